Context: an optimization exercise on an open-source flow, tuned for small area, a short achievable clock period and few clock cycles. The choices shown serve that exercise and are no tape-out recipe. At most, simulation tests tie the RTL to the original design; equivalence was not proved. The runs stand in the order in which they began. Some may have run side by side, so a run need not build on the results above it, and the first need not be the original design. Not every run is shown, and edits may drop behaviour that the tests do not exercise. Function not checked in runs 3 to 5: the RTL went through the layout flow alone. Power and IR drop assume default switching activity. No driver is modelled on the clock port, so clocking that relies on it looks cheaper here than on a real chip.

==> flow/design.v <==
`timescale 1ns/1ps
`default_nettype none
package pcie_queue_pkg;
    localparam int DWORD_W       = 32;
    localparam int PCIE_ADDR_W   = 18;
    localparam int PAGE_LSB      = 12;
    localparam int LINE_LSB      = 6;
    localparam int REGS_PER_PAGE = 4;
    localparam int DEF_NB_QUEUES = 8;
    localparam int RB_BRAM_OFFSET = 512;
    typedef logic [DWORD_W-1:0]                 dword_t;
    typedef logic [2*DWORD_W-1:0]               kmem_addr_t;
    typedef logic [PCIE_ADDR_W-1:0]             pcie_addr_t;
    typedef logic [8*(1<<LINE_LSB)-1:0]         line_t;
    typedef logic [(1<<LINE_LSB)-1:0]           byte_en_t;
    typedef logic [REGS_PER_PAGE*DWORD_W-1:0]   page_t;
    typedef logic [PCIE_ADDR_W-LINE_LSB-1:0]    frb_addr_t;
    typedef logic [4:0]                         qcount_t;
endpackage
`default_nettype wire
`timescale 1ns/1ps
`default_nettype none
module queue_rr_counter #(
    parameter int  NB_QUEUES = pcie_queue_pkg::DEF_NB_QUEUES,
    parameter int  QW        = (NB_QUEUES > 1) ? $clog2(NB_QUEUES) : 1
) (
    input  logic                     pcie_clk,
    input  logic                     pcie_reset_n,
    input  pcie_queue_pkg::qcount_t  nb_queues,
    input  logic                     advance,
    output logic [QW-1:0]            next_queue
);
    logic last_queue;
    assign last_queue = (int'(next_queue) + 1 >= int'(nb_queues)) ||
                        (int'(next_queue) + 1 >= NB_QUEUES);
    always_ff @(posedge pcie_clk) begin
        if (!pcie_reset_n) begin
            next_queue <= (nb_queues > pcie_queue_pkg::qcount_t'(1) && NB_QUEUES > 1) ? QW'(1) : '0;
        end else if (advance) begin
            if (last_queue) begin
                next_queue <= '0;
            end else begin
                next_queue <= next_queue + QW'(1);
            end
        end
    end
endmodule
`default_nettype wire
`timescale 1ns/1ps
`default_nettype none
module queue_switch_fsm #(
    parameter int  NB_QUEUES = pcie_queue_pkg::DEF_NB_QUEUES,
    parameter int  QW        = (NB_QUEUES > 1) ? $clog2(NB_QUEUES) : 1
) (
    input  logic                     pcie_clk,
    input  logic                     pcie_reset_n,
    input  pcie_queue_pkg::qcount_t  nb_queues,
    input  logic                     dma_done,
    input  pcie_queue_pkg::dword_t   new_tail,
    output logic [QW-1:0]            cur_queue,
    output logic                     tail_we,
    output pcie_queue_pkg::dword_t   tail_data
);
    localparam logic [1:0] IDLE         = 2'd0;
    localparam logic [1:0] BRAM_DELAY_1 = 2'd1;
    localparam logic [1:0] BRAM_DELAY_2 = 2'd2;
    localparam logic [1:0] SWITCH_QUEUE = 2'd3;
    logic [1:0]    state;
    logic          accept;
    logic          advance;
    logic [QW-1:0] next_queue;
    queue_rr_counter #(
        .NB_QUEUES (NB_QUEUES),
        .QW        (QW)
    ) u_rr_counter (
        .pcie_clk     (pcie_clk),
        .pcie_reset_n (pcie_reset_n),
        .nb_queues    (nb_queues),
        .advance      (advance),
        .next_queue   (next_queue)
    );
    assign accept  = (state == IDLE) && dma_done && !tail_we;
    assign advance = (state == SWITCH_QUEUE);
    always_ff @(posedge pcie_clk) begin
        if (!pcie_reset_n) begin
            state     <= IDLE;
            cur_queue <= '0;
            tail_we   <= 1'b0;
        end else begin
            tail_we <= 1'b0;
            case (state)
                IDLE: begin
                    if (tail_we) begin
                        state <= BRAM_DELAY_1;
                    end else if (accept) begin
                        tail_we <= 1'b1;
                    end
                end
                BRAM_DELAY_1: begin
                    state <= BRAM_DELAY_2;
                end
                BRAM_DELAY_2: begin
                    state <= SWITCH_QUEUE;
                end
                SWITCH_QUEUE: begin
                    cur_queue <= next_queue;
                    state     <= IDLE;
                end
                default: begin
                    state <= IDLE;
                end
            endcase
        end
    end
    always_ff @(posedge pcie_clk) begin
        if (accept) begin
            tail_data <= new_tail;
        end
    end
endmodule
`default_nettype wire
`timescale 1ns/1ps
`default_nettype none
module queue_reg_file #(
    parameter int  NB_QUEUES = pcie_queue_pkg::DEF_NB_QUEUES,
    parameter int  QW        = (NB_QUEUES > 1) ? $clog2(NB_QUEUES) : 1
) (
    input  logic                       pcie_clk,
    input  logic                       pcie_reset_n,
    input  pcie_queue_pkg::pcie_addr_t pcie_address,
    input  logic                       pcie_write,
    input  pcie_queue_pkg::line_t      pcie_writedata,
    input  pcie_queue_pkg::byte_en_t   pcie_byteenable,
    input  logic [QW-1:0]              rd_page,
    output pcie_queue_pkg::page_t      rd_words,
    output logic [QW-1:0]              active_queue,
    output pcie_queue_pkg::dword_t     active_tail,
    output pcie_queue_pkg::dword_t     active_head,
    output pcie_queue_pkg::kmem_addr_t active_kmem_addr,
    input  logic [QW-1:0]              cur_queue,
    input  logic                       tail_we,
    input  pcie_queue_pkg::dword_t     tail_data
);
    pcie_queue_pkg::dword_t                           sel_tail;
    pcie_queue_pkg::dword_t                           sel_head;
    pcie_queue_pkg::kmem_addr_t                       sel_kmem_addr;
    localparam int BE_PER_DWORD = pcie_queue_pkg::DWORD_W / 8;
    pcie_queue_pkg::dword_t                           regs [NB_QUEUES][pcie_queue_pkg::REGS_PER_PAGE];
    logic [pcie_queue_pkg::PCIE_ADDR_W-pcie_queue_pkg::PAGE_LSB-1:0]  wr_page_num;
    logic [QW-1:0]                    wr_page;
    logic                             wr_hit;
    assign wr_page_num = pcie_address[pcie_queue_pkg::PCIE_ADDR_W-1:pcie_queue_pkg::PAGE_LSB];
    assign wr_page     = wr_page_num[QW-1:0];
    assign wr_hit = pcie_write
        && (int'(pcie_address[pcie_queue_pkg::PCIE_ADDR_W-1:pcie_queue_pkg::LINE_LSB]) < pcie_queue_pkg::RB_BRAM_OFFSET)
        && (int'(wr_page_num) < NB_QUEUES);
    always_ff @(posedge pcie_clk) begin
        if (!pcie_reset_n) begin
            for (int q = 0; q < NB_QUEUES; q++) begin
                for (int j = 0; j < pcie_queue_pkg::REGS_PER_PAGE; j++) begin
                    regs[q][j] <= '0;
                end
            end
        end else begin
            if (tail_we) begin
                regs[cur_queue][0] <= tail_data;
            end
            if (wr_hit) begin
                for (int j = 1; j < pcie_queue_pkg::REGS_PER_PAGE; j++) begin
                    if (&pcie_byteenable[j*BE_PER_DWORD +: BE_PER_DWORD]) begin
                        regs[wr_page][j] <= pcie_writedata[j*pcie_queue_pkg::DWORD_W +: pcie_queue_pkg::DWORD_W];
                    end
                end
            end
        end
    end
    assign sel_tail      = regs[cur_queue][0];
    assign sel_head      = regs[cur_queue][1];
    assign sel_kmem_addr = {regs[cur_queue][3], regs[cur_queue][2]};
    always_comb begin
        rd_words = '0;
        if (int'(rd_page) < NB_QUEUES) begin
            for (int j = 0; j < pcie_queue_pkg::REGS_PER_PAGE; j++) begin
                rd_words[j*pcie_queue_pkg::DWORD_W +: pcie_queue_pkg::DWORD_W] = regs[rd_page][j];
            end
        end
    end
    always_ff @(posedge pcie_clk) begin
        if (!pcie_reset_n) begin
            active_queue     <= '0;
            active_tail      <= '0;
            active_head      <= '0;
            active_kmem_addr <= '0;
        end else begin
            active_queue     <= cur_queue;
            active_tail      <= sel_tail;
            active_head      <= sel_head;
            active_kmem_addr <= sel_kmem_addr;
        end
    end
endmodule
`default_nettype wire
`timescale 1ns/1ps
`default_nettype none
module pio_read_path #(
    parameter int  NB_QUEUES = pcie_queue_pkg::DEF_NB_QUEUES,
    parameter int  QW        = (NB_QUEUES > 1) ? $clog2(NB_QUEUES) : 1
) (
    input  logic                       pcie_clk,
    input  logic                       pcie_reset_n,
    input  pcie_queue_pkg::pcie_addr_t pcie_address,
    input  logic                       pcie_read,
    input  pcie_queue_pkg::page_t      rd_words,
    input  pcie_queue_pkg::line_t      frb_readdata,
    input  logic                       frb_readvalid,
    output logic [QW-1:0]              rd_page,
    output logic                       frb_read,
    output pcie_queue_pkg::frb_addr_t  frb_address,
    output pcie_queue_pkg::line_t      pcie_readdata,
    output logic                       pcie_readdatavalid
);
    pcie_queue_pkg::frb_addr_t line_idx;
    logic      reg_region;
    logic      region_r1;
    logic      region_r2;
    logic      read_r1;
    logic      read_r2;
    pcie_queue_pkg::page_t     page_data;
    assign line_idx   = pcie_address[pcie_queue_pkg::PCIE_ADDR_W-1:pcie_queue_pkg::LINE_LSB];
    assign reg_region = line_idx < pcie_queue_pkg::frb_addr_t'(pcie_queue_pkg::RB_BRAM_OFFSET);
    always_ff @(posedge pcie_clk) begin
        rd_page <= pcie_address[pcie_queue_pkg::PAGE_LSB +: QW];
    end
    assign frb_read    = pcie_read & ~reg_region;
    assign frb_address = line_idx - pcie_queue_pkg::frb_addr_t'(pcie_queue_pkg::RB_BRAM_OFFSET);
    always_ff @(posedge pcie_clk) begin
        if (!pcie_reset_n) begin
            region_r1 <= 1'b0;
            region_r2 <= 1'b0;
            read_r1   <= 1'b0;
            read_r2   <= 1'b0;
        end else begin
            region_r1 <= reg_region;
            region_r2 <= region_r1;
            read_r1   <= pcie_read;
            read_r2   <= read_r1;
        end
    end
    always_ff @(posedge pcie_clk) begin
        page_data <= rd_words;
    end
    always_ff @(posedge pcie_clk) begin
        if (!pcie_reset_n) begin
            pcie_readdatavalid <= 1'b0;
        end else if (read_r2 && region_r2) begin
            pcie_readdatavalid <= 1'b1;
        end else begin
            pcie_readdatavalid <= frb_readvalid;
        end
    end
    always_ff @(posedge pcie_clk) begin
        if (read_r2 && region_r2) begin
            pcie_readdata <= pcie_queue_pkg::line_t'(page_data);
        end else begin
            pcie_readdata <= frb_readdata;
        end
    end
endmodule
`default_nettype wire
`timescale 1ns/1ps
`default_nettype none
module pcie_queue_top (
    input  logic           pcie_clk,
    input  logic           pcie_reset_n,
    input  logic [4:0]     nb_queues,
    input  logic [17:0]    pcie_address,
    input  logic           pcie_write,
    input  logic           pcie_read,
    input  logic [511:0]   pcie_writedata,
    input  logic [63:0]    pcie_byteenable,
    output logic [511:0]   pcie_readdata,
    output logic           pcie_readdatavalid,
    input  logic           dma_done,
    input  logic [31:0]    new_tail,
    output logic [2:0]     active_queue,
    output logic [31:0]    active_tail,
    output logic [31:0]    active_head,
    output logic [63:0]    active_kmem_addr,
    output logic           frb_read,
    output logic [11:0]    frb_address,
    input  logic [511:0]   frb_readdata,
    input  logic           frb_readvalid
);
    localparam int NB_QUEUES = pcie_queue_pkg::DEF_NB_QUEUES;
    localparam int QW        = (NB_QUEUES > 1) ? $clog2(NB_QUEUES) : 1;
    logic [QW-1:0] rd_page;
    pcie_queue_pkg::page_t         rd_words;
    logic [QW-1:0] cur_queue;
    logic          tail_we;
    pcie_queue_pkg::dword_t        tail_data;
    queue_switch_fsm #(
        .NB_QUEUES (NB_QUEUES),
        .QW        (QW)
    ) u_switch_fsm (
        .pcie_clk     (pcie_clk),
        .pcie_reset_n (pcie_reset_n),
        .nb_queues    (nb_queues),
        .dma_done     (dma_done),
        .new_tail     (new_tail),
        .cur_queue    (cur_queue),
        .tail_we      (tail_we),
        .tail_data    (tail_data)
    );
    queue_reg_file #(
        .NB_QUEUES (NB_QUEUES),
        .QW        (QW)
    ) u_reg_file (
        .pcie_clk         (pcie_clk),
        .pcie_reset_n     (pcie_reset_n),
        .pcie_address     (pcie_address),
        .pcie_write       (pcie_write),
        .pcie_writedata   (pcie_writedata),
        .pcie_byteenable  (pcie_byteenable),
        .rd_page          (rd_page),
        .rd_words         (rd_words),
        .active_queue     (active_queue),
        .active_tail      (active_tail),
        .active_head      (active_head),
        .active_kmem_addr (active_kmem_addr),
        .cur_queue        (cur_queue),
        .tail_we          (tail_we),
        .tail_data        (tail_data)
    );
    pio_read_path #(
        .NB_QUEUES (NB_QUEUES),
        .QW        (QW)
    ) u_read_path (
        .pcie_clk           (pcie_clk),
        .pcie_reset_n       (pcie_reset_n),
        .pcie_address       (pcie_address),
        .pcie_read          (pcie_read),
        .rd_words           (rd_words),
        .frb_readdata       (frb_readdata),
        .frb_readvalid      (frb_readvalid),
        .rd_page            (rd_page),
        .frb_read           (frb_read),
        .frb_address        (frb_address),
        .pcie_readdata      (pcie_readdata),
        .pcie_readdatavalid (pcie_readdatavalid)
    );
endmodule
`default_nettype wire
==> flow/run.sh <==
#!/bin/bash
# synth_recipe.tcl (not shown) runs the flow's synth.tcl, then flattens the netlist and writes it again
# the make line also repeats each setting of config.mk as NAME=value (left out here)
make -C /OpenROAD-flow-scripts/flow DESIGN_CONFIG=/design/flow/config.mk WORK_HOME=/design/flow/orfs CLKGATE_MAP_FILE= SYNTH_SCRIPT=/design/flow/synth_recipe.tcl finish
==> flow/config.mk <==
export PLATFORM = sky130hd
export DESIGN_NAME = pcie_queue_top
export DESIGN_NICKNAME = pcie_queue_top
export VERILOG_FILES = /design/flow/design.v
export SDC_FILE = /design/flow/constraint.sdc
export NUM_CORES = 4
export LEC_CHECK = 0
export CAP_MARGIN = 20
export CORE_AREA = 10 10 650 650
export DIE_AREA = 0 0 660 660
export SLEW_MARGIN = 20
==> flow/constraint.sdc <==
create_clock -name core_clock -period 5.0 [get_ports {pcie_clk}]
set_input_delay 1.0000 -clock core_clock [delete_from_list [all_inputs] [get_ports {pcie_clk}]]
set_output_delay 1.0000 -clock core_clock [all_outputs]
set_load 0.01 [all_outputs]
==> results of run 1 <==
-- cells in the final DEF (no fill, tap or decap), types with 230 or more instances in the layout --
cell	instances
sky130_fd_sc_hd__nor2_1	551
sky130_fd_sc_hd__nand2_1	486
sky130_fd_sc_hd__clkdlybuf4s50_1	1318
sky130_fd_sc_hd__clkbuf_16	230
sky130_fd_sc_hd__mux4_2	256
sky130_fd_sc_hd__o22ai_1	256
sky130_fd_sc_hd__and2_1	872
sky130_fd_sc_hd__mux2i_1	516
sky130_fd_sc_hd__dfxtp_1	781
sky130_fd_sc_hd__edfxtp_1	1059
-- Yosys cell counts --
library cell and n:
sky130_fd_sc_hd__o2bb2ai_1 1, sky130_fd_sc_hd__inv_1 9, sky130_fd_sc_hd__nand3b_1 4, sky130_fd_sc_hd__nor2b_1 6, sky130_fd_sc_hd__nand4_1 1, sky130_fd_sc_hd__or2_1 2, sky130_fd_sc_hd__mux2i_1 516, sky130_fd_sc_hd__buf_2 114
sky130_fd_sc_hd__nor3_1 3, sky130_fd_sc_hd__or3b_2 1, sky130_fd_sc_hd__buf_4 10, sky130_fd_sc_hd__edfxtp_1 1059, sky130_fd_sc_hd__buf_6 4, sky130_fd_sc_hd__nand2_1 488, sky130_fd_sc_hd__o21a_1 129, sky130_fd_sc_hd__xor2_1 2
sky130_fd_sc_hd__or3_1 1, sky130_fd_sc_hd__nand3_1 5, sky130_fd_sc_hd__buf_1 21, sky130_fd_sc_hd__o31a_1 1, sky130_fd_sc_hd__ha_1 10, sky130_fd_sc_hd__mux2_2 128, sky130_fd_sc_hd__nand3_2 2, sky130_fd_sc_hd__nor4b_4 1
sky130_fd_sc_hd__o311a_1 1, sky130_fd_sc_hd__o22ai_1 256, sky130_fd_sc_hd__and2_1 873, sky130_fd_sc_hd__nand2b_1 9, sky130_fd_sc_hd__o21ai_0 30, sky130_fd_sc_hd__clkbuf_1 250, sky130_fd_sc_hd__or4_1 1, sky130_fd_sc_hd__clkbuf_2 5
sky130_fd_sc_hd__nor4_1 1, sky130_fd_sc_hd__dfxtp_1 785, sky130_fd_sc_hd__mux4_2 256, sky130_fd_sc_hd__and3_1 1, sky130_fd_sc_hd__nor2_2 1, sky130_fd_sc_hd__or2_2 4, sky130_fd_sc_hd__a2111oi_0 1, sky130_fd_sc_hd__and4_1 5
sky130_fd_sc_hd__nor2_1 559
-- sequential cells by signal, summed over array words and instances (netlist names) --
name,cells
u_reg_file.regs,1024
u_read_path.pcie_readdata,512
u_read_path.page_data,128
u_reg_file.active_kmem_addr,64
u_reg_file.active_head,32
u_reg_file.active_tail,32
u_switch_fsm.tail_data,32
u_read_path.rd_page,3
u_reg_file.active_queue,3
u_switch_fsm.cur_queue,3
u_switch_fsm.u_rr_counter.next_queue,3
u_switch_fsm.state,2
u_read_path.pcie_readdatavalid,1
u_read_path.read_r1,1
u_read_path.read_r2,1
u_read_path.region_r1,1
u_read_path.region_r2,1
u_switch_fsm.tail_we,1
-- report_power, final --
group	leakage [nW]	internal (mW)	switching, mW
registers	16.9	17.0	0.620
clock network	3.72	9.84	7.11
logic	13.7	2.14	2.36
total	34.3	29.0	10.1
-- cell type report --
class | count | area (um2) | area share
flip-flops and latches | 1844 | 47500 | 0.465
clock buffers | 300 | 6290 | 0.0616
repair buffers | 1449 | 14600 | 0.143
multi-input cells | 3299 | 25400 | 0.249
diodes | 61 | 153 | 0.00149
well taps | 5428 | 6790 | 0.0664
inverters | 9 | 33.8 | 0.000331
clock inverters | 121 | 1350 | 0.0132
-- through the flow --
stage	instances	hold WS, ps	power (mW)	utilization	setup slack, ps
after floorplan	5556	392	19.7	-	214
after global placement	12029	407	22.5	0.232	954
after detailed placement	12029	403	22.5	0.232	953
after CTS	12450	413	39.6	0.251	1410
after global routing	12473	434	40.3	0.251	1380
final	12511	416	39.1	0.251	1390
-- worst max-delay path: cells and delay by family --
family                   cells  cell delay [ps]
XOR/XNOR                     1              140
adder cells (fa/ha/maj)      1              210
buffers and inverters        3             1270
-- logic make-up (layout without fill, tap and decap cells) --
kind of cell / count (synthesis) / after routing
AO/OA/AOI/OAI: 419 / 419
adder cells (fa/ha/maj): 10 / 10
multiplexers: 900 / 900
other: 0 / 61
flip-flops: 1844 / 1844
buffers and inverters: 413 / 1879
XOR/XNOR: 2 / 2
AND/OR/NAND/NOR: 1968 / 1968
-- routing by layer --
layer / vias up / wire length (um) / global-route usage
met5: - / 506 / 0
li1: 22427 / - / -
met1: 25603 / 144000 / 0.192
met2: 2312 / 190000 / 0.290
met3: 594 / 29600 / 0.0414
met4: 78 / 24500 / 0.0941
-- worst max path at each step --
| stage | from | end | slack (ps) | cells after the start |
|---|---|---|---|---|
| final | pcie_address[15] | frb_address[11] | 1390 | 5 |
| after global routing | pcie_address[15] | frb_address[11] | 1380 | 5 |
| after CTS | pcie_address[15] | frb_address[11] | 1410 | 5 |
| after detailed placement | pcie_address[17] | u_reg_file.regs[5][14] | 950 | 7 |
| after global placement | pcie_address[17] | u_reg_file.regs[5][14] | 950 | 7 |
| after floorplan | pcie_address[13] | u_reg_file.regs[17][0] | 210 | 5 |
==> impl_results.html, run 1 <==
<table>
<tr><th>Metric</th><th>Value</th></tr>
<tr><th colspan="2">Critical path</th></tr>
<tr><td>Reg-to-Reg Start</td><td>u_switch_fsm.cur_queue[0]</td></tr>
<tr><td>Register-to-register setup slack</td><td>2130 ps</td></tr>
<tr><td>Required time of the critical path</td><td>roughly 4000 ps</td></tr>
<tr><td>Path type of the worst setup path</td><td>in2out</td></tr>
<tr><td>Slowest-stage cell, CP</td><td>sky130_fd_sc_hd__clkdlybuf4s50_1</td></tr>
<tr><td>Slowest Stage Delay on Critical Path</td><td>620 ps</td></tr>
<tr><td>Endpoint class of the critical path</td><td>primary output</td></tr>
<tr><td>Cells along the critical path</td><td>clkdlybuf4s50_1 -&gt; inv_1 -&gt; ha_1 -&gt; xor2_1 -&gt; clkdlybuf4s50_1</td></tr>
<tr><td>Crit-path most repeated cell</td><td>sky130_fd_sc_hd__clkdlybuf4s50_1</td></tr>
<tr><td>Max FO, Critical Path</td><td>3</td></tr>
<tr><td>Arrival time at the worst endpoint</td><td>2610 ps</td></tr>
<tr><td>Worst Reg-to-Reg Cells</td><td>4</td></tr>
<tr><td>Critical path startpoint category</td><td>primary input</td></tr>
<tr><td>Endpoint of the most critical register-to-register path</td><td>u_reg_file.active_kmem_addr[25]</td></tr>
<tr><th colspan="2">Place</th></tr>
<tr><td>Number of buffer cells added on primary ports</td><td>about 1,300</td></tr>
<tr><td>Instance area at placement</td><td>around 94,000 um2</td></tr>
<tr><td>Post-detailed-placement half-perimeter wirelength</td><td>approximately 290,000 um</td></tr>
<tr><td>Placer Congestion</td><td>roughly 0.97</td></tr>
<tr><th colspan="2">Global route</th></tr>
<tr><td>Antenna violations before repair</td><td>roughly 190</td></tr>
<tr><td>Maximum number of pins on one net before global-route repair</td><td>about 100</td></tr>
<tr><td>Remaining Overflow, GRT</td><td>0</td></tr>
<tr><td>First-pass GRT wire length</td><td>slightly below 500,000 um</td></tr>
<tr><td>Total GRT Usage</td><td>0.169</td></tr>
<tr><td>Number of global-route vias before repair</td><td>a little over 50,000</td></tr>
<tr><th colspan="2">Floorplanning</th></tr>
<tr><td>Starting utilization of the core area</td><td>0.182</td></tr>
<tr><td>Die extent in x</td><td>between 600 and 700 um</td></tr>
<tr><td>Area of the core</td><td>roughly 400,000 um2</td></tr>
<tr><td>Die ar.</td><td>about 440,000 um2</td></tr>
<tr><td>Die H</td><td>about 660 um</td></tr>
<tr><td>IO Pins</td><td>roughly 1,800</td></tr>
<tr><td>Row count</td><td>between 200 and 250</td></tr>
<tr><th colspan="2">Route</th></tr>
<tr><td>DRT Wirelength</td><td>between 300,000 and 400,000 um</td></tr>
<tr><td>Number of remaining DRC errors</td><td>0</td></tr>
<tr><td>Routed via count</td><td>approximately 51,000</td></tr>
<tr><td>Ratio of routed vias to standard cells</td><td>4.08</td></tr>
<tr><td>Post-DRT Antenna Nets</td><td>0</td></tr>
<tr><td>Detailed-routing iteration count for the pre-antenna-repair pass</td><td>6</td></tr>
<tr><td>Initial drt markers</td><td>approximately 4,800</td></tr>
<tr><td>Post-detailed-route wirelength per cell</td><td>around 31 um</td></tr>
<tr><th colspan="2">Hold path</th></tr>
<tr><td>Count of cells along the worst hold path</td><td>2</td></tr>
<tr><td>Worst Min Path Start</td><td>u_read_path.page_data[107]</td></tr>
<tr><td>HP Class</td><td>reg2reg</td></tr>
<tr><td>Hold worst-path end</td><td>u_read_path.pcie_readdata[107]</td></tr>
<tr><th colspan="2">Outcome</th></tr>
<tr><td>Run status</td><td>no timing/DRC/antenna violations</td></tr>
<tr><th colspan="2">CTS</th></tr>
<tr><td>Clock Root Buffer</td><td>sky130_fd_sc_hd__clkbuf_16</td></tr>
<tr><td>Clock insertion delay at the later pin of the skew report</td><td>900 ps</td></tr>
<tr><td>Total clock buffers created by CTS</td><td>approximately 230</td></tr>
<tr><td>Post-CTS repair timing setup buffer count</td><td>0</td></tr>
<tr><td>Post-CTS resize count</td><td>0</td></tr>
<tr><td>TritonCTS clock tree</td><td>done</td></tr>
<tr><td>Count of hold-fix buffers inserted at cts</td><td>0</td></tr>
<tr><td>Sinks on Clock Net</td><td>between 1,500 and 2,000</td></tr>
<tr><td>CTS max path bufs</td><td>4</td></tr>
<tr><td>Level count of the clock H-tree</td><td>4</td></tr>
<tr><td>Clock-pin slew on the worst setup and hold paths</td><td>60 ps</td></tr>
<tr><th colspan="2">Logic synthesis</th></tr>
<tr><td>Post-synthesis share of cell area spent on xor and xnor gates</td><td>0.000236</td></tr>
<tr><td>Post-synthesis share of cell area spent on full adders, half adders and majority gates</td><td>0.00168</td></tr>
<tr><td>Total nets after synthesis</td><td>~6,700</td></tr>
<tr><td>Synth unique cells</td><td>between 40 and 50</td></tr>
<tr><td>Flip-flop and latch count after synthesis</td><td>1,844</td></tr>
<tr><td>Main combinational cell family by area after synthesis</td><td>multiplexers</td></tr>
<tr><td>Proportion of synthesized area in mux cells</td><td>0.167</td></tr>
<tr><td>Yosys warnings</td><td>4</td></tr>
<tr><td>Compound-cell area share of the yosys netlist</td><td>0.0371</td></tr>
<tr><td>Sequential fraction of the synthesis area</td><td>0.640</td></tr>
<tr><td>Synthesized-area fraction occupied by and/or/nand/nor cells</td><td>0.131</td></tr>
<tr><td>Summed instance area of the synthesized netlist</td><td>roughly 74,000 um2</td></tr>
<tr><td>Post-Synthesis Cells</td><td>between 5,000 and 6,000</td></tr>
<tr><td>Avg Inst Size Synth</td><td>13.4 um2</td></tr>
<tr><td>Largest area contributor in the synthesized netlist</td><td>sky130_fd_sc_hd__edfxtp_1</td></tr>
<tr><td>Top cell type's share of synthesized area</td><td>0.428</td></tr>
<tr><td>Leading post-synthesis cells by cell area</td><td>sky130_fd_sc_hd__edfxtp_1 (43%), sky130_fd_sc_hd__dfxtp_1 (21%), sky130_fd_sc_hd__mux4_2 (7.8%)</td></tr>
<tr><th colspan="2">STA</th></tr>
<tr><td>Setup TNS</td><td>0 ps</td></tr>
<tr><td>Unrepaired setup endpoints after global routing</td><td>no</td></tr>
<tr><td>Setup clock skew after layout</td><td>slightly above 70 ps</td></tr>
<tr><td>Final-report max-slew violation count</td><td>0</td></tr>
<tr><td>Ratio of final minimum period to clock period</td><td>0.723</td></tr>
<tr><td>Max Fclk</td><td>between 200 and 300 MHz</td></tr>
<tr><td>Transition time at the pin with the least slew margin</td><td>1040 ps</td></tr>
<tr><td>Hold Fails Final Rpt</td><td>0</td></tr>
<tr><td>Final Critical Period</td><td>between 3000 and 4000 ps</td></tr>
<tr><td>Number of failing setup endpoints in the final timing report</td><td>0</td></tr>
<tr><td>Worst rel slew slack</td><td>0.304</td></tr>
<tr><th colspan="2">Finish</th></tr>
<tr><td>Final cell area excluding filler cells</td><td>approximately 100,000 um2</td></tr>
<tr><td>Net count, final</td><td>approximately 8,000</td></tr>
<tr><td>Share of final-layout standard cells stronger than drive strength 1</td><td>0.134</td></tr>
<tr><td>Fill count</td><td>42,373</td></tr>
<tr><td>Area growth from synthesis to layout</td><td>37.6%</td></tr>
<tr><th colspan="2">Pwr</th></tr>
<tr><td>Peak VDD IR</td><td>roughly 0.0003 V</td></tr>
<tr><td>Standby leakage power</td><td>34.3 nW</td></tr>
<tr><td>Power density over the cells</td><td>around 380 nW/um2</td></tr>
<tr><th colspan="2">Job</th></tr>
<tr><td>Max-cap violations</td><td>0</td></tr>
</table>
Testbench counts, summed over its fixed seeds: cycles 19,208.
==> inputs of run 2 (changes only) <==
==> flow/design.v (replaced) <==
`timescale 1ns/1ps
`default_nettype none
package pcie_queue_pkg;
    localparam int DWORD_W       = 32;
    localparam int PCIE_ADDR_W   = 18;
    localparam int PAGE_LSB      = 12;
    localparam int LINE_LSB      = 6;
    localparam int REGS_PER_PAGE = 4;
    localparam int DEF_NB_QUEUES = 8;
    localparam int RB_BRAM_OFFSET = 512;
endpackage
`default_nettype wire
`timescale 1ns/1ps
`default_nettype none
module queue_rr_counter (
    input  logic       pcie_clk,
    input  logic       pcie_reset_n,
    input  logic [4:0] nb_queues,
    input  logic       advance,
    output logic [2:0] cur_queue,
    output logic [2:0] next_queue
);
    logic last_queue;
    assign last_queue = ({2'b00, next_queue} + 5'd1 >= nb_queues) || (next_queue == 3'd7);
    always_ff @(posedge pcie_clk) begin
        if (!pcie_reset_n) begin
            cur_queue  <= 3'd0;
            next_queue <= (nb_queues > 5'd1) ? 3'd1 : 3'd0;
        end else if (advance) begin
            cur_queue  <= next_queue;
            next_queue <= last_queue ? 3'd0 : next_queue + 3'd1;
        end
    end
endmodule
`default_nettype wire
`timescale 1ns/1ps
`default_nettype none
module queue_switch_fsm (
    input  logic        pcie_clk,
    input  logic        pcie_reset_n,
    input  logic [4:0]  nb_queues,
    input  logic        dma_done,
    output logic [2:0]  cur_queue,
    output logic [7:0]  cur_onehot,
    output logic [7:0]  view_onehot
);
    logic [2:0] next_queue;
    queue_rr_counter u_rr_counter (
        .pcie_clk     (pcie_clk),
        .pcie_reset_n (pcie_reset_n),
        .nb_queues    (nb_queues),
        .advance      (dma_done),
        .cur_queue    (cur_queue),
        .next_queue   (next_queue)
    );
    always_comb begin
        for (int q = 0; q < 8; q++) begin
            cur_onehot[q]  = (cur_queue == 3'(q));
            view_onehot[q] = dma_done ? (next_queue == 3'(q)) : (cur_queue == 3'(q));
        end
    end
endmodule
`default_nettype wire
`timescale 1ns/1ps
`default_nettype none
module queue_reg_file (
    input  logic           pcie_clk,
    input  logic           pcie_reset_n,
    input  logic [17:0]    pcie_address,
    input  logic           pcie_write,
    input  logic [511:0]   pcie_writedata,
    input  logic [63:0]    pcie_byteenable,
    input  logic           dma_done,
    input  logic [31:0]    new_tail,
    input  logic [7:0]     cur_onehot,
    input  logic [7:0]     view_onehot,
    input  logic [7:0]     rd_onehot,
    output logic [127:0]   rd_words,
    output logic [31:0]    active_tail,
    output logic [31:0]    active_head,
    output logic [63:0]    active_kmem_addr
);
    logic [31:0] regs  [8][4];
    logic [3:0]  valid [8];
    logic        wr_hit;
    logic [3:0]  we    [8];
    logic [3:0]  vsel  [8];
    logic [3:0]  rsel  [8];
    logic [127:0] view;
    assign wr_hit = pcie_write && (pcie_address[17:15] == 3'd0);
    always_comb begin
        for (int q = 0; q < 8; q++) begin
            we[q][0] = dma_done && cur_onehot[q];
            for (int j = 1; j < 4; j++) begin
                we[q][j] = wr_hit && (pcie_address[14:12] == 3'(q)) && (&pcie_byteenable[4*j +: 4]);
            end
        end
    end
    always_ff @(posedge pcie_clk) begin
        for (int q = 0; q < 8; q++) begin
            if (we[q][0]) regs[q][0] <= new_tail;
            for (int j = 1; j < 4; j++) begin
                if (we[q][j]) regs[q][j] <= pcie_writedata[32*j +: 32];
            end
        end
    end
    always_ff @(posedge pcie_clk) begin
        for (int q = 0; q < 8; q++) begin
            if (!pcie_reset_n) valid[q] <= 4'd0;
            else               valid[q] <= valid[q] | we[q];
        end
    end
    always_comb begin
        for (int q = 0; q < 8; q++) begin
            for (int j = 0; j < 4; j++) begin
                vsel[q][j] = view_onehot[q] && valid[q][j] && pcie_reset_n;
                rsel[q][j] = rd_onehot[q] && valid[q][j];
            end
        end
        view     = '0;
        rd_words = '0;
        for (int q = 0; q < 8; q++) begin
            for (int j = 0; j < 4; j++) begin
                view[32*j +: 32]     = view[32*j +: 32]     | (regs[q][j] & {32{vsel[q][j]}});
                rd_words[32*j +: 32] = rd_words[32*j +: 32] | (regs[q][j] & {32{rsel[q][j]}});
            end
        end
    end
    always_ff @(posedge pcie_clk) begin
        active_tail      <= view[31:0];
        active_head      <= view[63:32];
        active_kmem_addr <= view[127:64];
    end
endmodule
`default_nettype wire
`timescale 1ns/1ps
`default_nettype none
module pio_read_path (
    input  logic           pcie_clk,
    input  logic           pcie_reset_n,
    input  logic [17:0]    pcie_address,
    input  logic           pcie_read,
    input  logic [127:0]   rd_words,
    input  logic [511:0]   frb_readdata,
    input  logic           frb_readvalid,
    output logic [7:0]     rd_onehot,
    output logic           frb_read,
    output logic [11:0]    frb_address,
    output logic [511:0]   pcie_readdata,
    output logic           pcie_readdatavalid
);
    logic         reg_region;
    logic [2:0]   rd_page;
    logic         rd_r1;
    logic         rd_r2;
    logic [127:0] page_data;
    assign reg_region = (pcie_address[17:15] == 3'd0);
    assign frb_read    = pcie_read && !reg_region;
    assign frb_address = {pcie_address[17:15] - 3'd1, pcie_address[14:6]};
    always_ff @(posedge pcie_clk) begin
        rd_page <= pcie_address[14:12];
        if (!pcie_reset_n) begin
            rd_r1 <= 1'b0;
            rd_r2 <= 1'b0;
        end else begin
            rd_r1 <= pcie_read && reg_region;
            rd_r2 <= rd_r1;
        end
    end
    always_comb begin
        for (int q = 0; q < 8; q++) rd_onehot[q] = rd_r1 && (rd_page == 3'(q));
    end
    always_ff @(posedge pcie_clk) begin
        page_data <= rd_words;
    end
    always_ff @(posedge pcie_clk) begin
        if (!pcie_reset_n) pcie_readdatavalid <= 1'b0;
        else               pcie_readdatavalid <= rd_r2 || frb_readvalid;
        pcie_readdata[127:0]   <= page_data | (frb_readdata[127:0] & {128{!rd_r2}});
        pcie_readdata[511:128] <= frb_readdata[511:128] & {384{!rd_r2}};
    end
endmodule
`default_nettype wire
`timescale 1ns/1ps
`default_nettype none
module pcie_queue_top (
    input  logic           pcie_clk,
    input  logic           pcie_reset_n,
    input  logic [4:0]     nb_queues,
    input  logic [17:0]    pcie_address,
    input  logic           pcie_write,
    input  logic           pcie_read,
    input  logic [511:0]   pcie_writedata,
    input  logic [63:0]    pcie_byteenable,
    output logic [511:0]   pcie_readdata,
    output logic           pcie_readdatavalid,
    input  logic           dma_done,
    input  logic [31:0]    new_tail,
    output logic [2:0]     active_queue,
    output logic [31:0]    active_tail,
    output logic [31:0]    active_head,
    output logic [63:0]    active_kmem_addr,
    output logic           frb_read,
    output logic [11:0]    frb_address,
    input  logic [511:0]   frb_readdata,
    input  logic           frb_readvalid
);
    logic [7:0]   cur_onehot;
    logic [7:0]   view_onehot;
    logic [7:0]   rd_onehot;
    logic [127:0] rd_words;
    queue_switch_fsm u_switch_fsm (
        .pcie_clk     (pcie_clk),
        .pcie_reset_n (pcie_reset_n),
        .nb_queues    (nb_queues),
        .dma_done     (dma_done),
        .cur_queue    (active_queue),
        .cur_onehot   (cur_onehot),
        .view_onehot  (view_onehot)
    );
    queue_reg_file u_reg_file (
        .pcie_clk         (pcie_clk),
        .pcie_reset_n     (pcie_reset_n),
        .pcie_address     (pcie_address),
        .pcie_write       (pcie_write),
        .pcie_writedata   (pcie_writedata),
        .pcie_byteenable  (pcie_byteenable),
        .dma_done         (dma_done),
        .new_tail         (new_tail),
        .cur_onehot       (cur_onehot),
        .view_onehot      (view_onehot),
        .rd_onehot        (rd_onehot),
        .rd_words         (rd_words),
        .active_tail      (active_tail),
        .active_head      (active_head),
        .active_kmem_addr (active_kmem_addr)
    );
    pio_read_path u_read_path (
        .pcie_clk           (pcie_clk),
        .pcie_reset_n       (pcie_reset_n),
        .pcie_address       (pcie_address),
        .pcie_read          (pcie_read),
        .rd_words           (rd_words),
        .frb_readdata       (frb_readdata),
        .frb_readvalid      (frb_readvalid),
        .rd_onehot          (rd_onehot),
        .frb_read           (frb_read),
        .frb_address        (frb_address),
        .pcie_readdata      (pcie_readdata),
        .pcie_readdatavalid (pcie_readdatavalid)
    );
endmodule
`default_nettype wire
==> run 2 against run 1 <==
Global-route usage down 0.34 points. Hold slack worse by 33 ps. Highest routed layer unchanged. Worst setup slack worse by 17 ps. Synthesized cell count down 5.6%. Total power down 9.9%. Cell count down 2.0%. Clock skew up 51 ps. Via count up 6.0%. Register-to-register slack worse by 760 ps. Routed wire length down 1.2%. Clock power down 3%.
==> impl_results.html, run 2 <==
<table>
<tr><th>Metric</th><th>Value</th></tr>
<tr><th colspan="2">Outcome</th></tr>
<tr><td>Run status</td><td>no timing/DRC/antenna violations</td></tr>
<tr><th colspan="2">Logic synthesis</th></tr>
<tr><td>Total nets after synthesis</td><td>between 6,000 and 7,000</td></tr>
<tr><td>Proportion of synthesized area in mux cells</td><td>0.000446</td></tr>
<tr><td>Flip-flop and latch count after synthesis</td><td>1,836</td></tr>
<tr><td>Leading post-synthesis cells by cell area</td><td>sky130_fd_sc_hd__edfxtp_1 (46%), sky130_fd_sc_hd__dfxtp_1 (24%), sky130_fd_sc_hd__a22oi_1 (4.1%)</td></tr>
<tr><td>Main combinational cell family by area after synthesis</td><td>compound AO/OA/AOI/OAI gates</td></tr>
<tr><td>Most used flip-flop cell after synthesis</td><td>sky130_fd_sc_hd__edfxtp_1</td></tr>
<tr><td>Number of synthesized flops with an enable pin</td><td>1,027</td></tr>
<tr><td>Post-synthesis share of cell area spent on xor and xnor gates</td><td>0.000130</td></tr>
<tr><td>Largest area contributor in the synthesized netlist</td><td>sky130_fd_sc_hd__edfxtp_1</td></tr>
<tr><td>Cell types with the highest counts after synthesis</td><td>sky130_fd_sc_hd__edfxtp_1 (1,027), sky130_fd_sc_hd__dfxtp_1 (809), sky130_fd_sc_hd__nand3_1 (548), sky130_fd_sc_hd__a21oi_1 (406), sky130_fd_sc_hd__nor2b_1 (386)</td></tr>
<tr><td>Sequential fraction of the synthesis area</td><td>0.698</td></tr>
<tr><td>Summed instance area of the synthesized netlist</td><td>67,400 um2</td></tr>
<tr><td>Synth unique cells</td><td>55</td></tr>
<tr><td>Most common cell in the netlist</td><td>sky130_fd_sc_hd__edfxtp_1</td></tr>
<tr><td>Synthesized-area fraction occupied by and/or/nand/nor cells</td><td>0.131</td></tr>
<tr><td>Avg Inst Size Synth</td><td>about 13 um2</td></tr>
<tr><td>Post-Synthesis Cells</td><td>between 5,000 and 6,000</td></tr>
<tr><td>Post-synth ARST share</td><td>0</td></tr>
<tr><td>Compound-cell area share of the yosys netlist</td><td>0.136</td></tr>
<tr><td>Post-synthesis share of cell area spent on full adders, half adders and majority gates</td><td>0.00223</td></tr>
<tr><td>Top cell type's share of synthesized area</td><td>0.458</td></tr>
<tr><td>Yosys warnings</td><td>9</td></tr>
<tr><th colspan="2">Critical path</th></tr>
<tr><td>Max FO, Critical Path</td><td>18</td></tr>
<tr><td>Worst Reg-to-Reg Cells</td><td>5</td></tr>
<tr><td>Family with the most delay on the worst path</td><td>simple AND/OR/NAND/NOR gates</td></tr>
<tr><td>Required time of the critical path</td><td>about 5600 ps</td></tr>
<tr><td>Count of buffer and inverter cells on the critical path</td><td>1</td></tr>
<tr><td>Reg-to-Reg Start</td><td>u_read_path.rd_page[2]</td></tr>
<tr><td>Register-to-register setup slack</td><td>~1400 ps</td></tr>
<tr><td>Path type of the worst setup path</td><td>reg2reg</td></tr>
<tr><td>Arrival time at the worst endpoint</td><td>roughly 4300 ps</td></tr>
<tr><td>Endpoint class of the critical path</td><td>flip-flop</td></tr>
<tr><td>Slowest-stage cell, CP</td><td>sky130_fd_sc_hd__and4b_2</td></tr>
<tr><td>Cells along the critical path</td><td>and4b_2 -&gt; and2_1 -&gt; buf_4 -&gt; a22oi_1 -&gt; nand3_1</td></tr>
<tr><td>Critical path startpoint category</td><td>flip-flop</td></tr>
<tr><td>Slowest Stage Delay on Critical Path</td><td>~750 ps</td></tr>
<tr><td>Endpoint of the most critical register-to-register path</td><td>u_read_path.page_data[2]</td></tr>
<tr><th colspan="2">Finish</th></tr>
<tr><td>Net count, final</td><td>~7,700</td></tr>
<tr><td>Number of cells in the finished layout apart from fillers</td><td>12,265</td></tr>
<tr><td>Most frequent standard cell in the layout excluding fill and tap cells</td><td>sky130_fd_sc_hd__clkdlybuf4s50_1</td></tr>
<tr><td>Fill count</td><td>roughly 43,000</td></tr>
<tr><td>Largest registers</td><td>u_reg_file.regs x1024, u_read_path.pcie_readdata x512, u_read_path.page_data x128</td></tr>
<tr><td>Share of final-layout standard cells stronger than drive strength 1</td><td>0.0962</td></tr>
<tr><td>Final cell area excluding filler cells</td><td>roughly 96,000 um2</td></tr>
<tr><td>Top register by number of flip-flops</td><td>u_reg_file.regs</td></tr>
<tr><td>Largest register FFs</td><td>a little over 1,000</td></tr>
<tr><td>Area growth from synthesis to layout</td><td>41.8%</td></tr>
<tr><td>Most used cells in the layout excluding fill and tap cells</td><td>sky130_fd_sc_hd__clkdlybuf4s50_1 (1,318), sky130_fd_sc_hd__edfxtp_1 (1,027), sky130_fd_sc_hd__dfxtp_1 (798)</td></tr>
<tr><th colspan="2">Global route</th></tr>
<tr><td>Maximum number of pins on one net before global-route repair</td><td>126</td></tr>
<tr><td>Antenna violations before repair</td><td>around 180</td></tr>
<tr><td>Total GRT Usage</td><td>0.166</td></tr>
<tr><td>Remaining Overflow, GRT</td><td>0</td></tr>
<tr><td>Number of global-route vias before repair</td><td>~51,000</td></tr>
<tr><td>First-pass GRT wire length</td><td>between 400,000 and 500,000 um</td></tr>
<tr><th colspan="2">Pwr</th></tr>
<tr><td>Standby leakage power</td><td>between 30 and 40 nW</td></tr>
<tr><td>Peak VDD IR</td><td>between 0.0002 and 0.0003 V</td></tr>
<tr><td>Power density over the cells</td><td>369 nW/um2</td></tr>
<tr><th colspan="2">Place</th></tr>
<tr><td>Instance area at placement</td><td>87,900 um2</td></tr>
<tr><td>Placer Congestion</td><td>around 0.91</td></tr>
<tr><td>Number of buffer cells added on primary ports</td><td>around 1,300</td></tr>
<tr><td>Dpl cells</td><td>11,730</td></tr>
<tr><td>Post-detailed-placement half-perimeter wirelength</td><td>around 280,000 um</td></tr>
<tr><td>Setup slack after placement</td><td>907 ps</td></tr>
<tr><th colspan="2">STA</th></tr>
<tr><td>Number of failing setup endpoints in the final timing report</td><td>0</td></tr>
<tr><td>Setup clock skew after layout</td><td>roughly 120 ps</td></tr>
<tr><td>Final Critical Period</td><td>between 3000 and 4000 ps</td></tr>
<tr><td>Final-report max-slew violation count</td><td>0</td></tr>
<tr><td>Worst rel slew slack</td><td>0.188</td></tr>
<tr><td>Hold Fails Final Rpt</td><td>0</td></tr>
<tr><td>Unrepaired setup endpoints after global routing</td><td>no</td></tr>
<tr><td>Smallest hold slack</td><td>about 380 ps</td></tr>
<tr><td>Ratio of final minimum period to clock period</td><td>0.726</td></tr>
<tr><td>Max Fclk</td><td>between 200 and 300 MHz</td></tr>
<tr><td>Setup TNS</td><td>0 ps</td></tr>
<tr><td>Transition time at the pin with the least slew margin</td><td>about 1200 ps</td></tr>
<tr><td>PnR worst setup slack</td><td>roughly 1400 ps</td></tr>
<tr><th colspan="2">Hold path</th></tr>
<tr><td>HP Class</td><td>reg2reg</td></tr>
<tr><td>Worst Min Path Start</td><td>u_read_path.page_data[18]</td></tr>
<tr><td>Hold worst-path end</td><td>u_read_path.pcie_readdata[18]</td></tr>
<tr><td>Count of cells along the worst hold path</td><td>1</td></tr>
<tr><th colspan="2">Route</th></tr>
<tr><td>Initial drt markers</td><td>around 7,300</td></tr>
<tr><td>Post-DRT Antenna Nets</td><td>0</td></tr>
<tr><td>DRT Wirelength</td><td>approximately 380,000 um</td></tr>
<tr><td>Number of remaining DRC errors</td><td>0</td></tr>
<tr><td>Routed via count</td><td>around 54,000</td></tr>
<tr><td>Post-detailed-route wirelength per cell</td><td>~31 um</td></tr>
<tr><td>Ratio of routed vias to standard cells</td><td>~4.4</td></tr>
<tr><td>Detailed-routing iteration count for the pre-antenna-repair pass</td><td>8</td></tr>
<tr><th colspan="2">Floorplanning</th></tr>
<tr><td>Die H</td><td>between 600 and 700 um</td></tr>
<tr><td>Row count</td><td>between 200 and 250</td></tr>
<tr><td>IO Pins</td><td>about 1,800</td></tr>
<tr><td>Die extent in x</td><td>between 600 and 700 um</td></tr>
<tr><td>Area of the core</td><td>~400,000 um2</td></tr>
<tr><td>Starting utilization of the core area</td><td>0.165</td></tr>
<tr><td>Die ar.</td><td>approximately 440,000 um2</td></tr>
<tr><th colspan="2">Job</th></tr>
<tr><td>Max-cap violations</td><td>0</td></tr>
<tr><th colspan="2">CTS</th></tr>
<tr><td>Level count of the clock H-tree</td><td>4</td></tr>
<tr><td>Sinks on Clock Net</td><td>1,836</td></tr>
<tr><td>Post-CTS repair timing setup buffer count</td><td>0</td></tr>
<tr><td>TritonCTS clock tree</td><td>done</td></tr>
<tr><td>CTS max path bufs</td><td>4</td></tr>
<tr><td>Clock Root Buffer</td><td>sky130_fd_sc_hd__clkbuf_16</td></tr>
<tr><td>Count of hold-fix buffers inserted at cts</td><td>0</td></tr>
<tr><td>Total clock buffers created by CTS</td><td>~220</td></tr>
<tr><td>Post-CTS resize count</td><td>0</td></tr>
<tr><td>Clock-pin slew on the worst setup and hold paths</td><td>~60 ps</td></tr>
<tr><td>Clock insertion delay at the later pin of the skew report</td><td>between 900 and 1000 ps</td></tr>
</table>
==> run 2: changes by cell type in the layout (fill, tap and decap cells not counted), sizes merged, moves of 128 or more <==
cell	before	now
o22ai	256	0
a21o	0	128
nor2b	6	386
nand2	488	196
mux4	256	0
nor2	560	55
and3	1	285
a21oi	0	417
mux2i	516	3
nand3	7	550
mux2	128	0
and2	873	29
a2111oi	1	193
a22oi	0	368
==> run 2: layout make-up <==
type,instances,area [um2],area share
Sequential cell,1836,47100,0.492
Antenna cell,132,330,0.00346
Timing Repair Buffer,1514,15200,0.159
Inverter,46,178,0.00186
Tap cell,5428,6790,0.0711
Multi-Input combinational cell,2906,18700,0.195
Clock buffer,295,6060,0.0634
Clock inverter,108,1280,0.0134
==> run 2: metal layers <==
metal	track usage	share of wire
met5	0	0.0020
met3	0.0487	0.10
met4	0.0729	0.055
met2	0.302	0.51
met1	0.176	0.33
==> run 2: worst max path at each step <==
stage / start / to / slack, ps / cells after the start
3_3_place_gp: pcie_address[15] / u_reg_file.regs[23][24] / 930 / 7
6_report: u_read_path.rd_page[2] / u_read_path.page_data[2] / 1370 / 5
3_5_place_dp: pcie_address[15] / u_reg_file.regs[23][24] / 910 / 7
5_1_grt: u_read_path.rd_page[2] / u_read_path.page_data[2] / 1170 / 5
4_1_cts: u_read_path.rd_page[0] / u_read_path.page_data[127] / 1370 / 4
2_1_floorplan: dma_done / u_reg_file.regs[0][0] / 930 / 4
==> run 2: where the power goes <==
group / leakage, nW / internal (mW) / switching [mW]
logic: 13.2 / 1.10 / 1.28
clock network: 3.56 / 9.62 / 6.84
registers: 16.0 / 16.3 / 0.152
==> run 2: through the flow <==
step           power (mW)  utilization
2_1_floorplan        17.3            -
3_3_place_gp         19.1        0.216
6_report             35.3        0.235
5_1_grt              36.4        0.234
3_5_place_dp         19.1        0.216
4_1_cts              35.7        0.234
==> run 2: cells by family after synthesis <==
kind of cell / Yosys count
AOI/OAI and AO/OA: 1286
xor gates and xnor gates: 1
adders and majority gates: 12
buffers and inverters: 504
DFF: 1836
muxes: 3
and+or+nand+nor: 1604
Testbench counts for the RTL of run 2, summed over its fixed seeds: cycles 3,208.
==> inputs of run 3 (changes only) <==
--- a/flow/design.v
+++ b/flow/design.v
@@ -117,20 +117,36 @@
                 rsel[q][j] = rd_onehot[q] && valid[q][j];
             end
         end
-        view     = '0;
-        rd_words = '0;
-        for (int q = 0; q < 8; q++) begin
-            for (int j = 0; j < 4; j++) begin
-                view[32*j +: 32]     = view[32*j +: 32]     | (regs[q][j] & {32{vsel[q][j]}});
-                rd_words[32*j +: 32] = rd_words[32*j +: 32] | (regs[q][j] & {32{rsel[q][j]}});
-            end
-        end
+    end
+    for (genvar j = 0; j < 4; j++) begin : g_dword
+        onehot_mux8 u_view_mux (
+            .d0 (regs[0][j]), .d1 (regs[1][j]), .d2 (regs[2][j]), .d3 (regs[3][j]),
+            .d4 (regs[4][j]), .d5 (regs[5][j]), .d6 (regs[6][j]), .d7 (regs[7][j]),
+            .sel ({vsel[7][j], vsel[6][j], vsel[5][j], vsel[4][j],
+                   vsel[3][j], vsel[2][j], vsel[1][j], vsel[0][j]}),
+            .y   (view[32*j +: 32])
+        );
+        onehot_mux8 u_read_mux (
+            .d0 (regs[0][j]), .d1 (regs[1][j]), .d2 (regs[2][j]), .d3 (regs[3][j]),
+            .d4 (regs[4][j]), .d5 (regs[5][j]), .d6 (regs[6][j]), .d7 (regs[7][j]),
+            .sel ({rsel[7][j], rsel[6][j], rsel[5][j], rsel[4][j],
+                   rsel[3][j], rsel[2][j], rsel[1][j], rsel[0][j]}),
+            .y   (rd_words[32*j +: 32])
+        );
     end
     always_ff @(posedge pcie_clk) begin
         active_tail      <= view[31:0];
         active_head      <= view[63:32];
         active_kmem_addr <= view[127:64];
     end
+endmodule
+module onehot_mux8 (
+    input  logic [31:0] d0, d1, d2, d3, d4, d5, d6, d7,
+    input  logic [7:0]  sel,
+    output logic [31:0] y
+);
+    assign y = (d0 & {32{sel[0]}}) | (d1 & {32{sel[1]}}) | (d2 & {32{sel[2]}}) | (d3 & {32{sel[3]}})
+             | (d4 & {32{sel[4]}}) | (d5 & {32{sel[5]}}) | (d6 & {32{sel[6]}}) | (d7 & {32{sel[7]}});
 endmodule
 `default_nettype wire
 `timescale 1ns/1ps
--- a/flow/config.mk
+++ b/flow/config.mk
@@ -6,6 +6,7 @@
 export NUM_CORES = 4
 export LEC_CHECK = 0
 export CAP_MARGIN = 20
-export CORE_AREA = 10 10 650 650
-export DIE_AREA = 0 0 660 660
+export CORE_AREA = 10 10 410 410
+export DIE_AREA = 0 0 420 420
 export SLEW_MARGIN = 20
+export SYNTH_HIERARCHICAL = 1
==> run 3 against run 2 <==
The flow now stops in I/O pin placement (3_2_place_iop). Synthesized cell count is 21% lower. Synthesized area is 6.0% lower.
==> impl_results.html, run 3 <==
<table>
<tr><th>Metric</th><th>Value</th></tr>
<tr><th colspan="2">Outcome</th></tr>
<tr><td>Run status</td><td>aborted with a tool error</td></tr>
<tr><td>Last stage reached</td><td>I/O pin placement (3_2_place_iop)</td></tr>
<tr><td>Tool error</td><td>[ERROR PPL-0024] Number of IO pins (1806) exceeds maximum number of available positions (1520). Increase the die perimeter from 1680.00um to 2456.16um.</td></tr>
<tr><th colspan="2">Logic synthesis</th></tr>
<tr><td>Synth unique cells</td><td>42</td></tr>
<tr><td>Avg Inst Size Synth</td><td>15.2 um2</td></tr>
<tr><td>Most used flip-flop cell after synthesis</td><td>sky130_fd_sc_hd__edfxtp_1</td></tr>
<tr><td>Proportion of synthesized area in mux cells</td><td>0.000474</td></tr>
<tr><td>Number of synthesized flops with an enable pin</td><td>a little over 1,000</td></tr>
<tr><td>Cell types with the highest counts after synthesis</td><td>sky130_fd_sc_hd__edfxtp_1 (1,027), sky130_fd_sc_hd__a22oi_1 (1,024), sky130_fd_sc_hd__dfxtp_1 (809), sky130_fd_sc_hd__nor2b_1 (386), sky130_fd_sc_hd__nand4_1 (259)</td></tr>
<tr><td>Summed instance area of the synthesized netlist</td><td>63,300 um2</td></tr>
<tr><td>Largest area contributor in the synthesized netlist</td><td>sky130_fd_sc_hd__edfxtp_1</td></tr>
<tr><td>Synthesized-area fraction occupied by and/or/nand/nor cells</td><td>0.0816</td></tr>
<tr><td>Compound-cell area share of the yosys netlist</td><td>0.145</td></tr>
<tr><td>Post-synth ARST share</td><td>0</td></tr>
<tr><td>Main combinational cell family by area after synthesis</td><td>compound AO/OA/AOI/OAI gates</td></tr>
<tr><td>Total nets after synthesis</td><td>roughly 5,300</td></tr>
<tr><td>Yosys warnings</td><td>20</td></tr>
<tr><td>Post-synthesis share of cell area spent on xor and xnor gates</td><td>0.000138</td></tr>
<tr><td>Post-synthesis share of cell area spent on full adders, half adders and majority gates</td><td>0.00158</td></tr>
<tr><td>Leading post-synthesis cells by cell area</td><td>sky130_fd_sc_hd__edfxtp_1 (49%), sky130_fd_sc_hd__dfxtp_1 (26%), sky130_fd_sc_hd__a22oi_1 (12%)</td></tr>
<tr><td>Flip-flop and latch count after synthesis</td><td>1,836</td></tr>
<tr><td>Post-Synthesis Cells</td><td>~4,200</td></tr>
<tr><td>Most common cell in the netlist</td><td>sky130_fd_sc_hd__edfxtp_1</td></tr>
<tr><td>Top cell type's share of synthesized area</td><td>0.487</td></tr>
<tr><td>Sequential fraction of the synthesis area</td><td>0.743</td></tr>
<tr><th colspan="2">Floorplanning</th></tr>
<tr><td>Die extent in x</td><td>420 um</td></tr>
<tr><td>Die H</td><td>420 um</td></tr>
<tr><td>Row count</td><td>~150</td></tr>
<tr><td>Starting utilization of the core area</td><td>0.399</td></tr>
</table>
## run 3: cell count changes after synthesis, sizes merged, moves of 187 or more
cell / previous run / this run
a22oi: 368 / 1024
a21oi: 417 / 1
a2111oi: 193 / 0
nand3: 550 / 1
and3: 285 / 33
nand4: 72 / 259
clkbuf: 327 / 19
## run 3: logic make-up after synthesis
family	Yosys count
adders and majority gates	8
DFF	1836
AOI/OAI and AO/OA	1200
and+or+nand+nor	821
muxes	3
buffers and inverters	293
xor gates and xnor gates	1
## run 3: Yosys stat by module (local to each module, per instance), a selection
module            cell area, um2  times used  flip-flops and latches
queue_rr_counter             405           1                       6
queue_switch_fsm             165           1                       0
queue_reg_file             35400           1                    1184
pio_read_path              16800           1                     646
onehot_mux8                 1320           8                       0
==> inputs of run 4 (changes only) <==
--- a/flow/config.mk
+++ b/flow/config.mk
@@ -6,7 +6,7 @@
 export NUM_CORES = 4
 export LEC_CHECK = 0
 export CAP_MARGIN = 20
-export CORE_AREA = 10 10 410 410
-export DIE_AREA = 0 0 420 420
+export CORE_AREA = 100 100 520 520
+export DIE_AREA = 0 0 620 620
 export SLEW_MARGIN = 20
 export SYNTH_HIERARCHICAL = 1
==> run 4 against run 3 <==
Synthesized cell count is the same. Synthesized area is the same. The run now finishes clean.
==> impl_results.html, run 4 <==
<table>
<tr><th>Metric</th><th>Value</th></tr>
<tr><th colspan="2">CTS</th></tr>
<tr><td>TritonCTS clock tree</td><td>done</td></tr>
<tr><td>Post-CTS repair timing setup buffer count</td><td>0</td></tr>
<tr><td>Sinks on Clock Net</td><td>roughly 1,800</td></tr>
<tr><td>Total clock buffers created by CTS</td><td>192</td></tr>
<tr><td>Post-CTS resize count</td><td>0</td></tr>
<tr><td>Count of hold-fix buffers inserted at cts</td><td>0</td></tr>
<tr><td>CTS max path bufs</td><td>3</td></tr>
<tr><td>Clock insertion delay at the later pin of the skew report</td><td>830 ps</td></tr>
<tr><td>Clock-pin slew on the worst setup and hold paths</td><td>about 60 ps</td></tr>
<tr><td>Clock Root Buffer</td><td>sky130_fd_sc_hd__clkbuf_16</td></tr>
<tr><td>Level count of the clock H-tree</td><td>4</td></tr>
<tr><th colspan="2">STA</th></tr>
<tr><td>Final Critical Period</td><td>roughly 3600 ps</td></tr>
<tr><td>Ratio of final minimum period to clock period</td><td>0.729</td></tr>
<tr><td>Number of failing setup endpoints in the final timing report</td><td>0</td></tr>
<tr><td>Transition time at the pin with the least slew margin</td><td>between 1000 and 1500 ps</td></tr>
<tr><td>Worst rel slew slack</td><td>0.194</td></tr>
<tr><td>Hold Fails Final Rpt</td><td>0</td></tr>
<tr><td>Setup TNS</td><td>0 ps</td></tr>
<tr><td>Unrepaired setup endpoints after global routing</td><td>no</td></tr>
<tr><td>Max Fclk</td><td>about 270 MHz</td></tr>
<tr><td>PnR worst setup slack</td><td>about 1400 ps</td></tr>
<tr><td>Setup clock skew after layout</td><td>around 43 ps</td></tr>
<tr><td>Final-report max-slew violation count</td><td>0</td></tr>
<tr><td>Smallest hold slack</td><td>between 300 and 400 ps</td></tr>
<tr><th colspan="2">Finish</th></tr>
<tr><td>Top register by number of flip-flops</td><td>u_reg_file.regs</td></tr>
<tr><td>Finished Core Util</td><td>0.487</td></tr>
<tr><td>Share of final-layout standard cells stronger than drive strength 1</td><td>0.0858</td></tr>
<tr><td>Area growth from synthesis to layout</td><td>35.1%</td></tr>
<tr><td>Most frequent standard cell in the layout excluding fill and tap cells</td><td>sky130_fd_sc_hd__clkdlybuf4s50_1</td></tr>
<tr><td>Most used cells in the layout excluding fill and tap cells</td><td>sky130_fd_sc_hd__clkdlybuf4s50_1 (1,317), sky130_fd_sc_hd__edfxtp_1 (1,027), sky130_fd_sc_hd__a22oi_1 (1,024)</td></tr>
<tr><td>Largest register FFs</td><td>~1,000</td></tr>
<tr><td>Net count, final</td><td>approximately 6,700</td></tr>
<tr><td>Largest registers</td><td>u_reg_file.regs x1024, u_read_path.pcie_readdata x512, u_read_path.page_data x128</td></tr>
<tr><th colspan="2">Route</th></tr>
<tr><td>Number of remaining DRC errors</td><td>0</td></tr>
<tr><td>Routed via count</td><td>approximately 46,000</td></tr>
<tr><td>Detailed-routing iteration count for the pre-antenna-repair pass</td><td>8</td></tr>
<tr><td>Ratio of routed vias to standard cells</td><td>5.70</td></tr>
<tr><td>Post-DRT Antenna Nets</td><td>0</td></tr>
<tr><td>DRT Wirelength</td><td>between 400,000 and 500,000 um</td></tr>
<tr><td>Post-detailed-route wirelength per cell</td><td>~50 um</td></tr>
<tr><td>Initial drt markers</td><td>between 4,000 and 5,000</td></tr>
<tr><th colspan="2">Pwr</th></tr>
<tr><td>Sw Ratio</td><td>0.217</td></tr>
<tr><td>Power density over the cells</td><td>slightly below 400 nW/um2</td></tr>
<tr><td>Part of the total power dissipated in combinational logic</td><td>0.066</td></tr>
<tr><td>Fraction of power consumed by sequential logic</td><td>0.497</td></tr>
<tr><td>Psw</td><td>~7.2 mW</td></tr>
<tr><td>Standby leakage power</td><td>29.8 nW</td></tr>
<tr><td>Pwr Total</td><td>about 33 mW</td></tr>
<tr><td>Internal Dissipation</td><td>roughly 26 mW</td></tr>
<tr><td>Peak VDD IR</td><td>0.000279 V</td></tr>
<tr><td>Clock power share</td><td>0.437</td></tr>
<tr><th colspan="2">Floorplanning</th></tr>
<tr><td>Die H</td><td>approximately 620 um</td></tr>
<tr><td>Die extent in x</td><td>620 um</td></tr>
<tr><td>Row count</td><td>154</td></tr>
<tr><td>IO Pins</td><td>between 1,500 and 2,000</td></tr>
<tr><td>Starting utilization of the core area</td><td>0.360</td></tr>
<tr><td>Die ar.</td><td>slightly below 400,000 um2</td></tr>
<tr><td>Area of the core</td><td>around 180,000 um2</td></tr>
<tr><th colspan="2">Logic synthesis</th></tr>
<tr><td>Post-synth ARST share</td><td>0</td></tr>
<tr><td>Cell types with the highest counts after synthesis</td><td>sky130_fd_sc_hd__edfxtp_1 (1,027), sky130_fd_sc_hd__a22oi_1 (1,024), sky130_fd_sc_hd__dfxtp_1 (809), sky130_fd_sc_hd__nor2b_1 (386), sky130_fd_sc_hd__nand4_1 (259)</td></tr>
<tr><td>Synth unique cells</td><td>42</td></tr>
<tr><td>Summed instance area of the synthesized netlist</td><td>63,300 um2</td></tr>
<tr><td>Avg Inst Size Synth</td><td>15.2 um2</td></tr>
<tr><td>Leading post-synthesis cells by cell area</td><td>sky130_fd_sc_hd__edfxtp_1 (49%), sky130_fd_sc_hd__dfxtp_1 (26%), sky130_fd_sc_hd__a22oi_1 (12%)</td></tr>
<tr><td>Total nets after synthesis</td><td>roughly 5,300</td></tr>
<tr><td>Most used flip-flop cell after synthesis</td><td>sky130_fd_sc_hd__edfxtp_1</td></tr>
<tr><td>Post-Synthesis Cells</td><td>approximately 4,200</td></tr>
<tr><td>Top cell type's share of synthesized area</td><td>0.487</td></tr>
<tr><td>Yosys warnings</td><td>20</td></tr>
<tr><td>Sequential fraction of the synthesis area</td><td>0.743</td></tr>
<tr><td>Most common cell in the netlist</td><td>sky130_fd_sc_hd__edfxtp_1</td></tr>
<tr><td>Largest area contributor in the synthesized netlist</td><td>sky130_fd_sc_hd__edfxtp_1</td></tr>
<tr><td>Number of synthesized flops with an enable pin</td><td>1,027</td></tr>
<tr><td>Flip-flop and latch count after synthesis</td><td>around 1,800</td></tr>
<tr><th colspan="2">Critical path</th></tr>
<tr><td>Path type of the worst setup path</td><td>in2out</td></tr>
<tr><td>Slowest-stage cell, CP</td><td>sky130_fd_sc_hd__clkdlybuf4s50_1</td></tr>
<tr><td>Required time of the critical path</td><td>4000 ps</td></tr>
<tr><td>Crit-path most repeated cell</td><td>sky130_fd_sc_hd__clkdlybuf4s50_1</td></tr>
<tr><td>Arrival time at the worst endpoint</td><td>2650 ps</td></tr>
<tr><td>Endpoint of the most critical register-to-register path</td><td>u_reg_file.active_head[1]</td></tr>
<tr><td>Endpoint class of the critical path</td><td>primary output</td></tr>
<tr><td>Count of buffer and inverter cells on the critical path</td><td>2</td></tr>
<tr><td>Cells along the critical path</td><td>clkdlybuf4s50_1 -&gt; clkdlybuf4s50_1</td></tr>
<tr><td>Slowest Stage Delay on Critical Path</td><td>between 800 and 900 ps</td></tr>
<tr><td>Register-to-register setup slack</td><td>between 1500 and 2000 ps</td></tr>
<tr><td>Max FO, Critical Path</td><td>10</td></tr>
<tr><td>Family with the most delay on the worst path</td><td>buffers and inverters</td></tr>
<tr><td>Reg-to-Reg Start</td><td>u_switch_fsm.u_rr_counter.next_queue[0]</td></tr>
<tr><td>Critical path startpoint category</td><td>primary input</td></tr>
<tr><td>Worst Reg-to-Reg Cells</td><td>5</td></tr>
<tr><th colspan="2">Global route</th></tr>
<tr><td>Number of global-route vias before repair</td><td>between 40,000 and 50,000</td></tr>
<tr><td>First-pass GRT wire length</td><td>between 400,000 and 500,000 um</td></tr>
<tr><td>Antenna violations before repair</td><td>roughly 430</td></tr>
<tr><td>Maximum number of pins on one net before global-route repair</td><td>192</td></tr>
<tr><td>Remaining Overflow, GRT</td><td>0</td></tr>
<tr><td>Total GRT Usage</td><td>0.181</td></tr>
<tr><th colspan="2">Hold path</th></tr>
<tr><td>Hold worst-path end</td><td>u_read_path.pcie_readdata[30]</td></tr>
<tr><td>Count of cells along the worst hold path</td><td>1</td></tr>
<tr><td>Worst Min Path Start</td><td>u_read_path.page_data[30]</td></tr>
<tr><td>HP Class</td><td>reg2reg</td></tr>
<tr><th colspan="2">Place</th></tr>
<tr><td>Placer Congestion</td><td>roughly 0.90</td></tr>
<tr><td>Setup slack after placement</td><td>822 ps</td></tr>
<tr><td>Number of buffer cells added on primary ports</td><td>between 1,000 and 1,500</td></tr>
<tr><td>Post-detailed-placement half-perimeter wirelength</td><td>roughly 320,000 um</td></tr>
<tr><th colspan="2">Job</th></tr>
<tr><td>Max-cap violations</td><td>0</td></tr>
<tr><th colspan="2">Outcome</th></tr>
<tr><td>Run status</td><td>no timing/DRC/antenna violations</td></tr>
</table>
-- run 4: cell counts after synthesis --
No cell type changed its count.
-- run 4: layer usage --
layer  global-route usage  vias to the layer above  routed length (um)
li1                     -                    19209                   -
met1                0.162                    22901              123000
met2                0.343                     2786              218000
met3               0.0826                     1035               43300
met4               0.0690                      234               16300
met5                    0                        -                1620
-- run 4: through the flow --
step / cells / instance area (um2)
floorplan: 4162 / 63300
global placement: 7656 / 78900
detailed placement: 7656 / 78900
CTS: 8018 / 85300
global route: 8065 / 85500
finish: 8099 / 85600
-- run 4: worst max-delay path by stage --
| stage | endpoint | from | slack (ps) | cells after the start |
|---|---|---|---|---|
| after global routing | frb_read | pcie_address[15] | 1310 | 5 |
| after global placement | u_reg_file.active_head[6] | dma_done | 860 | 8 |
| after detailed placement | u_reg_file.active_head[1] | dma_done | 820 | 8 |
| after floorplan | u_reg_file.regs[19][0] | pcie_address[16] | -420 | 3 |
| after CTS | frb_address[6] | pcie_address[12] | 1320 | 2 |
| final | frb_address[7] | pcie_address[13] | 1350 | 2 |
-- run 4: kinds of logic after synthesis --
| family | after synthesis | share of synthesized area |
|---|---|---|
| AO/OA/AOI/OAI | 1200 | 0.145 |
| XOR/XNOR | 1 | 0.000138 |
| AND/OR/NAND/NOR | 821 | 0.0816 |
| multiplexers | 3 | 0.000474 |
| adder cells (fa/ha/maj) | 8 | 0.00158 |
| buffers and inverters | 293 | 0.0285 |
| flip-flops | 1836 | 0.743 |
-- run 4: cell type report --
| class | instances | area (um2) |
|---|---|---|
| repair buffers | 1434 | 14100 |
| inverters | 13 | 53.8 |
| fillers | 15281 | 90200 |
| well taps | 2340 | 2930 |
| clock inverters | 57 | 591 |
| clock buffers | 305 | 5890 |
| flip-flops and latches | 1836 | 47000 |
| multi-input cells | 2033 | 14700 |
| diodes | 81 | 203 |
-- run 4: modules after synthesis (local to each module, per instance), a selection --
module            cells inside  times used
onehot_mux8                184           8
queue_reg_file            1371           1
queue_rr_counter            40           1
pio_read_path             1249           1
queue_switch_fsm            30           1
-- run 4: power groups by stage --
stage | Sequential, mW | Combinational, mW | Clock, mW
2_1_floorplan | 16.8 | 0.311 | 0
3_3_place_gp | 16.7 | 2.27 | 0
3_5_place_dp | 16.7 | 2.28 | 0
4_1_cts | 16.4 | 2.29 | 14.7
5_1_grt | 16.4 | 2.31 | 15.3
6_report | 16.4 | 2.19 | 14.4
==> inputs of run 5 (changes only) <==
--- a/flow/config.mk
+++ b/flow/config.mk
@@ -8,5 +8,6 @@
 export CAP_MARGIN = 20
 export CORE_AREA = 100 100 520 520
 export DIE_AREA = 0 0 620 620
+export SETUP_SLACK_MARGIN = 2.5
 export SLEW_MARGIN = 20
 export SYNTH_HIERARCHICAL = 1
==> run 5 against run 4 <==
Still clean on timing, DRC and antenna. Routed wire length is 1.3% higher. Cell count hardly changed. Clock power hardly changed. Maximum frequency is 41% higher. Sequential share of layout area is 1.4 points higher. Final area is 2.4% lower. Flip-flop and latch count stayed put. First-iteration DRC count is 7.7% higher. Synthesized area stayed put. Clock-buffer cell count is 16 lower. Sequential power hardly changed. Critical endpoint is now frb_address[11]. Largest power group unchanged.
==> impl_results.html, run 5 <==
<table>
<tr><th>Metric</th><th>Value</th></tr>
<tr><th colspan="2">Outcome</th></tr>
<tr><td>Run status</td><td>no timing/DRC/antenna violations</td></tr>
<tr><th colspan="2">Critical path</th></tr>
<tr><td>Register-to-register setup slack</td><td>between 2000 and 3000 ps</td></tr>
<tr><td>Count of buffer and inverter cells on the critical path</td><td>3</td></tr>
<tr><td>Reg-to-Reg Start</td><td>u_read_path.rd_r1</td></tr>
<tr><td>Endpoint of the most critical register-to-register path</td><td>u_read_path.page_data[33]</td></tr>
<tr><td>Critical path startpoint category</td><td>primary input</td></tr>
<tr><td>Required time of the critical path</td><td>~4000 ps</td></tr>
<tr><td>Slowest-stage cell, CP</td><td>sky130_fd_sc_hd__buf_4</td></tr>
<tr><td>Endpoint class of the critical path</td><td>primary output</td></tr>
<tr><td>Arrival time at the worst endpoint</td><td>about 1600 ps</td></tr>
<tr><td>Max FO, Critical Path</td><td>3</td></tr>
<tr><td>Path type of the worst setup path</td><td>in2out</td></tr>
<tr><td>Cells along the critical path</td><td>buf_12 -&gt; clkinv_8 -&gt; ha_4 -&gt; xor2_1 -&gt; buf_4</td></tr>
<tr><td>Family with the most delay on the worst path</td><td>buffers and inverters</td></tr>
<tr><td>Slowest Stage Delay on Critical Path</td><td>around 160 ps</td></tr>
<tr><td>Worst Reg-to-Reg Cells</td><td>6</td></tr>
<tr><th colspan="2">CTS</th></tr>
<tr><td>Sinks on Clock Net</td><td>between 1,500 and 2,000</td></tr>
<tr><td>TritonCTS clock tree</td><td>done</td></tr>
<tr><td>Total clock buffers created by CTS</td><td>between 150 and 200</td></tr>
<tr><td>Clock Root Buffer</td><td>sky130_fd_sc_hd__clkbuf_16</td></tr>
<tr><td>Clock insertion delay at the later pin of the skew report</td><td>approximately 830 ps</td></tr>
<tr><td>Level count of the clock H-tree</td><td>4</td></tr>
<tr><td>Clock-pin slew on the worst setup and hold paths</td><td>about 60 ps</td></tr>
<tr><td>Count of hold-fix buffers inserted at cts</td><td>0</td></tr>
<tr><td>CTS max path bufs</td><td>3</td></tr>
<tr><th colspan="2">Global route</th></tr>
<tr><td>Met1 global-route usage</td><td>0.167</td></tr>
<tr><td>First-pass GRT wire length</td><td>497,000 um</td></tr>
<tr><td>Total GRT Usage</td><td>0.183</td></tr>
<tr><td>Number of global-route vias before repair</td><td>about 43,000</td></tr>
<tr><td>Global Route met2 Usage</td><td>0.329</td></tr>
<tr><td>Grt peak-use layer</td><td>met2</td></tr>
<tr><td>Antenna violations before repair</td><td>~410</td></tr>
<tr><td>Remaining Overflow, GRT</td><td>0</td></tr>
<tr><td>Fraction of met3 tracks used by global routing</td><td>0.0885</td></tr>
<tr><td>Maximum number of pins on one net before global-route repair</td><td>~200</td></tr>
<tr><th colspan="2">STA</th></tr>
<tr><td>Max Fclk</td><td>a little under 400 MHz</td></tr>
<tr><td>Unrepaired setup endpoints after global routing</td><td>yes</td></tr>
<tr><td>Setup TNS</td><td>0 ps</td></tr>
<tr><td>Number of failing setup endpoints in the final timing report</td><td>0</td></tr>
<tr><td>PnR worst setup slack</td><td>2420 ps</td></tr>
<tr><td>Worst rel slew slack</td><td>0.337</td></tr>
<tr><td>Final Critical Period</td><td>about 2600 ps</td></tr>
<tr><td>Hold Fails Final Rpt</td><td>0</td></tr>
<tr><td>Ratio of final minimum period to clock period</td><td>0.516</td></tr>
<tr><td>Transition time at the pin with the least slew margin</td><td>between 900 and 1000 ps</td></tr>
<tr><td>Setup clock skew after layout</td><td>~46 ps</td></tr>
<tr><td>Final-report max-slew violation count</td><td>0</td></tr>
<tr><th colspan="2">Logic synthesis</th></tr>
<tr><td>Yosys warnings</td><td>20</td></tr>
<tr><td>Total nets after synthesis</td><td>5,319</td></tr>
<tr><td>Cell types with the highest counts after synthesis</td><td>sky130_fd_sc_hd__edfxtp_1 (1,027), sky130_fd_sc_hd__a22oi_1 (1,024), sky130_fd_sc_hd__dfxtp_1 (809), sky130_fd_sc_hd__nor2b_1 (386), sky130_fd_sc_hd__nand4_1 (259)</td></tr>
<tr><td>Summed instance area of the synthesized netlist</td><td>~63,000 um2</td></tr>
<tr><td>Number of synthesized flops with an enable pin</td><td>1,027</td></tr>
<tr><td>Post-Synthesis Cells</td><td>4,162</td></tr>
<tr><td>Sequential fraction of the synthesis area</td><td>0.743</td></tr>
<tr><td>Post-synth ARST share</td><td>0</td></tr>
<tr><td>Leading post-synthesis cells by cell area</td><td>sky130_fd_sc_hd__edfxtp_1 (49%), sky130_fd_sc_hd__dfxtp_1 (26%), sky130_fd_sc_hd__a22oi_1 (12%)</td></tr>
<tr><td>Flip-flop and latch count after synthesis</td><td>between 1,500 and 2,000</td></tr>
<tr><td>Most used flip-flop cell after synthesis</td><td>sky130_fd_sc_hd__edfxtp_1</td></tr>
<tr><td>Top cell type's share of synthesized area</td><td>0.487</td></tr>
<tr><td>Most common cell in the netlist</td><td>sky130_fd_sc_hd__edfxtp_1</td></tr>
<tr><td>Synth unique cells</td><td>42</td></tr>
<tr><td>Avg Inst Size Synth</td><td>around 15 um2</td></tr>
<tr><td>Largest area contributor in the synthesized netlist</td><td>sky130_fd_sc_hd__edfxtp_1</td></tr>
<tr><th colspan="2">Floorplanning</th></tr>
<tr><td>Die H</td><td>620 um</td></tr>
<tr><td>Starting utilization of the core area</td><td>0.360</td></tr>
<tr><td>IO Pins</td><td>approximately 1,800</td></tr>
<tr><td>Area of the core</td><td>176,000 um2</td></tr>
<tr><td>Die extent in x</td><td>620 um</td></tr>
<tr><td>Die ar.</td><td>approximately 380,000 um2</td></tr>
<tr><td>Row count</td><td>roughly 150</td></tr>
<tr><th colspan="2">Place</th></tr>
<tr><td>Post-detailed-placement half-perimeter wirelength</td><td>around 320,000 um</td></tr>
<tr><td>Number of buffer cells added on primary ports</td><td>between 1,000 and 1,500</td></tr>
<tr><td>Setup slack after placement</td><td>1040 ps</td></tr>
<tr><td>Placer Congestion</td><td>0.888</td></tr>
<tr><td>Instance area at placement</td><td>a little under 80,000 um2</td></tr>
<tr><th colspan="2">Finish</th></tr>
<tr><td>Top register by number of flip-flops</td><td>u_reg_file.regs</td></tr>
<tr><td>Area growth from synthesis to layout</td><td>31.8%</td></tr>
<tr><td>Largest register FFs</td><td>just over 1,000</td></tr>
<tr><td>Largest registers</td><td>u_reg_file.regs x1024, u_read_path.pcie_readdata x512, u_read_path.page_data x128</td></tr>
<tr><td>Net count, final</td><td>6,665</td></tr>
<tr><td>Most frequent standard cell in the layout excluding fill and tap cells</td><td>sky130_fd_sc_hd__edfxtp_1</td></tr>
<tr><td>Final cell area excluding filler cells</td><td>83,500 um2</td></tr>
<tr><td>Share of final-layout standard cells stronger than drive strength 1</td><td>0.205</td></tr>
<tr><td>Most used cells in the layout excluding fill and tap cells</td><td>sky130_fd_sc_hd__edfxtp_1 (1,027), sky130_fd_sc_hd__a22oi_1 (1,024), sky130_fd_sc_hd__dfxtp_1 (801)</td></tr>
<tr><th colspan="2">Pwr</th></tr>
<tr><td>Psw</td><td>7.23 mW</td></tr>
<tr><td>Sw Ratio</td><td>0.220</td></tr>
<tr><td>Internal Dissipation</td><td>25.6 mW</td></tr>
<tr><td>Standby leakage power</td><td>just over 30 nW</td></tr>
<tr><td>Power density over the cells</td><td>a little under 400 nW/um2</td></tr>
<tr><td>Clock power share</td><td>0.438</td></tr>
<tr><td>Peak VDD IR</td><td>0.000265 V</td></tr>
<tr><td>Fraction of power consumed by sequential logic</td><td>0.499</td></tr>
<tr><td>Part of the total power dissipated in combinational logic</td><td>0.063</td></tr>
<tr><th colspan="2">Hold path</th></tr>
<tr><td>Worst Min Path Start</td><td>u_read_path.page_data[10]</td></tr>
<tr><td>HP Class</td><td>reg2reg</td></tr>
<tr><td>Count of cells along the worst hold path</td><td>1</td></tr>
<tr><td>Hold worst-path end</td><td>u_read_path.pcie_readdata[10]</td></tr>
<tr><th colspan="2">Route</th></tr>
<tr><td>Routed via count</td><td>46,618</td></tr>
<tr><td>Number of remaining DRC errors</td><td>0</td></tr>
<tr><td>Post-DRT Antenna Nets</td><td>0</td></tr>
<tr><td>Ratio of routed vias to standard cells</td><td>5.75</td></tr>
<tr><td>Detailed-routing iteration count for the pre-antenna-repair pass</td><td>8</td></tr>
<tr><td>DRT Wirelength</td><td>around 410,000 um</td></tr>
<tr><td>Post-detailed-route wirelength per cell</td><td>50.2 um</td></tr>
<tr><td>Initial drt markers</td><td>between 5,000 and 6,000</td></tr>
<tr><th colspan="2">Job</th></tr>
<tr><td>Max-cap violations</td><td>0</td></tr>
</table>
-- run 5: cell counts after synthesis --
Identical to the previous run, type by type.
-- run 5: cell families (layout without fill, tap and decap cells) --
| group | count (synthesis) | after routing | synth area share |
|---|---|---|---|
| flops | 1836 | 1836 | 0.743 |
| mux | 3 | 3 | 0.000474 |
| xor+xnor | 1 | 1 | 0.000138 |
| other cells | 0 | 92 | 0 |
| buf+inv | 293 | 1805 | 0.0285 |
| fa+ha+maj | 8 | 8 | 0.00158 |
| compound gates | 1200 | 1200 | 0.145 |
| simple gates | 821 | 822 | 0.0816 |
-- run 5: modules after synthesis, one instance, submodules excluded, excerpt --
module	copies in the design	flip-flops and latches	area [um2]	cells
onehot_mux8	8	0	1320	184
queue_reg_file	1	1184	35400	1371
pio_read_path	1	646	16800	1249
queue_switch_fsm	1	0	165	30
queue_rr_counter	1	6	405	40
-- run 5: area by class of cell --
| class | count | area [um2] |
|---|---|---|
| clock inverters | 70 | 795 |
| flip-flops and latches | 1836 | 47100 |
| clock buffers | 289 | 5640 |
| repair buffers | 1433 | 11900 |
| inverters | 13 | 78.8 |
| well taps | 2340 | 2930 |
| fillers | 15622 | 92300 |
| multi-input cells | 2034 | 14900 |
| diodes | 92 | 230 |
-- run 5: timing repair --
action	4_1_cts	5_1_grt
endpoints found under the setup margin	1686	175
setup buffers	4	4
gates resized for setup	3339	27
gates cloned	1	0
pin swaps	3	1
-- run 5: how the worst max path moves through the flow --
stage / start / to / slack [ps] / cells past startpoint
6_report: pcie_address[15] / frb_address[11] / 2420 / 5
5_1_grt: pcie_address[16] / frb_address[11] / 2390 / 5
3_5_place_dp: dma_done / u_reg_file.active_kmem_addr[43] / 1040 / 7
3_3_place_gp: dma_done / u_reg_file.active_kmem_addr[49] / 1090 / 7
2_1_floorplan: pcie_address[16] / u_reg_file.regs[13][0] / 1600 / 4
4_1_cts: pcie_address[15] / frb_address[11] / 2370 / 5
-- run 5: power groups by stage --
stage / Clock, mW / Sequential (mW) / Combinational (mW)
floorplan: 0 / 16.8 / 0.325
global placement: 0 / 16.7 / 2.28
detailed placement: 0 / 16.7 / 2.30
CTS: 14.7 / 16.4 / 2.16
global route: 15.3 / 16.4 / 2.19
finish: 14.4 / 16.4 / 2.06
-- run 5: routing by layer --
layer / up-vias / wire, um
li1: 19214 / -
met3: 1023 / 46700
met2: 2912 / 210000
met5: - / 1450
met4: 208 / 22400
met1: 23261 / 126000
-- run 5: metrics by stage --
stage          hold slack (ps)  power, mW  instances   util
2_1_floorplan              382       17.1       4162      -
3_3_place_gp               388       19.0       7647  0.448
3_5_place_dp               388       19.0       7647  0.448
4_1_cts                    347       33.2       8011  0.473
5_1_grt                    373       33.9       8071  0.474
6_report                   400       32.8       8107  0.475
==> inputs of run 6 (changes only) <==
--- a/flow/design.v
+++ b/flow/design.v
@@ -171,8 +171,11 @@
     logic         rd_r2;
     logic [127:0] page_data;
     assign reg_region = (pcie_address[17:15] == 3'd0);
-    assign frb_read    = pcie_read && !reg_region;
-    assign frb_address = {pcie_address[17:15] - 3'd1, pcie_address[14:6]};
+    assign frb_read         = pcie_read && (pcie_address[17] || pcie_address[16] || pcie_address[15]);
+    assign frb_address[8:0] = pcie_address[14:6];
+    assign frb_address[9]   = !pcie_address[15];
+    assign frb_address[10]  = !(pcie_address[16] ^ pcie_address[15]);
+    assign frb_address[11]  = pcie_address[17] && (pcie_address[16] || pcie_address[15]);
     always_ff @(posedge pcie_clk) begin
         rd_page <= pcie_address[14:12];
         if (!pcie_reset_n) begin
==> flow/flow/run.sh (new file) <==
#!/bin/bash
# Standard ORFS layout, with the port buffers made of the smallest buffer cell
# (every input and output port still gets its own buffer).
set -euo pipefail
cd "$(dirname "$0")/.."
bash standard.sh "BUFFER_PORTS_ARGS=-buffer_cell sky130_fd_sc_hd__buf_1" finish > make_finish.log 2>&1
==> flow/standard.sh (new file) <==
#!/bin/bash
# synth_recipe.tcl (not shown) runs the flow's synth.tcl, then flattens the netlist and writes it again
# the make line also repeats each setting of config.mk as NAME=value (left out here)
make -C /OpenROAD-flow-scripts/flow DESIGN_CONFIG=/design/flow/config.mk WORK_HOME=/design/flow/orfs CLKGATE_MAP_FILE= SYNTH_SCRIPT=/design/flow/synth_recipe.tcl "${@:-finish}"
removed: flow/run.sh
==> run 6 against run 5 <==
Sequential share of layout area increased by 3.5 points. Critical path depth is 2 lower. Hold slack got worse by 44 ps. Register-to-register slack worse by 50 ps. Synthesized cell count about the same.
==> impl_results.html, run 6 <==
<table>
<tr><th>Metric</th><th>Value</th></tr>
<tr><th colspan="2">Outcome</th></tr>
<tr><td>Run status</td><td>no timing/DRC/antenna violations</td></tr>
<tr><th colspan="2">Route</th></tr>
<tr><td>Post-DRT Antenna Nets</td><td>0</td></tr>
<tr><td>Routed via count</td><td>roughly 46,000</td></tr>
<tr><td>Detailed-routing iteration count for the pre-antenna-repair pass</td><td>7</td></tr>
<tr><td>Number of remaining DRC errors</td><td>0</td></tr>
<tr><td>Ratio of routed vias to standard cells</td><td>roughly 5.7</td></tr>
<tr><td>Post-detailed-route wirelength per cell</td><td>48.7 um</td></tr>
<tr><td>Initial drt markers</td><td>between 5,000 and 6,000</td></tr>
<tr><td>DRT Wirelength</td><td>395,000 um</td></tr>
<tr><th colspan="2">Critical path</th></tr>
<tr><td>Slowest-stage cell, CP</td><td>sky130_fd_sc_hd__o31a_1</td></tr>
<tr><td>Slowest Stage Delay on Critical Path</td><td>300 ps</td></tr>
<tr><td>Worst Reg-to-Reg Cells</td><td>6</td></tr>
<tr><td>Beginning of the critical path</td><td>pcie_address[16]</td></tr>
<tr><td>Max FO, Critical Path</td><td>3</td></tr>
<tr><td>Endpoint class of the critical path</td><td>primary output</td></tr>
<tr><td>Family with the most delay on the worst path</td><td>compound AO/OA/AOI/OAI gates</td></tr>
<tr><td>Path type of the worst setup path</td><td>in2out</td></tr>
<tr><td>Reg-to-Reg Start</td><td>u_read_path.rd_page[2]</td></tr>
<tr><td>Critical path startpoint category</td><td>primary input</td></tr>
<tr><td>Count of buffer and inverter cells on the critical path</td><td>2</td></tr>
<tr><td>Required time of the critical path</td><td>4000 ps</td></tr>
<tr><td>Cells along the critical path</td><td>buf_8 -&gt; o31a_1 -&gt; buf_6</td></tr>
<tr><td>Arrival time at the worst endpoint</td><td>between 1500 and 2000 ps</td></tr>
<tr><td>Number of cells on the critical path</td><td>3</td></tr>
<tr><th colspan="2">Finish</th></tr>
<tr><td>Largest registers</td><td>u_reg_file.regs x1024, u_read_path.pcie_readdata x512, u_read_path.page_data x128</td></tr>
<tr><td>Share of final-layout standard cells stronger than drive strength 1</td><td>0.204</td></tr>
<tr><td>Finished Core Util</td><td>0.447</td></tr>
<tr><td>Most frequent standard cell in the layout excluding fill and tap cells</td><td>sky130_fd_sc_hd__edfxtp_1</td></tr>
<tr><td>Largest register FFs</td><td>about 1,000</td></tr>
<tr><td>Most used cells in the layout excluding fill and tap cells</td><td>sky130_fd_sc_hd__edfxtp_1 (1,027), sky130_fd_sc_hd__a22oi_1 (1,024), sky130_fd_sc_hd__dfxtp_1 (797)</td></tr>
<tr><td>Net count, final</td><td>~6,700</td></tr>
<tr><td>Top register by number of flip-flops</td><td>u_reg_file.regs</td></tr>
<tr><td>Area growth from synthesis to layout</td><td>24.1%</td></tr>
<tr><th colspan="2">STA</th></tr>
<tr><td>Transition time at the pin with the least slew margin</td><td>1170 ps</td></tr>
<tr><td>Setup TNS</td><td>0 ps</td></tr>
<tr><td>Setup clock skew after layout</td><td>45.2 ps</td></tr>
<tr><td>Final Critical Period</td><td>around 2600 ps</td></tr>
<tr><td>PnR worst setup slack</td><td>~2400 ps</td></tr>
<tr><td>Final-report max-slew violation count</td><td>0</td></tr>
<tr><td>Ratio of final minimum period to clock period</td><td>0.510</td></tr>
<tr><td>Max Fclk</td><td>392 MHz</td></tr>
<tr><td>Hold Fails Final Rpt</td><td>0</td></tr>
<tr><td>Unrepaired setup endpoints after global routing</td><td>yes</td></tr>
<tr><td>Number of failing setup endpoints in the final timing report</td><td>0</td></tr>
<tr><td>Worst rel slew slack</td><td>0.221</td></tr>
<tr><th colspan="2">CTS</th></tr>
<tr><td>CTS max path bufs</td><td>3</td></tr>
<tr><td>Sinks on Clock Net</td><td>between 1,500 and 2,000</td></tr>
<tr><td>Count of hold-fix buffers inserted at cts</td><td>0</td></tr>
<tr><td>Total clock buffers created by CTS</td><td>between 150 and 200</td></tr>
<tr><td>Clock-pin slew on the worst setup and hold paths</td><td>about 60 ps</td></tr>
<tr><td>Clock insertion delay at the later pin of the skew report</td><td>between 800 and 900 ps</td></tr>
<tr><td>Clock Root Buffer</td><td>sky130_fd_sc_hd__clkbuf_16</td></tr>
<tr><td>Level count of the clock H-tree</td><td>4</td></tr>
<tr><td>TritonCTS clock tree</td><td>done</td></tr>
<tr><th colspan="2">Pwr</th></tr>
<tr><td>Standby leakage power</td><td>~28 nW</td></tr>
<tr><td>Power density over the cells</td><td>around 410 nW/um2</td></tr>
<tr><td>Peak VDD IR</td><td>around 0.00029 V</td></tr>
<tr><th colspan="2">Logic synthesis</th></tr>
<tr><td>Most used flip-flop cell after synthesis</td><td>sky130_fd_sc_hd__edfxtp_1</td></tr>
<tr><td>Top cell type's share of synthesized area</td><td>0.487</td></tr>
<tr><td>Sequential fraction of the synthesis area</td><td>0.743</td></tr>
<tr><td>Largest area contributor in the synthesized netlist</td><td>sky130_fd_sc_hd__edfxtp_1</td></tr>
<tr><td>Flip-flop and latch count after synthesis</td><td>1,836</td></tr>
<tr><td>Number of synthesized flops with an enable pin</td><td>~1,000</td></tr>
<tr><td>Cell types with the highest counts after synthesis</td><td>sky130_fd_sc_hd__edfxtp_1 (1,027), sky130_fd_sc_hd__a22oi_1 (1,024), sky130_fd_sc_hd__dfxtp_1 (809), sky130_fd_sc_hd__nor2b_1 (387), sky130_fd_sc_hd__nand4_1 (259)</td></tr>
<tr><td>Total nets after synthesis</td><td>around 5,300</td></tr>
<tr><td>Most common cell in the netlist</td><td>sky130_fd_sc_hd__edfxtp_1</td></tr>
<tr><td>Synth unique cells</td><td>41</td></tr>
<tr><td>Summed instance area of the synthesized netlist</td><td>around 63,000 um2</td></tr>
<tr><td>Leading post-synthesis cells by cell area</td><td>sky130_fd_sc_hd__edfxtp_1 (49%), sky130_fd_sc_hd__dfxtp_1 (26%), sky130_fd_sc_hd__a22oi_1 (12%)</td></tr>
<tr><td>Yosys warnings</td><td>20</td></tr>
<tr><td>Avg Inst Size Synth</td><td>~15 um2</td></tr>
<tr><td>Post-Synthesis Cells</td><td>approximately 4,200</td></tr>
<tr><td>Post-synth ARST share</td><td>0</td></tr>
<tr><th colspan="2">Floorplanning</th></tr>
<tr><td>Die H</td><td>620 um</td></tr>
<tr><td>Starting utilization of the core area</td><td>0.360</td></tr>
<tr><td>Die extent in x</td><td>about 620 um</td></tr>
<tr><td>IO Pins</td><td>~1,800</td></tr>
<tr><td>Die ar.</td><td>around 380,000 um2</td></tr>
<tr><td>Row count</td><td>about 150</td></tr>
<tr><td>Area of the core</td><td>176,000 um2</td></tr>
<tr><th colspan="2">Global route</th></tr>
<tr><td>Total GRT Usage</td><td>0.178</td></tr>
<tr><td>Antenna violations before repair</td><td>427</td></tr>
<tr><td>First-pass GRT wire length</td><td>between 400,000 and 500,000 um</td></tr>
<tr><td>Remaining Overflow, GRT</td><td>0</td></tr>
<tr><td>Number of global-route vias before repair</td><td>43,605</td></tr>
<tr><td>Maximum number of pins on one net before global-route repair</td><td>between 200 and 250</td></tr>
<tr><th colspan="2">Place</th></tr>
<tr><td>Setup slack after placement</td><td>between 1000 and 1500 ps</td></tr>
<tr><td>Placer Congestion</td><td>between 0.9 and 1</td></tr>
<tr><td>Post-detailed-placement half-perimeter wirelength</td><td>about 310,000 um</td></tr>
<tr><td>Number of buffer cells added on primary ports</td><td>approximately 1,300</td></tr>
<tr><th colspan="2">Hold path</th></tr>
<tr><td>HP Class</td><td>in2reg</td></tr>
<tr><td>Count of cells along the worst hold path</td><td>2</td></tr>
<tr><td>Worst Min Path Start</td><td>frb_readvalid</td></tr>
<tr><th colspan="2">Job</th></tr>
<tr><td>Max-cap violations</td><td>0</td></tr>
</table>
run 6: cell count changes in the layout (fill, tap and decap cells not counted), sizes merged, moves of 4 or more:
cell	before	now
buf	683	1430
clkdlybuf4s50	658	0
clkdlybuf4s15	71	0
clkbuf	299	286
diode	92	105
clkdlybuf4s18	9	0
bufinv	13	6
clkinv	47	51
clkinvlp	3	7
run 6: metal layers:
metal / up-vias / track usage / wire length, um
met2: 3039 / 0.326 / 209000
met4: 210 / 0.0904 / 21000
met5: - / 0 / 1420
met1: 22975 / 0.159 / 119000
li1: 19219 / - / -
met3: 1029 / 0.0811 / 45100
run 6: timing repair:
action | 4_1_cts | 5_1_grt
gates resized for setup | 915 | 12
pin swaps | 1 | 2
setup buffers | 0 | 1
gates cloned | 0 | 0
endpoints found under the setup margin | 1431 | 158
run 6: cell families (layout without fill, tap and decap cells):
group,count (synthesis),after routing,share of synthesized area
buf+inv,292,1801,0.0285
flops,1836,1836,0.743
other cells,0,105,0
simple gates,822,822,0.0817
fa+ha+maj,7,7,0.00138
compound gates,1200,1200,0.145
mux,3,3,0.000474
run 6: report_power, final:
group / leakage, nW / switching [mW] / internal, mW
logic: 9.27 / 1.16 / 0.512
clock network: 3.09 / 5.94 / 8.08
registers: 16.0 / 0.120 / 16.3
run 6: worst paths after layout:
path | to | slack [ps]
worst max-delay path | frb_read | 2450
worst min-delay path | u_read_path.pcie_readdatavalid | 360
worst max register to register | u_read_path.page_data[42] | 2500
worst min register to register | u_read_path.pcie_readdata[80] | 380
run 6: per-stage QoR:
stage	hold WS (ps)	power, mW	instances	instance area, um2
floorplan	382	17.1	4160	63600
global placement	387	18.3	7655	70600
detailed placement	388	18.3	7655	70600
CTS	262	32.4	8008	78300
global route	308	33.1	8066	78400
finish	357	32.1	8114	78600
run 6: area by class of cell:
cell class                 count  area (um2)
antenna                      105         263
sequential                  1836       47100
inverter                      12        55.1
clock inverter                73         681
fill                       15839       97200
clock buffer                 280        5590
multi-input combinational   2032       14800
timing repair buffer        1436        7170
tap                         2340        2930
run 6: Yosys stat by module, one instance, submodules excluded, a selection:
module,copies in the design,cells,cell area [um2],flops+latches
onehot_mux8,8,184,1320,0
queue_reg_file,1,1371,35400,1184
pio_read_path,1,1247,16800,646
queue_switch_fsm,1,30,165,0
queue_rr_counter,1,40,405,6
Testbench counts for the RTL of run 6, summed over its fixed seeds: cycles 3,208.
==> inputs of run 7 (changes only) <==
--- a/flow/design.v
+++ b/flow/design.v
@@ -145,8 +145,25 @@
     input  logic [7:0]  sel,
     output logic [31:0] y
 );
-    assign y = (d0 & {32{sel[0]}}) | (d1 & {32{sel[1]}}) | (d2 & {32{sel[2]}}) | (d3 & {32{sel[3]}})
-             | (d4 & {32{sel[4]}}) | (d5 & {32{sel[5]}}) | (d6 & {32{sel[6]}}) | (d7 & {32{sel[7]}});
+    logic [31:0] n0, n1, n2;
+    aoi_sel3 u_g0 (.d0(d0), .d1(d1), .d2(d2), .s(sel[2:0]), .y_n(n0));
+    aoi_sel3 u_g1 (.d0(d3), .d1(d4), .d2(d5), .s(sel[5:3]), .y_n(n1));
+    aoi_sel2 u_g2 (.d0(d6), .d1(d7), .s(sel[7:6]), .y_n(n2));
+    assign y = ~(n0 & n1 & n2);
+endmodule
+module aoi_sel3 (
+    input  logic [31:0] d0, d1, d2,
+    input  logic [2:0]  s,
+    output logic [31:0] y_n
+);
+    assign y_n = ~((d0 & {32{s[0]}}) | (d1 & {32{s[1]}}) | (d2 & {32{s[2]}}));
+endmodule
+module aoi_sel2 (
+    input  logic [31:0] d0, d1,
+    input  logic [1:0]  s,
+    output logic [31:0] y_n
+);
+    assign y_n = ~((d0 & {32{s[0]}}) | (d1 & {32{s[1]}}));
 endmodule
 `default_nettype wire
 `timescale 1ns/1ps
--- a/flow/config.mk
+++ b/flow/config.mk
@@ -7,6 +7,8 @@
 export LEC_CHECK = 0
 export CAP_MARGIN = 20
 export CORE_AREA = 100 100 520 520
+export CTS_CLUSTER_DIAMETER = 80
+export CTS_CLUSTER_SIZE = 30
 export DIE_AREA = 0 0 620 620
 export SETUP_SLACK_MARGIN = 2.5
 export SLEW_MARGIN = 20
==> run 7 against run 6 <==
Synthesized area down 0.81%. Non-clock buffer count is 7 lower. Largest power group unchanged. Flip-flop and latch count is the same. Total power down 13%. Maximum frequency down 0.19%. Still clean. Sequential share of layout area rose by 3.4 points. Cell count down 5.5%. Global-route usage down 0.49 points.
==> impl_results.html, run 7 <==
<table>
<tr><th>Metric</th><th>Value</th></tr>
<tr><th colspan="2">Logic synthesis</th></tr>
<tr><td>Summed instance area of the synthesized netlist</td><td>62,800 um2</td></tr>
<tr><td>Flip-flop and latch count after synthesis</td><td>~1,800</td></tr>
<tr><td>Total nets after synthesis</td><td>between 5,000 and 6,000</td></tr>
<tr><td>Synth unique cells</td><td>42</td></tr>
<tr><td>Cell types with the highest counts after synthesis</td><td>sky130_fd_sc_hd__edfxtp_1 (1,027), sky130_fd_sc_hd__dfxtp_1 (809), sky130_fd_sc_hd__a222oi_1 (512), sky130_fd_sc_hd__nor2b_1 (387), sky130_fd_sc_hd__nand3_1 (257)</td></tr>
<tr><td>Post-Synthesis Cells</td><td>about 4,000</td></tr>
<tr><td>Top cell type's share of synthesized area</td><td>0.491</td></tr>
<tr><td>Leading post-synthesis cells by cell area</td><td>sky130_fd_sc_hd__edfxtp_1 (49%), sky130_fd_sc_hd__dfxtp_1 (26%), sky130_fd_sc_hd__a222oi_1 (8.2%)</td></tr>
<tr><td>Largest area contributor in the synthesized netlist</td><td>sky130_fd_sc_hd__edfxtp_1</td></tr>
<tr><td>Post-synth ARST share</td><td>0</td></tr>
<tr><td>Yosys warnings</td><td>20</td></tr>
<tr><td>Avg Inst Size Synth</td><td>between 15 and 20 um2</td></tr>
<tr><td>Number of synthesized flops with an enable pin</td><td>roughly 1,000</td></tr>
<tr><td>Sequential fraction of the synthesis area</td><td>0.749</td></tr>
<tr><td>Most common cell in the netlist</td><td>sky130_fd_sc_hd__edfxtp_1</td></tr>
<tr><td>Most used flip-flop cell after synthesis</td><td>sky130_fd_sc_hd__edfxtp_1</td></tr>
<tr><th colspan="2">Hold path</th></tr>
<tr><td>Worst Min Path Start</td><td>frb_readdata[11]</td></tr>
<tr><td>HP Class</td><td>in2reg</td></tr>
<tr><th colspan="2">Route</th></tr>
<tr><td>Post-detailed-route wirelength per cell</td><td>roughly 50 um</td></tr>
<tr><td>Detailed-routing iteration count for the pre-antenna-repair pass</td><td>10</td></tr>
<tr><td>DRT Wirelength</td><td>between 300,000 and 400,000 um</td></tr>
<tr><td>Initial drt markers</td><td>between 6,000 and 7,000</td></tr>
<tr><td>Wire length on met2</td><td>a little over 200,000 um</td></tr>
<tr><td>Number of remaining DRC errors</td><td>0</td></tr>
<tr><td>Routed via count</td><td>44,714</td></tr>
<tr><td>Uppermost routed layer</td><td>met5</td></tr>
<tr><td>Ratio of routed vias to standard cells</td><td>~6</td></tr>
<tr><td>Metal1 wirelength</td><td>118,000 um</td></tr>
<tr><td>Post-DRT Antenna Nets</td><td>0</td></tr>
<tr><td>Total length of routed met3 wires</td><td>roughly 43,000 um</td></tr>
<tr><th colspan="2">Critical path</th></tr>
<tr><td>Count of buffer and inverter cells on the critical path</td><td>2</td></tr>
<tr><td>Required time of the critical path</td><td>about 4000 ps</td></tr>
<tr><td>Register-to-register setup slack</td><td>2560 ps</td></tr>
<tr><td>Reg-to-Reg Start</td><td>u_read_path.rd_r1</td></tr>
<tr><td>Slowest-stage cell, CP</td><td>sky130_fd_sc_hd__o31a_1</td></tr>
<tr><td>Beginning of the critical path</td><td>pcie_address[15]</td></tr>
<tr><td>Arrival time at the worst endpoint</td><td>around 1600 ps</td></tr>
<tr><td>Family with the most delay on the worst path</td><td>compound AO/OA/AOI/OAI gates</td></tr>
<tr><td>Slowest Stage Delay on Critical Path</td><td>about 300 ps</td></tr>
<tr><td>Max FO, Critical Path</td><td>4</td></tr>
<tr><td>Endpoint class of the critical path</td><td>primary output</td></tr>
<tr><td>Critical path startpoint category</td><td>primary input</td></tr>
<tr><td>Cells along the critical path</td><td>buf_12 -&gt; o31a_1 -&gt; buf_6</td></tr>
<tr><td>Path type of the worst setup path</td><td>in2out</td></tr>
<tr><th colspan="2">Floorplanning</th></tr>
<tr><td>Die H</td><td>about 620 um</td></tr>
<tr><td>Die ar.</td><td>384,000 um2</td></tr>
<tr><td>Die extent in x</td><td>~620 um</td></tr>
<tr><td>Row count</td><td>154</td></tr>
<tr><td>IO Pins</td><td>~1,800</td></tr>
<tr><td>Area of the core</td><td>between 150,000 and 200,000 um2</td></tr>
<tr><td>Starting utilization of the core area</td><td>0.357</td></tr>
<tr><th colspan="2">Pwr</th></tr>
<tr><td>Peak VDD IR</td><td>a little under 0.0003 V</td></tr>
<tr><td>Power density over the cells</td><td>373 nW/um2</td></tr>
<tr><td>Standby leakage power</td><td>26.7 nW</td></tr>
<tr><th colspan="2">STA</th></tr>
<tr><td>Transition time at the pin with the least slew margin</td><td>1160 ps</td></tr>
<tr><td>Final-report max-slew violation count</td><td>0</td></tr>
<tr><td>Smallest hold slack</td><td>410 ps</td></tr>
<tr><td>Final Critical Period</td><td>~2600 ps</td></tr>
<tr><td>Max Fclk</td><td>roughly 390 MHz</td></tr>
<tr><td>Number of failing setup endpoints in the final timing report</td><td>0</td></tr>
<tr><td>Ratio of final minimum period to clock period</td><td>0.511</td></tr>
<tr><td>Unrepaired setup endpoints after global routing</td><td>yes</td></tr>
<tr><td>Setup TNS</td><td>0 ps</td></tr>
<tr><td>Hold Fails Final Rpt</td><td>0</td></tr>
<tr><td>Setup clock skew after layout</td><td>~48 ps</td></tr>
<tr><td>Worst rel slew slack</td><td>0.229</td></tr>
<tr><th colspan="2">CTS</th></tr>
<tr><td>TritonCTS clock tree</td><td>done</td></tr>
<tr><td>Total clock buffers created by CTS</td><td>95</td></tr>
<tr><td>Clock insertion delay at the later pin of the skew report</td><td>between 700 and 800 ps</td></tr>
<tr><td>Level count of the clock H-tree</td><td>3</td></tr>
<tr><td>Clock Root Buffer</td><td>sky130_fd_sc_hd__clkbuf_16</td></tr>
<tr><td>Sinks on Clock Net</td><td>1,836</td></tr>
<tr><td>CTS max path bufs</td><td>3</td></tr>
<tr><td>Count of hold-fix buffers inserted at cts</td><td>0</td></tr>
<tr><td>Clock-pin slew on the worst setup and hold paths</td><td>around 110 ps</td></tr>
<tr><th colspan="2">Global route</th></tr>
<tr><td>Antenna violations before repair</td><td>slightly above 400</td></tr>
<tr><td>Total GRT Usage</td><td>0.173</td></tr>
<tr><td>Remaining Overflow, GRT</td><td>0</td></tr>
<tr><td>First-pass GRT wire length</td><td>approximately 470,000 um</td></tr>
<tr><td>Number of global-route vias before repair</td><td>between 40,000 and 50,000</td></tr>
<tr><td>Maximum number of pins on one net before global-route repair</td><td>~150</td></tr>
<tr><th colspan="2">Job</th></tr>
<tr><td>Max-cap violations</td><td>0</td></tr>
<tr><th colspan="2">Place</th></tr>
<tr><td>Number of buffer cells added on primary ports</td><td>roughly 1,300</td></tr>
<tr><td>Post-detailed-placement half-perimeter wirelength</td><td>~300,000 um</td></tr>
<tr><td>Placer Congestion</td><td>0.900</td></tr>
<tr><th colspan="2">Finish</th></tr>
<tr><td>Net count, final</td><td>6,307</td></tr>
<tr><td>Largest registers</td><td>u_reg_file.regs x1024, u_read_path.pcie_readdata x512, u_read_path.page_data x128</td></tr>
<tr><td>Most used cells in the layout excluding fill and tap cells</td><td>sky130_fd_sc_hd__edfxtp_1 (1,027), sky130_fd_sc_hd__buf_1 (903), sky130_fd_sc_hd__dfxtp_1 (799)</td></tr>
<tr><td>Area growth from synthesis to layout</td><td>18.4%</td></tr>
<tr><td>Top register by number of flip-flops</td><td>u_reg_file.regs</td></tr>
<tr><td>Share of final-layout standard cells stronger than drive strength 1</td><td>0.152</td></tr>
<tr><td>Most frequent standard cell in the layout excluding fill and tap cells</td><td>sky130_fd_sc_hd__edfxtp_1</td></tr>
<tr><td>Largest register FFs</td><td>~1,000</td></tr>
<tr><th colspan="2">Outcome</th></tr>
<tr><td>Run status</td><td>no timing/DRC/antenna violations</td></tr>
</table>
-- run 7: cell types whose count changed after synthesis --
| cell | before | now |
|---|---|---|
| sky130_fd_sc_hd__a222oi_1 | 0 | 512 |
| sky130_fd_sc_hd__a22oi_1 | 1024 | 256 |
| sky130_fd_sc_hd__buf_2 | 183 | 111 |
| sky130_fd_sc_hd__buf_6 | 52 | 124 |
| sky130_fd_sc_hd__nand3_1 | 1 | 257 |
| sky130_fd_sc_hd__nand4_1 | 259 | 3 |
-- run 7: final cells by class --
class | count | area, um2
clock inverter | 65 | 1020
antenna | 90 | 225
inverter | 12 | 55.1
fill | 16246 | 101000
tap | 2340 | 2930
multi-input combinational | 1777 | 13900
clock buffer | 115 | 2580
timing repair buffer | 1429 | 6610
sequential | 1836 | 47100
-- run 7: Yosys stat by module, one instance, submodules excluded, a selection --
module / flip-flops and latches / area [um2] / cells
aoi_sel3: 0 / 403 / 41
queue_reg_file: 1184 / 35400 / 1371
aoi_sel2: 0 / 289 / 38
queue_switch_fsm: 0 / 165 / 30
pio_read_path: 646 / 16800 / 1247
onehot_mux8: 0 / 160 / 32
queue_rr_counter: 6 / 405 / 40
-- run 7: power breakdown --
group	internal, mW	total, mW	switching, mW	leakage (nW)
registers	16.2	16.3	0.114	16.0
clock network	4.24	9.77	5.53	1.73
logic	0.465	1.63	1.17	9.00
total	20.9	27.7	6.81	26.7
-- run 7: cell families after synthesis --
group | after synthesis | synth area share
buf+inv | 292 | 0.0359
mux | 3 | 0.000478
simple gates | 822 | 0.0773
compound gates | 944 | 0.136
fa+ha+maj | 7 | 0.00139
flops | 1836 | 0.749
-- run 7: final timing paths --
check	to	cells after the start
hold / removal	u_read_path.pcie_readdata[11]	2
hold reg to reg	u_read_path.pcie_readdata[50]	1
setup / recovery	frb_read	3
setup reg to reg	u_read_path.page_data[124]	7
-- run 7: repair_timing --
| item | in CTS | in global routing |
|---|---|---|
| pin swaps | 3 | 2 |
| setup buffers | 1 | 3 |
| gates cloned | 0 | 1 |
| endpoints found under the setup margin | 1145 | 565 |
| gates resized for setup | 595 | 30 |
-- run 7: layer usage --
| layer | GRT usage | vias to the layer above |
|---|---|---|
| met5 | 0 | - |
| met4 | 0.0830 | 190 |
| met3 | 0.0706 | 904 |
| met2 | 0.320 | 2990 |
| met1 | 0.159 | 22225 |
| li1 | - | 18405 |
-- run 7: through the flow --
step	util	area, um2	power [mW]	setup WS (ps)	instances
after floorplan	-	63100	17.1	1600	3904
after global placement	0.396	69500	18.3	1380	7389
after detailed placement	0.396	69500	18.3	1330	7389
after CTS	0.421	74000	28.0	2270	7570
after global routing	0.422	74200	28.6	2440	7623
final	0.423	74300	27.7	2440	7664
Testbench counts for the RTL of run 7, summed over its fixed seeds: cycles 3,208.
==> inputs of run 8 (changes only) <==
--- a/flow/design.v
+++ b/flow/design.v
@@ -82,19 +82,18 @@
 );
     logic [31:0] regs  [8][4];
     logic [3:0]  valid [8];
-    logic        wr_hit;
     logic [3:0]  we    [8];
     logic [3:0]  vsel  [8];
     logic [3:0]  rsel  [8];
     logic [127:0] view;
-    assign wr_hit = pcie_write && (pcie_address[17:15] == 3'd0);
-    always_comb begin
-        for (int q = 0; q < 8; q++) begin
-            we[q][0] = dma_done && cur_onehot[q];
-            for (int j = 1; j < 4; j++) begin
-                we[q][j] = wr_hit && (pcie_address[14:12] == 3'(q)) && (&pcie_byteenable[4*j +: 4]);
-            end
-        end
+    for (genvar q = 0; q < 8; q++) begin : g_wdec
+        page_write_decode #(.PAGE(q)) u_wdec (
+            .pcie_write      (pcie_write),
+            .pcie_address    (pcie_address[17:12]),
+            .pcie_byteenable (pcie_byteenable[15:4]),
+            .we              (we[q][3:1])
+        );
+        assign we[q][0] = dma_done && cur_onehot[q];
     end
     always_ff @(posedge pcie_clk) begin
         for (int q = 0; q < 8; q++) begin
@@ -140,6 +139,20 @@
         active_kmem_addr <= view[127:64];
     end
 endmodule
+module page_write_decode #(
+    parameter int PAGE = 0
+) (
+    input  logic        pcie_write,
+    input  logic [5:0]  pcie_address,
+    input  logic [11:0] pcie_byteenable,
+    output logic [3:1]  we
+);
+    logic hit;
+    assign hit = pcie_write && (pcie_address == 6'(PAGE));
+    always_comb begin
+        for (int j = 1; j < 4; j++) we[j] = hit && (&pcie_byteenable[4*(j-1) +: 4]);
+    end
+endmodule
 module onehot_mux8 (
     input  logic [31:0] d0, d1, d2, d3, d4, d5, d6, d7,
     input  logic [7:0]  sel,
@@ -188,11 +201,12 @@
     logic         rd_r2;
     logic [127:0] page_data;
     assign reg_region = (pcie_address[17:15] == 3'd0);
-    assign frb_read         = pcie_read && (pcie_address[17] || pcie_address[16] || pcie_address[15]);
-    assign frb_address[8:0] = pcie_address[14:6];
-    assign frb_address[9]   = !pcie_address[15];
-    assign frb_address[10]  = !(pcie_address[16] ^ pcie_address[15]);
-    assign frb_address[11]  = pcie_address[17] && (pcie_address[16] || pcie_address[15]);
+    frb_request u_frb_request (
+        .pcie_read    (pcie_read),
+        .pcie_address (pcie_address[17:6]),
+        .frb_read     (frb_read),
+        .frb_address  (frb_address)
+    );
     always_ff @(posedge pcie_clk) begin
         rd_page <= pcie_address[14:12];
         if (!pcie_reset_n) begin
@@ -216,6 +230,27 @@
         pcie_readdata[511:128] <= frb_readdata[511:128] & {384{!rd_r2}};
     end
 endmodule
+module frb_request (
+    input  logic        pcie_read,
+    input  logic [11:0] pcie_address,
+    output logic        frb_read,
+    output logic [11:0] frb_address
+);
+    assign frb_read         = pcie_read && (pcie_address[11] || pcie_address[10] || pcie_address[9]);
+    assign frb_address[8:0] = pcie_address[8:0];
+    assign frb_address[9]   = !pcie_address[9];
+    assign frb_address[10]  = !(pcie_address[10] ^ pcie_address[9]);
+    frb_line_msb u_msb (
+        .a   (pcie_address[11:9]),
+        .msb (frb_address[11])
+    );
+endmodule
+module frb_line_msb (
+    input  logic [2:0] a,
+    output logic       msb
+);
+    assign msb = a[2] && (a[1] || a[0]);
+endmodule
 `default_nettype wire
 `timescale 1ns/1ps
 `default_nettype none
==> flow/flow/run.sh (replaced) <==
#!/bin/bash
# Standard ORFS layout, with the port buffers made of the smallest buffer cell
# (every input and output port still gets its own buffer) and the IO pins
# allowed on every routing track, so the die can be smaller.
set -euo pipefail
cd "$(dirname "$0")/.."
bash standard.sh \
  "BUFFER_PORTS_ARGS=-buffer_cell sky130_fd_sc_hd__buf_1" \
  "PLACE_PINS_ARGS=-min_distance 1 -min_distance_in_tracks" \
  finish > make_finish.log 2>&1
--- a/flow/config.mk
+++ b/flow/config.mk
@@ -6,10 +6,10 @@
 export NUM_CORES = 4
 export LEC_CHECK = 0
 export CAP_MARGIN = 20
-export CORE_AREA = 100 100 520 520
+export CORE_AREA = 20 20 400 400
 export CTS_CLUSTER_DIAMETER = 80
 export CTS_CLUSTER_SIZE = 30
-export DIE_AREA = 0 0 620 620
+export DIE_AREA = 0 0 420 420
 export SETUP_SLACK_MARGIN = 2.5
 export SLEW_MARGIN = 20
 export SYNTH_HIERARCHICAL = 1
==> run 8 against run 7 <==
Still clean. Via count is 2.8% lower. First-iteration DRC count is 24% higher. Critical path depth stayed put. Synthesized cell count is 0.33% lower. Combinational power is 23% lower. Sequential power hardly changed. Cell count is 6.5% lower. Critical path type unchanged. Largest power group unchanged.
==> impl_results.html, run 8 <==
<table>
<tr><th>Metric</th><th>Value</th></tr>
<tr><th colspan="2">CTS</th></tr>
<tr><td>Level count of the clock H-tree</td><td>3</td></tr>
<tr><td>Clock-pin slew on the worst setup and hold paths</td><td>between 100 and 150 ps</td></tr>
<tr><td>CTS max path bufs</td><td>3</td></tr>
<tr><td>Clock insertion delay at the later pin of the skew report</td><td>around 740 ps</td></tr>
<tr><td>Total clock buffers created by CTS</td><td>90</td></tr>
<tr><td>Sinks on Clock Net</td><td>1,836</td></tr>
<tr><td>Clock Root Buffer</td><td>sky130_fd_sc_hd__clkbuf_16</td></tr>
<tr><td>TritonCTS clock tree</td><td>done</td></tr>
<tr><td>Count of hold-fix buffers inserted at cts</td><td>0</td></tr>
<tr><th colspan="2">Pwr</th></tr>
<tr><td>Pwr Total</td><td>between 20 and 30 mW</td></tr>
<tr><td>Peak VDD IR</td><td>between 0.0003 and 0.0004 V</td></tr>
<tr><td>Psw</td><td>between 6 and 7 mW</td></tr>
<tr><td>Part of the total power dissipated in combinational logic</td><td>0.047</td></tr>
<tr><td>Fraction of power consumed by sequential logic</td><td>0.609</td></tr>
<tr><td>Standby leakage power</td><td>25.4 nW</td></tr>
<tr><td>Sw Ratio</td><td>0.235</td></tr>
<tr><td>Internal Dissipation</td><td>a little over 20 mW</td></tr>
<tr><td>Clock power share</td><td>0.344</td></tr>
<tr><td>Power density over the cells</td><td>approximately 370 nW/um2</td></tr>
<tr><th colspan="2">Floorplanning</th></tr>
<tr><td>Die extent in x</td><td>around 420 um</td></tr>
<tr><td>IO Pins</td><td>about 1,800</td></tr>
<tr><td>Die H</td><td>approximately 420 um</td></tr>
<tr><td>Row count</td><td>between 100 and 150</td></tr>
<tr><td>Starting utilization of the core area</td><td>0.436</td></tr>
<tr><td>Area of the core</td><td>roughly 140,000 um2</td></tr>
<tr><td>Die ar.</td><td>~180,000 um2</td></tr>
<tr><th colspan="2">STA</th></tr>
<tr><td>Ratio of final minimum period to clock period</td><td>0.505</td></tr>
<tr><td>Setup TNS</td><td>0 ps</td></tr>
<tr><td>Max Fclk</td><td>396 MHz</td></tr>
<tr><td>Unrepaired setup endpoints after global routing</td><td>yes</td></tr>
<tr><td>Number of failing setup endpoints in the final timing report</td><td>0</td></tr>
<tr><td>Worst rel slew slack</td><td>0.236</td></tr>
<tr><td>Hold Fails Final Rpt</td><td>0</td></tr>
<tr><td>Final-report max-slew violation count</td><td>0</td></tr>
<tr><td>Setup clock skew after layout</td><td>37.9 ps</td></tr>
<tr><td>Final Critical Period</td><td>approximately 2500 ps</td></tr>
<tr><td>Transition time at the pin with the least slew margin</td><td>about 1100 ps</td></tr>
<tr><th colspan="2">Logic synthesis</th></tr>
<tr><td>Yosys warnings</td><td>28</td></tr>
<tr><td>Leading post-synthesis cells by cell area</td><td>sky130_fd_sc_hd__edfxtp_1 (49%), sky130_fd_sc_hd__dfxtp_1 (26%), sky130_fd_sc_hd__a222oi_1 (8.2%)</td></tr>
<tr><td>Most used flip-flop cell after synthesis</td><td>sky130_fd_sc_hd__edfxtp_1</td></tr>
<tr><td>Cell types with the highest counts after synthesis</td><td>sky130_fd_sc_hd__edfxtp_1 (1,027), sky130_fd_sc_hd__dfxtp_1 (809), sky130_fd_sc_hd__a222oi_1 (512), sky130_fd_sc_hd__nor2b_1 (386)</td></tr>
<tr><td>Avg Inst Size Synth</td><td>~16 um2</td></tr>
<tr><td>Flip-flop and latch count after synthesis</td><td>1,836</td></tr>
<tr><td>Number of synthesized flops with an enable pin</td><td>1,027</td></tr>
<tr><td>Post-Synthesis Cells</td><td>between 3,000 and 4,000</td></tr>
<tr><td>Largest area contributor in the synthesized netlist</td><td>sky130_fd_sc_hd__edfxtp_1</td></tr>
<tr><td>Post-synth ARST share</td><td>0</td></tr>
<tr><td>Most common cell in the netlist</td><td>sky130_fd_sc_hd__edfxtp_1</td></tr>
<tr><td>Total nets after synthesis</td><td>5,046</td></tr>
<tr><td>Sequential fraction of the synthesis area</td><td>0.752</td></tr>
<tr><td>Summed instance area of the synthesized netlist</td><td>between 60,000 and 70,000 um2</td></tr>
<tr><td>Synth unique cells</td><td>44</td></tr>
<tr><td>Top cell type's share of synthesized area</td><td>0.493</td></tr>
<tr><th colspan="2">Finish</th></tr>
<tr><td>Share of final-layout standard cells stronger than drive strength 1</td><td>0.0787</td></tr>
<tr><td>Register Area</td><td>~47,000 um2</td></tr>
<tr><td>Largest registers</td><td>u_reg_file.regs x1024, u_read_path.pcie_readdata x512, u_read_path.page_data x128</td></tr>
<tr><td>Top register by number of flip-flops</td><td>u_reg_file.regs</td></tr>
<tr><td>Area growth from synthesis to layout</td><td>15.8%</td></tr>
<tr><td>Most frequent standard cell in the layout excluding fill and tap cells</td><td>sky130_fd_sc_hd__buf_1</td></tr>
<tr><td>Area of combinational cells with multiple inputs</td><td>between 10,000 and 15,000 um2</td></tr>
<tr><td>Fill count</td><td>approximately 13,000</td></tr>
<tr><td>Number of cells in the finished layout apart from fillers</td><td>just over 7,000</td></tr>
<tr><td>Most used cells in the layout excluding fill and tap cells</td><td>sky130_fd_sc_hd__buf_1 (1,249), sky130_fd_sc_hd__edfxtp_1 (1,027), sky130_fd_sc_hd__dfxtp_1 (789)</td></tr>
<tr><td>Net count, final</td><td>~6,300</td></tr>
<tr><td>Largest register FFs</td><td>1,024</td></tr>
<tr><th colspan="2">Critical path</th></tr>
<tr><td>Critical path startpoint category</td><td>primary input</td></tr>
<tr><td>Worst Reg-to-Reg Cells</td><td>6</td></tr>
<tr><td>Endpoint class of the critical path</td><td>primary output</td></tr>
<tr><td>Reg-to-Reg Start</td><td>u_switch_fsm.u_rr_counter.next_queue[2]</td></tr>
<tr><td>Beginning of the critical path</td><td>pcie_address[17]</td></tr>
<tr><td>Arrival time at the worst endpoint</td><td>about 1500 ps</td></tr>
<tr><td>Required time of the critical path</td><td>4000 ps</td></tr>
<tr><td>Register-to-register setup slack</td><td>around 2600 ps</td></tr>
<tr><td>Path type of the worst setup path</td><td>in2out</td></tr>
<tr><td>Max FO, Critical Path</td><td>2</td></tr>
<tr><th colspan="2">Hold path</th></tr>
<tr><td>HP Class</td><td>reg2reg</td></tr>
<tr><td>Worst Min Path Start</td><td>u_read_path.page_data[125]</td></tr>
<tr><td>Count of cells along the worst hold path</td><td>1</td></tr>
<tr><th colspan="2">Outcome</th></tr>
<tr><td>Run status</td><td>no timing/DRC/antenna violations</td></tr>
<tr><th colspan="2">Route</th></tr>
<tr><td>Initial drt markers</td><td>between 8,000 and 9,000</td></tr>
<tr><td>DRT Wirelength</td><td>253,000 um</td></tr>
<tr><td>Routed via count</td><td>about 43,000</td></tr>
<tr><td>Ratio of routed vias to standard cells</td><td>approximately 6</td></tr>
<tr><td>Number of remaining DRC errors</td><td>0</td></tr>
<tr><td>Detailed-routing iteration count for the pre-antenna-repair pass</td><td>13</td></tr>
<tr><td>Post-detailed-route wirelength per cell</td><td>35.3 um</td></tr>
<tr><td>Post-DRT Antenna Nets</td><td>0</td></tr>
<tr><th colspan="2">Place</th></tr>
<tr><td>Number of buffer cells added on primary ports</td><td>1,319</td></tr>
<tr><td>Dpl cells</td><td>around 7,000</td></tr>
<tr><td>Placer Congestion</td><td>between 1 and 1.5</td></tr>
<tr><td>Post-detailed-placement half-perimeter wirelength</td><td>174,000 um</td></tr>
<tr><th colspan="2">Global route</th></tr>
<tr><td>First-pass GRT wire length</td><td>between 300,000 and 400,000 um</td></tr>
<tr><td>Number of global-route vias before repair</td><td>between 40,000 and 50,000</td></tr>
<tr><td>Maximum number of pins on one net before global-route repair</td><td>about 190</td></tr>
<tr><td>Antenna violations before repair</td><td>~90</td></tr>
<tr><td>Total GRT Usage</td><td>0.261</td></tr>
<tr><td>Remaining Overflow, GRT</td><td>0</td></tr>
<tr><th colspan="2">Job</th></tr>
<tr><td>Max-cap violations</td><td>0</td></tr>
</table>
run 8: changes by cell type after synthesis, moves of 20 or more:
cell	change
sky130_fd_sc_hd__o21a_1	+25
sky130_fd_sc_hd__nand2_1	-24
sky130_fd_sc_hd__nor3_1	+24
sky130_fd_sc_hd__nand4_1	+21
sky130_fd_sc_hd__nor4_2	-20
sky130_fd_sc_hd__o41ai_2	-20
run 8: layer usage:
layer  GRT usage  share of wire  vias up
met3      0.0825           0.12      491
met4       0.140          0.059       58
met1       0.324           0.37    21647
met5     0.00928         0.0018        -
li1            -              -    18323
met2       0.405           0.45     2922
run 8: power groups by stage:
stage	logic [mW]	clock network, mW	registers, mW
global placement	1.21	0	16.7
floorplan	0.315	0	16.8
CTS	1.25	9.48	16.4
global route	1.32	9.98	16.4
detailed placement	1.22	0	16.7
finish	1.26	9.27	16.4
run 8: worst paths after layout:
| kind | end |
|---|---|
| worst max-delay path | frb_read |
| worst min-delay path | u_read_path.pcie_readdata[125] |
| worst max register to register | u_reg_file.active_head[26] |
| worst min register to register | u_read_path.pcie_readdata[125] |
run 8: cell families after synthesis:
| kind of cell | Yosys count | share of synthesized area |
|---|---|---|
| flops | 1836 | 0.752 |
| compound gates | 945 | 0.134 |
| simple gates | 826 | 0.0775 |
| buf+inv | 274 | 0.0352 |
| fa+ha+maj | 6 | 0.00120 |
| mux | 3 | 0.000480 |
| xor+xnor | 1 | 0.000140 |
run 8: repair_timing:
item / 4_1_cts / 5_1_grt
gates resized for setup: 122 / 15
pin swaps: 1 / 0
setup buffers: 3 / 0
endpoints found under the setup margin: 299 / 187
gates cloned: 0 / 0
run 8: worst max-delay path, stage by stage:
cell and delay, ps:
sky130_fd_sc_hd__buf_12 100, sky130_fd_sc_hd__o31a_1 280, sky130_fd_sc_hd__buf_2 150
run 8: metrics by stage:
stage	hold WS [ps]	setup slack [ps]	instance area [um2]	util
3_5_place_dp	388	1450	68800	0.480
5_1_grt	398	2470	72400	0.505
3_3_place_gp	386	1460	68800	0.480
2_1_floorplan	382	2190	62900	-
4_1_cts	373	2490	72300	0.504
6_report	381	2480	72500	0.505
run 8: per-module statistics from Yosys (local to each module, per instance), excerpt:
module / times used / cells
queue_reg_file: 1 / 1295
frb_request: 1 / 12
queue_rr_counter: 1 / 40
onehot_mux8: 8 / 32
frb_line_msb: 1 / 1
aoi_sel2: 8 / 38
queue_switch_fsm: 1 / 30
pio_read_path: 1 / 1233
aoi_sel3: 16 / 41
run 8: layout make-up:
class / count / share of cell area
antenna: 58 / 0.00200
clock buffer: 114 / 0.0342
clock inverter: 53 / 0.0107
inverter: 9 / 0.000535
multi-input combinational: 1781 / 0.190
sequential: 1836 / 0.649
tap: 1903 / 0.0328
timing repair buffer: 1415 / 0.0807
Testbench counts for the RTL of run 8, summed over its fixed seeds: cycles 3,208.
==> inputs of run 9 (changes only) <==
==> flow/flow/run.sh (replaced) <==
#!/bin/bash
# Standard ORFS layout, with the port buffers made of the smallest buffer cell
# (every input and output port still gets its own buffer), the IO pins
# allowed on every routing track so the die can be smaller, and a clock tree
# built without dummy balancing loads.
set -euo pipefail
cd "$(dirname "$0")/.."
bash standard.sh \
  "BUFFER_PORTS_ARGS=-buffer_cell sky130_fd_sc_hd__buf_1" \
  "PLACE_PINS_ARGS=-min_distance 1 -min_distance_in_tracks" \
  "CTS_ARGS=-sink_clustering_enable -repair_clock_nets -sink_clustering_size 30 -sink_clustering_max_diameter 80 -dont_use_dummy_load" \
  finish > make_finish.log 2>&1
--- a/flow/config.mk
+++ b/flow/config.mk
@@ -6,10 +6,10 @@
 export NUM_CORES = 4
 export LEC_CHECK = 0
 export CAP_MARGIN = 20
-export CORE_AREA = 20 20 400 400
+export CORE_AREA = 15 15 375 375
 export CTS_CLUSTER_DIAMETER = 80
 export CTS_CLUSTER_SIZE = 30
-export DIE_AREA = 0 0 420 420
+export DIE_AREA = 0 0 390 390
 export SETUP_SLACK_MARGIN = 2.5
 export SLEW_MARGIN = 20
 export SYNTH_HIERARCHICAL = 1
==> run 9 against run 8 <==
Sequential share of layout area grew 1.4 points. Hold slack lost 1.0 ps. Flip-flop and latch count unchanged. Non-clock buffer count increased by 1. First-iteration DRC count shrank 13%. Worst setup slack better by 3.6 ps. Highest routed layer unchanged. Cell count fell by 3.6%. Clock-buffer cell count down 33. Combinational power increased by 3%. Clock power shrank about 20%. Critical endpoint unchanged. Critical path type unchanged. Synthesized area is the same. Sequential power is essentially flat.
==> impl_results.html, run 9 <==
<table>
<tr><th>Metric</th><th>Value</th></tr>
<tr><th colspan="2">Critical path</th></tr>
<tr><td>Critical path startpoint category</td><td>primary input</td></tr>
<tr><td>Path type of the worst setup path</td><td>in2out</td></tr>
<tr><td>Max FO, Critical Path</td><td>2</td></tr>
<tr><td>Endpoint class of the critical path</td><td>primary output</td></tr>
<tr><td>Required time of the critical path</td><td>approximately 4000 ps</td></tr>
<tr><td>Arrival time at the worst endpoint</td><td>about 1500 ps</td></tr>
<tr><th colspan="2">STA</th></tr>
<tr><td>Number of failing setup endpoints in the final timing report</td><td>0</td></tr>
<tr><td>Transition time at the pin with the least slew margin</td><td>1140 ps</td></tr>
<tr><td>Setup TNS</td><td>0 ps</td></tr>
<tr><td>Setup clock skew after layout</td><td>57.8 ps</td></tr>
<tr><td>Hold Fails Final Rpt</td><td>0</td></tr>
<tr><td>Smallest hold slack</td><td>approximately 380 ps</td></tr>
<tr><td>Ratio of final minimum period to clock period</td><td>0.504</td></tr>
<tr><td>Final-report max-slew violation count</td><td>0</td></tr>
<tr><td>Unrepaired setup endpoints after global routing</td><td>yes</td></tr>
<tr><td>Worst rel slew slack</td><td>0.237</td></tr>
<tr><td>Max Fclk</td><td>around 400 MHz</td></tr>
<tr><td>Final Critical Period</td><td>~2500 ps</td></tr>
<tr><th colspan="2">Finish</th></tr>
<tr><td>Area growth from synthesis to layout</td><td>13.4%</td></tr>
<tr><td>Fill count</td><td>~11,000</td></tr>
<tr><td>Largest registers</td><td>u_reg_file.regs x1024, u_read_path.pcie_readdata x512, u_read_path.page_data x128</td></tr>
<tr><td>Share of final-layout standard cells stronger than drive strength 1</td><td>0.0578</td></tr>
<tr><td>Most used cells in the layout excluding fill and tap cells</td><td>sky130_fd_sc_hd__buf_1 (1,263), sky130_fd_sc_hd__edfxtp_1 (1,027), sky130_fd_sc_hd__dfxtp_1 (807)</td></tr>
<tr><td>Most frequent standard cell in the layout excluding fill and tap cells</td><td>sky130_fd_sc_hd__buf_1</td></tr>
<tr><td>Net count, final</td><td>between 6,000 and 7,000</td></tr>
<tr><td>Largest register FFs</td><td>between 1,000 and 1,500</td></tr>
<tr><td>Number of cells in the finished layout apart from fillers</td><td>approximately 7,000</td></tr>
<tr><td>Top register by number of flip-flops</td><td>u_reg_file.regs</td></tr>
<tr><th colspan="2">Route</th></tr>
<tr><td>Ratio of routed vias to standard cells</td><td>between 6 and 7</td></tr>
<tr><td>Detailed-routing iteration count for the pre-antenna-repair pass</td><td>13</td></tr>
<tr><td>Initial drt markers</td><td>roughly 7,200</td></tr>
<tr><td>Post-DRT Antenna Nets</td><td>0</td></tr>
<tr><td>Post-detailed-route wirelength per cell</td><td>approximately 37 um</td></tr>
<tr><td>Number of remaining DRC errors</td><td>0</td></tr>
<tr><td>Routed via count</td><td>between 40,000 and 50,000</td></tr>
<tr><td>DRT Wirelength</td><td>between 200,000 and 300,000 um</td></tr>
<tr><th colspan="2">Pwr</th></tr>
<tr><td>Clock power share</td><td>0.295</td></tr>
<tr><td>Standby leakage power</td><td>24.8 nW</td></tr>
<tr><td>Peak VDD IR</td><td>0.000274 V</td></tr>
<tr><td>Power density over the cells</td><td>around 350 nW/um2</td></tr>
<tr><td>Internal Dissipation</td><td>slightly below 20 mW</td></tr>
<tr><td>Sw Ratio</td><td>0.219</td></tr>
<tr><td>Psw</td><td>approximately 5.5 mW</td></tr>
<tr><td>Fraction of power consumed by sequential logic</td><td>0.653</td></tr>
<tr><td>Part of the total power dissipated in combinational logic</td><td>0.052</td></tr>
<tr><th colspan="2">CTS</th></tr>
<tr><td>Clock-pin slew on the worst setup and hold paths</td><td>110 ps</td></tr>
<tr><td>Clock insertion delay at the later pin of the skew report</td><td>approximately 730 ps</td></tr>
<tr><td>Level count of the clock H-tree</td><td>3</td></tr>
<tr><td>CTS max path bufs</td><td>3</td></tr>
<tr><td>Clock Root Buffer</td><td>sky130_fd_sc_hd__clkbuf_16</td></tr>
<tr><td>Total clock buffers created by CTS</td><td>81</td></tr>
<tr><td>TritonCTS clock tree</td><td>done</td></tr>
<tr><td>Sinks on Clock Net</td><td>between 1,500 and 2,000</td></tr>
<tr><td>Count of hold-fix buffers inserted at cts</td><td>0</td></tr>
<tr><th colspan="2">Logic synthesis</th></tr>
<tr><td>Summed instance area of the synthesized netlist</td><td>62,600 um2</td></tr>
<tr><td>Total nets after synthesis</td><td>a little over 5,000</td></tr>
<tr><td>Sequential fraction of the synthesis area</td><td>0.752</td></tr>
<tr><td>Top cell type's share of synthesized area</td><td>0.493</td></tr>
<tr><td>Post-Synthesis Cells</td><td>around 4,000</td></tr>
<tr><td>Cell types with the highest counts after synthesis</td><td>sky130_fd_sc_hd__edfxtp_1 (1,027), sky130_fd_sc_hd__dfxtp_1 (809), sky130_fd_sc_hd__a222oi_1 (512), sky130_fd_sc_hd__nor2b_1 (386)</td></tr>
<tr><td>Avg Inst Size Synth</td><td>around 16 um2</td></tr>
<tr><td>Synth unique cells</td><td>44</td></tr>
<tr><td>Yosys warnings</td><td>28</td></tr>
<tr><td>Post-synth ARST share</td><td>0</td></tr>
<tr><td>Largest area contributor in the synthesized netlist</td><td>sky130_fd_sc_hd__edfxtp_1</td></tr>
<tr><td>Number of synthesized flops with an enable pin</td><td>between 1,000 and 1,500</td></tr>
<tr><td>Most used flip-flop cell after synthesis</td><td>sky130_fd_sc_hd__edfxtp_1</td></tr>
<tr><td>Leading post-synthesis cells by cell area</td><td>sky130_fd_sc_hd__edfxtp_1 (49%), sky130_fd_sc_hd__dfxtp_1 (26%), sky130_fd_sc_hd__a222oi_1 (8.2%)</td></tr>
<tr><td>Most common cell in the netlist</td><td>sky130_fd_sc_hd__edfxtp_1</td></tr>
<tr><td>Flip-flop and latch count after synthesis</td><td>~1,800</td></tr>
<tr><th colspan="2">Place</th></tr>
<tr><td>Placer Congestion</td><td>roughly 1.2</td></tr>
<tr><td>Number of buffer cells added on primary ports</td><td>~1,300</td></tr>
<tr><td>Dpl cells</td><td>slightly below 7,000</td></tr>
<tr><td>Post-detailed-placement half-perimeter wirelength</td><td>between 150,000 and 200,000 um</td></tr>
<tr><th colspan="2">Floorplanning</th></tr>
<tr><td>IO Pins</td><td>between 1,500 and 2,000</td></tr>
<tr><td>Row count</td><td>roughly 130</td></tr>
<tr><td>Die H</td><td>~390 um</td></tr>
<tr><td>Die ar.</td><td>around 150,000 um2</td></tr>
<tr><td>Area of the core</td><td>approximately 130,000 um2</td></tr>
<tr><td>Starting utilization of the core area</td><td>0.488</td></tr>
<tr><td>Die extent in x</td><td>about 390 um</td></tr>
<tr><th colspan="2">Outcome</th></tr>
<tr><td>Run status</td><td>no timing/DRC/antenna violations</td></tr>
<tr><th colspan="2">Global route</th></tr>
<tr><td>Maximum number of pins on one net before global-route repair</td><td>205</td></tr>
<tr><td>Antenna violations before repair</td><td>around 110</td></tr>
<tr><td>First-pass GRT wire length</td><td>342,000 um</td></tr>
<tr><td>Number of global-route vias before repair</td><td>approximately 40,000</td></tr>
<tr><td>Remaining Overflow, GRT</td><td>0</td></tr>
<tr><td>Total GRT Usage</td><td>0.318</td></tr>
<tr><th colspan="2">Hold path</th></tr>
<tr><td>HP Class</td><td>reg2reg</td></tr>
<tr><th colspan="2">Job</th></tr>
<tr><td>Max-cap violations</td><td>0</td></tr>
</table>
[run 9: repair_timing]
item | in CTS | in global routing
setup endpoints to repair | 174 | 98
setup buffers | 3 | 0
resized for setup | 62 | 23
pin swaps | 1 | 0
hold endpoints to repair | 0 | 0
[run 9: worst paths after layout]
kind / start / end / slack (ps) / depth (start not counted)
max: pcie_address[17] / frb_read / 2480 / 3
min: u_read_path.page_data[61] / u_read_path.pcie_readdata[61] / 380 / 1
min reg2reg: u_read_path.page_data[61] / u_read_path.pcie_readdata[61] / 380 / 1
max reg2reg: u_switch_fsm.u_rr_counter.next_queue[0] / u_reg_file.active_kmem_addr[45] / 2490 / 6
[run 9: power by group through the flow]
stage / logic, mW / registers (mW) / clock network, mW
global route: 1.35 / 16.4 / 7.99
CTS: 1.28 / 16.4 / 7.52
global placement: 1.24 / 16.7 / 0
finish: 1.30 / 16.4 / 7.39
detailed placement: 1.26 / 16.7 / 0
floorplan: 0.315 / 16.8 / 0
[run 9: layer usage]
| metal | wire, um | GRT usage | vias to the layer above |
|---|---|---|---|
| met3 | 33600 | 0.124 | 458 |
| met1 | 97100 | 0.397 | 21706 |
| met4 | 10400 | 0.112 | 82 |
| met5 | 778 | 0.0220 | - |
| li1 | - | - | 18222 |
| met2 | 116000 | 0.494 | 2949 |
[run 9: final cells by class]
cell class / count / area (um2) / share of cell area
multi-input cells: 1781 / 13700 / 0.193
diodes: 57 / 143 / 0.00201
well taps: 1729 / 2160 / 0.0305
clock buffers: 81 / 2030 / 0.0286
inverters: 9 / 38.8 / 0.000547
repair buffers: 1416 / 5820 / 0.0821
flip-flops and latches: 1836 / 47000 / 0.663
[run 9: worst max-delay path, cell delays in order]
cell and delay, ps:
sky130_fd_sc_hd__buf_12 100, sky130_fd_sc_hd__o31a_1 280, sky130_fd_sc_hd__buf_2 150
[run 9: cells by family (layout without fill, tap and decap cells)]
group                    after synthesis  count (layout)  synth area share
adder cells (fa/ha/maj)                6               6           0.00120
AND/OR/NAND/NOR                      826             826            0.0775
XOR/XNOR                               1               1          0.000140
buffers and inverters                274            1506            0.0352
AO/OA/AOI/OAI                        945             945             0.134
multiplexers                           3               3          0.000480
flip-flops                          1836            1836             0.752
other                                  0              57                 0
[run 9: stage by stage]
stage | utilization | total power [mW] | area, um2 | worst slack, ps
CTS | 0.552 | 25.2 | 70800 | 2490
global route | 0.553 | 25.7 | 70900 | 2470
detailed placement | 0.535 | 18.0 | 68600 | 1160
global placement | 0.535 | 17.9 | 68600 | 1190
floorplan | - | 17.1 | 62900 | 2190
finish | 0.554 | 25.1 | 70900 | 2480
[run 9: Yosys stat by module, one instance, submodules excluded, excerpt]
module | cells inside | cell area [um2]
aoi_sel2 | 38 | 289
onehot_mux8 | 32 | 160
aoi_sel3 | 41 | 403
queue_reg_file | 1295 | 34700
frb_request | 12 | 88.8
queue_rr_counter | 40 | 405
queue_switch_fsm | 30 | 165
pio_read_path | 1233 | 16700
frb_line_msb | 1 | 7.51
==> inputs of run 10 (changes only) <==
--- a/flow/config.mk
+++ b/flow/config.mk
@@ -6,10 +6,10 @@
 export NUM_CORES = 4
 export LEC_CHECK = 0
 export CAP_MARGIN = 20
-export CORE_AREA = 15 15 375 375
+export CORE_AREA = 15 15 345 345
 export CTS_CLUSTER_DIAMETER = 80
 export CTS_CLUSTER_SIZE = 30
-export DIE_AREA = 0 0 390 390
+export DIE_AREA = 0 0 360 360
 export SETUP_SLACK_MARGIN = 2.5
 export SLEW_MARGIN = 20
 export SYNTH_HIERARCHICAL = 1
==> run 10 against run 9 <==
Synthesized cell count unchanged. Clock skew decreased by 13 ps. Flip-flop and latch count did not move. First-iteration DRC count shrank 1.3%. Final area is 0.92% lower. Critical endpoint unchanged. Die area shrank 15%. Largest cell class unchanged. Still clean. Via count down 2.2%. Highest routed layer unchanged. Hold slack better by 23 ps. Non-clock buffer count increased by 6. Clock power down 6.8%. Sequential power about the same. Worst setup slack got worse by 14 ps.
==> impl_results.html, run 10 <==
<table>
<tr><th>Metric</th><th>Value</th></tr>
<tr><th colspan="2">Critical path</th></tr>
<tr><td>Endpoint class of the critical path</td><td>primary output</td></tr>
<tr><td>Path type of the worst setup path</td><td>in2out</td></tr>
<tr><td>Slowest-stage cell, CP</td><td>sky130_fd_sc_hd__o31a_1</td></tr>
<tr><td>Required time of the critical path</td><td>approximately 4000 ps</td></tr>
<tr><td>Reg-to-Reg Start</td><td>u_switch_fsm.u_rr_counter.next_queue[2]</td></tr>
<tr><td>Arrival time at the worst endpoint</td><td>around 1500 ps</td></tr>
<tr><td>Max FO, Critical Path</td><td>4</td></tr>
<tr><td>Endpoint of the most critical register-to-register path</td><td>u_reg_file.active_kmem_addr[56]</td></tr>
<tr><td>Slowest Stage Delay on Critical Path</td><td>280 ps</td></tr>
<tr><td>Critical path endpoint</td><td>frb_read</td></tr>
<tr><td>Register-to-register setup slack</td><td>2520 ps</td></tr>
<tr><td>Beginning of the critical path</td><td>pcie_address[16]</td></tr>
<tr><td>Critical path startpoint category</td><td>primary input</td></tr>
<tr><td>Cells along the critical path</td><td>buf_12 -&gt; o31a_1 -&gt; buf_2</td></tr>
<tr><td>Worst Reg-to-Reg Cells</td><td>6</td></tr>
<tr><th colspan="2">Floorplanning</th></tr>
<tr><td>Die ar.</td><td>130,000 um2</td></tr>
<tr><td>Die extent in x</td><td>between 300 and 400 um</td></tr>
<tr><td>IO Pins</td><td>about 1,800</td></tr>
<tr><td>Die H</td><td>between 300 and 400 um</td></tr>
<tr><td>Starting utilization of the core area</td><td>0.581</td></tr>
<tr><td>Area of the core</td><td>roughly 110,000 um2</td></tr>
<tr><td>Row count</td><td>120</td></tr>
<tr><th colspan="2">CTS</th></tr>
<tr><td>Total clock buffers created by CTS</td><td>roughly 70</td></tr>
<tr><td>Level count of the clock H-tree</td><td>3</td></tr>
<tr><td>Sinks on Clock Net</td><td>around 1,800</td></tr>
<tr><td>TritonCTS clock tree</td><td>done</td></tr>
<tr><td>CTS max path bufs</td><td>3</td></tr>
<tr><td>Clock insertion delay at the later pin of the skew report</td><td>roughly 690 ps</td></tr>
<tr><td>Clock-pin slew on the worst setup and hold paths</td><td>roughly 110 ps</td></tr>
<tr><td>Clock Root Buffer</td><td>sky130_fd_sc_hd__clkbuf_16</td></tr>
<tr><td>Count of hold-fix buffers inserted at cts</td><td>0</td></tr>
<tr><th colspan="2">Logic synthesis</th></tr>
<tr><td>Yosys warnings</td><td>28</td></tr>
<tr><td>Leading post-synthesis cells by cell area</td><td>sky130_fd_sc_hd__edfxtp_1 (49%), sky130_fd_sc_hd__dfxtp_1 (26%), sky130_fd_sc_hd__a222oi_1 (8.2%)</td></tr>
<tr><td>Avg Inst Size Synth</td><td>16.1 um2</td></tr>
<tr><td>Synth unique cells</td><td>44</td></tr>
<tr><td>Largest area contributor in the synthesized netlist</td><td>sky130_fd_sc_hd__edfxtp_1</td></tr>
<tr><td>Summed instance area of the synthesized netlist</td><td>roughly 63,000 um2</td></tr>
<tr><td>Sequential fraction of the synthesis area</td><td>0.752</td></tr>
<tr><td>Top cell type's share of synthesized area</td><td>0.493</td></tr>
<tr><td>Cell types with the highest counts after synthesis</td><td>sky130_fd_sc_hd__edfxtp_1 (1,027), sky130_fd_sc_hd__dfxtp_1 (809), sky130_fd_sc_hd__a222oi_1 (512), sky130_fd_sc_hd__nor2b_1 (386)</td></tr>
<tr><td>Number of synthesized flops with an enable pin</td><td>roughly 1,000</td></tr>
<tr><td>Most used flip-flop cell after synthesis</td><td>sky130_fd_sc_hd__edfxtp_1</td></tr>
<tr><td>Post-synth ARST share</td><td>0</td></tr>
<tr><td>Flip-flop and latch count after synthesis</td><td>roughly 1,800</td></tr>
<tr><td>Post-Synthesis Cells</td><td>about 3,900</td></tr>
<tr><td>Total nets after synthesis</td><td>~5,000</td></tr>
<tr><td>Most common cell in the netlist</td><td>sky130_fd_sc_hd__edfxtp_1</td></tr>
<tr><th colspan="2">Finish</th></tr>
<tr><td>Top register by number of flip-flops</td><td>u_reg_file.regs</td></tr>
<tr><td>Number of cells in the finished layout apart from fillers</td><td>about 6,600</td></tr>
<tr><td>Fill count</td><td>8,149</td></tr>
<tr><td>Most frequent standard cell in the layout excluding fill and tap cells</td><td>sky130_fd_sc_hd__buf_1</td></tr>
<tr><td>Area of combinational cells with multiple inputs</td><td>13,700 um2</td></tr>
<tr><td>Register Area</td><td>around 47,000 um2</td></tr>
<tr><td>Largest register FFs</td><td>a little over 1,000</td></tr>
<tr><td>Final cell area excluding filler cells</td><td>roughly 70,000 um2</td></tr>
<tr><td>Largest registers</td><td>u_reg_file.regs x1024, u_read_path.pcie_readdata x512, u_read_path.page_data x128</td></tr>
<tr><td>Net count, final</td><td>approximately 6,300</td></tr>
<tr><td>Area growth from synthesis to layout</td><td>12.3%</td></tr>
<tr><td>Share of final-layout standard cells stronger than drive strength 1</td><td>0.0494</td></tr>
<tr><td>Finished Core Util</td><td>0.653</td></tr>
<tr><td>Most used cells in the layout excluding fill and tap cells</td><td>sky130_fd_sc_hd__buf_1 (1,306), sky130_fd_sc_hd__edfxtp_1 (1,027), sky130_fd_sc_hd__dfxtp_1 (807)</td></tr>
<tr><th colspan="2">Place</th></tr>
<tr><td>Setup slack after placement</td><td>around 1200 ps</td></tr>
<tr><td>Instance area at placement</td><td>~68,000 um2</td></tr>
<tr><td>Placer Congestion</td><td>1.06</td></tr>
<tr><td>Post-detailed-placement half-perimeter wirelength</td><td>137,000 um</td></tr>
<tr><td>Number of buffer cells added on primary ports</td><td>~1,300</td></tr>
<tr><td>Dpl cells</td><td>roughly 6,400</td></tr>
<tr><th colspan="2">STA</th></tr>
<tr><td>Max Fclk</td><td>a little under 400 MHz</td></tr>
<tr><td>Setup TNS</td><td>0 ps</td></tr>
<tr><td>Setup clock skew after layout</td><td>~45 ps</td></tr>
<tr><td>Ratio of final minimum period to clock period</td><td>0.507</td></tr>
<tr><td>PnR worst setup slack</td><td>approximately 2500 ps</td></tr>
<tr><td>Unrepaired setup endpoints after global routing</td><td>yes</td></tr>
<tr><td>Hold Fails Final Rpt</td><td>0</td></tr>
<tr><td>Transition time at the pin with the least slew margin</td><td>around 1100 ps</td></tr>
<tr><td>Final Critical Period</td><td>roughly 2500 ps</td></tr>
<tr><td>Final-report max-slew violation count</td><td>0</td></tr>
<tr><td>Smallest hold slack</td><td>403 ps</td></tr>
<tr><td>Number of failing setup endpoints in the final timing report</td><td>0</td></tr>
<tr><td>Worst rel slew slack</td><td>0.255</td></tr>
<tr><th colspan="2">Route</th></tr>
<tr><td>Post-detailed-route wirelength per cell</td><td>between 30 and 40 um</td></tr>
<tr><td>Number of remaining DRC errors</td><td>0</td></tr>
<tr><td>Detailed-routing iteration count for the pre-antenna-repair pass</td><td>13</td></tr>
<tr><td>Ratio of routed vias to standard cells</td><td>between 6 and 7</td></tr>
<tr><td>Post-DRT Antenna Nets</td><td>0</td></tr>
<tr><td>DRT Wirelength</td><td>between 200,000 and 250,000 um</td></tr>
<tr><td>Initial drt markers</td><td>7,151</td></tr>
<tr><td>Routed via count</td><td>42,465</td></tr>
<tr><th colspan="2">Pwr</th></tr>
<tr><td>Internal Dissipation</td><td>slightly below 20 mW</td></tr>
<tr><td>Fraction of power consumed by sequential logic</td><td>0.670</td></tr>
<tr><td>Sw Ratio</td><td>0.211</td></tr>
<tr><td>Pwr Total</td><td>between 20 and 25 mW</td></tr>
<tr><td>Power density over the cells</td><td>about 350 nW/um2</td></tr>
<tr><td>Peak VDD IR</td><td>a little over 0.0003 V</td></tr>
<tr><td>Standby leakage power</td><td>24.6 nW</td></tr>
<tr><td>Clock power share</td><td>0.283</td></tr>
<tr><td>Part of the total power dissipated in combinational logic</td><td>0.047</td></tr>
<tr><td>Psw</td><td>5.14 mW</td></tr>
<tr><th colspan="2">Global route</th></tr>
<tr><td>Remaining Overflow, GRT</td><td>0</td></tr>
<tr><td>Antenna violations before repair</td><td>79</td></tr>
<tr><td>Number of global-route vias before repair</td><td>between 40,000 and 50,000</td></tr>
<tr><td>Maximum number of pins on one net before global-route repair</td><td>approximately 150</td></tr>
<tr><td>First-pass GRT wire length</td><td>between 200,000 and 300,000 um</td></tr>
<tr><td>Total GRT Usage</td><td>0.301</td></tr>
<tr><th colspan="2">Hold path</th></tr>
<tr><td>HP Class</td><td>reg2reg</td></tr>
<tr><td>Count of cells along the worst hold path</td><td>1</td></tr>
<tr><th colspan="2">Job</th></tr>
<tr><td>Max-cap violations</td><td>0</td></tr>
<tr><th colspan="2">Outcome</th></tr>
<tr><td>Run status</td><td>no timing/DRC/antenna violations</td></tr>
</table>
## run 10: worst min-delay path by stage
stage | start | end | slack [ps]
6_report | u_read_path.page_data[1] | u_read_path.pcie_readdata[1] | 400
5_1_grt | u_read_path.page_data[82] | u_read_path.pcie_readdata[82] | 420
2_1_floorplan | u_read_path.page_data[0] | u_read_path.pcie_readdata[0] | 380
4_1_cts | u_read_path.page_data[1] | u_read_path.pcie_readdata[1] | 410
3_5_place_dp | u_read_path.page_data[5] | u_read_path.pcie_readdata[5] | 390
3_3_place_gp | u_read_path.page_data[11] | u_read_path.pcie_readdata[11] | 380
## run 10: cell families after synthesis
family / after synthesis / synth area share
adders and majority gates: 6 / 0.00120
buffers and inverters: 274 / 0.0352
and+or+nand+nor: 826 / 0.0775
DFF: 1836 / 0.752
muxes: 3 / 0.000480
AOI/OAI and AO/OA: 945 / 0.134
xor gates and xnor gates: 1 / 0.000140
## run 10: timing repair
| action | CTS | global route |
|---|---|---|
| setup buffers | 2 | 0 |
| gates resized for setup | 35 | 5 |
| endpoints found under the setup margin | 189 | 118 |
| pin swaps | 1 | 0 |
## run 10: layout make-up
type	instances	area share
Timing Repair Buffer	1422	0.0827
Antenna cell	47	0.00167
Tap cell	1403	0.0250
Clock buffer	72	0.0256
Inverter	9	0.000516
Multi-Input combinational cell	1781	0.195
Sequential cell	1836	0.669
## run 10: power groups by stage
stage	logic, mW	clock network (mW)	registers [mW]
finish	1.15	6.89	16.3
global route	1.23	7.46	16.4
CTS	1.14	7.01	16.3
detailed placement	1.13	0	16.7
global placement	1.11	0	16.7
floorplan	0.315	0	16.8
## run 10: per-module statistics from Yosys (local to each module, per instance), excerpt
module,cells,flops+latches,times used
queue_reg_file,1295,1184,1
pio_read_path,1233,646,1
queue_rr_counter,40,6,1
aoi_sel3,41,0,16
aoi_sel2,38,0,8
queue_switch_fsm,30,0,1
onehot_mux8,32,0,8
frb_request,12,0,1
frb_line_msb,1,0,1
## run 10: routing by layer
metal / global-route usage / vias to the layer above / wire length, um
li1: - / 18172 / -
met1: 0.368 / 20958 / 75600
met2: 0.481 / 2874 / 98000
met3: 0.102 / 401 / 26600
met4: 0.125 / 60 / 9160
met5: 0.0134 / - / 601
## run 10: worst max-delay path: cells and delay by family
kind / cells / cell delay (ps)
buffers and inverters: 2 / 250
AOI/OAI and AO/OA: 1 / 280
==> inputs of run 11 (changes only) <==
--- a/flow/design.v
+++ b/flow/design.v
@@ -236,7 +236,12 @@
     output logic        frb_read,
     output logic [11:0] frb_address
 );
-    assign frb_read         = pcie_read && (pcie_address[11] || pcie_address[10] || pcie_address[9]);
+    logic in_regs;
+    frb_region_check u_region (
+        .a       (pcie_address[11:9]),
+        .in_regs (in_regs)
+    );
+    assign frb_read         = pcie_read && !in_regs;
     assign frb_address[8:0] = pcie_address[8:0];
     assign frb_address[9]   = !pcie_address[9];
     assign frb_address[10]  = !(pcie_address[10] ^ pcie_address[9]);
@@ -245,6 +250,12 @@
         .msb (frb_address[11])
     );
 endmodule
+module frb_region_check (
+    input  logic [2:0] a,
+    output logic       in_regs
+);
+    assign in_regs = !(a[2] || a[1] || a[0]);
+endmodule
 module frb_line_msb (
     input  logic [2:0] a,
     output logic       msb
--- a/flow/config.mk
+++ b/flow/config.mk
@@ -10,6 +10,6 @@
 export CTS_CLUSTER_DIAMETER = 80
 export CTS_CLUSTER_SIZE = 30
 export DIE_AREA = 0 0 360 360
-export SETUP_SLACK_MARGIN = 2.5
+export SETUP_SLACK_MARGIN = 2.6
 export SLEW_MARGIN = 20
 export SYNTH_HIERARCHICAL = 1
==> run 11 against run 10 <==
Die area did not move. Sequential power barely moved. Via count about the same. Clock power hardly changed. Non-clock buffer count is 8 higher. Sequential share of layout area down 0.21 points. Routed wire length increased by 0.92%. Combinational power barely moved. Utilization up 0.23 points. First-iteration DRC count is 5.5% higher. Flip-flop and latch count did not move. Final area rose by 0.35%.
==> impl_results.html, run 11 <==
<table>
<tr><th>Metric</th><th>Value</th></tr>
<tr><th colspan="2">Outcome</th></tr>
<tr><td>Run status</td><td>no timing/DRC/antenna violations</td></tr>
<tr><th colspan="2">Logic synthesis</th></tr>
<tr><td>Leading post-synthesis cells by cell area</td><td>sky130_fd_sc_hd__edfxtp_1 (49%), sky130_fd_sc_hd__dfxtp_1 (26%), sky130_fd_sc_hd__a222oi_1 (8.2%)</td></tr>
<tr><td>Yosys warnings</td><td>28</td></tr>
<tr><td>Number of synthesized flops with an enable pin</td><td>between 1,000 and 1,500</td></tr>
<tr><td>Post-synth ARST share</td><td>0</td></tr>
<tr><td>Post-Synthesis Cells</td><td>slightly below 4,000</td></tr>
<tr><td>Cell types with the highest counts after synthesis</td><td>sky130_fd_sc_hd__edfxtp_1 (1,027), sky130_fd_sc_hd__dfxtp_1 (809), sky130_fd_sc_hd__a222oi_1 (512), sky130_fd_sc_hd__nor2b_1 (387)</td></tr>
<tr><td>Total nets after synthesis</td><td>around 5,000</td></tr>
<tr><td>Top cell type's share of synthesized area</td><td>0.493</td></tr>
<tr><td>Most used flip-flop cell after synthesis</td><td>sky130_fd_sc_hd__edfxtp_1</td></tr>
<tr><td>Synth unique cells</td><td>between 40 and 50</td></tr>
<tr><td>Avg Inst Size Synth</td><td>16.1 um2</td></tr>
<tr><td>Most common cell in the netlist</td><td>sky130_fd_sc_hd__edfxtp_1</td></tr>
<tr><td>Sequential fraction of the synthesis area</td><td>0.752</td></tr>
<tr><td>Summed instance area of the synthesized netlist</td><td>62,600 um2</td></tr>
<tr><td>Flip-flop and latch count after synthesis</td><td>between 1,500 and 2,000</td></tr>
<tr><td>Largest area contributor in the synthesized netlist</td><td>sky130_fd_sc_hd__edfxtp_1</td></tr>
<tr><th colspan="2">Place</th></tr>
<tr><td>Placer Congestion</td><td>1.05</td></tr>
<tr><td>Dpl cells</td><td>roughly 6,400</td></tr>
<tr><td>Instance area at placement</td><td>68,200 um2</td></tr>
<tr><td>Post-detailed-placement half-perimeter wirelength</td><td>between 100,000 and 150,000 um</td></tr>
<tr><td>Number of buffer cells added on primary ports</td><td>roughly 1,300</td></tr>
<tr><th colspan="2">Global route</th></tr>
<tr><td>Grt peak-use layer</td><td>met2</td></tr>
<tr><td>Number of global-route vias before repair</td><td>slightly above 40,000</td></tr>
<tr><td>Fraction of met3 tracks used by global routing</td><td>0.0974</td></tr>
<tr><td>First-pass GRT wire length</td><td>roughly 290,000 um</td></tr>
<tr><td>Met1 global-route usage</td><td>0.376</td></tr>
<tr><td>Total GRT Usage</td><td>0.305</td></tr>
<tr><td>Antenna violations before repair</td><td>slightly above 80</td></tr>
<tr><td>Remaining Overflow, GRT</td><td>0</td></tr>
<tr><td>Maximum number of pins on one net before global-route repair</td><td>220</td></tr>
<tr><td>Global Route met2 Usage</td><td>0.481</td></tr>
<tr><th colspan="2">STA</th></tr>
<tr><td>Ratio of final minimum period to clock period</td><td>0.491</td></tr>
<tr><td>Final Critical Period</td><td>~2500 ps</td></tr>
<tr><td>Worst rel slew slack</td><td>0.223</td></tr>
<tr><td>Setup TNS</td><td>0 ps</td></tr>
<tr><td>Unrepaired setup endpoints after global routing</td><td>yes</td></tr>
<tr><td>Final-report max-slew violation count</td><td>0</td></tr>
<tr><td>Setup clock skew after layout</td><td>around 42 ps</td></tr>
<tr><td>Transition time at the pin with the least slew margin</td><td>1170 ps</td></tr>
<tr><td>Number of failing setup endpoints in the final timing report</td><td>0</td></tr>
<tr><td>Hold Fails Final Rpt</td><td>0</td></tr>
<tr><td>Max Fclk</td><td>407 MHz</td></tr>
<tr><th colspan="2">Route</th></tr>
<tr><td>Initial drt markers</td><td>7,544</td></tr>
<tr><td>Ratio of routed vias to standard cells</td><td>approximately 6.4</td></tr>
<tr><td>Post-detailed-route wirelength per cell</td><td>32.2 um</td></tr>
<tr><td>Number of remaining DRC errors</td><td>0</td></tr>
<tr><td>Routed via count</td><td>between 40,000 and 50,000</td></tr>
<tr><td>Post-DRT Antenna Nets</td><td>0</td></tr>
<tr><td>Detailed-routing iteration count for the pre-antenna-repair pass</td><td>10</td></tr>
<tr><td>DRT Wirelength</td><td>~210,000 um</td></tr>
<tr><th colspan="2">Floorplanning</th></tr>
<tr><td>Die extent in x</td><td>~360 um</td></tr>
<tr><td>IO Pins</td><td>about 1,800</td></tr>
<tr><td>Row count</td><td>120</td></tr>
<tr><td>Die ar.</td><td>around 130,000 um2</td></tr>
<tr><td>Area of the core</td><td>roughly 110,000 um2</td></tr>
<tr><td>Die H</td><td>around 360 um</td></tr>
<tr><td>Starting utilization of the core area</td><td>0.581</td></tr>
<tr><th colspan="2">Critical path</th></tr>
<tr><td>Critical path startpoint category</td><td>primary input</td></tr>
<tr><td>Path type of the worst setup path</td><td>in2out</td></tr>
<tr><td>Endpoint class of the critical path</td><td>primary output</td></tr>
<tr><td>Max FO, Critical Path</td><td>4</td></tr>
<tr><td>Required time of the critical path</td><td>roughly 4000 ps</td></tr>
<tr><td>Arrival time at the worst endpoint</td><td>~1500 ps</td></tr>
<tr><td>Worst Reg-to-Reg Cells</td><td>6</td></tr>
<tr><th colspan="2">Pwr</th></tr>
<tr><td>Pwr Total</td><td>~24 mW</td></tr>
<tr><td>Power density over the cells</td><td>between 300 and 400 nW/um2</td></tr>
<tr><td>Standby leakage power</td><td>24.8 nW</td></tr>
<tr><td>Peak VDD IR</td><td>between 0.0003 and 0.0004 V</td></tr>
<tr><th colspan="2">CTS</th></tr>
<tr><td>CTS max path bufs</td><td>3</td></tr>
<tr><td>TritonCTS clock tree</td><td>done</td></tr>
<tr><td>Clock insertion delay at the later pin of the skew report</td><td>690 ps</td></tr>
<tr><td>Clock Root Buffer</td><td>sky130_fd_sc_hd__clkbuf_16</td></tr>
<tr><td>Clock-pin slew on the worst setup and hold paths</td><td>roughly 80 ps</td></tr>
<tr><td>Total clock buffers created by CTS</td><td>72</td></tr>
<tr><td>Sinks on Clock Net</td><td>roughly 1,800</td></tr>
<tr><td>Level count of the clock H-tree</td><td>3</td></tr>
<tr><th colspan="2">Finish</th></tr>
<tr><td>Largest registers</td><td>u_reg_file.regs x1024, u_read_path.pcie_readdata x512, u_read_path.page_data x128</td></tr>
<tr><td>Share of final-layout standard cells stronger than drive strength 1</td><td>0.0610</td></tr>
<tr><td>Most frequent standard cell in the layout excluding fill and tap cells</td><td>sky130_fd_sc_hd__buf_1</td></tr>
<tr><td>Net count, final</td><td>6,286</td></tr>
<tr><td>Number of cells in the finished layout apart from fillers</td><td>about 6,600</td></tr>
<tr><td>Top register by number of flip-flops</td><td>u_reg_file.regs</td></tr>
<tr><td>Final cell area excluding filler cells</td><td>~70,000 um2</td></tr>
<tr><td>Largest register FFs</td><td>1,024</td></tr>
<tr><td>Area growth from synthesis to layout</td><td>12.7%</td></tr>
<tr><td>Most used cells in the layout excluding fill and tap cells</td><td>sky130_fd_sc_hd__buf_1 (1,268), sky130_fd_sc_hd__edfxtp_1 (1,027), sky130_fd_sc_hd__dfxtp_1 (797)</td></tr>
<tr><td>Finished Core Util</td><td>0.655</td></tr>
<tr><th colspan="2">Hold path</th></tr>
<tr><td>Count of cells along the worst hold path</td><td>1</td></tr>
<tr><td>HP Class</td><td>reg2reg</td></tr>
<tr><th colspan="2">Job</th></tr>
<tr><td>Max-cap violations</td><td>0</td></tr>
</table>
run 11: cell types whose count changed in the layout (fill, tap and decap cells not counted), moves of 3 or more:
| cell | previous run | this run |
|---|---|---|
| sky130_fd_sc_hd__diode_2 | 47 | 53 |
| sky130_fd_sc_hd__buf_4 | 100 | 91 |
| sky130_fd_sc_hd__dfxtp_2 | 1 | 10 |
| sky130_fd_sc_hd__buf_6 | 2 | 21 |
| sky130_fd_sc_hd__and2_4 | 1 | 4 |
| sky130_fd_sc_hd__clkbuf_2 | 0 | 6 |
| sky130_fd_sc_hd__buf_2 | 9 | 38 |
| sky130_fd_sc_hd__buf_1 | 1306 | 1268 |
| sky130_fd_sc_hd__dfxtp_1 | 807 | 797 |
| sky130_fd_sc_hd__and2_1 | 29 | 26 |
run 11: cell type report:
class                           count  area (um2)
Clock buffer                       72        1800
Multi-Input combinational cell   1782       13800
Sequential cell                  1836       47100
Fill cell                        8094       37100
Inverter                            9        38.8
Tap cell                         1403        1760
Timing Repair Buffer             1430        5990
Antenna cell                       53         133
run 11: report_power, final:
part / leakage [nW] / internal [mW] / switching, mW
clock: 0.888 / 2.61 / 4.27
sequential: 16.0 / 16.2 / 0.117
combinational: 7.90 / 0.418 / 0.746
total: 24.8 / 19.3 / 5.13
run 11: kinds of logic after synthesis:
| kind of cell | synth area share |
|---|---|
| adders and majority gates | 0.00120 |
| DFF | 0.752 |
| xor gates and xnor gates | 0.000140 |
| buffers and inverters | 0.0352 |
| and+or+nand+nor | 0.0778 |
| muxes | 0.000480 |
| AOI/OAI and AO/OA | 0.134 |
run 11: metrics by stage:
step,setup WS (ps),hold WS [ps]
after floorplan,2190,382
after global placement,1320,385
after detailed placement,1270,389
after CTS,2550,407
after global routing,2530,421
final,2540,405
run 11: Yosys stat by module, one instance, submodules excluded, a selection:
module / cell area (um2) / cells inside / copies in the design
queue_switch_fsm: 165 / 30 / 1
aoi_sel2: 289 / 38 / 8
aoi_sel3: 403 / 41 / 16
frb_request: 86.3 / 12 / 1
queue_rr_counter: 405 / 40 / 1
onehot_mux8: 160 / 32 / 8
pio_read_path: 16700 / 1233 / 1
queue_reg_file: 34700 / 1295 / 1
frb_line_msb: 7.51 / 1 / 1
frb_region_check: 10.0 / 1 / 1
run 11: critical path, stage by stage:
cell and delay, ps:
sky130_fd_sc_hd__buf_12 100, sky130_fd_sc_hd__nor3_2 150, sky130_fd_sc_hd__nor2b_1 50, sky130_fd_sc_hd__buf_2 140
run 11: timing repair:
action,CTS,global route
setup buffers,6,6
resized for setup,96,25
setup endpoints to repair,429,357
hold buffers,0,0
pin swaps,3,1
run 11: worst paths after layout:
path	from	endpoint	slack, ps
setup / recovery	pcie_address[16]	frb_read	2540
hold / removal	u_read_path.page_data[75]	u_read_path.pcie_readdata[75]	410
setup reg to reg	u_switch_fsm.u_rr_counter.next_queue[0]	u_reg_file.active_kmem_addr[7]	2650
hold reg to reg	u_read_path.page_data[75]	u_read_path.pcie_readdata[75]	410
run 11: per-layer routing:
metal,up-vias,part of all wire
met4,50,0.051
li1,18189,-
met2,2926,0.46
met5,-,0.0015
met3,456,0.12
met1,20846,0.36
Testbench counts for the RTL of run 11, summed over its fixed seeds: cycles 3,208.
==> inputs of run 12 (changes only) <==
--- a/flow/design.v
+++ b/flow/design.v
@@ -18,17 +18,28 @@
     input  logic [4:0] nb_queues,
     input  logic       advance,
     output logic [2:0] cur_queue,
-    output logic [2:0] next_queue
+    output logic [2:0] next_queue,
+    output logic [7:0] cur_onehot,
+    output logic [7:0] next_onehot
 );
     logic last_queue;
     assign last_queue = ({2'b00, next_queue} + 5'd1 >= nb_queues) || (next_queue == 3'd7);
     always_ff @(posedge pcie_clk) begin
         if (!pcie_reset_n) begin
-            cur_queue  <= 3'd0;
-            next_queue <= (nb_queues > 5'd1) ? 3'd1 : 3'd0;
+            cur_queue   <= 3'd0;
+            cur_onehot  <= 8'b0000_0001;
+            if (nb_queues > 5'd1) begin
+                next_queue  <= 3'd1;
+                next_onehot <= 8'b0000_0010;
+            end else begin
+                next_queue  <= 3'd0;
+                next_onehot <= 8'b0000_0001;
+            end
         end else if (advance) begin
-            cur_queue  <= next_queue;
-            next_queue <= last_queue ? 3'd0 : next_queue + 3'd1;
+            cur_queue   <= next_queue;
+            cur_onehot  <= next_onehot;
+            next_queue  <= last_queue ? 3'd0 : next_queue + 3'd1;
+            next_onehot <= last_queue ? 8'b0000_0001 : {next_onehot[6:0], 1'b0};
         end
     end
 endmodule
@@ -45,20 +56,18 @@
     output logic [7:0]  view_onehot
 );
     logic [2:0] next_queue;
+    logic [7:0] next_onehot;
     queue_rr_counter u_rr_counter (
         .pcie_clk     (pcie_clk),
         .pcie_reset_n (pcie_reset_n),
         .nb_queues    (nb_queues),
         .advance      (dma_done),
         .cur_queue    (cur_queue),
-        .next_queue   (next_queue)
+        .next_queue   (next_queue),
+        .cur_onehot   (cur_onehot),
+        .next_onehot  (next_onehot)
     );
-    always_comb begin
-        for (int q = 0; q < 8; q++) begin
-            cur_onehot[q]  = (cur_queue == 3'(q));
-            view_onehot[q] = dma_done ? (next_queue == 3'(q)) : (cur_queue == 3'(q));
-        end
-    end
+    assign view_onehot = dma_done ? next_onehot : cur_onehot;
 endmodule
 `default_nettype wire
 `timescale 1ns/1ps
==> run 12 against run 11 <==
Still clean on timing, DRC and antenna. Critical path depth did not move. Flip-flop and latch count up 16. Sequential share of layout area up 0.18 points. Hold slack got worse by 4.5 ps. Clock skew is 8.6 ps lower. Via count is 1.3% higher. Clock-buffer cell count unchanged. Final area up 0.55%. Worst setup slack lost 18 ps. Clock power rose by 0.7%. Largest cell class unchanged. Largest power group unchanged. Highest routed layer unchanged.
==> impl_results.html, run 12 <==
<table>
<tr><th>Metric</th><th>Value</th></tr>
<tr><th colspan="2">Outcome</th></tr>
<tr><td>Run status</td><td>no timing/DRC/antenna violations</td></tr>
<tr><th colspan="2">Logic synthesis</th></tr>
<tr><td>Most used flip-flop cell after synthesis</td><td>sky130_fd_sc_hd__edfxtp_1</td></tr>
<tr><td>Post-Synthesis Cells</td><td>between 3,000 and 4,000</td></tr>
<tr><td>Number of synthesized flops with an enable pin</td><td>between 1,000 and 1,500</td></tr>
<tr><td>Largest area contributor in the synthesized netlist</td><td>sky130_fd_sc_hd__edfxtp_1</td></tr>
<tr><td>Most common cell in the netlist</td><td>sky130_fd_sc_hd__edfxtp_1</td></tr>
<tr><td>Synth unique cells</td><td>between 40 and 50</td></tr>
<tr><td>Cell types with the highest counts after synthesis</td><td>sky130_fd_sc_hd__edfxtp_1 (1,035), sky130_fd_sc_hd__dfxtp_1 (817), sky130_fd_sc_hd__a222oi_1 (512), sky130_fd_sc_hd__nor2b_1 (389), sky130_fd_sc_hd__nand3_1 (266)</td></tr>
<tr><td>Avg Inst Size Synth</td><td>16.1 um2</td></tr>
<tr><td>Summed instance area of the synthesized netlist</td><td>~63,000 um2</td></tr>
<tr><td>Sequential fraction of the synthesis area</td><td>0.751</td></tr>
<tr><td>Total nets after synthesis</td><td>~5,000</td></tr>
<tr><td>Yosys warnings</td><td>27</td></tr>
<tr><td>Flip-flop and latch count after synthesis</td><td>about 1,900</td></tr>
<tr><td>Leading post-synthesis cells by cell area</td><td>sky130_fd_sc_hd__edfxtp_1 (49%), sky130_fd_sc_hd__dfxtp_1 (26%), sky130_fd_sc_hd__a222oi_1 (8.1%)</td></tr>
<tr><td>Post-synth ARST share</td><td>0</td></tr>
<tr><td>Top cell type's share of synthesized area</td><td>0.492</td></tr>
<tr><th colspan="2">CTS</th></tr>
<tr><td>Clock Root Buffer</td><td>sky130_fd_sc_hd__clkbuf_16</td></tr>
<tr><td>CTS max path bufs</td><td>3</td></tr>
<tr><td>Sinks on Clock Net</td><td>~1,900</td></tr>
<tr><td>Total clock buffers created by CTS</td><td>72</td></tr>
<tr><td>Level count of the clock H-tree</td><td>3</td></tr>
<tr><td>Clock-pin slew on the worst setup and hold paths</td><td>roughly 110 ps</td></tr>
<tr><td>Clock insertion delay at the later pin of the skew report</td><td>690 ps</td></tr>
<tr><td>Count of hold-fix buffers inserted at cts</td><td>0</td></tr>
<tr><td>TritonCTS clock tree</td><td>done</td></tr>
<tr><th colspan="2">Route</th></tr>
<tr><td>Ratio of routed vias to standard cells</td><td>around 6.5</td></tr>
<tr><td>DRT Wirelength</td><td>around 220,000 um</td></tr>
<tr><td>Routed via count</td><td>43,034</td></tr>
<tr><td>Detailed-routing iteration count for the pre-antenna-repair pass</td><td>10</td></tr>
<tr><td>Initial drt markers</td><td>about 7,800</td></tr>
<tr><td>Post-detailed-route wirelength per cell</td><td>roughly 33 um</td></tr>
<tr><td>Number of remaining DRC errors</td><td>0</td></tr>
<tr><td>Post-DRT Antenna Nets</td><td>0</td></tr>
<tr><th colspan="2">Finish</th></tr>
<tr><td>Number of cells in the finished layout apart from fillers</td><td>~6,600</td></tr>
<tr><td>Largest registers</td><td>u_reg_file.regs x1024, u_read_path.pcie_readdata x512, u_read_path.page_data x128</td></tr>
<tr><td>Most frequent standard cell in the layout excluding fill and tap cells</td><td>sky130_fd_sc_hd__buf_1</td></tr>
<tr><td>Share of final-layout standard cells stronger than drive strength 1</td><td>0.0569</td></tr>
<tr><td>Net count, final</td><td>roughly 6,300</td></tr>
<tr><td>Most used cells in the layout excluding fill and tap cells</td><td>sky130_fd_sc_hd__buf_1 (1,269), sky130_fd_sc_hd__edfxtp_1 (1,035), sky130_fd_sc_hd__dfxtp_1 (815)</td></tr>
<tr><td>Largest register FFs</td><td>slightly above 1,000</td></tr>
<tr><td>Top register by number of flip-flops</td><td>u_reg_file.regs</td></tr>
<tr><td>Area growth from synthesis to layout</td><td>12.2%</td></tr>
<tr><th colspan="2">Critical path</th></tr>
<tr><td>Cells along the critical path</td><td>buf_12 -&gt; nor3_4 -&gt; nor2b_1 -&gt; buf_2</td></tr>
<tr><td>Critical path startpoint category</td><td>primary input</td></tr>
<tr><td>Family with the most delay on the worst path</td><td>buffers and inverters</td></tr>
<tr><td>Max FO, Critical Path</td><td>4</td></tr>
<tr><td>Required time of the critical path</td><td>roughly 4000 ps</td></tr>
<tr><td>Register-to-register setup slack</td><td>between 2000 and 3000 ps</td></tr>
<tr><td>Path type of the worst setup path</td><td>in2out</td></tr>
<tr><td>Arrival time at the worst endpoint</td><td>1470 ps</td></tr>
<tr><td>Count of buffer and inverter cells on the critical path</td><td>2</td></tr>
<tr><td>Slowest Stage Delay on Critical Path</td><td>approximately 160 ps</td></tr>
<tr><td>Endpoint class of the critical path</td><td>primary output</td></tr>
<tr><td>Slowest-stage cell, CP</td><td>sky130_fd_sc_hd__nor3_4</td></tr>
<tr><th colspan="2">Pwr</th></tr>
<tr><td>Peak VDD IR</td><td>~0.00031 V</td></tr>
<tr><td>Power density over the cells</td><td>348 nW/um2</td></tr>
<tr><td>Standby leakage power</td><td>25.0 nW</td></tr>
<tr><th colspan="2">Floorplanning</th></tr>
<tr><td>IO Pins</td><td>around 1,800</td></tr>
<tr><td>Die ar.</td><td>roughly 130,000 um2</td></tr>
<tr><td>Starting utilization of the core area</td><td>0.587</td></tr>
<tr><td>Row count</td><td>120</td></tr>
<tr><td>Area of the core</td><td>about 110,000 um2</td></tr>
<tr><td>Die extent in x</td><td>around 360 um</td></tr>
<tr><td>Die H</td><td>between 300 and 400 um</td></tr>
<tr><th colspan="2">Place</th></tr>
<tr><td>Dpl cells</td><td>about 6,500</td></tr>
<tr><td>Placer Congestion</td><td>1.10</td></tr>
<tr><td>Post-detailed-placement half-perimeter wirelength</td><td>roughly 150,000 um</td></tr>
<tr><td>Number of buffer cells added on primary ports</td><td>about 1,300</td></tr>
<tr><th colspan="2">STA</th></tr>
<tr><td>Setup clock skew after layout</td><td>33.7 ps</td></tr>
<tr><td>Final-report max-slew violation count</td><td>0</td></tr>
<tr><td>Final Critical Period</td><td>2470 ps</td></tr>
<tr><td>Setup TNS</td><td>0 ps</td></tr>
<tr><td>Transition time at the pin with the least slew margin</td><td>1160 ps</td></tr>
<tr><td>Max Fclk</td><td>approximately 400 MHz</td></tr>
<tr><td>Unrepaired setup endpoints after global routing</td><td>yes</td></tr>
<tr><td>Hold Fails Final Rpt</td><td>0</td></tr>
<tr><td>Number of failing setup endpoints in the final timing report</td><td>0</td></tr>
<tr><td>Ratio of final minimum period to clock period</td><td>0.495</td></tr>
<tr><td>Worst rel slew slack</td><td>0.230</td></tr>
<tr><th colspan="2">Global route</th></tr>
<tr><td>Maximum number of pins on one net before global-route repair</td><td>94</td></tr>
<tr><td>Number of global-route vias before repair</td><td>roughly 41,000</td></tr>
<tr><td>Antenna violations before repair</td><td>80</td></tr>
<tr><td>Remaining Overflow, GRT</td><td>0</td></tr>
<tr><td>Total GRT Usage</td><td>0.318</td></tr>
<tr><td>First-pass GRT wire length</td><td>approximately 300,000 um</td></tr>
<tr><th colspan="2">Job</th></tr>
<tr><td>Max-cap violations</td><td>0</td></tr>
<tr><th colspan="2">Hold path</th></tr>
<tr><td>HP Class</td><td>reg2reg</td></tr>
</table>
-- run 12: cell types whose count changed in the layout (fill, tap and decap cells not counted), sizes merged, moves of 5 or more --
| cell | previous run | this run |
|---|---|---|
| buf | 1422 | 1413 |
| dfxtp | 809 | 817 |
| edfxtp | 1027 | 1035 |
| nand3 | 256 | 266 |
| o22ai | 6 | 0 |
| a21oi | 1 | 9 |
| mux2i | 3 | 11 |
| mux2 | 0 | 8 |
| nand2b | 12 | 7 |
| diode | 53 | 45 |
-- run 12: metal layers --
layer / global-route usage / vias to the layer above / wire length (um)
met5: 0.0138 / - / 428
met4: 0.177 / 64 / 12600
met3: 0.109 / 505 / 28700
met2: 0.488 / 2946 / 100000
met1: 0.390 / 21238 / 78400
li1: - / 18281 / -
-- run 12: layout make-up --
type / count / area (um2)
clock buffers: 72 / 1800
repair buffers: 1419 / 5890
flip-flops and latches: 1852 / 47400
fillers: 8151 / 36700
diodes: 45 / 113
inverters: 6 / 27.5
well taps: 1403 / 1760
multi-input cells: 1799 / 13900
-- run 12: Yosys stat by module, one instance, submodules excluded, a selection --
module	cell area (um2)	flip-flops and latches	cells
queue_switch_fsm	131	0	9
queue_reg_file	34700	1184	1295
pio_read_path	16700	646	1233
aoi_sel2	289	0	38
frb_request	86.3	0	12
queue_rr_counter	1040	22	98
frb_region_check	10.0	0	1
aoi_sel3	403	0	41
-- run 12: worst paths after layout --
kind                                           startpoint                             to  cells past startpoint
worst max register to register     u_read_path.rd_page[2]      u_read_path.page_data[80]                      6
worst min-delay path            u_read_path.page_data[80]  u_read_path.pcie_readdata[80]                      1
worst min register to register  u_read_path.page_data[80]  u_read_path.pcie_readdata[80]                      1
worst max-delay path                     pcie_address[16]                       frb_read                      4
-- run 12: stage by stage --
step	util	instance area (um2)	hold WS (ps)	power (mW)	setup WS, ps
floorplan	-	63500	382	17.3	2190
global placement	0.639	68800	386	18.1	1390
detailed placement	0.639	68800	389	18.1	1330
CTS	0.657	70700	405	24.8	2520
global route	0.658	70900	423	25.4	2500
finish	0.659	70900	401	24.7	2530
-- run 12: where the power goes --
part           internal, mW  switching, mW
Combinational         0.425          0.836
Sequential             16.4          0.118
Clock                  2.62           4.31
Total                  19.4           5.27
-- run 12: logic make-up (layout without fill, tap and decap cells) --
group,count (synthesis),in the layout,synth area share
flops,1852,1852,0.751
mux,19,19,0.00364
fa+ha+maj,6,6,0.00119
simple gates,829,829,0.0768
other cells,0,45,0
xor+xnor,1,1,0.000139
compound gates,944,944,0.132
buf+inv,278,1497,0.0353
-- run 12: repair_timing --
action	4_1_cts	5_1_grt
resized for setup	79	15
endpoints found under the setup margin	405	243
setup buffers	2	2
pin swaps	3	2
Testbench counts for the RTL of run 12, summed over its fixed seeds: cycles 3,208.
==> inputs of run 13 (changes only) <==
--- a/flow/design.v
+++ b/flow/design.v
@@ -18,28 +18,17 @@
     input  logic [4:0] nb_queues,
     input  logic       advance,
     output logic [2:0] cur_queue,
-    output logic [2:0] next_queue,
-    output logic [7:0] cur_onehot,
-    output logic [7:0] next_onehot
+    output logic [2:0] next_queue
 );
     logic last_queue;
     assign last_queue = ({2'b00, next_queue} + 5'd1 >= nb_queues) || (next_queue == 3'd7);
     always_ff @(posedge pcie_clk) begin
         if (!pcie_reset_n) begin
-            cur_queue   <= 3'd0;
-            cur_onehot  <= 8'b0000_0001;
-            if (nb_queues > 5'd1) begin
-                next_queue  <= 3'd1;
-                next_onehot <= 8'b0000_0010;
-            end else begin
-                next_queue  <= 3'd0;
-                next_onehot <= 8'b0000_0001;
-            end
+            cur_queue  <= 3'd0;
+            next_queue <= (nb_queues > 5'd1) ? 3'd1 : 3'd0;
         end else if (advance) begin
-            cur_queue   <= next_queue;
-            cur_onehot  <= next_onehot;
-            next_queue  <= last_queue ? 3'd0 : next_queue + 3'd1;
-            next_onehot <= last_queue ? 8'b0000_0001 : {next_onehot[6:0], 1'b0};
+            cur_queue  <= next_queue;
+            next_queue <= last_queue ? 3'd0 : next_queue + 3'd1;
         end
     end
 endmodule
@@ -56,18 +45,20 @@
     output logic [7:0]  view_onehot
 );
     logic [2:0] next_queue;
-    logic [7:0] next_onehot;
     queue_rr_counter u_rr_counter (
         .pcie_clk     (pcie_clk),
         .pcie_reset_n (pcie_reset_n),
         .nb_queues    (nb_queues),
         .advance      (dma_done),
         .cur_queue    (cur_queue),
-        .next_queue   (next_queue),
-        .cur_onehot   (cur_onehot),
-        .next_onehot  (next_onehot)
+        .next_queue   (next_queue)
     );
-    assign view_onehot = dma_done ? next_onehot : cur_onehot;
+    always_comb begin
+        for (int q = 0; q < 8; q++) begin
+            cur_onehot[q]  = (cur_queue == 3'(q));
+            view_onehot[q] = dma_done ? (next_queue == 3'(q)) : (cur_queue == 3'(q));
+        end
+    end
 endmodule
 `default_nettype wire
 `timescale 1ns/1ps
--- a/flow/config.mk
+++ b/flow/config.mk
@@ -10,6 +10,6 @@
 export CTS_CLUSTER_DIAMETER = 80
 export CTS_CLUSTER_SIZE = 30
 export DIE_AREA = 0 0 360 360
-export SETUP_SLACK_MARGIN = 2.6
+export SETUP_SLACK_MARGIN = 2.65
 export SLEW_MARGIN = 20
 export SYNTH_HIERARCHICAL = 1
==> run 13 against run 12 <==
Critical endpoint unchanged. Sequential share of layout area fell by 0.29 points. Clock power decreased by 0.7%. Flip-flop and latch count fell by 16. Worst setup slack improved by 15 ps. Non-clock buffer count increased by 13. Routed wire length down 4.0%. Synthesized area shrank 0.96%. Critical path type unchanged. Cell count shrank 0.14%. Total power fell by 1.3%. Critical path depth stayed put. Combinational power decreased by 7%. Utilization fell by 0.24 points.
==> impl_results.html, run 13 <==
<table>
<tr><th>Metric</th><th>Value</th></tr>
<tr><th colspan="2">Outcome</th></tr>
<tr><td>Run status</td><td>no timing/DRC/antenna violations</td></tr>
<tr><th colspan="2">Place</th></tr>
<tr><td>Placer Congestion</td><td>roughly 1.1</td></tr>
<tr><td>Setup slack after placement</td><td>approximately 1300 ps</td></tr>
<tr><td>Instance area at placement</td><td>between 60,000 and 70,000 um2</td></tr>
<tr><td>Post-detailed-placement half-perimeter wirelength</td><td>approximately 140,000 um</td></tr>
<tr><td>Number of buffer cells added on primary ports</td><td>1,319</td></tr>
<tr><th colspan="2">Route</th></tr>
<tr><td>Number of remaining DRC errors</td><td>0</td></tr>
<tr><td>Detailed-routing iteration count for the pre-antenna-repair pass</td><td>14</td></tr>
<tr><td>Routed via count</td><td>roughly 42,000</td></tr>
<tr><td>Initial drt markers</td><td>approximately 7,500</td></tr>
<tr><td>Post-detailed-route wirelength per cell</td><td>approximately 32 um</td></tr>
<tr><td>Ratio of routed vias to standard cells</td><td>6.45</td></tr>
<tr><td>Post-DRT Antenna Nets</td><td>0</td></tr>
<tr><td>DRT Wirelength</td><td>~210,000 um</td></tr>
<tr><th colspan="2">Logic synthesis</th></tr>
<tr><td>Most used flip-flop cell after synthesis</td><td>sky130_fd_sc_hd__edfxtp_1</td></tr>
<tr><td>Summed instance area of the synthesized netlist</td><td>between 60,000 and 70,000 um2</td></tr>
<tr><td>Leading post-synthesis cells by cell area</td><td>sky130_fd_sc_hd__edfxtp_1 (49%), sky130_fd_sc_hd__dfxtp_1 (26%), sky130_fd_sc_hd__a222oi_1 (8.2%)</td></tr>
<tr><td>Largest area contributor in the synthesized netlist</td><td>sky130_fd_sc_hd__edfxtp_1</td></tr>
<tr><td>Top cell type's share of synthesized area</td><td>0.493</td></tr>
<tr><td>Avg Inst Size Synth</td><td>roughly 16 um2</td></tr>
<tr><td>Flip-flop and latch count after synthesis</td><td>between 1,500 and 2,000</td></tr>
<tr><td>Sequential fraction of the synthesis area</td><td>0.752</td></tr>
<tr><td>Number of synthesized flops with an enable pin</td><td>1,027</td></tr>
<tr><td>Synth unique cells</td><td>44</td></tr>
<tr><td>Most common cell in the netlist</td><td>sky130_fd_sc_hd__edfxtp_1</td></tr>
<tr><td>Post-synth ARST share</td><td>0</td></tr>
<tr><td>Total nets after synthesis</td><td>roughly 5,000</td></tr>
<tr><td>Post-Synthesis Cells</td><td>3,892</td></tr>
<tr><td>Cell types with the highest counts after synthesis</td><td>sky130_fd_sc_hd__edfxtp_1 (1,027), sky130_fd_sc_hd__dfxtp_1 (809), sky130_fd_sc_hd__a222oi_1 (512), sky130_fd_sc_hd__nor2b_1 (387)</td></tr>
<tr><td>Yosys warnings</td><td>28</td></tr>
<tr><th colspan="2">Pwr</th></tr>
<tr><td>Standby leakage power</td><td>about 25 nW</td></tr>
<tr><td>Pwr Total</td><td>approximately 24 mW</td></tr>
<tr><td>Power density over the cells</td><td>345 nW/um2</td></tr>
<tr><td>Peak VDD IR</td><td>between 0.0003 and 0.0004 V</td></tr>
<tr><th colspan="2">Critical path</th></tr>
<tr><td>Slowest-stage cell, CP</td><td>sky130_fd_sc_hd__nor3_2</td></tr>
<tr><td>Count of buffer and inverter cells on the critical path</td><td>2</td></tr>
<tr><td>Reg-to-Reg Start</td><td>u_switch_fsm.u_rr_counter.next_queue[2]</td></tr>
<tr><td>Cells along the critical path</td><td>buf_12 -&gt; nor3_2 -&gt; nor2b_1 -&gt; buf_2</td></tr>
<tr><td>Beginning of the critical path</td><td>pcie_address[16]</td></tr>
<tr><td>Max FO, Critical Path</td><td>4</td></tr>
<tr><td>Path type of the worst setup path</td><td>in2out</td></tr>
<tr><td>Required time of the critical path</td><td>approximately 4000 ps</td></tr>
<tr><td>Family with the most delay on the worst path</td><td>buffers and inverters</td></tr>
<tr><td>Arrival time at the worst endpoint</td><td>approximately 1500 ps</td></tr>
<tr><td>Slowest Stage Delay on Critical Path</td><td>about 150 ps</td></tr>
<tr><td>Endpoint class of the critical path</td><td>primary output</td></tr>
<tr><td>Critical path startpoint category</td><td>primary input</td></tr>
<tr><th colspan="2">Finish</th></tr>
<tr><td>Share of final-layout standard cells stronger than drive strength 1</td><td>0.0665</td></tr>
<tr><td>Largest register FFs</td><td>1,024</td></tr>
<tr><td>Largest registers</td><td>u_reg_file.regs x1024, u_read_path.pcie_readdata x512, u_read_path.page_data x128</td></tr>
<tr><td>Most used cells in the layout excluding fill and tap cells</td><td>sky130_fd_sc_hd__buf_1 (1,249), sky130_fd_sc_hd__edfxtp_1 (1,027), sky130_fd_sc_hd__dfxtp_1 (791)</td></tr>
<tr><td>Final cell area excluding filler cells</td><td>between 70,000 and 80,000 um2</td></tr>
<tr><td>Top register by number of flip-flops</td><td>u_reg_file.regs</td></tr>
<tr><td>Register Area</td><td>between 40,000 and 50,000 um2</td></tr>
<tr><td>Fill count</td><td>8,073</td></tr>
<tr><td>Most frequent standard cell in the layout excluding fill and tap cells</td><td>sky130_fd_sc_hd__buf_1</td></tr>
<tr><td>Net count, final</td><td>around 6,300</td></tr>
<tr><td>Area growth from synthesis to layout</td><td>12.9%</td></tr>
<tr><td>Area of combinational cells with multiple inputs</td><td>13,800 um2</td></tr>
<tr><th colspan="2">CTS</th></tr>
<tr><td>TritonCTS clock tree</td><td>done</td></tr>
<tr><td>Clock-pin slew on the worst setup and hold paths</td><td>80 ps</td></tr>
<tr><td>Clock insertion delay at the later pin of the skew report</td><td>700 ps</td></tr>
<tr><td>Total clock buffers created by CTS</td><td>72</td></tr>
<tr><td>Clock Root Buffer</td><td>sky130_fd_sc_hd__clkbuf_16</td></tr>
<tr><td>CTS max path bufs</td><td>3</td></tr>
<tr><td>Count of hold-fix buffers inserted at cts</td><td>0</td></tr>
<tr><td>Sinks on Clock Net</td><td>about 1,800</td></tr>
<tr><td>Level count of the clock H-tree</td><td>3</td></tr>
<tr><th colspan="2">Job</th></tr>
<tr><td>Max-cap violations</td><td>0</td></tr>
<tr><th colspan="2">Global route</th></tr>
<tr><td>Antenna violations before repair</td><td>82</td></tr>
<tr><td>Total GRT Usage</td><td>0.305</td></tr>
<tr><td>First-pass GRT wire length</td><td>slightly below 300,000 um</td></tr>
<tr><td>Number of global-route vias before repair</td><td>a little over 40,000</td></tr>
<tr><td>Remaining Overflow, GRT</td><td>0</td></tr>
<tr><td>Maximum number of pins on one net before global-route repair</td><td>between 200 and 250</td></tr>
<tr><th colspan="2">STA</th></tr>
<tr><td>Max Fclk</td><td>between 400 and 500 MHz</td></tr>
<tr><td>Setup clock skew after layout</td><td>44.4 ps</td></tr>
<tr><td>Smallest hold slack</td><td>406 ps</td></tr>
<tr><td>Ratio of final minimum period to clock period</td><td>0.492</td></tr>
<tr><td>Hold Fails Final Rpt</td><td>0</td></tr>
<tr><td>Transition time at the pin with the least slew margin</td><td>1170 ps</td></tr>
<tr><td>Final Critical Period</td><td>about 2500 ps</td></tr>
<tr><td>Worst rel slew slack</td><td>0.222</td></tr>
<tr><td>PnR worst setup slack</td><td>2540 ps</td></tr>
<tr><td>Final-report max-slew violation count</td><td>0</td></tr>
<tr><td>Setup TNS</td><td>0 ps</td></tr>
<tr><td>Number of failing setup endpoints in the final timing report</td><td>0</td></tr>
<tr><td>Unrepaired setup endpoints after global routing</td><td>yes</td></tr>
<tr><th colspan="2">Hold path</th></tr>
<tr><td>Worst Min Path Start</td><td>u_read_path.page_data[75]</td></tr>
<tr><td>HP Class</td><td>reg2reg</td></tr>
<tr><th colspan="2">Floorplanning</th></tr>
<tr><td>Die extent in x</td><td>approximately 360 um</td></tr>
<tr><td>Die ar.</td><td>roughly 130,000 um2</td></tr>
<tr><td>Starting utilization of the core area</td><td>0.581</td></tr>
<tr><td>Die H</td><td>360 um</td></tr>
<tr><td>Row count</td><td>120</td></tr>
<tr><td>IO Pins</td><td>about 1,800</td></tr>
<tr><td>Area of the core</td><td>approximately 110,000 um2</td></tr>
</table>
[run 13: cell types whose count changed after synthesis, moves of 5 or more]
cell                       before   now
sky130_fd_sc_hd__mux2i_1       11     3
sky130_fd_sc_hd__nand3_1      266   256
sky130_fd_sc_hd__a21oi_1        9     1
sky130_fd_sc_hd__mux2_4         8     0
sky130_fd_sc_hd__nand2b_1       7    12
sky130_fd_sc_hd__dfxtp_1      817   809
sky130_fd_sc_hd__o22ai_1        0     6
sky130_fd_sc_hd__edfxtp_1    1035  1027
[run 13: repair_timing]
action | in CTS | in global routing
setup buffers | 6 | 8
setup endpoints to repair | 770 | 239
resized for setup | 149 | 20
pin swaps | 3 | 1
[run 13: worst paths after layout]
kind,end,slack (ps),depth (start not counted)
min reg2reg,u_read_path.pcie_readdata[75],410,1
max reg2reg,u_reg_file.active_tail[0],2680,6
max,frb_read,2540,4
min,u_read_path.pcie_readdata[75],410,1
[run 13: Yosys stat by module (local to each module, per instance), a selection]
module,flip-flops and latches,cells,copies in the design
frb_request,0,12,1
aoi_sel3,0,41,16
frb_line_msb,0,1,1
aoi_sel2,0,38,8
frb_region_check,0,1,1
pio_read_path,646,1233,1
queue_reg_file,1184,1295,1
queue_switch_fsm,0,30,1
queue_rr_counter,6,40,1
onehot_mux8,0,32,8
[run 13: worst register-to-register path, stage by stage, from the launching register on]
cell                       delay [ps]
sky130_fd_sc_hd__edfxtp_1         550
sky130_fd_sc_hd__nand2b_1         190
sky130_fd_sc_hd__o22ai_2          140
sky130_fd_sc_hd__and3_1           210
sky130_fd_sc_hd__buf_4            290
sky130_fd_sc_hd__a222oi_1         440
sky130_fd_sc_hd__nand3_1          290
[run 13: layout make-up]
type,count,share of cell area
antenna,53,0.00188
inverter,9,0.000549
clock buffer,72,0.0255
sequential,1836,0.666
timing repair buffer,1432,0.0863
multi-input combinational,1782,0.195
tap,1403,0.0248
[run 13: layer usage]
metal  global-route usage  vias up  share of wire
li1                     -    18192              -
met5                    0        -         0.0013
met3               0.0950      445           0.12
met2                0.480     2874           0.46
met1                0.378    20943           0.36
met4                0.148       42          0.051
[run 13: logic make-up (layout without fill, tap and decap cells)]
| logic type | count (synthesis) | count (layout) | share of synthesized area |
|---|---|---|---|
| other | 0 | 53 | 0 |
| AOI/OAI and AO/OA | 944 | 944 | 0.134 |
| and+or+nand+nor | 828 | 828 | 0.0778 |
| muxes | 3 | 3 | 0.000480 |
| buffers and inverters | 274 | 1513 | 0.0352 |
| DFF | 1836 | 1836 | 0.752 |
| xor gates and xnor gates | 1 | 1 | 0.000140 |
| adders and majority gates | 6 | 6 | 0.00120 |
[run 13: metrics by stage]
step,util,instances
2_1_floorplan,-,3892
3_3_place_gp,0.634,6448
3_5_place_dp,0.634,6448
4_1_cts,0.654,6526
5_1_grt,0.656,6569
6_report,0.656,6587
[run 13: power breakdown]
group	switching, mW	internal, mW	total, mW
registers	0.115	16.2	16.4
logic	0.751	0.422	1.17
clock network	4.26	2.61	6.88
total	5.13	19.3	24.4
Testbench counts for the RTL of run 13, summed over its fixed seeds: cycles 3,208.
==> inputs of run 14 (changes only) <==
--- a/flow/design.v
+++ b/flow/design.v
@@ -18,17 +18,28 @@
     input  logic [4:0] nb_queues,
     input  logic       advance,
     output logic [2:0] cur_queue,
-    output logic [2:0] next_queue
+    output logic [2:0] next_queue,
+    output logic [7:0] cur_onehot,
+    output logic [7:0] next_onehot
 );
     logic last_queue;
     assign last_queue = ({2'b00, next_queue} + 5'd1 >= nb_queues) || (next_queue == 3'd7);
     always_ff @(posedge pcie_clk) begin
         if (!pcie_reset_n) begin
-            cur_queue  <= 3'd0;
-            next_queue <= (nb_queues > 5'd1) ? 3'd1 : 3'd0;
+            cur_queue   <= 3'd0;
+            cur_onehot  <= 8'b0000_0001;
+            if (nb_queues > 5'd1) begin
+                next_queue  <= 3'd1;
+                next_onehot <= 8'b0000_0010;
+            end else begin
+                next_queue  <= 3'd0;
+                next_onehot <= 8'b0000_0001;
+            end
         end else if (advance) begin
-            cur_queue  <= next_queue;
-            next_queue <= last_queue ? 3'd0 : next_queue + 3'd1;
+            cur_queue   <= next_queue;
+            cur_onehot  <= next_onehot;
+            next_queue  <= last_queue ? 3'd0 : next_queue + 3'd1;
+            next_onehot <= last_queue ? 8'b0000_0001 : {next_onehot[6:0], 1'b0};
         end
     end
 endmodule
@@ -45,20 +56,18 @@
     output logic [7:0]  view_onehot
 );
     logic [2:0] next_queue;
+    logic [7:0] next_onehot;
     queue_rr_counter u_rr_counter (
         .pcie_clk     (pcie_clk),
         .pcie_reset_n (pcie_reset_n),
         .nb_queues    (nb_queues),
         .advance      (dma_done),
         .cur_queue    (cur_queue),
-        .next_queue   (next_queue)
+        .next_queue   (next_queue),
+        .cur_onehot   (cur_onehot),
+        .next_onehot  (next_onehot)
     );
-    always_comb begin
-        for (int q = 0; q < 8; q++) begin
-            cur_onehot[q]  = (cur_queue == 3'(q));
-            view_onehot[q] = dma_done ? (next_queue == 3'(q)) : (cur_queue == 3'(q));
-        end
-    end
+    assign view_onehot = dma_done ? next_onehot : cur_onehot;
 endmodule
 `default_nettype wire
 `timescale 1ns/1ps
--- a/flow/config.mk
+++ b/flow/config.mk
@@ -10,6 +10,6 @@
 export CTS_CLUSTER_DIAMETER = 80
 export CTS_CLUSTER_SIZE = 30
 export DIE_AREA = 0 0 360 360
-export SETUP_SLACK_MARGIN = 2.65
+export SETUP_SLACK_MARGIN = 2.7
 export SLEW_MARGIN = 20
 export SYNTH_HIERARCHICAL = 1
==> run 14 against run 13 <==
Still clean. Clock-buffer cell count unchanged. Clock power up 0.9%. Worst setup slack got worse by 50 ps. Critical path depth stayed put. Die area is the same. Routed wire length up 8.0%. Sequential power about the same. Cell count hardly changed. Hold slack lost 3.6 ps. Critical path type unchanged. Largest power group unchanged.
==> impl_results.html, run 14 <==
<table>
<tr><th>Metric</th><th>Value</th></tr>
<tr><th colspan="2">Logic synthesis</th></tr>
<tr><td>Largest area contributor in the synthesized netlist</td><td>sky130_fd_sc_hd__edfxtp_1</td></tr>
<tr><td>Sequential fraction of the synthesis area</td><td>0.751</td></tr>
<tr><td>Leading post-synthesis cells by cell area</td><td>sky130_fd_sc_hd__edfxtp_1 (49%), sky130_fd_sc_hd__dfxtp_1 (26%), sky130_fd_sc_hd__a222oi_1 (8.1%)</td></tr>
<tr><td>Most common cell in the netlist</td><td>sky130_fd_sc_hd__edfxtp_1</td></tr>
<tr><td>Top cell type's share of synthesized area</td><td>0.492</td></tr>
<tr><td>Avg Inst Size Synth</td><td>approximately 16 um2</td></tr>
<tr><td>Total nets after synthesis</td><td>around 5,100</td></tr>
<tr><td>Cell types with the highest counts after synthesis</td><td>sky130_fd_sc_hd__edfxtp_1 (1,035), sky130_fd_sc_hd__dfxtp_1 (817), sky130_fd_sc_hd__a222oi_1 (512), sky130_fd_sc_hd__nor2b_1 (389), sky130_fd_sc_hd__nand3_1 (266)</td></tr>
<tr><td>Post-Synthesis Cells</td><td>3,929</td></tr>
<tr><td>Yosys warnings</td><td>27</td></tr>
<tr><td>Flip-flop and latch count after synthesis</td><td>roughly 1,900</td></tr>
<tr><td>Synth unique cells</td><td>41</td></tr>
<tr><td>Post-synth ARST share</td><td>0</td></tr>
<tr><td>Number of synthesized flops with an enable pin</td><td>around 1,000</td></tr>
<tr><td>Most used flip-flop cell after synthesis</td><td>sky130_fd_sc_hd__edfxtp_1</td></tr>
<tr><td>Summed instance area of the synthesized netlist</td><td>63,200 um2</td></tr>
<tr><th colspan="2">Finish</th></tr>
<tr><td>Most frequent standard cell in the layout excluding fill and tap cells</td><td>sky130_fd_sc_hd__buf_1</td></tr>
<tr><td>Most used cells in the layout excluding fill and tap cells</td><td>sky130_fd_sc_hd__buf_1 (1,096), sky130_fd_sc_hd__edfxtp_1 (1,035), sky130_fd_sc_hd__dfxtp_1 (806)</td></tr>
<tr><td>Net count, final</td><td>roughly 6,300</td></tr>
<tr><td>Area growth from synthesis to layout</td><td>12.8%</td></tr>
<tr><td>Largest registers</td><td>u_reg_file.regs x1024, u_read_path.pcie_readdata x512, u_read_path.page_data x128</td></tr>
<tr><td>Top register by number of flip-flops</td><td>u_reg_file.regs</td></tr>
<tr><td>Largest register FFs</td><td>a little over 1,000</td></tr>
<tr><td>Share of final-layout standard cells stronger than drive strength 1</td><td>0.0941</td></tr>
<tr><td>Final cell area excluding filler cells</td><td>71,300 um2</td></tr>
<tr><th colspan="2">Route</th></tr>
<tr><td>Ratio of routed vias to standard cells</td><td>about 6.6</td></tr>
<tr><td>Initial drt markers</td><td>approximately 7,500</td></tr>
<tr><td>Number of remaining DRC errors</td><td>0</td></tr>
<tr><td>Post-detailed-route wirelength per cell</td><td>34.8 um</td></tr>
<tr><td>Post-DRT Antenna Nets</td><td>0</td></tr>
<tr><td>Routed via count</td><td>43,405</td></tr>
<tr><td>DRT Wirelength</td><td>~230,000 um</td></tr>
<tr><td>Detailed-routing iteration count for the pre-antenna-repair pass</td><td>9</td></tr>
<tr><th colspan="2">STA</th></tr>
<tr><td>Unrepaired setup endpoints after global routing</td><td>yes</td></tr>
<tr><td>Worst rel slew slack</td><td>0.194</td></tr>
<tr><td>Final Critical Period</td><td>between 2000 and 3000 ps</td></tr>
<tr><td>Ratio of final minimum period to clock period</td><td>0.502</td></tr>
<tr><td>Number of failing setup endpoints in the final timing report</td><td>0</td></tr>
<tr><td>Transition time at the pin with the least slew margin</td><td>around 1200 ps</td></tr>
<tr><td>Hold Fails Final Rpt</td><td>0</td></tr>
<tr><td>Smallest hold slack</td><td>403 ps</td></tr>
<tr><td>Setup TNS</td><td>0 ps</td></tr>
<tr><td>Setup clock skew after layout</td><td>57.3 ps</td></tr>
<tr><td>Final-report max-slew violation count</td><td>0</td></tr>
<tr><td>Max Fclk</td><td>around 400 MHz</td></tr>
<tr><th colspan="2">Floorplanning</th></tr>
<tr><td>Die extent in x</td><td>approximately 360 um</td></tr>
<tr><td>IO Pins</td><td>around 1,800</td></tr>
<tr><td>Row count</td><td>120</td></tr>
<tr><td>Die ar.</td><td>130,000 um2</td></tr>
<tr><td>Starting utilization of the core area</td><td>0.587</td></tr>
<tr><td>Die H</td><td>between 300 and 400 um</td></tr>
<tr><td>Area of the core</td><td>between 100,000 and 150,000 um2</td></tr>
<tr><th colspan="2">CTS</th></tr>
<tr><td>Clock-pin slew on the worst setup and hold paths</td><td>roughly 100 ps</td></tr>
<tr><td>Level count of the clock H-tree</td><td>3</td></tr>
<tr><td>Count of hold-fix buffers inserted at cts</td><td>0</td></tr>
<tr><td>CTS max path bufs</td><td>3</td></tr>
<tr><td>TritonCTS clock tree</td><td>done</td></tr>
<tr><td>Sinks on Clock Net</td><td>approximately 1,900</td></tr>
<tr><td>Total clock buffers created by CTS</td><td>72</td></tr>
<tr><td>Clock insertion delay at the later pin of the skew report</td><td>about 700 ps</td></tr>
<tr><td>Clock Root Buffer</td><td>sky130_fd_sc_hd__clkbuf_16</td></tr>
<tr><th colspan="2">Global route</th></tr>
<tr><td>Total GRT Usage</td><td>0.330</td></tr>
<tr><td>Remaining Overflow, GRT</td><td>0</td></tr>
<tr><td>Number of global-route vias before repair</td><td>around 40,000</td></tr>
<tr><td>Antenna violations before repair</td><td>85</td></tr>
<tr><td>First-pass GRT wire length</td><td>313,000 um</td></tr>
<tr><td>Maximum number of pins on one net before global-route repair</td><td>between 200 and 250</td></tr>
<tr><th colspan="2">Critical path</th></tr>
<tr><td>Slowest-stage cell, CP</td><td>sky130_fd_sc_hd__nor3_4</td></tr>
<tr><td>Cells along the critical path</td><td>buf_12 -&gt; nor3_4 -&gt; nor2b_1 -&gt; buf_2</td></tr>
<tr><td>Max FO, Critical Path</td><td>5</td></tr>
<tr><td>Slowest Stage Delay on Critical Path</td><td>between 150 and 200 ps</td></tr>
<tr><td>Path type of the worst setup path</td><td>in2out</td></tr>
<tr><td>Critical path startpoint category</td><td>primary input</td></tr>
<tr><td>Endpoint class of the critical path</td><td>primary output</td></tr>
<tr><td>Required time of the critical path</td><td>4000 ps</td></tr>
<tr><td>Arrival time at the worst endpoint</td><td>about 1500 ps</td></tr>
<tr><th colspan="2">Pwr</th></tr>
<tr><td>Pwr Total</td><td>~25 mW</td></tr>
<tr><td>Peak VDD IR</td><td>0.000335 V</td></tr>
<tr><td>Standby leakage power</td><td>~25 nW</td></tr>
<tr><td>Power density over the cells</td><td>between 300 and 400 nW/um2</td></tr>
<tr><th colspan="2">Place</th></tr>
<tr><td>Instance area at placement</td><td>between 60,000 and 70,000 um2</td></tr>
<tr><td>Placer Congestion</td><td>1.23</td></tr>
<tr><td>Post-detailed-placement half-perimeter wirelength</td><td>approximately 150,000 um</td></tr>
<tr><td>Number of buffer cells added on primary ports</td><td>about 1,300</td></tr>
<tr><th colspan="2">Outcome</th></tr>
<tr><td>Run status</td><td>no timing/DRC/antenna violations</td></tr>
<tr><th colspan="2">Job</th></tr>
<tr><td>Max-cap violations</td><td>0</td></tr>
<tr><th colspan="2">Hold path</th></tr>
<tr><td>HP Class</td><td>reg2reg</td></tr>
</table>
[run 14: cell types whose count changed in the layout (fill, tap and decap cells not counted), moves of 9 or more]
cell                      before   now
sky130_fd_sc_hd__buf_1      1249  1096
sky130_fd_sc_hd__buf_2        55   197
sky130_fd_sc_hd__buf_6        33    18
sky130_fd_sc_hd__dfxtp_1     791   806
sky130_fd_sc_hd__and3_1       30    16
sky130_fd_sc_hd__buf_4        84    70
sky130_fd_sc_hd__and3_4        3    16
sky130_fd_sc_hd__nand3_1     256   265
[run 14: stage by stage]
step | cells | worst slack (ps) | util
final | 6583 | 2490 | 0.662
after global routing | 6565 | 2470 | 0.662
after CTS | 6530 | 2450 | 0.660
after detailed placement | 6455 | 1640 | 0.638
after global placement | 6455 | 1710 | 0.638
after floorplan | 3929 | 2190 | -
[run 14: worst max-delay path: cells and delay by family]
kind                   cells  cell delay [ps]
buffers and inverters      2              270
AND/OR/NAND/NOR            2              240
[run 14: Yosys stat by module, one instance, submodules excluded, a selection]
module            area (um2)  flops+latches
aoi_sel3                 403              0
queue_reg_file         34700           1184
frb_request             86.3              0
pio_read_path          16700            646
queue_rr_counter        1040             22
frb_line_msb            7.51              0
frb_region_check        10.0              0
onehot_mux8              160              0
queue_switch_fsm         131              0
aoi_sel2                 289              0
[run 14: cells by family (layout without fill, tap and decap cells)]
kind of cell,Yosys count,after routing,synth area share
other cells,0,48,0
simple gates,829,829,0.0768
flops,1852,1852,0.751
mux,19,19,0.00364
compound gates,944,944,0.132
fa+ha+maj,6,6,0.00119
buf+inv,278,1481,0.0353
xor+xnor,1,1,0.000139
[run 14: report_power, final]
part	leakage (nW)	internal, mW	switching [mW]	total (mW)
logic	8.40	0.459	0.883	1.34
clock network	0.888	2.62	4.33	6.94
registers	16.1	16.4	0.120	16.5
total	25.4	19.5	5.33	24.8
[run 14: repair_timing]
action	CTS	global route
pin swaps	1	1
setup endpoints to repair	1441	117
setup buffers	3	4
gates resized for setup	288	32
cloned	0	1
[run 14: area by class of cell]
cell class / instances / area [um2]
flip-flops and latches: 1852 / 47500
fillers: 8039 / 36400
multi-input cells: 1799 / 14000
repair buffers: 1403 / 6100
clock buffers: 72 / 1800
well taps: 1403 / 1760
diodes: 48 / 120
inverters: 6 / 27.5
[run 14: final timing paths]
kind | start | endpoint | slack [ps] | depth (start not counted)
min reg2reg | u_read_path.page_data[122] | u_read_path.pcie_readdata[122] | 400 | 1
max | pcie_address[15] | frb_read | 2490 | 4
min | u_read_path.page_data[122] | u_read_path.pcie_readdata[122] | 400 | 1
max reg2reg | u_read_path.rd_r1 | u_read_path.page_data[105] | 2730 | 6
[run 14: per-layer routing]
metal | global-route usage | up-vias | share of wire | wire length [um]
met4 | 0.196 | 68 | 0.062 | 14200
met2 | 0.498 | 3195 | 0.45 | 102000
met3 | 0.129 | 515 | 0.14 | 32100
met5 | 0.0200 | - | 0.0025 | 566
met1 | 0.395 | 21375 | 0.35 | 80100
li1 | - | 18252 | - | -
Testbench counts for the RTL of run 14, summed over its fixed seeds: cycles 3,208.

-- re-timing with driven ports --
Ports are ideal in the flow. The routed layouts listed here were re-timed in OpenROAD.
Step 1, drivers: a clkbuf_16 drives pcie_clk and a buf_2 each remaining input, both assumed.
Step 2 adds t to the input delays and takes it off the output delays; t is the mean of the earliest and latest rising clock arrival at the registers after step 1. Input paths then give back, and output paths get back, about the clock's delay inside the block.
Slacks: no drivers / after step 1 / after step 2; pairs: no drivers / after step 1.
| run | shift t [ns] | slack for setup (ns) | worst hold slack (ns) | worst setup path at the end | worst data-port slew with drivers (ns) |
|---|---|---|---|---|---|
| run 1 | 0.988 | 1.387 / 1.320 / 0.937 | 0.416 / 0.416 / 0.416 | input to register | 0.47 |
| run 2 | 0.964 | 1.370 / 1.370 / 0.823 | 0.383 / 0.383 / 0.383 | input to register | 0.47 |
| run 4 | 0.896 | 1.355 / 1.271 / 0.605 | 0.394 / 0.394 / 0.394 | input to register | 0.43 |
| run 5 | 0.891 | 2.418 / 2.305 / 1.538 | 0.400 / 0.400 / 0.400 | input to register | 0.39 |
| run 6 | 0.918 | 2.448 / 2.348 / 1.606 | 0.357 / 0.328 / 0.381 | input to register | 0.32 |
| run 7 | 0.866 | 2.443 / 2.340 / 1.641 | 0.410 / 0.370 / 0.412 | input to register | 0.35 |
| run 8 | 0.797 | 2.475 / 2.418 / 1.702 | 0.381 / 0.381 / 0.381 | input to register | 0.22 |
| run 9 | 0.784 | 2.479 / 2.417 / 1.702 | 0.380 / 0.380 / 0.380 | input to register | 0.24 |
| run 10 | 0.749 | 2.465 / 2.408 / 1.725 | 0.403 / 0.403 / 0.403 | input to register | 0.17 |
| run 11 | 0.757 | 2.543 / 2.485 / 1.808 | 0.405 / 0.405 / 0.405 | input to register | 0.19 |
| run 12 | 0.752 | 2.525 / 2.466 / 1.796 | 0.401 / 0.401 / 0.401 | input to register | 0.20 |
| run 13 | 0.759 | 2.540 / 2.483 / 1.796 | 0.406 / 0.406 / 0.406 | input to register | 0.19 |
| run 14 | 0.752 | 2.490 / 2.426 / 1.810 | 0.403 / 0.403 / 0.403 | input to register | 0.23 |
After both steps setup and hold are still met in every run listed. For run 5, which loses most, drivers alone change the setup slack by -0.113 ns; drivers and shift together by -0.880 ns.
